What follows belongs to an exercise in optimizing a design on an open flow for small area; a production flow would make more cautious choices.
RTL that was checked went through simulation tests only; none was proved equivalent to the original.
Order is by start time. A run may have started before the one above it ended, and the first run may already hold edits.
Some runs may be left out. An edit can pass the tests and still lose a function that they never use.
Only the layout flow was run in runs 2, 5 to 7, 11, 15, 21 to 23, 25, 27 and 32; the RTL was not checked for function there.
Power figures rest on the tool's default switching activity, not on a simulated workload.

==> flow/design.v <==
module ptp_perout_gen #(
    parameter int FNS_W        = 16,
    parameter bit OUT_POLARITY = 1'b1
) (
    input  logic        clk,
    input  logic        rst_n,
    input  logic [95:0] ts_96,
    input  logic        enable,
    input  logic        cfg_valid,
    input  logic [79:0] cfg_start,
    input  logic [79:0] cfg_period,
    input  logic [79:0] cfg_width,
    output logic        perout,
    output logic        locked,
    output logic        cfg_error
);
    localparam logic [32:0] NS_PER_SEC = 33'd1_000_000_000;
    typedef enum logic [1:0] {IDLE, ARMED, HIGH} state_t;
    state_t      state;
    logic [79:0] ts_now;
    logic [79:0] ts_prev;
    logic [79:0] start_q;
    logic [79:0] period_q;
    logic [79:0] width_q;
    logic [79:0] next_rise;
    logic [79:0] next_fall;
    logic [79:0] rise_next;
    logic [79:0] fall_next;
    logic        cfg_held;
    logic        pulse;
    logic        cfg_legal;
    logic        back_step;
    logic        unused_fns;
    function automatic logic [79:0] t_add(input logic [79:0] a, input logic [79:0] b);
        logic [32:0] ns_sum;
        logic [47:0] sec;
        ns_sum = {1'b0, a[31:0]} + {1'b0, b[31:0]};
        sec    = a[79:32] + b[79:32];
        if (ns_sum >= NS_PER_SEC) begin
            ns_sum = ns_sum - NS_PER_SEC;
            sec    = sec + 48'd1;
        end
        t_add = {sec, ns_sum[31:0]};
    endfunction
    assign unused_fns = ^ts_96[FNS_W-1:0];
    assign rise_next  = t_add(next_rise, period_q);
    assign fall_next  = t_add(next_rise, width_q);
    assign cfg_legal  = (cfg_period != 80'd0) && (cfg_width != 80'd0) && (cfg_width < cfg_period);
    assign back_step  = ts_now < ts_prev;
    assign perout     = OUT_POLARITY ? pulse : ~pulse;
    always_ff @(posedge clk) begin
        if (!rst_n) begin
            state     <= IDLE;
            ts_now    <= '0;
            ts_prev   <= '0;
            start_q   <= '0;
            period_q  <= '0;
            width_q   <= '0;
            next_rise <= '0;
            next_fall <= '0;
            cfg_held  <= 1'b0;
            pulse     <= 1'b0;
            locked    <= 1'b0;
            cfg_error <= 1'b0;
        end else begin
            ts_now  <= ts_96[95 -: 80];
            ts_prev <= ts_now;
            if (cfg_valid) begin
                pulse  <= 1'b0;
                locked <= 1'b0;
                if (cfg_legal) begin
                    cfg_error <= 1'b0;
                    cfg_held  <= 1'b1;
                    start_q   <= cfg_start;
                    period_q  <= cfg_period;
                    width_q   <= cfg_width;
                    next_rise <= cfg_start;
                    state     <= enable ? ARMED : IDLE;
                end else begin
                    cfg_error <= 1'b1;
                    cfg_held  <= 1'b0;
                    start_q   <= '0;
                    period_q  <= '0;
                    width_q   <= '0;
                    next_rise <= '0;
                    next_fall <= '0;
                    state     <= IDLE;
                end
            end else if (!enable) begin
                state  <= IDLE;
                pulse  <= 1'b0;
                locked <= 1'b0;
            end else if (state != IDLE && back_step) begin
                pulse     <= 1'b0;
                locked    <= 1'b0;
                next_rise <= start_q;
                state     <= ARMED;
            end else begin
                case (state)
                    IDLE: begin
                        pulse  <= 1'b0;
                        locked <= 1'b0;
                        if (cfg_held) begin
                            next_rise <= start_q;
                            state     <= ARMED;
                        end
                    end
                    ARMED: begin
                        pulse <= 1'b0;
                        if (ts_now >= rise_next) begin
                            next_rise <= rise_next;
                            locked    <= 1'b0;
                        end else if (ts_now >= next_rise) begin
                            pulse     <= 1'b1;
                            next_fall <= fall_next;
                            next_rise <= rise_next;
                            locked    <= 1'b1;
                            state     <= HIGH;
                        end
                    end
                    HIGH: begin
                        if (ts_now >= next_fall) begin
                            pulse <= 1'b0;
                            state <= ARMED;
                        end
                    end
                    default: state <= IDLE;
                endcase
            end
        end
    end
endmodule
==> flow/run.sh <==
#!/bin/bash
# synth_recipe.tcl (not shown) runs the flow's synth.tcl, then flattens the netlist and writes it again
# the make line also repeats each setting of config.mk as NAME=value (left out here)
make -C /OpenROAD-flow-scripts/flow DESIGN_CONFIG=/design/flow/config.mk WORK_HOME=/design/flow/orfs CLKGATE_MAP_FILE= SYNTH_SCRIPT=/design/flow/synth_recipe.tcl finish
==> flow/config.mk <==
export PLATFORM = sky130hd
export DESIGN_NAME = ptp_perout_gen
export DESIGN_NICKNAME = ptp_perout_gen
export VERILOG_FILES = /design/flow/design.v
export SDC_FILE = /design/flow/constraint.sdc
export NUM_CORES = 4
export LEC_CHECK = 0
export CAP_MARGIN = 20
export CORE_MARGIN = 2
export CORE_UTILIZATION = 40
export SLEW_MARGIN = 20
==> flow/constraint.sdc <==
create_clock -name core_clock -period 8.5 [get_ports {clk}]
set_input_delay 1.7000 -clock core_clock [delete_from_list [all_inputs] [get_ports {clk}]]
set_output_delay 1.7000 -clock core_clock [all_outputs]
set_load 0.01 [all_outputs]
==> results_dict.tcl, run 1 <==
set metrics [dict create \
    slew-limit-headroom 0.302 \
    clk_latency_ns 0.66 \
    wl_per_cell_um 23.9 \
    power_density_nw_per_um2 170 \
    synthCells 5671 \
    syn2layout_area_growth_pct 16.6 \
    timing.hold.ws_ns 0.446 \
    peakVddDrop_mv 0.125 \
    cap_viol_max_count 0 \
    synthArstFlopShare 0 \
    cts_setup_buffers 0 \
    crit_start "next_rise[1]" \
    grt_first_pass_wirelength_um 257000 \
    ys_seq_area_frac 0.257 \
    cts_made_buffers 69 \
    fmaxAchievable_mhz 123 \
    vias 44000 \
    cts_buffer_depth 3 \
    start_util 0.404 \
    cts_sinks 566 \
    crit_type "reg -> reg" \
    hold_class "reg -> reg" \
    critPathLaunchType "register" \
    cts_tree "done" \
    rsz0062_at_grt "no" \
    multiInputGateArea_sq_um 30200 \
    cts-htree-levels 3 \
    status "timing/DRC/antenna clean" \
    ios 343 \
    final-seq-area_sq_um 11300 \
    ff2ff_path_depth 28 \
    crit_path_max_incr_delay_ns 0.65 \
    drt_wl_total_um 177000 \
    drc_errors 0 \
    die_x_um 336 \
    nets 6822 \
    synth.ff_latch_count 566 \
    drive_gt1_frac 0.0596 \
    synth_edf_count 0 \
    worst_setup_path_end_kind "register" \
    place.port_buffers 326 \
    cp_data_required_time_ns 8.98 \
    critPathSlowestCell "a2111oi_0" \
    worstMarginPinSlew_ns 1.02 \
    dpl.hpwl_um 141000 \
    grt_start_max_net_pins 177 \
    setup-violations-final 0 \
    syn_area_per_cell_sq_um 7.76 \
    p_total_mw 8.71 \
    antenna_found_initial 5 \
    tns_ns 0 \
    period_share 0.953 \
    synth_cell_types 123 \
    worstHoldPathCells 2 \
    grt_pass1_vias 40000 \
    hp-start "next_fall[54]" \
    stdcell_count 7389 \
    hold_buffers 0 \
    fillers 11000 \
    syn_nets 6575 \
    ys.flop_type "dfxtp_1" \
    power.leakage_nw 20.8 \
    first_pass_iters 6 \
    finalCriticalPeriod_ns 8.10 \
    hold_violations 0 \
    syn_area_sq_um 44000 \
    vias_per_cell 5.96 \
    drtIter0Drc 4859 \
    dieArea_sq_um 113000 \
    dp.cells 7259 \
    skew_ns 0.0308 \
    die_h_um 336 \
    cp.arrival_ns 8.58 \
    critical-path-top-delay-family "compound AO/OA/AOI/OAI gates" \
    final_cell_mix "nand2_1 (697), dfxtp_1 (566), a21oi_1 (560), ha_1 (560), inv_1 (383)" \
    cts-resized-gates 0 \
    timing.critical_path.buf_inv 6 \
    cp.depth 28 \
    worstReg2RegStart "next_rise[1]" \
    final_common_cell "nand2_1" \
    coreArea_sq_um 109000 \
    cts.clk_slew.worst_paths_ns 0.06 \
    final_antenna_net_count 0 \
    row_count 121 \
    cpMostUsedCell "buf_4" \
    grt_overflow_total 0 \
    ys_warn_count 1 \
    fin_util 0.471 \
    root_buffer "clkbuf_16" \
    grt_use_total 0.303 \
    globalplace.congestion 0.956 \
    slew_viol_final 0 \
    path_max_fanout 12 \
]
==> synth_stat cells, drive strengths merged (13+ instances only) <==
master | n | area [sq um]
or4 | 16 | 124
mux2i | 19 | 190
o21bai | 15 | 113
o2111ai | 30 | 269
a211oi | 73 | 573
or3 | 45 | 282
o31ai | 24 | 190
ha | 560 | 7010
dfxtp | 566 | 11300
o21ai | 287 | 1440
nand2 | 699 | 2630
a211o | 23 | 204
and3 | 52 | 332
a311oi | 19 | 179
or2 | 22 | 138
o31a | 13 | 114
nor4 | 90 | 616
o211ai | 54 | 405
nor3 | 99 | 505
clkbuf | 207 | 778
o211a | 31 | 310
a21boi | 16 | 120
a221oi | 49 | 429
nor3b | 17 | 128
nand3 | 270 | 1360
a21oi | 565 | 2840
xnor2 | 135 | 1190
nor2 | 243 | 912
o21a | 41 | 308
a31oi | 52 | 325
and4 | 23 | 201
inv | 385 | 1450
xor2 | 73 | 639
a21o | 178 | 1340
and2 | 208 | 1300
nor2b | 30 | 188
nand2b | 34 | 213
a2111oi | 27 | 284
nand4 | 131 | 826
buf | 54 | 294
==> registers in the layout, indices dropped and copies added, names as in the netlist, 2 cells and up <==
register	count
width_q	80
period_q	80
ts_now	80
start_q	80
next_fall	80
ts_prev	80
state	2
next_rise	80
==> path summary, 6_finish.rpt <==
path	endpoint	slack [ns]
worst min register to register	next_fall[54]	0.45
worst max register to register	next_rise[79]	0.40
worst min-delay path	next_fall[54]	0.45
worst max-delay path	next_rise[79]	0.40
==> power breakdown <==
part / switching (mW) / total [mW] / internal (mW)
sequential: 0.232 / 3.03 / 2.79
combinational: 1.57 / 2.55 / 0.977
clock: 1.29 / 3.13 / 1.84
==> logic make-up (layout without fill, tap and decap cells) <==
family                     count (synthesis)  after routing  share of synthesized area
xor gates and xnor gates                 208            208                     0.0416
adders and majority gates                564            564                      0.161
and+or+nand+nor                         2023           2023                      0.231
AOI/OAI and AO/OA                       1630           1630                      0.244
other                                      0              2                          0
buffers and inverters                    651            953                     0.0583
muxes                                     29             29                    0.00697
DFF                                      566            566                      0.257
==> worst register-to-register path: cells and delay by family, from the launching register on <==
kind | cells | cell delay (ns)
AO/OA/AOI/OAI | 12 | 3.34
XOR/XNOR | 1 | 0.47
adder cells (fa/ha/maj) | 2 | 0.68
buffers and inverters | 6 | 0.97
flip-flops | 1 | 0.44
AND/OR/NAND/NOR | 7 | 2.02
==> per-layer routing <==
metal / share of wire / vias up / track usage
met1: 0.48 / 20900 / 0.464
met2: 0.39 / 1788 / 0.416
li1: - / 21200 / -
met4: 0.026 / 6 / 0.0864
met3: 0.11 / 200 / 0.0662
met5: 0.00029 / - / 0
==> final cells by class <==
| class | instances | share of cell area |
|---|---|---|
| Antenna cell | 2 | 0.0000975 |
| Multi-Input combinational cell | 4454 | 0.588 |
| Clock buffer | 88 | 0.0378 |
| Inverter | 386 | 0.0285 |
| Timing Repair Buffer | 441 | 0.0822 |
| Sequential cell | 566 | 0.221 |
| Tap cell | 1414 | 0.0345 |
| Clock inverter | 38 | 0.00815 |
==> stage by stage <==
step                      setup WS [ns]  cell area (sq um)
final                             0.397              51300
after global routing             0.0331              51300
after CTS                         0.482              51300
after detailed placement          0.539              48900
after global placement            0.695              48900
after floorplan                    1.82              44000
==> inputs of run 2 (changes only) <==
==> flow/design.v (replaced) <==
module ptp_perout_gen #(
    parameter int FNS_W        = 16,
    parameter bit OUT_POLARITY = 1'b1
) (
    input  logic        clk,
    input  logic        rst_n,
    input  logic [95:0] ts_96,
    input  logic        enable,
    input  logic        cfg_valid,
    input  logic [79:0] cfg_start,
    input  logic [79:0] cfg_period,
    input  logic [79:0] cfg_width,
    output logic        perout,
    output logic        locked,
    output logic        cfg_error
);
    localparam int TW = 78;   
    typedef enum logic [1:0] {IDLE, ARMED, HIGH} state_t;
    state_t        state;
    logic [TW-1:0] ts_now;
    logic [TW-1:0] start_q;
    logic [TW-1:0] period_q;
    logic [TW-1:0] width_q;
    logic [TW-1:0] next_rise;
    logic [TW-1:0] rise_next;
    logic [TW-1:0] edge_t;
    logic [TW-1:0] ts_in;
    logic [TW-1:0] c_start, c_period, c_width;
    logic          cfg_held;
    logic          pulse;
    logic          cfg_legal;
    logic          back_q;
    logic          was_rst;
    logic          ge_edge, ge_skip;
    logic          unused;
    function automatic logic [TW-1:0] t80(input logic [79:0] t);
        t80 = {t[79:32], t[29:0]};
    endfunction
    function automatic logic t_ge(input logic [TW-1:0] a, input logic [TW-1:0] b);
        logic g;
        g = 1'b1;
        for (int i = 0; i < TW; i++) g = (a[i] & ~b[i]) | ((a[i] | ~b[i]) & g);
        t_ge = g;
    endfunction
    function automatic logic [TW-1:0] t_add(input logic [TW-1:0] a, input logic [TW-1:0] b);
        logic [30:0] ns_sum;
        logic [31:0] ns_adj;
        logic        c;
        ns_sum = {1'b0, a[29:0]} + {1'b0, b[29:0]};
        ns_adj = {1'b0, ns_sum} + 32'd1147483648;   
        c      = ns_adj[31];
        t_add  = {a[TW-1:30] + b[TW-1:30] + {47'd0, c}, c ? ns_adj[29:0] : ns_sum[29:0]};
    endfunction
    assign ts_in     = t80(ts_96[95:16]);
    assign c_start   = t80(cfg_start);
    assign c_period  = t80(cfg_period);
    assign c_width   = t80(cfg_width);
    assign unused    = ^{ts_96[47:46], ts_96[15:0], cfg_start[31:30], cfg_period[31:30], cfg_width[31:30]};
    assign rise_next = t_add(next_rise, period_q);
    assign edge_t    = t_add(next_rise, width_q & {TW{state == HIGH}});
    assign ge_edge   = t_ge(ts_now, edge_t);
    assign ge_skip   = t_ge(ts_now, rise_next);
    assign cfg_legal = (c_width != '0) && !t_ge(c_width, c_period);
    assign perout    = OUT_POLARITY ? pulse : ~pulse;
    always_ff @(posedge clk) begin
        ts_now  <= ts_in;
        was_rst <= !rst_n;
        back_q  <= !was_rst && !t_ge(ts_in, ts_now);
        if (cfg_valid) begin
            start_q  <= c_start;
            period_q <= c_period;
            width_q  <= c_width;
        end
        if (cfg_valid)
            next_rise <= c_start;
        else if (!enable || state == IDLE || back_q)
            next_rise <= start_q;
        else if ((state == ARMED && ge_skip) || (state == HIGH && ge_edge))
            next_rise <= rise_next;
    end
    always_ff @(posedge clk) begin
        if (!rst_n) begin
            state     <= IDLE;
            cfg_held  <= 1'b0;
            pulse     <= 1'b0;
            locked    <= 1'b0;
            cfg_error <= 1'b0;
        end else begin
            if (cfg_valid) begin
                pulse     <= 1'b0;
                locked    <= 1'b0;
                cfg_error <= !cfg_legal;
                cfg_held  <= cfg_legal;
                state     <= (cfg_legal && enable) ? ARMED : IDLE;
            end else if (!enable) begin
                state  <= IDLE;
                pulse  <= 1'b0;
                locked <= 1'b0;
            end else if (state != IDLE && back_q) begin
                pulse  <= 1'b0;
                locked <= 1'b0;
                state  <= ARMED;
            end else begin
                case (state)
                    IDLE: begin
                        pulse  <= 1'b0;
                        locked <= 1'b0;
                        if (cfg_held) state <= ARMED;
                    end
                    ARMED: begin
                        pulse <= 1'b0;
                        if (ge_skip) begin
                            locked <= 1'b0;
                        end else if (ge_edge) begin
                            pulse  <= 1'b1;
                            locked <= 1'b1;
                            state  <= HIGH;
                        end
                    end
                    HIGH: begin
                        if (ge_edge) begin
                            pulse <= 1'b0;
                            state <= ARMED;
                        end
                    end
                    default: state <= IDLE;
                endcase
            end
        end
    end
endmodule
==> results_dict.tcl, run 2 <==
set metrics [dict create \
    status "failed layout checks" \
    check-failures "setup timing" \
    drc_errors 0 \
    power_density_nw_per_um2 208 \
    ys_seq_area_frac 0.380 \
    fmaxAchievable_mhz 97.5 \
    coreArea_sq_um 72600 \
    reg2reg_setup_slack_ns -1.76 \
    synth_comb_area_leader "compound AO/OA/AOI/OAI gates" \
    cp_data_required_time_ns 8.87 \
    synth_common_cells "edfxtp_1 (312), nand2_1 (277), a21oi_1 (275)" \
    final_antenna_net_count 0 \
    critPathLaunchType "register" \
    vias_per_cell 5.58 \
    row_count 99 \
    setup_slack_ns -1.76 \
    clk_latency_ns 0.62 \
    syn2layout_area_growth_pct 39.2 \
    vias 28600 \
    synth_cell_types 114 \
    start_util 0.402 \
    dpl.hpwl_um 82700 \
    die_h_um 274 \
    syn_nets 3752 \
    drive_gt1_frac 0.218 \
    synth_top_cells_by_area "edfxtp_1 (32%), ha_1 (6.6%), dfxtp_1 (5.9%)" \
    synth_edf_count 312 \
    cts_sinks 398 \
    root_buffer "clkbuf_16" \
    hold_class "reg -> reg" \
    synthArstFlopShare 0 \
    cap_viol_max_count 0 \
    cts-htree-levels 2 \
    synthCells 3252 \
    ys_warn_count 1 \
    slew-limit-headroom 0.286 \
    grt_overflow_total 0 \
    crit_type "reg -> reg" \
    drtIter0Drc 2188 \
    fin_util 0.560 \
    grt_pass1_vias 26700 \
    drt_wl_total_um 105000 \
    peakVddDrop_mv 0.144 \
    wl_per_cell_um 20.5 \
    worstMarginPinSlew_ns 1.06 \
    slew_viol_final 0 \
    cts_buffer_depth 3 \
    first_pass_iters 6 \
    synth-simple-area-share 0.188 \
    final_common_cell "buf_4" \
    power.leakage_nw 16.7 \
    ios 343 \
    globalplace.congestion 0.950 \
    worstReg2RegStart "next_rise[0]" \
    antenna_found_initial 10 \
    rsz0062_at_grt "yes" \
    cts_made_buffers 47 \
    synth.ff_latch_count 398 \
    synth-xor-area-share 0.0458 \
    ys.flop_type "edfxtp_1" \
    synth.mux.area_fraction 0.00836 \
    grt_use_total 0.268 \
    reg2reg_to "next_rise[9]" \
    period_share 1.21 \
    grt_first_pass_wirelength_um 155000 \
    worstHoldPathCells 1 \
    cts.clk_slew.worst_paths_ns 0.06 \
    place.port_buffers 318 \
    die_x_um 274 \
    p_total_mw 8.47 \
    yosysMostFrequentCell "edfxtp_1" \
    path_max_fanout 8 \
    synth_top_area_frac 0.321 \
    dieArea_sq_um 75200 \
    hp-start "was_rst" \
    syn_area_sq_um 29200 \
    nets 4626 \
    min_to "back_q" \
    critPathSlowestCell "or4_4" \
    cp.arrival_ns 10.63 \
    ff2ff_path_depth 48 \
    synth_compound_area_frac 0.244 \
    finalCriticalPeriod_ns 10.26 \
    hold_buffers 0 \
    hold_violations 0 \
    yosysTopAreaCell "edfxtp_1" \
    grt_start_max_net_pins 84 \
    cpMostUsedCell "fa_2" \
    crit_path_max_incr_delay_ns 0.53 \
    setup-violations-final 84 \
    cts_tree "done" \
    yosys.area_share.adder 0.0966 \
    final_cell_mix "buf_4 (580), clkdlybuf4s50_1 (317), edfxtp_1 (312)" \
    worst_setup_path_end_kind "register" \
    syn_area_per_cell_sq_um 8.98 \
    skew_ns 0.0260 \
]
## run 2: cell count changes after synthesis, sizes merged, moves of 77 or more
cell / change
nand2: -421
ha: -406
maj3: +77
a21o: -122
edfxtp: +312
nand3: -205
dfxtp: -480
a21oi: -288
nand4: -105
and2: -94
inv: -195
clkbuf: -130
## run 2: repair_timing
action / CTS / global route
setup buffers: 18 / 16
endpoints found under the setup margin: 91 / 91
gates cloned: 6 / 5
resized for setup: 95 / 108
pin swaps: 55 / 90
endpoints found under the hold margin: 0 / 0
## run 2: power by group
part | internal, mW | switching (mW) | leakage [nW] | total [mW]
registers | 2.30 | 0.140 | 3.86 | 2.44
clock network | 1.20 | 0.889 | 0.775 | 2.09
logic | 1.95 | 1.99 | 12.0 | 3.94
## run 2: worst max-delay path, delay by kind of cell, from the launching register on
| family | cells | cell delay, ns |
|---|---|---|
| buffers and inverters | 5 | 0.87 |
| AND/OR/NAND/NOR | 10 | 1.93 |
| AO/OA/AOI/OAI | 25 | 4.87 |
| flip-flops | 1 | 0.40 |
| adder cells (fa/ha/maj) | 6 | 1.58 |
| XOR/XNOR | 2 | 0.32 |
## run 2: area by class of cell
class	instances	area [sq um]
fillers	6648	31900
multi-input cells	2567	18000
flip-flops and latches	398	11100
repair buffers	922	8030
clock buffers	65	1340
well taps	959	1200
inverters	190	716
clock inverters	23	245
diodes	3	7.51
## run 2: worst max path at each step
stage | from | end | slack (ns) | cells after the start
finish | next_rise[0] | next_rise[9] | -1.76 | 48
global route | next_rise[3] | next_rise[32] | -2.23 | 47
CTS | next_rise[0] | next_rise[11] | -1.82 | 49
detailed placement | next_rise[0] | next_rise[39] | -2.20 | 45
global placement | next_rise[0] | next_rise[39] | -1.98 | 46
floorplan | state[1] | next_rise[0] | -1.47 | 52
## run 2: cells by family (layout without fill, tap and decap cells)
family | after synthesis | after routing
AO/OA/AOI/OAI | 1065 | 1065
XOR/XNOR | 151 | 151
adder cells (fa/ha/maj) | 237 | 237
buffers and inverters | 287 | 1200
flip-flops | 398 | 398
multiplexers | 24 | 24
other | 0 | 3
AND/OR/NAND/NOR | 1090 | 1090
## run 2: per-layer routing
metal / vias to the layer above / GRT usage / part of all wire
met2: 889 / 0.429 / 0.45
met5: - / 0 / 0.00077
met3: 147 / 0.0336 / 0.058
met4: 14 / 0.0731 / 0.026
met1: 13600 / 0.382 / 0.46
li1: 14000 / - / -
## run 2: per-stage QoR
| stage | instances | setup WS, ns | hold WS (ns) | setup TNS [ns] | cell area [sq um] |
|---|---|---|---|---|---|
| after global placement | 4994 | -1.98 | 0.385 | -161.90 | 37600 |
| after CTS | 5106 | -1.82 | 0.396 | -145.19 | 39900 |
| final | 5127 | -1.76 | 0.396 | -141.08 | 40700 |
| after detailed placement | 4994 | -2.20 | 0.387 | -181.19 | 37600 |
| after global routing | 5126 | -2.23 | 0.404 | -181.30 | 40600 |
| after floorplan | 3252 | -1.47 | 0.374 | -117.24 | 29400 |
==> inputs of run 3 (changes only) <==
==> flow/design.v (replaced) <==
module ptp_perout_gen #(
    parameter int FNS_W        = 16,
    parameter bit OUT_POLARITY = 1'b1
) (
    input  logic        clk,
    input  logic        rst_n,
    input  logic [95:0] ts_96,
    input  logic        enable,
    input  logic        cfg_valid,
    input  logic [79:0] cfg_start,
    input  logic [79:0] cfg_period,
    input  logic [79:0] cfg_width,
    output logic        perout,
    output logic        locked,
    output logic        cfg_error
);
    localparam int TW = 78;   
    logic [TW-1:0] ts_now;
    logic [TW-1:0] start_q;
    logic [TW-1:0] period_q;
    logic [TW-1:0] wmp_q;       
    logic [TW-1:0] next_rise;
    logic [TW-1:0] addend;
    logic [TW-1:0] sum;
    logic [TW-1:0] ts_in;
    logic [TW-1:0] c_start, c_period, c_width;
    logic [TW-1:0] c_wmp;
    logic          c_w_lt_p;
    logic          armed;       
    logic          cfg_held;
    logic          pulse;
    logic          cfg_legal;
    logic          back_q;
    logic          was_rst;
    logic          ge_rise, ge_sum;
    logic          idle;
    logic          unused;
    function automatic logic [TW-1:0] t80(input logic [79:0] t);
        t80 = {t[79:32], t[29:0]};
    endfunction
    function automatic logic [TW-1:0] t_add(input logic [TW-1:0] a, input logic [TW-1:0] b);
        logic [30:0] ns_sum;
        logic [31:0] ns_adj;
        logic        c;
        ns_sum = {1'b0, a[29:0]} + {1'b0, b[29:0]};
        ns_adj = {1'b0, ns_sum} + 32'd1147483648;   
        c      = ns_adj[31];
        t_add  = {a[TW-1:30] + b[TW-1:30] + {47'd0, c}, c ? ns_adj[29:0] : ns_sum[29:0]};
    endfunction
    function automatic logic [TW:0] t_sub(input logic [TW-1:0] a, input logic [TW-1:0] b);
        logic [30:0] ns_d;
        logic [48:0] sec_d;
        logic [29:0] ns_r;
        ns_d  = {1'b0, a[29:0]} - {1'b0, b[29:0]};
        ns_r  = ns_d[30] ? ns_d[29:0] + 30'd1000000000 : ns_d[29:0];
        sec_d = {1'b0, a[TW-1:30]} - {1'b0, b[TW-1:30]} - {48'd0, ns_d[30]};
        t_sub = {sec_d[48], sec_d[47:0], ns_r};
    endfunction
    assign ts_in     = t80(ts_96[95:16]);
    assign c_start   = t80(cfg_start);
    assign c_period  = t80(cfg_period);
    assign c_width   = t80(cfg_width);
    assign unused    = ^{ts_96[47:46], ts_96[15:0], cfg_start[31:30], cfg_period[31:30], cfg_width[31:30]};
    assign {c_w_lt_p, c_wmp} = t_sub(c_width, c_period);
    assign cfg_legal = (c_width != '0) && c_w_lt_p;
    assign addend    = pulse ? wmp_q : period_q;
    assign sum       = t_add(next_rise, addend);
    assign ge_sum    = ts_now >= sum;
    assign ge_rise   = ts_now >= next_rise;
    assign idle      = !armed && !pulse;
    assign perout    = OUT_POLARITY ? pulse : ~pulse;
    always_ff @(posedge clk) begin
        ts_now  <= ts_in;
        was_rst <= !rst_n;
        back_q  <= !was_rst && (ts_in < ts_now);
        if (cfg_valid) begin
            start_q  <= c_start;
            period_q <= c_period;
            wmp_q    <= c_wmp;
        end
        if (cfg_valid)
            next_rise <= c_start;
        else if (!enable || idle || back_q)
            next_rise <= start_q;
        else if (armed && (ge_sum || ge_rise))
            next_rise <= sum;
    end
    always_ff @(posedge clk) begin
        if (!rst_n) begin
            armed     <= 1'b0;
            cfg_held  <= 1'b0;
            pulse     <= 1'b0;
            locked    <= 1'b0;
            cfg_error <= 1'b0;
        end else begin
            if (cfg_valid) begin
                pulse     <= 1'b0;
                locked    <= 1'b0;
                cfg_error <= !cfg_legal;
                cfg_held  <= cfg_legal;
                armed     <= cfg_legal && enable;
            end else if (!enable) begin
                armed  <= 1'b0;
                pulse  <= 1'b0;
                locked <= 1'b0;
            end else if (!idle && back_q) begin
                pulse  <= 1'b0;
                locked <= 1'b0;
                armed  <= 1'b1;
            end else if (idle) begin
                locked <= 1'b0;
                armed  <= cfg_held;
            end else if (armed) begin
                if (ge_sum) begin
                    locked <= 1'b0;
                end else if (ge_rise) begin
                    pulse  <= 1'b1;
                    locked <= 1'b1;
                    armed  <= 1'b0;
                end
            end else if (ge_sum) begin
                pulse <= 1'b0;
                armed <= 1'b1;
            end
        end
    end
endmodule
==> results_dict.tcl, run 3 <==
set metrics [dict create \
    status "failed layout checks" \
    check-failures "setup timing" \
    drt_wl_total_um 100000 \
    setup-violations-final 80 \
    ios 343 \
    synth_edf_count 312 \
    ys.flop_type "edfxtp_1" \
    worst_setup_path_end_kind "register" \
    fmaxAchievable_mhz 112 \
    period_share 1.05 \
    grt_overflow_total 0 \
    syn_area_sq_um 30400 \
    globalplace.congestion 0.941 \
    cp_data_required_time_ns 8.83 \
    synthCells 3176 \
    final_antenna_net_count 0 \
    pre_cts_slack_ns -1.32 \
    grt_start_max_net_pins 83 \
    syn_area_per_cell_sq_um 9.58 \
    synth_top_area_frac 0.308 \
    final_common_cell "ha_1" \
    coreArea_sq_um 75600 \
    dieArea_sq_um 78300 \
    first_pass_iters 6 \
    crit_path_max_incr_delay_ns 0.61 \
    path_max_fanout 8 \
    synthArstFlopShare 0 \
    cap_viol_max_count 0 \
    tns_ns -30.29 \
    fillers 6895 \
    finalCriticalPeriod_ns 8.93 \
    p_total_mw 7.89 \
    synth.ff_latch_count 397 \
    place.port_buffers 318 \
    slew-limit-headroom 0.266 \
    synth-simple-area-share 0.120 \
    synth_top_cells_by_area "edfxtp_1 (31%), ha_1 (18%), dfxtp_1 (5.6%)" \
    peakVddDrop_mv 0.141 \
    syn_nets 3957 \
    cts_sinks 397 \
    dpl.hpwl_um 78300 \
    skew_ns 0.0281 \
    vias 26300 \
    hold_violations 0 \
    power.leakage_nw 18.3 \
    grt_first_pass_wirelength_um 149000 \
    drtIter0Drc 1958 \
    slew_viol_final 0 \
    crit_type "reg -> reg" \
    synth_cell_types 94 \
    grt_pass1_vias 25200 \
    drive_gt1_frac 0.175 \
    critPathSlowestCell "or4_4" \
    clk_latency_ns 0.62 \
    hold_buffers 0 \
    syn2layout_area_growth_pct 32.3 \
    synth_common_cells "ha_1 (435), inv_1 (388), edfxtp_1 (312)" \
    hold_class "reg -> reg" \
    cts.clk_slew.worst_paths_ns 0.06 \
    yosys.area_share.adder 0.183 \
    nets 4634 \
    die_h_um 280 \
    cts_buffer_depth 3 \
    cpMostUsedCell "buf_4" \
    grt_use_total 0.249 \
    fin_area_sq_um 40200 \
    start_util 0.402 \
    cts_made_buffers 49 \
    ys_seq_area_frac 0.364 \
    rsz0062_at_grt "yes" \
    cts-htree-levels 2 \
    ys_warn_count 1 \
    vias_per_cell 5.39 \
    yosysMostFrequentCell "ha_1" \
    power_density_nw_per_um2 196 \
    yosysTopAreaCell "edfxtp_1" \
    worstMarginPinSlew_ns 1.09 \
    final_cell_mix "ha_1 (417), inv_1 (384), buf_4 (351)" \
    dpl_cell_area_sq_um 37200 \
    root_buffer "clkbuf_16" \
    drc_errors 0 \
    antenna_found_initial 9 \
    synth_compound_area_frac 0.196 \
    die_x_um 280 \
    synth_comb_area_leader "compound AO/OA/AOI/OAI gates" \
    cts_tree "done" \
    synth.mux.area_fraction 0.0340 \
    setup_slack_ns -0.427 \
    cp.arrival_ns 9.25 \
    critPathLaunchType "register" \
    fin_util 0.533 \
    row_count 101 \
    wl_per_cell_um 20.5 \
    synth-xor-area-share 0.0455 \
]
## run 3: cell count changes in the layout (fill, tap and decap cells not counted), moves of 39 or more
cell / previous run / this run
a21o_1: 56 / 182
and2_1: 110 / 11
buf_4: 580 / 351
ha_1: 148 / 417
inv_1: 186 / 384
maj3_1: 71 / 0
mux2_2: 2 / 75
nand2_1: 277 / 172
nand2b_1: 67 / 28
nand4_1: 26 / 80
nor2_1: 243 / 152
o21ai_0: 205 / 163
## run 3: logic make-up (layout without fill, tap and decap cells)
family,Yosys count,count (layout)
AO/OA/AOI/OAI,902,902
XOR/XNOR,157,157
adder cells (fa/ha/maj),441,441
buffers and inverters,467,1185
flip-flops,397,397
multiplexers,93,93
other,0,6
AND/OR/NAND/NOR,719,719
## run 3: final cells by class
| class | instances | area [sq um] | share of cell area |
|---|---|---|---|
| Sequential cell | 397 | 11100 | 0.275 |
| Clock buffer | 70 | 1440 | 0.0357 |
| Inverter | 389 | 1470 | 0.0364 |
| Tap cell | 978 | 1220 | 0.0304 |
| Multi-Input combinational cell | 2312 | 18200 | 0.452 |
| Timing Repair Buffer | 704 | 6590 | 0.164 |
| Antenna cell | 6 | 15.0 | 0.000373 |
| Clock inverter | 22 | 250 | 0.00622 |
## run 3: worst paths after layout
check | slack, ns | cells after the start | end | startpoint
max | -0.43 | 45 | next_rise[53] | pulse
min | 0.52 | 2 | locked | locked
max reg2reg | -0.43 | 45 | next_rise[53] | pulse
min reg2reg | 0.52 | 2 | locked | locked
## run 3: per-layer routing
layer / part of all wire / GRT usage
met1: 0.44 / 0.323
met2: 0.49 / 0.435
met3: 0.049 / 0.0288
met4: 0.026 / 0.0720
met5: 0.00024 / 0
## run 3: through the flow
stage,hold WS (ns),std cells
final,0.515,4878
after global routing,0.549,4876
after CTS,0.518,4861
after detailed placement,0.509,4731
after global placement,0.504,4731
after floorplan,0.496,3176
## run 3: repair_timing
item                                   CTS  global route
resized for setup                      106            27
setup endpoints to repair               91            87
setup buffers                           28            12
endpoints found under the hold margin    0             0
gates cloned                            14             0
pin swaps                               46            35
## run 3: report_power, final
group | internal (mW) | switching, mW
clock | 1.31 | 0.909
combinational | 1.52 | 1.70
sequential | 2.36 | 0.104
total | 5.18 | 2.71
## run 3: worst max-delay path, delay by kind of cell, from the launching register on
| kind | cells | cell delay, ns |
|---|---|---|
| AO/OA/AOI/OAI | 16 | 2.74 |
| XOR/XNOR | 1 | 0.07 |
| adder cells (fa/ha/maj) | 4 | 1.30 |
| buffers and inverters | 12 | 1.59 |
| flip-flops | 1 | 0.45 |
| multiplexers | 1 | 0.33 |
| AND/OR/NAND/NOR | 11 | 2.10 |
==> inputs of run 4 (changes only) <==
--- a/flow/config.mk
+++ b/flow/config.mk
@@ -7,2 +7,3 @@
 export LEC_CHECK = 0
+export ABC_AREA = 1
 export CAP_MARGIN = 20
==> results_dict.tcl, run 4 <==
set metrics [dict create \
    die_h_um 289 \
    drtIter0Drc 2098 \
    final-seq-area_sq_um 11100 \
    rsz0062_at_grt "no" \
    start_util 0.404 \
    crit_path_max_incr_delay_ns 0.46 \
    tns_ns 0 \
    syn_area_per_cell_sq_um 7.48 \
    power_density_nw_per_um2 194 \
    synthCells 4347 \
    worstMarginPinSlew_ns 1.05 \
    cts.clk_slew.worst_paths_ns 0.06 \
    die_x_um 289 \
    grt_overflow_total 0 \
    crit_type "reg -> reg" \
    cap_viol_max_count 0 \
    timing.hold.ws_ns 0.481 \
    final_antenna_net_count 0 \
    grt_first_pass_wirelength_um 163000 \
    drive_gt1_frac 0.0410 \
    drt_wl_total_um 108000 \
    reg2reg_setup_slack_ns 0.52 \
    syn2layout_area_growth_pct 19.7 \
    globalplace.congestion 0.950 \
    setup-violations-final 0 \
    fmaxAchievable_mhz 125 \
    synth_top_area_frac 0.288 \
    synth_edf_count 312 \
    power.leakage_nw 18.5 \
    slew_viol_final 0 \
    first_pass_iters 5 \
    syn_nets 5128 \
    pwr-share-seq 0.326 \
    hold_class "reg -> reg" \
    stdcell_count 5791 \
    skew_ns 0.0382 \
    status "timing/DRC/antenna clean" \
    ys_warn_count 1 \
    row_count 104 \
    clk_latency_ns 0.62 \
    grt_pass1_vias 28400 \
    dpl_cell_area_sq_um 37200 \
    critPathSlowestCell "dfxtp_2" \
    yosysMostFrequentCell "nand2_1" \
    worst_setup_path_end_kind "register" \
    hold_violations 0 \
    hold_buffers 0 \
    dpl.hpwl_um 91100 \
    timing.critical_path.buf_inv 8 \
    cp_data_required_time_ns 8.78 \
    grt_use_total 0.256 \
    dp.cells 5691 \
    grt_start_max_net_pins 85 \
    cts_made_buffers 49 \
    fin_area_sq_um 38900 \
    slew-limit-headroom 0.289 \
    fin_util 0.483 \
    synthArstFlopShare 0 \
    vias_per_cell 5.09 \
    synth_common_cells "nand2_1 (1233), inv_1 (702), ha_1 (435)" \
    wl_per_cell_um 18.7 \
    vias 29500 \
    cts_sinks 397 \
    fillers 7978 \
    cts-htree-levels 2 \
    synth_top_cells_by_area "edfxtp_1 (29%), ha_1 (17%), nand2_1 (14%)" \
    final_cell_mix "nand2_1 (1227), inv_1 (697), ha_1 (427)" \
    cp.arrival_ns 8.26 \
    drc_errors 0 \
    antenna_found_initial 11 \
    ys.flop_type "edfxtp_1" \
    ios 343 \
    period_share 0.939 \
    switchingPower_mw 2.80 \
    finalCriticalPeriod_ns 7.98 \
    dieArea_sq_um 83600 \
    yosysTopAreaCell "edfxtp_1" \
    ys_seq_area_frac 0.340 \
    nets 5467 \
    combPwrFrac 0.375 \
    cts_buffer_depth 3 \
    syn_area_sq_um 32500 \
    coreArea_sq_um 80500 \
    intPower_mw 4.77 \
    place.port_buffers 318 \
    root_buffer "clkbuf_16" \
    swShare 0.370 \
    clockPowerShare 0.299 \
    synth_cell_types 61 \
    final_common_cell "nand2_1" \
    cpMostUsedCell "nand2_1" \
    cts_tree "done" \
    critical-path-top-delay-family "simple AND/OR/NAND/NOR gates" \
    peakVddDrop_mv 0.141 \
    multiInputGateArea_sq_um 18700 \
    critPathLaunchType "register" \
    synth.ff_latch_count 397 \
    path_max_fanout 26 \
]
[run 4: cell types whose count changed after synthesis, moves of 82 or more]
| cell | change |
|---|---|
| nand2_1 | +1057 |
| inv_1 | +314 |
| a21o_1 | -169 |
| nor2_1 | +167 |
| nand3_1 | +110 |
| mux2_2 | -82 |
[run 4: area by class of cell]
cell class	instances	area share
multi-input cells	3186	0.480
flip-flops and latches	397	0.284
repair buffers	345	0.0887
inverters	707	0.0684
well taps	1060	0.0341
clock buffers	61	0.0335
clock inverters	30	0.0105
diodes	5	0.000321
[run 4: worst register-to-register path: cells and delay by family, from the launching register on]
kind / cells / cell delay [ns]
flip-flops: 1 / 0.46
AND/OR/NAND/NOR: 29 / 3.65
buffers and inverters: 8 / 0.95
adder cells (fa/ha/maj): 5 / 1.58
AO/OA/AOI/OAI: 6 / 0.98
[run 4: power by group through the flow]
stage / clock, mW / sequential [mW] / combinational, mW
floorplan: 0 / 2.46 / 1.93
global placement: 0 / 2.50 / 2.78
detailed placement: 0 / 2.51 / 2.82
CTS: 2.30 / 2.47 / 2.83
global route: 2.38 / 2.49 / 3.22
finish: 2.26 / 2.47 / 2.84
[run 4: routing by layer]
layer  GRT usage  part of all wire  vias up
met2       0.408              0.44      708
met3      0.0343             0.053      136
met5           0            0.0011        -
li1            -                 -    15100
met4      0.0610             0.024       18
met1       0.366              0.48    13500
[run 4: kinds of logic after synthesis]
kind of cell / count (synthesis) / synth area share
AOI/OAI and AO/OA: 670 / 0.115
xor gates and xnor gates: 129 / 0.0347
adders and majority gates: 441 / 0.171
buffers and inverters: 764 / 0.0893
DFF: 397 / 0.340
muxes: 1 / 0.000308
and+or+nand+nor: 1945 / 0.249
[run 4: repair_timing]
item                                    4_1_cts  5_1_grt
setup buffers                                 0        4
endpoints found under the setup margin        0       78
gates resized for setup                       0        1
[run 4: metrics by stage]
stage,power [mW],setup slack (ns)
after floorplan,4.39,-0.371
after global placement,5.29,0.477
after detailed placement,5.32,0.355
after CTS,7.61,0.313
after global routing,8.09,0.00157
final,7.57,0.520
[run 4: worst paths after layout]
path                                from            end  depth (start not counted)
worst max-delay path               pulse  next_rise[51]                         48
worst min register to register  cfg_held       cfg_held                          2
worst min-delay path            cfg_held       cfg_held                          2
worst max register to register     pulse  next_rise[51]                         48
==> inputs of run 5 (changes only) <==
--- a/flow/design.v
+++ b/flow/design.v
@@ -40,2 +40,16 @@
     endfunction
+    function automatic logic t_ge(input logic [TW-1:0] a, input logic [TW-1:0] b);
+        logic g, g0, g1;
+        g = 1'b1;
+        g0 = 1'b0; g1 = 1'b1;
+        for (int i = 0; i < TW; i++) begin
+            g0 = (a[i] & ~b[i]) | ((a[i] | ~b[i]) & g0);
+            g1 = (a[i] & ~b[i]) | ((a[i] | ~b[i]) & g1);
+            if (i % 6 == 6 - 1 || i == TW - 1) begin
+                g = g0 | (g1 & g);
+                g0 = 1'b0; g1 = 1'b1;
+            end
+        end
+        t_ge = g;
+    endfunction
     function automatic logic [TW-1:0] t_add(input logic [TW-1:0] a, input logic [TW-1:0] b);
@@ -67,4 +81,4 @@
     assign sum       = t_add(next_rise, addend);
-    assign ge_sum    = ts_now >= sum;
-    assign ge_rise   = ts_now >= next_rise;
+    assign ge_sum    = t_ge(ts_now, sum);
+    assign ge_rise   = t_ge(ts_now, next_rise);
     assign idle      = !armed && !pulse;
@@ -74,3 +88,3 @@
         was_rst <= !rst_n;
-        back_q  <= !was_rst && (ts_in < ts_now);
+        back_q  <= !was_rst && !t_ge(ts_in, ts_now);
         if (cfg_valid) begin
==> results_dict.tcl, run 5 <==
set metrics [dict create \
    vias_per_cell 5.04 \
    crit_path_max_incr_delay_ns 0.52 \
    synth.ff_latch_count 397 \
    setup_slack_ns -0.310 \
    grt_start_max_net_pins 107 \
    cts.clk_slew.worst_paths_ns 0.06 \
    power_density_nw_per_um2 204 \
    final_cell_mix "nand2_1 (1150), inv_1 (577), edfxtp_1 (312)" \
    drtIter0Drc 1912 \
    dieArea_sq_um 73300 \
    dp.cells 5153 \
    root_buffer "clkbuf_16" \
    peakVddDrop_mv 0.151 \
    die_x_um 271 \
    crit_type "in -> reg" \
    critPathLaunchType "input pin" \
    synth_cell_types 58 \
    hold_class "reg -> reg" \
    final_common_cell "nand2_1" \
    ys.flop_type "edfxtp_1" \
    switchingPower_mw 2.71 \
    drive_gt1_frac 0.115 \
    fmaxAchievable_mhz 114 \
    synth_edf_count 312 \
    clk_latency_ns 0.60 \
    syn2layout_area_growth_pct 28.7 \
    grt_overflow_total 0 \
    slew-limit-headroom 0.296 \
    syn_area_per_cell_sq_um 7.40 \
    worstMarginPinSlew_ns 1.05 \
    grt_use_total 0.242 \
    syn_nets 4391 \
    synth_common_cells "nand2_1 (1186), inv_1 (589), edfxtp_1 (312)" \
    final_antenna_net_count 0 \
    pwr-share-seq 0.331 \
    rsz0062_at_grt "yes" \
    cpMostUsedCell "nand2_2" \
    globalplace.congestion 0.924 \
    critPathSlowestCell "fa_1" \
    ios 343 \
    path_max_fanout 3 \
    yosysTopAreaCell "edfxtp_1" \
    ys_seq_area_frac 0.389 \
    combPwrFrac 0.384 \
    diodes 0 \
    period_share 1.04 \
    drt_wl_total_um 92200 \
    power.leakage_nw 17.3 \
    cts-htree-levels 2 \
    grt_pass1_vias 25700 \
    critical-path-top-delay-family "compound AO/OA/AOI/OAI gates" \
    wl_per_cell_um 17.3 \
    place.port_buffers 318 \
    finalCriticalPeriod_ns 8.81 \
    row_count 97 \
    skew_ns 0.0303 \
    synth_top_area_frac 0.329 \
    cts_buffer_depth 3 \
    yosysMostFrequentCell "nand2_1" \
    check-failures "setup timing" \
    die_h_um 271 \
    drc_errors 0 \
    nets 4915 \
    cap_viol_max_count 0 \
    cts_made_buffers 48 \
    cp_data_required_time_ns 8.84 \
    setup-violations-final 6 \
    vias 27000 \
    status "failed layout checks" \
    cp.arrival_ns 9.15 \
    cts_tree "done" \
    worst_setup_path_end_kind "register" \
    intPower_mw 4.77 \
    grt_first_pass_wirelength_um 140000 \
    pre_cts_slack_ns -1.63 \
    synthCells 3843 \
    first_pass_iters 6 \
    hold_violations 0 \
    swShare 0.363 \
    clockPowerShare 0.284 \
    ys_warn_count 1 \
    antenna_found_initial 2 \
    start_util 0.405 \
    synthArstFlopShare 0 \
    dpl.hpwl_um 70400 \
    slew_viol_final 0 \
    coreArea_sq_um 70300 \
    syn_area_sq_um 28400 \
    synth_top_cells_by_area "edfxtp_1 (33%), nand2_1 (16%), ha_1 (8.9%)" \
    timing.critical_path.buf_inv 14 \
    cts_sinks 397 \
    stdcell_count 5346 \
]
[run 5: cell types whose count changed in the layout (fill, tap and decap cells not counted), sizes merged, moves of 46 or more]
cell   previous run  this run
ha              435       202
buf              28       209
inv             711       594
nor2            332       258
o21ai           222       276
nand4            83        31
o22ai             0        46
[run 5: worst paths after layout]
check / start / end / slack [ns] / cells after the start
max: cfg_width[0] / wmp_q[76] / -0.31 / 65
min: cfg_error / cfg_error / 0.49 / 2
max reg2reg: pulse / next_rise[21] / 0.56 / 59
min reg2reg: cfg_error / cfg_error / 0.49 / 2
[run 5: worst reg2reg max path, delay by kind of cell (launching register included)]
family	cells	cell delay (ns)
AOI/OAI and AO/OA	11	1.51
xor gates and xnor gates	1	0.17
adders and majority gates	4	1.26
buffers and inverters	9	0.95
DFF	1	0.41
and+or+nand+nor	34	3.32
[run 5: area by class of cell]
class | count | area, sq um
Multi-Input combinational cell | 2797 | 15500
Timing Repair Buffer | 529 | 4970
Tap cell | 940 | 1180
Fill cell | 6752 | 33700
Clock buffer | 63 | 1330
Inverter | 594 | 2240
Clock inverter | 26 | 282
Sequential cell | 397 | 11100
[run 5: logic make-up after synthesis]
| group | count (synthesis) | synth area share |
|---|---|---|
| simple gates | 1747 | 0.252 |
| compound gates | 696 | 0.134 |
| buf+inv | 650 | 0.0867 |
| flops | 397 | 0.389 |
| fa+ha+maj | 208 | 0.0931 |
| xor+xnor | 144 | 0.0449 |
| mux | 1 | 0.000352 |
[run 5: routing by layer]
| layer | vias up | GRT usage | wire length (um) |
|---|---|---|---|
| met1 | 12300 | 0.326 | 41600 |
| met4 | 2 | 0.0817 | 2910 |
| li1 | 13700 | - | - |
| met3 | 143 | 0.0256 | 4370 |
| met5 | - | 0 | 10 |
| met2 | 755 | 0.404 | 43300 |
[run 5: per-stage QoR]
stage / TNS, ns / hold WS [ns] / cell area, sq um / power [mW] / util
after floorplan: -0.272 / 0.448 / 28500 / 4.27 / -
after global placement: -28.77 / 0.469 / 33600 / 5.15 / 0.478
after detailed placement: -30.99 / 0.481 / 33600 / 5.16 / 0.478
after CTS: -1.29 / 0.493 / 36000 / 7.40 / 0.512
after global routing: -7.51 / 0.501 / 36600 / 7.96 / 0.521
final: -1.20 / 0.487 / 36600 / 7.48 / 0.521
[run 5: what timing repair did]
action / CTS / global route
hold buffers: 0 / 0
gates resized for setup: 66 / 100
pin swaps: 26 / 56
setup buffers: 83 / 28
cloned: 0 / 5
setup endpoints to repair: 21 / 112
[run 5: power by group through the flow]
stage          Sequential [mW]  Combinational (mW)  Clock (mW)
6_report                  2.48                2.87        2.13
5_1_grt                   2.50                3.23        2.24
4_1_cts                   2.47                2.77        2.16
3_5_place_dp              2.51                2.65           0
3_3_place_gp              2.51                2.64           0
2_1_floorplan             2.47                1.81           0
==> inputs of run 6 (changes only) <==
--- a/flow/design.v
+++ b/flow/design.v
@@ -47,3 +47,3 @@
             g1 = (a[i] & ~b[i]) | ((a[i] | ~b[i]) & g1);
-            if (i % 6 == 6 - 1 || i == TW - 1) begin
+            if (i % 10 == 10 - 1 || i == TW - 1) begin
                 g = g0 | (g1 & g);
==> results_dict.tcl, run 6 <==
set metrics [dict create \
    syn_area_sq_um 28400 \
    hold_buffers 0 \
    path_max_fanout 3 \
    synthCells 3793 \
    final_common_cell "nand2_1" \
    power.leakage_nw 16.7 \
    critPathSlowestCell "fa_1" \
    swShare 0.355 \
    die_x_um 271 \
    slew-limit-headroom 0.317 \
    critPathLaunchType "input pin" \
    worst_setup_path_end_kind "register" \
    switchingPower_mw 2.61 \
    drt_wl_total_um 88500 \
    ys_seq_area_frac 0.390 \
    dpl.hpwl_um 68700 \
    grt_pass1_vias 24400 \
    intPower_mw 4.74 \
    status "timing/DRC/antenna clean" \
    row_count 97 \
    root_buffer "clkbuf_16" \
    coreArea_sq_um 70100 \
    ys.flop_type "edfxtp_1" \
    ys_warn_count 1 \
    wl_per_cell_um 16.9 \
    hold_class "reg -> reg" \
    synth_top_area_frac 0.330 \
    cp_data_required_time_ns 8.85 \
    cts.clk_slew.worst_paths_ns 0.06 \
    period_share 0.955 \
    vias_per_cell 5.00 \
    syn2layout_area_growth_pct 26.4 \
    timing.hold.ws_ns 0.493 \
    ios 343 \
    start_util 0.405 \
    cap_viol_max_count 0 \
    rsz0062_at_grt "yes" \
    syn_area_per_cell_sq_um 7.49 \
    worstMarginPinSlew_ns 1.01 \
    clockPowerShare 0.296 \
    drc_errors 0 \
    routed.top_layer "met5" \
    clk_latency_ns 0.60 \
    grt_overflow_total 0 \
    grt_use_total 0.233 \
    final_antenna_net_count 0 \
    power_density_nw_per_um2 205 \
    drtIter0Drc 1930 \
    fillers 6891 \
    place.port_buffers 318 \
    cts_sinks 397 \
    synthArstFlopShare 0 \
    dieArea_sq_um 73200 \
    slew_viol_final 0 \
    route.met2.wl_um 39400 \
    grt_start_max_net_pins 80 \
    crit_type "in -> reg" \
    yosysTopAreaCell "edfxtp_1" \
    combPwrFrac 0.366 \
    globalplace.congestion 0.938 \
    fmaxAchievable_mhz 123 \
    crit_path_max_incr_delay_ns 0.54 \
    final_cell_mix "nand2_1 (1080), inv_1 (569), edfxtp_1 (312)" \
    cts_tree "done" \
    p_total_mw 7.35 \
    met3_length_um 5570 \
    synth_cell_types 61 \
    pwr-share-seq 0.337 \
    grt_first_pass_wirelength_um 134000 \
    synth_top_cells_by_area "edfxtp_1 (33%), nand2_1 (15%), ha_1 (8.9%)" \
    peakVddDrop_mv 0.175 \
    skew_ns 0.0238 \
    cts_made_buffers 49 \
    synth.ff_latch_count 397 \
    cp.arrival_ns 8.46 \
    die_h_um 271 \
    cts-htree-levels 2 \
    multiInputGateArea_sq_um 15300 \
    cpMostUsedCell "nand2_2" \
    nets 4799 \
    setup-violations-final 0 \
    antenna_found_initial 13 \
    finalCriticalPeriod_ns 8.11 \
    vias 26200 \
    final-seq-area_sq_um 11100 \
    first_pass_iters 5 \
    synth_common_cells "nand2_1 (1112), inv_1 (581), edfxtp_1 (312)" \
    drt-met1-wl_um 41600 \
    synth_edf_count 312 \
    yosysMostFrequentCell "nand2_1" \
    drive_gt1_frac 0.0928 \
    cts_buffer_depth 3 \
    hold_violations 0 \
    syn_nets 4341 \
]
run 6: cell count changes after synthesis, moves of 9 or more:
cell	delta
a21oi_1	-25
a31oi_1	-10
nand2_1	-74
nand3_1	-25
nor2_1	+36
o21bai_1	+9
or2_2	-11
xor2_1	+14
run 6: power by group through the flow:
stage,registers [mW],clock network (mW),logic [mW]
after global placement,2.51,0,2.56
after CTS,2.48,2.23,2.60
final,2.48,2.18,2.69
after detailed placement,2.52,0,2.57
after global routing,2.50,2.29,3.05
after floorplan,2.47,0,1.78
run 6: repair_timing:
item	in CTS	in global routing
setup buffers	8	27
endpoints found under the setup margin	17	101
gates resized for setup	16	110
pin swaps	10	62
cloned	0	5
run 6: routing by layer:
layer	track usage	up-vias
met5	0	-
met4	0.0558	22
met3	0.0394	119
met2	0.372	671
met1	0.328	11900
li1	-	13400
run 6: cell families (layout without fill, tap and decap cells):
logic type / count (synthesis) / count (layout) / synth area share
other cells: 0 / 3 / 0
xor+xnor: 158 / 158 / 0.0490
flops: 397 / 397 / 0.390
mux: 1 / 1 / 0.000352
buf+inv: 641 / 1139 / 0.0854
fa+ha+maj: 208 / 208 / 0.0932
simple gates: 1663 / 1663 / 0.238
compound gates: 725 / 725 / 0.145
run 6: critical path, delay by kind of cell:
| kind | cells | cell delay, ns |
|---|---|---|
| and+or+nand+nor | 26 | 2.21 |
| adders and majority gates | 5 | 1.58 |
| buffers and inverters | 9 | 0.53 |
| xor gates and xnor gates | 1 | 0.09 |
| AOI/OAI and AO/OA | 18 | 2.30 |
run 6: stage by stage:
step / util / std cells / area [sq um] / TNS [ns] / worst slack (ns)
6_report: 0.512 / 5234 / 35900 / 0 / 0.386
5_1_grt: 0.512 / 5233 / 35900 / -2.03 / -0.243
4_1_cts: 0.502 / 5200 / 35200 / 0 / 0.0120
3_5_place_dp: 0.477 / 5101 / 33400 / -20.49 / -1.31
3_3_place_gp: 0.477 / 5101 / 33400 / -19.03 / -1.24
2_1_floorplan: - / 3793 / 28500 / -0.158 / -0.136
run 6: area by class of cell:
type / instances / share of cell area
Clock buffer: 66 / 0.0388
Timing Repair Buffer: 463 / 0.124
Clock inverter: 25 / 0.00742
Tap cell: 940 / 0.0328
Sequential cell: 397 / 0.308
Inverter: 585 / 0.0614
Multi-Input combinational cell: 2755 / 0.427
Antenna cell: 3 / 0.000209
run 6: final timing paths:
check	start	to	slack, ns	cells after the start
worst max-delay path	cfg_width[0]	wmp_q[76]	0.39	59
worst min-delay path	cfg_error	cfg_error	0.49	2
worst min register to register	cfg_error	cfg_error	0.49	2
worst max register to register	pulse	next_rise[13]	0.51	56
==> inputs of run 7 (changes only) <==
--- a/flow/design.v
+++ b/flow/design.v
@@ -19,3 +19,3 @@
     logic [TW-1:0] start_q;
-    logic [TW-1:0] period_q;
+    logic [TW-1:0] period_q;    
     logic [TW-1:0] wmp_q;       
@@ -47,3 +47,3 @@
             g1 = (a[i] & ~b[i]) | ((a[i] | ~b[i]) & g1);
-            if (i % 10 == 10 - 1 || i == TW - 1) begin
+            if (i % 6 == 6 - 1 || i == TW - 1) begin
                 g = g0 | (g1 & g);
@@ -54,19 +54,16 @@
     endfunction
+    localparam logic [29:0] NS_BIAS = 30'd73741824;   
     function automatic logic [TW-1:0] t_add(input logic [TW-1:0] a, input logic [TW-1:0] b);
-        logic [30:0] ns_sum;
-        logic [31:0] ns_adj;
-        logic        c;
-        ns_sum = {1'b0, a[29:0]} + {1'b0, b[29:0]};
-        ns_adj = {1'b0, ns_sum} + 32'd1147483648;   
-        c      = ns_adj[31];
-        t_add  = {a[TW-1:30] + b[TW-1:30] + {47'd0, c}, c ? ns_adj[29:0] : ns_sum[29:0]};
+        logic [TW-1:0] s;
+        logic          c;
+        s     = a + b;
+        c     = s[30] ^ a[30] ^ b[30];
+        t_add = {s[TW-1:30], c ? s[29:0] : s[29:0] - NS_BIAS};
     endfunction
-    function automatic logic [TW:0] t_sub(input logic [TW-1:0] a, input logic [TW-1:0] b);
-        logic [30:0] ns_d;
-        logic [48:0] sec_d;
-        logic [29:0] ns_r;
-        ns_d  = {1'b0, a[29:0]} - {1'b0, b[29:0]};
-        ns_r  = ns_d[30] ? ns_d[29:0] + 30'd1000000000 : ns_d[29:0];
-        sec_d = {1'b0, a[TW-1:30]} - {1'b0, b[TW-1:30]} - {48'd0, ns_d[30]};
-        t_sub = {sec_d[48], sec_d[47:0], ns_r};
+    function automatic logic [TW:0] t_sub_b(input logic [TW-1:0] a, input logic [TW-1:0] b);
+        logic [TW:0] d;
+        logic        bw;
+        d       = {1'b0, a} - {1'b0, b};
+        bw      = d[30] ^ a[30] ^ b[30];
+        t_sub_b = {d[TW:30], bw ? d[29:0] : d[29:0] + NS_BIAS};
     endfunction
@@ -77,3 +74,3 @@
     assign unused    = ^{ts_96[47:46], ts_96[15:0], cfg_start[31:30], cfg_period[31:30], cfg_width[31:30]};
-    assign {c_w_lt_p, c_wmp} = t_sub(c_width, c_period);
+    assign {c_w_lt_p, c_wmp} = t_sub_b(c_width, c_period);
     assign cfg_legal = (c_width != '0) && c_w_lt_p;
@@ -91,3 +88,3 @@
             start_q  <= c_start;
-            period_q <= c_period;
+            period_q <= {c_period[TW-1:30], c_period[29:0] + NS_BIAS};
             wmp_q    <= c_wmp;
==> results_dict.tcl, run 7 <==
set metrics [dict create \
    synth.ff_latch_count 397 \
    clk_latency_ns 0.60 \
    syn2layout_area_growth_pct 20.4 \
    cp.arrival_ns 7.35 \
    cts-htree-levels 2 \
    synth_top_area_frac 0.322 \
    p_total_mw 7.29 \
    vias_per_cell 5.10 \
    cts_made_buffers 48 \
    intPower_mw 4.60 \
    synth_top_cells_by_area "edfxtp_1 (32%), nand2_1 (15%), inv_1 (7.0%)" \
    final_common_cell "nand2_1" \
    dpl.hpwl_um 73600 \
    wl_per_cell_um 17.3 \
    power_density_nw_per_um2 208 \
    slew-limit-headroom 0.384 \
    grt_first_pass_wirelength_um 139000 \
    synth-simple-area-share 0.252 \
    start_util 0.405 \
    tns_ns 0 \
    worstMarginPinSlew_ns 0.915 \
    place.port_buffers 318 \
    grt_use_total 0.239 \
    synthArstFlopShare 0 \
    yosys.area_share.adder 0.0692 \
    drtIter0Drc 1964 \
    setup_slack_ns 1.36 \
    slew_viol_final 0 \
    synth_edf_count 312 \
    drt_wl_total_um 92000 \
    globalplace.congestion 0.924 \
    row_count 98 \
    setup-violations-final 0 \
    combPwrFrac 0.363 \
    finalCriticalPeriod_ns 7.14 \
    cts.clk_slew.worst_paths_ns 0.06 \
    clockPowerShare 0.300 \
    ys.flop_type "edfxtp_1" \
    nets 4827 \
    swShare 0.370 \
    cpMostUsedCell "nand2_1" \
    critical-path-top-delay-family "simple AND/OR/NAND/NOR gates" \
    rsz0062_at_grt "no" \
    grt_start_max_net_pins 148 \
    worstReg2RegStart "pulse" \
    cp_data_required_time_ns 8.71 \
    power.leakage_nw 16.0 \
    syn_area_per_cell_sq_um 7.28 \
    crit_start "pulse" \
    antenna_found_initial 13 \
    cts_buffer_depth 3 \
    first_pass_iters 5 \
    synth_comb_area_leader "simple AND/OR/NAND/NOR gates" \
    period_share 0.840 \
    cap_viol_max_count 0 \
    die_h_um 274 \
    synth_compound_area_frac 0.167 \
    hold_violations 0 \
    ios 343 \
    dieArea_sq_um 75000 \
    worst_setup_path_end_kind "register" \
    pre_cts_slack_ns 1.36 \
    syn_nets 4500 \
    drc_errors 0 \
    timing.critical_path.buf_inv 4 \
    synth-xor-area-share 0.0516 \
    fmaxAchievable_mhz 140 \
    synthCells 4000 \
    grt_overflow_total 0 \
    path_max_fanout 57 \
    fillers 7303 \
    pwr-share-seq 0.337 \
    peakVddDrop_mv 0.135 \
    synth_common_cells "nand2_1 (1151), inv_1 (546), nor2_1 (333)" \
    cts_setup_buffers 0 \
    dpl_cell_area_sq_um 33400 \
    cts_sinks 397 \
    coreArea_sq_um 71900 \
    cts_tree "done" \
    grt_pass1_vias 25100 \
    hold_class "reg -> reg" \
    hp-start "cfg_error" \
    skew_ns 0.0227 \
    drive_gt1_frac 0.0511 \
    yosysTopAreaCell "edfxtp_1" \
    crit_path_max_incr_delay_ns 0.65 \
    status "timing/DRC/antenna clean" \
    syn_area_sq_um 29100 \
    hold_buffers 0 \
    critPathSlowestCell "buf_4" \
    synth.mux.area_fraction 0 \
    fin_area_sq_um 35100 \
    cts-resized-gates 0 \
    synth_cell_types 65 \
    root_buffer "clkbuf_16" \
    vias 27200 \
    yosysMostFrequentCell "nand2_1" \
    crit_type "reg -> reg" \
    critPathLaunchType "register" \
    die_x_um 274 \
    ys_warn_count 1 \
    ys_seq_area_frac 0.380 \
    final_antenna_net_count 0 \
    final_cell_mix "nand2_1 (1151), inv_1 (545), nor2_1 (333)" \
    switchingPower_mw 2.70 \
]
==> run 7: cell types whose count changed after synthesis, sizes merged, moves of 9 or more <==
cell / before / now
o21ai: 288 / 332
xnor2: 55 / 65
inv: 585 / 562
ha: 202 / 158
o21bai: 17 / 8
o22ai: 45 / 54
a21oi: 254 / 334
nand2: 1126 / 1190
nor2: 295 / 343
a31oi: 20 / 61
==> run 7: through the flow <==
stage          hold slack (ns)  std cells  utilization
2_1_floorplan            0.458       4000            -
3_3_place_gp             0.458       5227        0.465
3_5_place_dp             0.463       5227        0.465
4_1_cts                  0.481       5317        0.488
5_1_grt                  0.507       5321        0.488
6_report                 0.477       5322        0.488
==> run 7: final cells by class <==
| class | count | area, sq um | area share |
|---|---|---|---|
| repair buffers | 331 | 3310 | 0.0944 |
| clock buffers | 60 | 1320 | 0.0376 |
| well taps | 950 | 1190 | 0.0339 |
| flip-flops and latches | 397 | 11100 | 0.316 |
| inverters | 565 | 2120 | 0.0605 |
| diodes | 5 | 12.5 | 0.000357 |
| multi-input cells | 2984 | 15700 | 0.448 |
| clock inverters | 30 | 339 | 0.00966 |
==> run 7: cell families after synthesis <==
family,Yosys count
simple gates,1781
buf+inv,619
xor+xnor,169
fa+ha+maj,160
flops,397
compound gates,874
==> run 7: worst paths after layout <==
path	end	slack, ns	depth (start not counted)
setup / recovery	next_rise[24]	1.36	46
hold / removal	cfg_error	0.48	2
setup reg to reg	next_rise[24]	1.36	46
hold reg to reg	cfg_error	0.48	2
==> run 7: power groups by stage <==
stage	combinational, mW	clock (mW)	sequential (mW)
CTS	2.63	2.23	2.46
global placement	2.60	0	2.49
detailed placement	2.62	0	2.50
global route	2.98	2.30	2.48
floorplan	1.87	0	2.45
finish	2.65	2.19	2.46
==> run 7: routing by layer <==
metal  part of all wire  GRT usage  vias up
met4              0.018     0.0546       18
met2               0.42      0.356      677
li1                   -          -    14000
met3              0.063     0.0370      103
met1               0.50      0.361    12400
met5             0.0012          0        -
==> run 7: worst min-delay path: cells and delay by family, from the launching register on <==
kind / cells / cell delay, ns
flops: 1 / 0.31
simple gates: 1 / 0.06
compound gates: 1 / 0.06
==> inputs of run 8 (changes only) <==
--- a/flow/design.v
+++ b/flow/design.v
@@ -54,2 +54,8 @@
     endfunction
+    function automatic logic t_ge_r(input logic [TW-1:0] a, input logic [TW-1:0] b);
+        logic g;
+        g = 1'b1;
+        for (int i = 0; i < TW; i++) g = (a[i] & ~b[i]) | ((a[i] | ~b[i]) & g);
+        t_ge_r = g;
+    endfunction
     localparam logic [29:0] NS_BIAS = 30'd73741824;   
@@ -79,3 +85,3 @@
     assign ge_sum    = t_ge(ts_now, sum);
-    assign ge_rise   = t_ge(ts_now, next_rise);
+    assign ge_rise   = t_ge_r(ts_now, next_rise);
     assign idle      = !armed && !pulse;
@@ -85,3 +91,3 @@
         was_rst <= !rst_n;
-        back_q  <= !was_rst && !t_ge(ts_in, ts_now);
+        back_q  <= !was_rst && !t_ge_r(ts_in, ts_now);
         if (cfg_valid) begin
==> results_dict.tcl, run 8 <==
set metrics [dict create \
    cp.arrival_ns 8.26 \
    hold_buffers 0 \
    hold_class "reg -> reg" \
    reg2reg_to "next_rise[31]" \
    synth_top_cells_by_area "edfxtp_1 (35%), nand2_1 (14%), ha_1 (7.3%)" \
    syn2layout_area_growth_pct 22.7 \
    final_antenna_net_count 0 \
    drc_errors 0 \
    ys.flop_type "edfxtp_1" \
    critPathLaunchType "register" \
    pwr-share-seq 0.351 \
    skew_ns 0.0314 \
    die_h_um 264 \
    cap_viol_max_count 0 \
    worstHoldPathCells 2 \
    critPathSlowestCell "dfxtp_4" \
    synth_edf_count 312 \
    dieArea_sq_um 69500 \
    worstReg2RegStart "pulse" \
    worst_setup_path_end_kind "register" \
    worstMarginPinSlew_ns 0.886 \
    clockPowerShare 0.318 \
    cts_sinks 397 \
    cts_buffer_depth 3 \
    switchingPower_mw 2.36 \
    fmaxAchievable_mhz 126 \
    nets 4283 \
    min_to "back_q" \
    ios 343 \
    cp_data_required_time_ns 8.80 \
    ys_seq_area_frac 0.411 \
    cts_made_buffers 49 \
    crit_type "reg -> reg" \
    grt_first_pass_wirelength_um 120000 \
    cts_tree "done" \
    pre_cts_slack_ns 0.0791 \
    synth_common_cells "nand2_1 (990), inv_1 (500), edfxtp_1 (312)" \
    coreArea_sq_um 66900 \
    root_buffer "clkbuf_16" \
    start_util 0.403 \
    power_density_nw_per_um2 211 \
    syn_area_sq_um 27000 \
    hp-start "was_rst" \
    reg2reg_setup_slack_ns 0.54 \
    final_common_cell "nand2_1" \
    yosysTopAreaCell "edfxtp_1" \
    status "timing/DRC/antenna clean" \
    critical-path-top-delay-family "simple AND/OR/NAND/NOR gates" \
    synth.ff_latch_count 397 \
    hold_violations 0 \
    synthArstFlopShare 0 \
    final_cell_mix "nand2_1 (988), inv_1 (497), clkdlybuf4s50_1 (317)" \
    ys_warn_count 1 \
    cts-htree-levels 2 \
    globalplace.congestion 0.927 \
    crit_path_max_incr_delay_ns 0.40 \
    setup-violations-final 0 \
    clk_latency_ns 0.60 \
    fin_util 0.494 \
    vias 23500 \
    yosysMostFrequentCell "nand2_1" \
    ff2ff_path_depth 61 \
    grt_overflow_total 0 \
    cts.clk_slew.worst_paths_ns 0.06 \
    setup_slack_ns 0.541 \
    vias_per_cell 4.99 \
    finalCriticalPeriod_ns 7.96 \
    synthCells 3443 \
    slew-limit-headroom 0.410 \
    synth_cell_types 69 \
    syn_area_per_cell_sq_um 7.83 \
    syn_nets 3943 \
    power.leakage_nw 15.1 \
    drive_gt1_frac 0.0560 \
    drtIter0Drc 1469 \
    intPower_mw 4.61 \
    place.port_buffers 318 \
    period_share 0.936 \
    grt_start_max_net_pins 74 \
    timing.critical_path.buf_inv 8 \
    combPwrFrac 0.331 \
    synth_top_area_frac 0.348 \
    grt_use_total 0.220 \
    grt_pass1_vias 22400 \
    drt_wl_total_um 78700 \
    peakVddDrop_mv 0.143 \
    swShare 0.339 \
    first_pass_iters 5 \
    die_x_um 264 \
    antenna_found_initial 7 \
    wl_per_cell_um 16.8 \
    row_count 95 \
    dpl.hpwl_um 62200 \
    slew_viol_final 0 \
    cpMostUsedCell "nand2_1" \
    path_max_fanout 24 \
]
[run 8: routing by layer]
layer  GRT usage  vias to the layer above  wire (um)
li1            -                    12200          -
met3      0.0332                      111       4160
met5           0                        -         32
met2       0.363                      520      35500
met4      0.0703                        6       2260
met1       0.297                    10600      36800
[run 8: logic make-up after synthesis]
kind of cell | synth area share
and+or+nand+nor | 0.209
AOI/OAI and AO/OA | 0.157
buffers and inverters | 0.0785
DFF | 0.411
xor gates and xnor gates | 0.0688
adders and majority gates | 0.0756
[run 8: worst min-delay path, cell delays in order, from the launching register on]
cell,delay [ns]
dfxtp_1,0.31
a21o_1,0.07
nor2_1,0.03
[run 8: cell type report]
type                            count  area [sq um]
Timing Repair Buffer              347          3450
Multi-Input combinational cell   2484         13900
Inverter                          504          1900
Tap cell                          873          1090
Antenna cell                        2          5.00
Clock inverter                     34           382
Sequential cell                   397         11100
Fill cell                        6531         33900
Clock buffer                       58          1300
[run 8: what timing repair did]
| action | 4_1_cts | 5_1_grt |
|---|---|---|
| setup buffers | 0 | 3 |
| setup endpoints to repair | 0 | 78 |
| gates resized for setup | 0 | 23 |
[run 8: how the worst max path moves through the flow]
| stage | from | endpoint | slack [ns] | depth (start not counted) |
|---|---|---|---|---|
| 2_1_floorplan | pulse | next_rise[0] | -0.77 | 61 |
| 3_3_place_gp | pulse | next_rise[29] | 0.24 | 58 |
| 3_5_place_dp | pulse | next_rise[27] | 0.08 | 58 |
| 4_1_cts | pulse | next_rise[8] | 0.06 | 58 |
| 5_1_grt | pulse | next_rise[31] | -0.007 | 61 |
| 6_report | pulse | next_rise[31] | 0.54 | 61 |
[run 8: power by group through the flow]
stage / combinational [mW] / sequential (mW) / clock, mW
after floorplan: 1.61 / 2.45 / 0
after global placement: 2.23 / 2.48 / 0
after detailed placement: 2.25 / 2.48 / 0
after CTS: 2.26 / 2.45 / 2.25
after global routing: 2.58 / 2.47 / 2.32
final: 2.30 / 2.45 / 2.21
[run 8: through the flow]
stage                     cells  area, sq um  hold WS [ns]  power, mW  TNS (ns)
after detailed placement   4601        31300         0.458       4.74         0
after CTS                  4693        32900         0.466       6.96         0
after floorplan            3443        27000         0.438       4.05    -60.38
after global placement     4601        31300         0.455       4.72         0
final                      4699        33100         0.460       6.96         0
after global routing       4699        33100         0.477       7.37   -0.0518
==> inputs of run 9 (changes only) <==
--- a/flow/config.mk
+++ b/flow/config.mk
@@ -11,2 +11,3 @@
 export CORE_UTILIZATION = 40
+export CTS_BUF_LIST = sky130_fd_sc_hd__clkbuf_4
 export SLEW_MARGIN = 20
==> results_dict.tcl, run 9 <==
set metrics [dict create \
    critical-path-top-delay-family "simple AND/OR/NAND/NOR gates" \
    ff2ff_path_depth 61 \
    row_count 95 \
    final_cell_mix "nand2_1 (987), inv_1 (497), clkdlybuf4s50_1 (317)" \
    root_buffer "clkbuf_4" \
    crit_path_max_incr_delay_ns 0.41 \
    timing.hold.ws_ns 0.457 \
    critPathSlowestCell "dfxtp_4" \
    worstHoldPathCells 2 \
    drtIter0Drc 1553 \
    grt_overflow_total 0 \
    tns_ns 0 \
    syn2layout_area_growth_pct 22.4 \
    slew_viol_final 0 \
    antenna_found_initial 8 \
    peakVddDrop_mv 0.111 \
    synth.ff_latch_count 397 \
    fillers 6623 \
    ys.flop_type "edfxtp_1" \
    ys_seq_area_frac 0.411 \
    final_antenna_net_count 0 \
    min_to "back_q" \
    hold_class "reg -> reg" \
    worstMarginPinSlew_ns 0.896 \
    yosysMostFrequentCell "nand2_1" \
    syn_nets 3943 \
    multiInputGateArea_sq_um 13900 \
    cts_tree "done" \
    synthArstFlopShare 0 \
    final_common_cell "nand2_1" \
    synth-xor-area-share 0.0688 \
    yosysTopAreaCell "edfxtp_1" \
    dp.cells 4601 \
    first_pass_iters 5 \
    hp-start "was_rst" \
    die_x_um 264 \
    wl_per_cell_um 16.6 \
    reg2reg_to "next_rise[42]" \
    cts-htree-levels 3 \
    vias 23900 \
    fmaxAchievable_mhz 125 \
    syn_area_per_cell_sq_um 7.83 \
    hold_violations 0 \
    start_util 0.403 \
    cp_data_required_time_ns 9.10 \
    synth_cell_types 69 \
    cp.arrival_ns 8.57 \
    power_density_nw_per_um2 203 \
    timing.critical_path.buf_inv 8 \
    critPathLaunchType "register" \
    dpl.hpwl_um 62200 \
    final-seq-area_sq_um 11100 \
    cts_sinks 397 \
    slew-limit-headroom 0.402 \
    status "timing/DRC/antenna clean" \
    worst_setup_path_end_kind "register" \
    grt_pass1_vias 22900 \
    synth.mux.area_fraction 0 \
    grt_start_max_net_pins 74 \
    fin_util 0.493 \
    finalCriticalPeriod_ns 7.97 \
    nets 4351 \
    worstReg2RegStart "pulse" \
    syn_area_sq_um 27000 \
    synth_compound_area_frac 0.157 \
    cts.clk_slew.worst_paths_ns 0.07 \
    synth_comb_area_leader "simple AND/OR/NAND/NOR gates" \
    cap_viol_max_count 0 \
    crit_type "reg -> reg" \
    dieArea_sq_um 69500 \
    ios 343 \
    synth_common_cells "nand2_1 (990), inv_1 (500), edfxtp_1 (312)" \
    stdcell_count 4830 \
    path_max_fanout 12 \
    synth_top_area_frac 0.348 \
    synthCells 3443 \
    ys_warn_count 1 \
    coreArea_sq_um 66900 \
    globalplace.congestion 0.927 \
    power.leakage_nw 15.2 \
    clk_latency_ns 0.91 \
    vias_per_cell 4.96 \
    grt_use_total 0.223 \
    setup-violations-final 0 \
    drc_errors 0 \
    drive_gt1_frac 0.0850 \
    cts_made_buffers 115 \
    grt_first_pass_wirelength_um 122000 \
    skew_ns 0.0666 \
    cts_buffer_depth 3 \
    reg2reg_setup_slack_ns 0.53 \
    period_share 0.938 \
    yosys.area_share.adder 0.0756 \
    drt_wl_total_um 80200 \
    synth_top_cells_by_area "edfxtp_1 (35%), nand2_1 (14%), ha_1 (7.3%)" \
    place.port_buffers 318 \
    synth_edf_count 312 \
    synth-simple-area-share 0.209 \
    die_h_um 264 \
]
## run 9: through the flow
step	setup WS (ns)	power, mW	area (sq um)
after floorplan	-0.774	4.05	27000
after global placement	0.242	4.72	31300
after detailed placement	0.0791	4.74	31300
after CTS	0.0326	6.70	32800
after global routing	-0.0194	7.13	33000
final	0.530	6.69	33000
## run 9: routing by layer
metal | up-vias | GRT usage | part of all wire
li1 | 12400 | - | -
met4 | 4 | 0.0658 | 0.022
met5 | - | 0 | 0.00026
met2 | 582 | 0.370 | 0.46
met1 | 10800 | 0.296 | 0.46
met3 | 127 | 0.0405 | 0.052
## run 9: layout make-up
class	count	share of cell area
Tap cell	873	0.0331
Clock inverter	33	0.00580
Sequential cell	397	0.336
Antenna cell	6	0.000455
Inverter	504	0.0575
Clock buffer	184	0.0419
Multi-Input combinational cell	2484	0.420
Timing Repair Buffer	349	0.106
## run 9: worst max path at each step
stage	startpoint	to	slack (ns)	cells after the start
after floorplan	pulse	next_rise[0]	-0.77	61
after global placement	pulse	next_rise[29]	0.24	58
after detailed placement	pulse	next_rise[27]	0.08	58
after CTS	pulse	next_rise[27]	0.03	58
after global routing	pulse	next_rise[42]	-0.02	54
final	pulse	next_rise[42]	0.53	61
## run 9: logic make-up (layout without fill, tap and decap cells)
family	Yosys count	after routing
and+or+nand+nor	1386	1386
AOI/OAI and AO/OA	725	725
buffers and inverters	562	1070
DFF	397	397
xor gates and xnor gates	211	211
adders and majority gates	162	162
other	0	6
## run 9: timing repair
action / in CTS / in global routing
setup endpoints to repair: 0 / 78
hold buffers: 0 / 0
setup buffers: 0 / 4
resized for setup: 0 / 28
## run 9: power by group
part | switching (mW) | internal, mW | leakage (nW)
combinational | 1.39 | 0.921 | 10.4
sequential | 0.0975 | 2.35 | 3.85
clock | 0.897 | 1.04 | 0.945
## run 9: worst register-to-register path, delay by kind of cell, from the launching register on
kind / cells / cell delay [ns]
flip-flops: 1 / 0.41
AO/OA/AOI/OAI: 15 / 2.33
adder cells (fa/ha/maj): 2 / 0.57
buffers and inverters: 8 / 1.01
AND/OR/NAND/NOR: 35 / 3.13
XOR/XNOR: 1 / 0.15
==> inputs of run 10 (changes only) <==
--- a/flow/design.v
+++ b/flow/design.v
@@ -68,8 +68,23 @@
     endfunction
+    function automatic logic [TW+1:0] cia(input logic [TW-1:0] a, input logic [TW-1:0] b, input logic cin);
+        logic [TW-1:0] s0, s;
+        logic          g, carry, cblk, pf, c30;
+        carry = cin; cblk = cin; g = cin; pf = 1'b1; c30 = 1'b0;
+        for (int i = 0; i < TW; i++) begin
+            if (i % 6 == 0 && i != 0) begin
+                cblk = carry; g = 1'b0; pf = 1'b1;
+                if (i == 30) c30 = carry;
+            end
+            s0[i] = a[i] ^ b[i] ^ g;
+            g     = (a[i] & b[i]) | (a[i] & g) | (b[i] & g);
+            s[i]  = (i < 6 || !cblk) ? s0[i] : s0[i] ^ pf;
+            pf    = pf & s0[i];
+            if (i % 6 == 5) carry = (i < 6) ? g : (g | (cblk & pf));
+        end
+        cia = {carry, c30, s};
+    endfunction
     function automatic logic [TW:0] t_sub_b(input logic [TW-1:0] a, input logic [TW-1:0] b);
-        logic [TW:0] d;
-        logic        bw;
-        d       = {1'b0, a} - {1'b0, b};
-        bw      = d[30] ^ a[30] ^ b[30];
-        t_sub_b = {d[TW:30], bw ? d[29:0] : d[29:0] + NS_BIAS};
+        logic [TW+1:0] d;
+        d       = cia(a, ~b, 1'b1);
+        t_sub_b = {!d[TW+1], d[TW-1:30], d[TW] ? d[29:0] + NS_BIAS : d[29:0]};
     endfunction
--- a/flow/config.mk
+++ b/flow/config.mk
@@ -11,3 +11,2 @@
 export CORE_UTILIZATION = 40
-export CTS_BUF_LIST = sky130_fd_sc_hd__clkbuf_4
 export SLEW_MARGIN = 20
==> results_dict.tcl, run 10 <==
set metrics [dict create \
    crit_type "in -> reg" \
    peakVddDrop_mv 0.128 \
    slew-limit-headroom 0.338 \
    fillers 6292 \
    cts_made_buffers 47 \
    fmaxAchievable_mhz 128 \
    synth_top_area_frac 0.357 \
    timing.hold.ws_ns 0.455 \
    wl_per_cell_um 16.1 \
    grt_overflow_total 0 \
    syn_nets 3721 \
    hold_buffers 0 \
    final_common_cell "nand2_1" \
    dpl.hpwl_um 54400 \
    dpl_cell_area_sq_um 30600 \
    cts_sinks 397 \
    syn2layout_area_growth_pct 23.5 \
    grt_use_total 0.206 \
    die_h_um 260 \
    globalplace.congestion 0.881 \
    synth_common_cells "nand2_1 (983), inv_1 (468), edfxtp_1 (312)" \
    coreArea_sq_um 64700 \
    worst_setup_path_end_kind "register" \
    first_pass_iters 5 \
    ios 343 \
    dp.cells 4312 \
    ff2ff_path_depth 60 \
    die_x_um 260 \
    synth.ff_latch_count 397 \
    hold_class "reg -> reg" \
    row_count 93 \
    nets 4075 \
    cap_viol_max_count 0 \
    fin_util 0.501 \
    synth_top_cells_by_area "edfxtp_1 (36%), nand2_1 (14%), ha_1 (7.3%)" \
    yosysMostFrequentCell "nand2_1" \
    final_antenna_net_count 0 \
    cp_data_required_time_ns 9.00 \
    ys_seq_area_frac 0.421 \
    vias 21400 \
    start_util 0.406 \
    final_cell_mix "nand2_1 (982), inv_1 (467), clkdlybuf4s50_1 (317)" \
    dieArea_sq_um 67700 \
    syn_area_per_cell_sq_um 8.31 \
    p_total_mw 6.76 \
    drtIter0Drc 1157 \
    slew_viol_final 0 \
    synthArstFlopShare 0 \
    ys.flop_type "edfxtp_1" \
    drc_errors 0 \
    worstHoldPathCells 2 \
    power_density_nw_per_um2 208 \
    setup-violations-final 0 \
    cp.arrival_ns 8.30 \
    worstMarginPinSlew_ns 0.992 \
    synth_cell_types 59 \
    crit_path_max_incr_delay_ns 0.49 \
    place.port_buffers 318 \
    synthCells 3162 \
    skew_ns 0.0324 \
    clk_latency_ns 0.59 \
    critPathSlowestCell "clkdlybuf4s50_1" \
    cts.clk_slew.worst_paths_ns 0.06 \
    cts_buffer_depth 3 \
    cpMostUsedCell "inv_1" \
    grt_start_max_net_pins 167 \
    synth_edf_count 312 \
    syn_area_sq_um 26300 \
    yosysTopAreaCell "edfxtp_1" \
    vias_per_cell 4.85 \
    drt_wl_total_um 70900 \
    drive_gt1_frac 0.0700 \
    hold_violations 0 \
    cts-htree-levels 2 \
    ys_warn_count 1 \
    root_buffer "clkbuf_16" \
    cts_tree "done" \
    power.leakage_nw 14.9 \
    stdcell_count 4417 \
    critPathLaunchType "input pin" \
    finalCriticalPeriod_ns 7.80 \
    grt_pass1_vias 20800 \
    antenna_found_initial 16 \
    path_max_fanout 7 \
    period_share 0.917 \
    status "timing/DRC/antenna clean" \
    fin_area_sq_um 32400 \
    grt_first_pass_wirelength_um 109000 \
]
==> run 10: final timing paths <==
kind                               startpoint  slack [ns]            end
worst max-delay path            cfg_period[6]        0.70          armed
worst max register to register          pulse        0.76  next_rise[40]
worst min-delay path                 cfg_held        0.45       cfg_held
worst min register to register       cfg_held        0.45       cfg_held
==> run 10: cell type report <==
type                            count  area, sq um  area share
Multi-Input combinational cell   2221        13200       0.408
Sequential cell                   397        11100       0.341
Timing Repair Buffer              367         3690       0.114
Inverter                          482         1810      0.0559
Clock buffer                       62         1270      0.0393
Tap cell                          855         1070      0.0330
Clock inverter                     26          264     0.00814
Antenna cell                        7         17.5    0.000540
==> run 10: layer usage <==
metal / track usage / vias to the layer above / wire length (um)
li1: - / 11100 / -
met3: 0.0412 / 103 / 3870
met2: 0.354 / 395 / 34200
met1: 0.264 / 9802 / 31400
met5: 0 / - / 145
met4: 0.0551 / 22 / 1380
==> run 10: worst max-delay path, delay by kind of cell <==
family | cells | cell delay, ns
AOI/OAI and AO/OA | 10 | 2.22
adders and majority gates | 7 | 2.15
buffers and inverters | 12 | 1.58
and+or+nand+nor | 7 | 0.67
==> run 10: timing repair <==
item / in CTS / in global routing
setup endpoints to repair: 0 / 81
resized for setup: 0 / 22
setup buffers: 0 / 6
==> run 10: cell families (layout without fill, tap and decap cells) <==
family	Yosys count	in the layout	share of synthesized area
AOI/OAI and AO/OA	569	569	0.127
and+or+nand+nor	1282	1282	0.199
buffers and inverters	544	937	0.0780
muxes	5	5	0.00210
DFF	397	397	0.421
other	0	7	0
adders and majority gates	220	220	0.124
xor gates and xnor gates	145	145	0.0489
==> run 10: stage by stage <==
step                setup WS, ns  TNS [ns]
global placement          0.0571         0
finish                     0.702         0
global route             -0.0117   -0.0879
CTS                        0.236         0
floorplan                 0.0305         0
detailed placement       -0.0286   -0.0376
==> run 10: report_power, final <==
part / switching (mW) / leakage [nW] / internal, mW
Sequential: 0.0890 / 3.85 / 2.35
Combinational: 1.36 / 10.3 / 0.928
Clock: 0.846 / 0.740 / 1.18
==> inputs of run 11 (changes only) <==
--- a/flow/design.v
+++ b/flow/design.v
@@ -61,9 +61,2 @@
     localparam logic [29:0] NS_BIAS = 30'd73741824;   
-    function automatic logic [TW-1:0] t_add(input logic [TW-1:0] a, input logic [TW-1:0] b);
-        logic [TW-1:0] s;
-        logic          c;
-        s     = a + b;
-        c     = s[30] ^ a[30] ^ b[30];
-        t_add = {s[TW-1:30], c ? s[29:0] : s[29:0] - NS_BIAS};
-    endfunction
     function automatic logic [TW+1:0] cia(input logic [TW-1:0] a, input logic [TW-1:0] b, input logic cin);
@@ -84,2 +77,7 @@
         cia = {carry, c30, s};
+    endfunction
+    function automatic logic [TW-1:0] t_add(input logic [TW-1:0] a, input logic [TW-1:0] b);
+        logic [TW+1:0] s;
+        s     = cia(a, b, 1'b0);
+        t_add = {s[TW-1:30], s[TW] ? s[29:0] : s[29:0] - NS_BIAS};
     endfunction
==> results_dict.tcl, run 11 <==
set metrics [dict create \
    status "failed layout checks" \
    check-failures "setup timing" \
    setup-violations-final 15 \
    finalCriticalPeriod_ns 8.56 \
    final_cell_mix "nand2_1 (775), inv_1 (459), clkdlybuf4s50_1 (317)" \
    ys.flop_type "edfxtp_1" \
    syn_area_sq_um 25900 \
    dpl_cell_area_sq_um 30700 \
    syn2layout_area_growth_pct 27.5 \
    hold_violations 0 \
    final-seq-area_sq_um 11100 \
    cts_tree "done" \
    pre_cts_slack_ns -0.469 \
    cts_made_buffers 47 \
    cp_data_required_time_ns 8.84 \
    yosysTopAreaCell "edfxtp_1" \
    yosysMostFrequentCell "nand2_1" \
    fin_util 0.515 \
    die_h_um 259 \
    vias 20600 \
    vias_per_cell 4.87 \
    clk_latency_ns 0.59 \
    fin_area_sq_um 33100 \
    grt_use_total 0.209 \
    syn_area_per_cell_sq_um 8.94 \
    ys_seq_area_frac 0.427 \
    fillers 5916 \
    period_share 1.01 \
    grt_pass1_vias 20900 \
    place.port_buffers 318 \
    hold_class "reg -> reg" \
    drive_gt1_frac 0.112 \
    hold_buffers 0 \
    synth_top_area_frac 0.361 \
    ys_warn_count 1 \
    path_max_fanout 8 \
    slew_viol_final 0 \
    critPathLaunchType "register" \
    critPathSlowestCell "fa_1" \
    cap_viol_max_count 0 \
    cts-htree-levels 2 \
    setup_slack_ns -0.0593 \
    synth_edf_count 312 \
    coreArea_sq_um 64200 \
    synthArstFlopShare 0 \
    rsz0062_at_grt "yes" \
    synth_cell_types 53 \
    globalplace.congestion 0.843 \
    ios 343 \
    power_density_nw_per_um2 216 \
    peakVddDrop_mv 0.140 \
    final_antenna_net_count 0 \
    drtIter0Drc 1203 \
    drt_wl_total_um 70400 \
    first_pass_iters 6 \
    antenna_found_initial 12 \
    grt_overflow_total 0 \
    start_util 0.404 \
    dieArea_sq_um 66900 \
    wl_per_cell_um 16.6 \
    synth.ff_latch_count 397 \
    synth_top_cells_by_area "edfxtp_1 (36%), nand2_1 (12%), fa_1 (10%)" \
    final_common_cell "nand2_1" \
    crit_path_max_incr_delay_ns 0.54 \
    syn_nets 3516 \
    cts_sinks 397 \
    root_buffer "clkbuf_16" \
    worstMarginPinSlew_ns 1.03 \
    nets 3945 \
    die_x_um 259 \
    grt_start_max_net_pins 163 \
    crit_type "reg -> reg" \
    grt_first_pass_wirelength_um 110000 \
    p_total_mw 7.13 \
    power.leakage_nw 14.9 \
    slew-limit-headroom 0.312 \
    cts_buffer_depth 3 \
    synthCells 2899 \
    drc_errors 0 \
    row_count 93 \
    worst_setup_path_end_kind "register" \
    cpMostUsedCell "nand2_1" \
    skew_ns 0.0179 \
    fmaxAchievable_mhz 117 \
    multiInputGateArea_sq_um 12800 \
    cts.clk_slew.worst_paths_ns 0.06 \
    cp.arrival_ns 8.90 \
    synth_common_cells "nand2_1 (797), inv_1 (467), edfxtp_1 (312)" \
    dpl.hpwl_um 53300 \
]
-- run 11: cell types whose count changed in the layout (fill, tap and decap cells not counted), sizes merged, moves of 19 or more --
cell	before	now
nand2	1017	801
fa	66	129
nor2	151	112
a21oi	137	64
nand3	52	21
xor2	100	55
buf	47	127
xnor2	45	26
inv	482	519
mux2i	1	51
-- run 11: per-layer routing --
layer,share of wire,track usage,vias up
li1,-,-,10300
met1,0.44,0.272,9756
met2,0.49,0.362,411
met3,0.050,0.0347,90
met4,0.020,0.0531,10
met5,0.00078,0,-
-- run 11: metrics by stage --
step	hold slack, ns	std cells	TNS [ns]
floorplan	0.431	2899	0
global placement	0.447	4100	-28.40
detailed placement	0.448	4100	-35.05
CTS	0.461	4216	-8.23
global route	0.496	4228	-22.85
finish	0.467	4229	-0.809
-- run 11: worst paths after layout --
check | cells after the start | startpoint | end | slack (ns)
setup reg to reg | 51 | pulse | next_rise[60] | -0.06
setup / recovery | 51 | pulse | next_rise[60] | -0.06
hold reg to reg | 2 | cfg_held | cfg_held | 0.47
hold / removal | 2 | cfg_held | cfg_held | 0.47
-- run 11: repair_timing --
action | CTS | global route
resized for setup | 68 | 45
pin swaps | 24 | 31
gates cloned | 5 | 1
setup endpoints to repair | 81 | 81
endpoints found under the hold margin | 0 | 0
setup buffers | 24 | 8
-- run 11: cell families (layout without fill, tap and decap cells) --
family                     count (synthesis)  after routing  share of synthesized area
DFF                                      397            397                      0.427
other                                      0              7                          0
and+or+nand+nor                          991            991                      0.150
AOI/OAI and AO/OA                        488            488                      0.104
buffers and inverters                    598           1066                     0.0933
muxes                                     67             67                     0.0266
adders and majority gates                277            277                      0.171
xor gates and xnor gates                  81             81                     0.0274
-- run 11: cell type report --
cell class / count / area share
multi-input cells: 1904 / 0.386
repair buffers: 445 / 0.134
diodes: 7 / 0.000530
clock inverters: 21 / 0.00689
clock buffers: 67 / 0.0403
flip-flops and latches: 397 / 0.335
inverters: 533 / 0.0649
well taps: 855 / 0.0324
-- run 11: where the power goes --
part           total (mW)  switching [mW]  internal, mW
registers            2.44          0.0877          2.35
logic                2.64            1.42          1.22
clock network        2.05           0.837          1.22
-- run 11: critical path: cells and delay by family (launching register included) --
kind	cells	cell delay, ns
buffers and inverters	10	0.89
and+or+nand+nor	18	1.67
AOI/OAI and AO/OA	14	2.71
adders and majority gates	7	2.15
muxes	1	0.32
xor gates and xnor gates	1	0.17
DFF	1	0.36
==> inputs of run 12 (changes only) <==
--- a/flow/design.v
+++ b/flow/design.v
@@ -61,2 +61,9 @@
     localparam logic [29:0] NS_BIAS = 30'd73741824;   
+    function automatic logic [TW-1:0] t_add(input logic [TW-1:0] a, input logic [TW-1:0] b);
+        logic [TW-1:0] s;
+        logic          c;
+        s     = a + b;
+        c     = s[30] ^ a[30] ^ b[30];
+        t_add = {s[TW-1:30], c ? s[29:0] : s[29:0] - NS_BIAS};
+    endfunction
     function automatic logic [TW+1:0] cia(input logic [TW-1:0] a, input logic [TW-1:0] b, input logic cin);
@@ -77,7 +84,2 @@
         cia = {carry, c30, s};
-    endfunction
-    function automatic logic [TW-1:0] t_add(input logic [TW-1:0] a, input logic [TW-1:0] b);
-        logic [TW+1:0] s;
-        s     = cia(a, b, 1'b0);
-        t_add = {s[TW-1:30], s[TW] ? s[29:0] : s[29:0] - NS_BIAS};
     endfunction
==> flow/flow/run.sh (new file) <==
#!/bin/bash
# The standard layout (standard.sh, unchanged synthesis), except that the buffers put on
# the input and output ports are the smallest buffer cell, sky130_fd_sc_hd__buf_1.
set -euo pipefail
export BUFFER_PORTS_ARGS="-buffer_cell sky130_fd_sc_hd__buf_1"
bash standard.sh > standard.log 2>&1
==> flow/standard.sh (new file) <==
#!/bin/bash
# synth_recipe.tcl (not shown) runs the flow's synth.tcl, then flattens the netlist and writes it again
# the make line also repeats each setting of config.mk as NAME=value (left out here)
make -C /OpenROAD-flow-scripts/flow DESIGN_CONFIG=/design/flow/config.mk WORK_HOME=/design/flow/orfs CLKGATE_MAP_FILE= SYNTH_SCRIPT=/design/flow/synth_recipe.tcl "${@:-finish}"
--- a/flow/config.mk
+++ b/flow/config.mk
@@ -11,2 +11,3 @@
 export CORE_UTILIZATION = 40
+export CTS_BUF_LIST = sky130_fd_sc_hd__clkbuf_4
 export SLEW_MARGIN = 20
removed: flow/run.sh
==> results_dict.tcl, run 12 <==
set metrics [dict create \
    hold_violations 0 \
    cts_setup_buffers 0 \
    vias_per_cell 4.81 \
    skew_ns 0.0726 \
    peakVddDrop_mv 0.0894 \
    combPwrFrac 0.329 \
    cp_data_required_time_ns 9.04 \
    grt_first_pass_wirelength_um 108000 \
    synth_compound_area_frac 0.127 \
    rsz0062_at_grt "no" \
    antenna_found_initial 20 \
    ios 343 \
    critPathSlowestCell "fa_1" \
    p_total_mw 6.52 \
    intPower_mw 4.24 \
    cts-htree-levels 3 \
    yosysMostFrequentCell "nand2_1" \
    synth-xor-area-share 0.0489 \
    cts_sinks 397 \
    hold_class "reg -> reg" \
    status "timing/DRC/antenna clean" \
    syn_nets 3721 \
    swShare 0.350 \
    clk_latency_ns 0.88 \
    fin_area_sq_um 30200 \
    synthCells 3162 \
    critical-path-top-delay-family "compound AO/OA/AOI/OAI gates" \
    nets 4127 \
    ys.flop_type "edfxtp_1" \
    syn2layout_area_growth_pct 15.1 \
    worstMarginPinSlew_ns 1.15 \
    period_share 0.911 \
    die_h_um 260 \
    synth_comb_area_leader "simple AND/OR/NAND/NOR gates" \
    drc_errors 0 \
    dpl_cell_area_sq_um 28600 \
    final_cell_mix "nand2_1 (983), inv_1 (467), buf_1 (317)" \
    coreArea_sq_um 64700 \
    cts_made_buffers 114 \
    timing.critical_path.buf_inv 7 \
    synth.mux.area_fraction 0.00210 \
    vias 21800 \
    grt_start_max_net_pins 78 \
    place.port_buffers 318 \
    final_common_cell "nand2_1" \
    cts_tree "done" \
    final_antenna_net_count 0 \
    power.leakage_nw 14.1 \
    cap_viol_max_count 0 \
    synth_edf_count 312 \
    syn_area_per_cell_sq_um 8.31 \
    first_pass_iters 5 \
    synth-simple-area-share 0.199 \
    setup_slack_ns 0.755 \
    drtIter0Drc 1062 \
    pre_cts_slack_ns -0.0405 \
    row_count 93 \
    slew-limit-headroom 0.223 \
    critPathLaunchType "register" \
    synth.ff_latch_count 397 \
    setup-violations-final 0 \
    power_density_nw_per_um2 216 \
    wl_per_cell_um 15.3 \
    drive_gt1_frac 0.0942 \
    crit_path_max_incr_delay_ns 0.46 \
    hold_buffers 0 \
    pwr-share-seq 0.374 \
    die_x_um 260 \
    syn_area_sq_um 26300 \
    cts_buffer_depth 3 \
    clockPowerShare 0.297 \
    finalCriticalPeriod_ns 7.74 \
    fmaxAchievable_mhz 129 \
    dieArea_sq_um 67700 \
    cp.arrival_ns 8.29 \
    cts-resized-gates 0 \
    root_buffer "clkbuf_4" \
    grt_overflow_total 0 \
    synthArstFlopShare 0 \
    synth_cell_types 59 \
    worst_setup_path_end_kind "register" \
    cts.clk_slew.worst_paths_ns 0.06 \
    drt_wl_total_um 69200 \
    cpMostUsedCell "nand2_1" \
    switchingPower_mw 2.28 \
    grt_use_total 0.204 \
    yosysTopAreaCell "edfxtp_1" \
    globalplace.congestion 0.895 \
    start_util 0.406 \
    fillers 6483 \
    synth_common_cells "nand2_1 (983), inv_1 (468), edfxtp_1 (312)" \
    final-seq-area_sq_um 11100 \
    path_max_fanout 41 \
    crit_type "reg -> reg" \
    slew_viol_final 0 \
    grt_pass1_vias 21100 \
    dpl.hpwl_um 53800 \
    yosys.area_share.adder 0.124 \
    multiInputGateArea_sq_um 13200 \
    ys_seq_area_frac 0.421 \
    ys_warn_count 1 \
    synth_top_cells_by_area "edfxtp_1 (36%), nand2_1 (14%), ha_1 (7.3%)" \
    synth_top_area_frac 0.357 \
]
run 12: cells by family after synthesis:
| kind of cell | Yosys count |
|---|---|
| buffers and inverters | 544 |
| AO/OA/AOI/OAI | 569 |
| adder cells (fa/ha/maj) | 220 |
| AND/OR/NAND/NOR | 1282 |
| flip-flops | 397 |
| multiplexers | 5 |
| XOR/XNOR | 145 |
run 12: cell type report:
type                       count  area share
clock inverter                30     0.00733
tap                          855      0.0354
multi-input combinational   2221       0.437
clock buffer                 180      0.0447
inverter                     482      0.0599
antenna                        7    0.000579
sequential                   397       0.366
timing repair buffer         352      0.0493
run 12: worst paths after layout:
kind,start,endpoint,slack [ns],depth (start not counted)
worst min register to register,cfg_held,cfg_held,0.46,2
worst max-delay path,pulse,next_rise[55],0.76,59
worst max register to register,pulse,next_rise[55],0.76,59
worst min-delay path,cfg_held,cfg_held,0.46,2
run 12: tightest hold or removal path, delay by kind of cell, from the launching register on:
kind	cells	cell delay, ns
DFF	1	0.30
AOI/OAI and AO/OA	1	0.06
buffers and inverters	1	0.06
run 12: routing by layer:
metal	up-vias	global-route usage	part of all wire
li1	11300	-	-
met1	9830	0.259	0.44
met2	471	0.340	0.47
met3	133	0.0432	0.057
met4	24	0.0778	0.026
met5	-	0	0.0025
run 12: per-stage QoR:
step,hold WS (ns),TNS [ns],cells,utilization
3_3_place_gp,0.446,0,4307,0.442
6_report,0.460,0,4524,0.467
4_1_cts,0.460,0,4517,0.466
5_1_grt,0.490,0,4523,0.467
3_5_place_dp,0.451,-0.0405,4307,0.442
2_1_floorplan,0.433,0,3162,-
run 12: power groups by stage:
stage / registers, mW / logic (mW) / clock network [mW]
after global placement: 2.48 / 2.10 / 0
final: 2.44 / 2.14 / 1.93
after detailed placement: 2.48 / 2.13 / 0
after global routing: 2.46 / 2.46 / 2.10
after floorplan: 2.45 / 1.59 / 0
after CTS: 2.44 / 2.14 / 2.00
==> inputs of run 13 (changes only) <==
--- a/flow/design.v
+++ b/flow/design.v
@@ -19,2 +19,3 @@
     logic [TW-1:0] start_q;
+    logic [TW-1:0] start_d;     
     logic [TW-1:0] period_q;    
@@ -90,2 +91,3 @@
     endfunction
+    assign start_d   = (c_start & {TW{cfg_valid}}) | (start_q & {TW{!cfg_valid}});
     assign ts_in     = t80(ts_96[95:16]);
@@ -107,4 +109,4 @@
         back_q  <= !was_rst && !t_ge_r(ts_in, ts_now);
+        start_q <= start_d;
         if (cfg_valid) begin
-            start_q  <= c_start;
             period_q <= {c_period[TW-1:30], c_period[29:0] + NS_BIAS};
@@ -112,6 +114,4 @@
         end
-        if (cfg_valid)
-            next_rise <= c_start;
-        else if (!enable || idle || back_q)
-            next_rise <= start_q;
+        if (cfg_valid || !enable || idle || back_q)
+            next_rise <= start_d;
         else if (armed && (ge_sum || ge_rise))
==> results_dict.tcl, run 13 <==
set metrics [dict create \
    status "timing/DRC/antenna clean" \
    period_share 0.917 \
    cts_sinks 397 \
    rsz0062_at_grt "no" \
    ys.flop_type "edfxtp_1" \
    final_common_cell "nand2_1" \
    worstMarginPinSlew_ns 1.07 \
    first_pass_iters 7 \
    cts_made_buffers 114 \
    yosysTopAreaCell "edfxtp_1" \
    coreArea_sq_um 64300 \
    drt_wl_total_um 73200 \
    synth_top_cells_by_area "edfxtp_1 (27%), nand2_1 (18%), dfxtp_1 (13%)" \
    final_cell_mix "nand2_1 (1212), inv_1 (492), buf_1 (317)" \
    dieArea_sq_um 66900 \
    fmaxAchievable_mhz 128 \
    crit_type "reg -> reg" \
    power.leakage_nw 14.9 \
    dpl_cell_area_sq_um 28300 \
    clk_latency_ns 0.95 \
    cts.clk_slew.worst_paths_ns 0.06 \
    nets 4303 \
    yosysMostFrequentCell "nand2_1" \
    hold_class "reg -> reg" \
    wl_per_cell_um 15.5 \
    globalplace.congestion 0.880 \
    finalCriticalPeriod_ns 7.80 \
    grt_overflow_total 0 \
    synthCells 3326 \
    die_x_um 259 \
    reg2reg_to "next_rise[77]" \
    grt_start_max_net_pins 81 \
    ys_warn_count 1 \
    timing.hold.ws_ns 0.441 \
    start_util 0.403 \
    syn_area_per_cell_sq_um 7.80 \
    dpl.hpwl_um 56200 \
    pre_cts_slack_ns 0.0872 \
    grt_pass1_vias 21500 \
    ys_seq_area_frac 0.397 \
    p_total_mw 6.54 \
    hold_violations 0 \
    critPathLaunchType "register" \
    syn2layout_area_growth_pct 16.0 \
    cp-endpoint "next_rise[77]" \
    cts_buffer_depth 3 \
    hold_buffers 0 \
    peakVddDrop_mv 0.0998 \
    die_h_um 259 \
    dp.cells 4475 \
    crit_start "pulse" \
    cpMostUsedCell "nand2_1" \
    cp_data_required_time_ns 9.11 \
    fin_util 0.468 \
    tns_ns 0 \
    cp.arrival_ns 8.41 \
    cts_setup_buffers 0 \
    synthArstFlopShare 0 \
    vias 22800 \
    syn_area_sq_um 26000 \
    power_density_nw_per_um2 217 \
    syn_nets 3885 \
    synth_edf_count 234 \
    synth_cell_types 55 \
    stdcell_count 4709 \
    fillers 6553 \
    ff2ff_path_depth 61 \
    slew_viol_final 0 \
    fin_area_sq_um 30100 \
    place.port_buffers 318 \
    slew-limit-headroom 0.288 \
    synth_top_area_frac 0.271 \
    worst_setup_path_end_kind "register" \
    critPathSlowestCell "fa_1" \
    skew_ns 0.0916 \
    cts_tree "done" \
    setup-violations-final 0 \
    drive_gt1_frac 0.0840 \
    worstReg2RegStart "pulse" \
    path_max_fanout 13 \
    root_buffer "clkbuf_4" \
    drc_errors 0 \
    ios 343 \
    hp-start "start_q[50]" \
    grt_first_pass_wirelength_um 113000 \
    crit_path_max_incr_delay_ns 0.43 \
    vias_per_cell 4.83 \
    setup_slack_ns 0.702 \
    row_count 93 \
    cap_viol_max_count 0 \
    grt_use_total 0.213 \
    cts-htree-levels 3 \
    drtIter0Drc 1387 \
    final_antenna_net_count 0 \
    synth_common_cells "nand2_1 (1214), inv_1 (492), edfxtp_1 (234)" \
    antenna_found_initial 11 \
    synth.ff_latch_count 397 \
    reg2reg_setup_slack_ns 0.70 \
]
## run 13: cell types whose count changed in the layout (fill, tap and decap cells not counted), sizes merged, moves of 5 or more
| cell | previous run | this run |
|---|---|---|
| a31oi | 20 | 30 |
| clkinv | 28 | 40 |
| dfxtp | 85 | 163 |
| inv | 480 | 504 |
| nand4 | 17 | 12 |
| edfxtp | 312 | 234 |
| a21oi | 137 | 150 |
| nor2 | 151 | 128 |
| nand3 | 52 | 69 |
| xor2 | 100 | 107 |
| o21ai | 282 | 189 |
| nand2 | 1017 | 1229 |
| xnor2 | 45 | 39 |
| a221oi | 0 | 5 |
## run 13: worst min-delay path by stage
stage	to	slack, ns	cells past startpoint
3_3_place_gp	start_q[26]	0.42	2
4_1_cts	start_q[28]	0.45	2
6_report	start_q[50]	0.44	2
2_1_floorplan	start_q[0]	0.41	2
5_1_grt	start_q[65]	0.46	2
3_5_place_dp	start_q[32]	0.43	2
## run 13: layout make-up
| cell class | instances | area (sq um) | share of cell area |
|---|---|---|---|
| Antenna cell | 9 | 22.5 | 0.000748 |
| Timing Repair Buffer | 359 | 1630 | 0.0543 |
| Tap cell | 855 | 1070 | 0.0355 |
| Inverter | 502 | 1880 | 0.0626 |
| Sequential cell | 397 | 10300 | 0.342 |
| Clock inverter | 45 | 268 | 0.00889 |
| Clock buffer | 172 | 1290 | 0.0429 |
| Multi-Input combinational cell | 2370 | 13600 | 0.453 |
## run 13: layer usage
layer | share of wire | track usage
met1 | 0.47 | 0.299
met2 | 0.45 | 0.337
met3 | 0.061 | 0.0439
met4 | 0.015 | 0.0517
met5 | 0.0014 | 0
## run 13: where the power goes
part / total [mW] / internal [mW] / switching (mW) / leakage (nW)
logic: 2.26 / 0.832 / 1.42 / 10.2
registers: 2.39 / 2.30 / 0.0955 / 3.75
clock network: 1.89 / 1.02 / 0.876 / 0.927
total: 6.54 / 4.15 / 2.40 / 14.9
## run 13: repair_timing
item,4_1_cts,5_1_grt
setup endpoints to repair,0,78
gates resized for setup,0,18
hold endpoints to repair,0,0
## run 13: worst max-delay path, delay by kind of cell (launching register included)
family                   cells  cell delay [ns]
AND/OR/NAND/NOR             42             3.88
AO/OA/AOI/OAI               11             1.73
XOR/XNOR                     2             0.36
adder cells (fa/ha/maj)      2             0.64
flip-flops                   1             0.38
buffers and inverters        4             0.45
## run 13: cells by family (layout without fill, tap and decap cells)
family                   Yosys count  count (layout)  synth area share
AND/OR/NAND/NOR                 1484            1485             0.227
buffers and inverters            560            1078            0.0812
AO/OA/AOI/OAI                    510             510             0.116
flip-flops                       397             397             0.397
adder cells (fa/ha/maj)          219             219             0.125
XOR/XNOR                         146             146            0.0496
multiplexers                      10              10           0.00424
other                              0               9                 0
==> inputs of run 14 (changes only) <==
==> flow/flow/run.sh (replaced) <==
#!/bin/bash
# The standard layout (standard.sh, unchanged synthesis), except that the buffers put on
# the input and output ports are the smallest buffer cell, sky130_fd_sc_hd__buf_1, and clock
# tree synthesis builds the tree from sky130_fd_sc_hd__clkbuf_4 without dummy loads.
set -euo pipefail
export BUFFER_PORTS_ARGS="-buffer_cell sky130_fd_sc_hd__buf_1"
export CTS_ARGS="-sink_clustering_enable -repair_clock_nets -dont_use_dummy_load -buf_list sky130_fd_sc_hd__clkbuf_4"
bash standard.sh > standard.log 2>&1
==> results_dict.tcl, run 14 <==
set metrics [dict create \
    pre_cts_slack_ns 0.0872 \
    path_max_fanout 14 \
    synth-simple-area-share 0.227 \
    synth_top_area_frac 0.271 \
    drt_wl_total_um 72200 \
    fmaxAchievable_mhz 127 \
    drc_errors 0 \
    multiInputGateArea_sq_um 13600 \
    synth.ff_latch_count 397 \
    reg2reg_setup_slack_ns 0.62 \
    globalplace.congestion 0.880 \
    grt_overflow_total 0 \
    final_common_cell "nand2_1" \
    status "timing/DRC/antenna clean" \
    stdcell_count 4607 \
    fillers 6589 \
    setup_slack_ns 0.621 \
    synth_top_cells_by_area "edfxtp_1 (27%), nand2_1 (18%), dfxtp_1 (13%)" \
    grt_use_total 0.212 \
    reg2reg_to "next_rise[45]" \
    drtIter0Drc 1278 \
    ys.flop_type "edfxtp_1" \
    cts_sinks 397 \
    intPower_mw 3.74 \
    cts.clk_slew.worst_paths_ns 0.05 \
    switchingPower_mw 2.26 \
    cp_data_required_time_ns 9.03 \
    yosysMostFrequentCell "nand2_1" \
    wl_per_cell_um 15.7 \
    timing.critical_path.buf_inv 5 \
    syn_nets 3885 \
    ff2ff_path_depth 62 \
    final_cell_mix "nand2_1 (1212), inv_1 (491), buf_1 (317)" \
    synth_edf_count 234 \
    setup-violations-final 0 \
    crit_type "reg -> reg" \
    die_x_um 259 \
    grt_first_pass_wirelength_um 112000 \
    worstReg2RegStart "pulse" \
    antenna_found_initial 11 \
    start_util 0.403 \
    critical-path-top-delay-family "simple AND/OR/NAND/NOR gates" \
    syn_area_sq_um 26000 \
    grt_start_max_net_pins 81 \
    critPathLaunchType "register" \
    swShare 0.377 \
    synth-xor-area-share 0.0496 \
    ios 343 \
    final-seq-area_sq_um 10300 \
    dp.cells 4475 \
    power.leakage_nw 14.4 \
    clockPowerShare 0.224 \
    grt_pass1_vias 21300 \
    cpMostUsedCell "nand2_1" \
    place.port_buffers 318 \
    drive_gt1_frac 0.0681 \
    synthCells 3326 \
    root_buffer "clkbuf_4" \
    synth_cell_types 55 \
    synth.mux.area_fraction 0.00424 \
    period_share 0.927 \
    skew_ns 0.120 \
    coreArea_sq_um 64300 \
    nets 4306 \
    die_h_um 259 \
    critPathSlowestCell "fa_1" \
    cap_viol_max_count 0 \
    hp-start "start_q[17]" \
    hold_buffers 0 \
    min_to "start_q[17]" \
    power_density_nw_per_um2 204 \
    hold_class "reg -> reg" \
    hold_violations 0 \
    dpl.hpwl_um 56200 \
    vias 22600 \
    synth_compound_area_frac 0.116 \
    cts_made_buffers 114 \
    synthArstFlopShare 0 \
    syn2layout_area_growth_pct 13.2 \
    timing.hold.ws_ns 0.442 \
    worstMarginPinSlew_ns 1.05 \
    final_antenna_net_count 0 \
    yosysTopAreaCell "edfxtp_1" \
    cp.arrival_ns 8.41 \
    worst_setup_path_end_kind "register" \
    slew-limit-headroom 0.298 \
    synth_common_cells "nand2_1 (1214), inv_1 (492), edfxtp_1 (234)" \
    cts_tree "done" \
    combPwrFrac 0.377 \
    crit_path_max_incr_delay_ns 0.43 \
    dieArea_sq_um 66900 \
    ys_seq_area_frac 0.397 \
    clk_latency_ns 0.94 \
    slew_viol_final 0 \
    row_count 93 \
    first_pass_iters 5 \
    cts-htree-levels 3 \
    pwr-share-seq 0.400 \
    synth_comb_area_leader "simple AND/OR/NAND/NOR gates" \
    peakVddDrop_mv 0.107 \
    tns_ns 0 \
    ys_warn_count 1 \
    vias_per_cell 4.90 \
    syn_area_per_cell_sq_um 7.80 \
    cts_buffer_depth 3 \
    yosys.area_share.adder 0.125 \
    worstHoldPathCells 2 \
    finalCriticalPeriod_ns 7.88 \
]
## run 14: power groups by stage
stage | combinational [mW] | clock (mW) | sequential (mW)
after floorplan | 1.64 | 0 | 2.40
after global placement | 2.17 | 0 | 2.43
after detailed placement | 2.20 | 0 | 2.43
after CTS | 2.21 | 1.40 | 2.39
after global routing | 2.59 | 1.48 | 2.42
final | 2.26 | 1.34 | 2.39
## run 14: repair_timing
item                                    CTS  global route
endpoints found under the setup margin    0            78
resized for setup                         0            16
setup buffers                             0             6
## run 14: metal layers
metal	global-route usage	vias up	wire length (um)	part of all wire
met5	0	-	44	0.00061
met4	0.0515	8	1220	0.017
met3	0.0441	105	4620	0.064
met2	0.334	567	32500	0.45
met1	0.298	10300	33800	0.47
li1	-	11600	-	-
## run 14: tightest hold or removal path, stage by stage (launching register included)
cell and delay [ns]:
dfxtp_1 0.30, nand2_1 0.06, nand2_1 0.05
## run 14: metrics by stage
step | utilization | cell area, sq um | power [mW]
2_1_floorplan | - | 26000 | 4.04
3_3_place_gp | 0.440 | 28300 | 4.60
3_5_place_dp | 0.440 | 28300 | 4.63
4_1_cts | 0.453 | 29100 | 6.00
5_1_grt | 0.457 | 29400 | 6.49
6_report | 0.457 | 29400 | 5.99
## run 14: logic make-up (layout without fill, tap and decap cells)
kind of cell               after synthesis  count (layout)
and+or+nand+nor                       1484            1484
xor gates and xnor gates               146             146
other                                    0               7
AOI/OAI and AO/OA                      510             510
muxes                                   10              10
buffers and inverters                  560             979
DFF                                    397             397
adders and majority gates              219             219
## run 14: area by class of cell
class                      instances  area share
antenna                            7    0.000596
timing repair buffer             363      0.0558
multi-input combinational       2369       0.464
sequential                       397       0.350
clock buffer                     114      0.0291
tap                              855      0.0364
inverter                         502      0.0641
## run 14: worst max path at each step
| stage | startpoint | endpoint | slack (ns) | cells after the start |
|---|---|---|---|---|
| floorplan | cfg_period[6] | wmp_q[74] | 0.04 | 32 |
| global placement | cfg_period[6] | armed | 0.21 | 35 |
| finish | pulse | next_rise[45] | 0.62 | 62 |
| detailed placement | cfg_period[6] | armed | 0.09 | 35 |
| CTS | pulse | next_rise[15] | 0.27 | 61 |
| global route | pulse | next_rise[45] | -0.009 | 64 |
==> inputs of run 15 (changes only) <==
--- a/flow/design.v
+++ b/flow/design.v
@@ -55,2 +55,13 @@
     endfunction
+    function automatic logic t_ge_t(input logic [TW-1:0] a, input logic [TW-1:0] b);
+        logic [127:0] gt, ge;
+        gt = '0; ge = '1;
+        for (int i = 0; i < TW; i++) begin gt[i] = a[i] & ~b[i]; ge[i] = a[i] | ~b[i]; end
+        for (int l = 0; l < 7; l++)
+            for (int j = 0; j < (128 >> (l + 1)); j++) begin
+                gt[j] = gt[2*j+1] | (ge[2*j+1] & gt[2*j]);
+                ge[j] = gt[2*j+1] | (ge[2*j+1] & ge[2*j]);
+            end
+        t_ge_t = ge[0];
+    endfunction
     function automatic logic t_ge_r(input logic [TW-1:0] a, input logic [TW-1:0] b);
@@ -62,9 +73,2 @@
     localparam logic [29:0] NS_BIAS = 30'd73741824;   
-    function automatic logic [TW-1:0] t_add(input logic [TW-1:0] a, input logic [TW-1:0] b);
-        logic [TW-1:0] s;
-        logic          c;
-        s     = a + b;
-        c     = s[30] ^ a[30] ^ b[30];
-        t_add = {s[TW-1:30], c ? s[29:0] : s[29:0] - NS_BIAS};
-    endfunction
     function automatic logic [TW+1:0] cia(input logic [TW-1:0] a, input logic [TW-1:0] b, input logic cin);
@@ -86,2 +90,7 @@
     endfunction
+    function automatic logic [TW-1:0] t_add(input logic [TW-1:0] a, input logic [TW-1:0] b);
+        logic [TW+1:0] s;
+        s     = cia(a, b, 1'b0);
+        t_add = {s[TW-1:30], s[TW] ? s[29:0] : s[29:0] - NS_BIAS};
+    endfunction
     function automatic logic [TW:0] t_sub_b(input logic [TW-1:0] a, input logic [TW-1:0] b);
@@ -101,3 +110,3 @@
     assign sum       = t_add(next_rise, addend);
-    assign ge_sum    = t_ge(ts_now, sum);
+    assign ge_sum    = t_ge_t(ts_now, sum);
     assign ge_rise   = t_ge_r(ts_now, next_rise);
==> flow/flow/run.sh (replaced) <==
#!/bin/bash
# The standard layout (standard.sh, unchanged synthesis), except that the buffers put on
# the input and output ports are the smallest buffer cell, sky130_fd_sc_hd__buf_1.
set -euo pipefail
export BUFFER_PORTS_ARGS="-buffer_cell sky130_fd_sc_hd__buf_1"
bash standard.sh > standard.log 2>&1
==> results_dict.tcl, run 15 <==
set metrics [dict create \
    status "timing/DRC/antenna clean" \
    final_antenna_net_count 0 \
    synthArstFlopShare 0 \
    die_h_um 256 \
    intPower_mw 4.43 \
    synth.ff_latch_count 397 \
    slew_viol_final 0 \
    dpl.hpwl_um 49200 \
    tns_ns 0 \
    cts-htree-levels 3 \
    crit_path_max_incr_delay_ns 0.55 \
    antenna_found_initial 16 \
    syn_area_sq_um 25400 \
    synth_cell_types 53 \
    power.leakage_nw 14.7 \
    globalplace.congestion 0.841 \
    setup-violations-final 0 \
    hold_violations 0 \
    dpl_cell_area_sq_um 28200 \
    final_common_cell "nand2_1" \
    ys_warn_count 1 \
    syn2layout_area_growth_pct 19.4 \
    synth_edf_count 234 \
    drtIter0Drc 935 \
    rsz0062_at_grt "yes" \
    clockPowerShare 0.283 \
    cpMostUsedCell "nand2_2" \
    power_density_nw_per_um2 223 \
    grt_start_max_net_pins 149 \
    cp_data_required_time_ns 9.06 \
    ys_seq_area_frac 0.405 \
    dp.cells 4223 \
    ios 343 \
    hold_buffers 0 \
    fmaxAchievable_mhz 123 \
    combPwrFrac 0.365 \
    p_total_mw 6.78 \
    drc_errors 0 \
    path_max_fanout 6 \
    stdcell_count 4460 \
    skew_ns 0.0657 \
    fin_area_sq_um 30300 \
    cts_sinks 397 \
    syn_area_per_cell_sq_um 8.38 \
    die_x_um 256 \
    peakVddDrop_mv 0.0859 \
    cp.arrival_ns 8.68 \
    setup_slack_ns 0.380 \
    cts_buffer_depth 3 \
    fillers 6296 \
    period_share 0.955 \
    cap_viol_max_count 0 \
    critical-path-top-delay-family "compound AO/OA/AOI/OAI gates" \
    multiInputGateArea_sq_um 13000 \
    worstMarginPinSlew_ns 1.02 \
    grt_first_pass_wirelength_um 101000 \
    pre_cts_slack_ns -0.132 \
    critPathSlowestCell "fa_1" \
    drive_gt1_frac 0.114 \
    pwr-share-seq 0.352 \
    nets 4126 \
    final_cell_mix "nand2_1 (975), inv_1 (517), buf_1 (317)" \
    cts_tree "done" \
    coreArea_sq_um 63000 \
    root_buffer "clkbuf_4" \
    row_count 92 \
    syn_nets 3648 \
    cts_made_buffers 113 \
    synth_common_cells "nand2_1 (989), inv_1 (521), edfxtp_1 (234)" \
    timing.critical_path.buf_inv 9 \
    finalCriticalPeriod_ns 8.12 \
    start_util 0.403 \
    yosysTopAreaCell "edfxtp_1" \
    synth_top_area_frac 0.277 \
    yosysMostFrequentCell "nand2_1" \
    synthCells 3031 \
    first_pass_iters 5 \
    drt_wl_total_um 64400 \
    grt_use_total 0.193 \
    place.port_buffers 318 \
    slew-limit-headroom 0.322 \
    crit_type "reg -> reg" \
    vias 20300 \
    worst_setup_path_end_kind "register" \
    timing.hold.ws_ns 0.439 \
    vias_per_cell 4.56 \
    ys.flop_type "edfxtp_1" \
    grt_pass1_vias 20000 \
    dieArea_sq_um 65500 \
    grt_overflow_total 0 \
    fin_util 0.482 \
    switchingPower_mw 2.34 \
    clk_latency_ns 0.86 \
    synth_top_cells_by_area "edfxtp_1 (28%), nand2_1 (15%), dfxtp_1 (13%)" \
    hold_class "reg -> reg" \
    swShare 0.346 \
    wl_per_cell_um 14.4 \
    cts.clk_slew.worst_paths_ns 0.08 \
    final-seq-area_sq_um 10300 \
    critPathLaunchType "register" \
]
## run 15: layout make-up
type                            instances  area share
Sequential cell                       397       0.339
Clock buffer                          170      0.0421
Tap cell                              846      0.0349
Multi-Input combinational cell       2015       0.428
Inverter                              556      0.0710
Clock inverter                         45      0.0107
Timing Repair Buffer                  426      0.0734
Antenna cell                            5    0.000412
## run 15: cell families after synthesis
group                      after synthesis  synth area share
AOI/OAI and AO/OA                      392            0.0880
adders and majority gates              277             0.175
and+or+nand+nor                       1196             0.184
muxes                                   63            0.0254
buffers and inverters                  621            0.0942
xor gates and xnor gates                85            0.0293
DFF                                    397             0.405
## run 15: worst paths after layout
check,start,endpoint,slack (ns),depth (start not counted)
max,pulse,next_rise[62],0.38,49
min,start_q[8],start_q[8],0.44,2
max reg2reg,pulse,next_rise[62],0.38,49
min reg2reg,start_q[8],start_q[8],0.44,2
## run 15: worst reg2reg max path: cells and delay by family, from the launching register on
kind / cells / cell delay, ns
flops: 1 / 0.37
buf+inv: 9 / 0.91
compound gates: 16 / 2.52
simple gates: 15 / 1.50
fa+ha+maj: 7 / 2.16
xor+xnor: 2 / 0.38
## run 15: what timing repair did
item                       in CTS  in global routing
hold endpoints to repair        0                  0
setup buffers                   1                  4
pin swaps                       6                 12
cloned                          0                 12
resized for setup              11                 74
setup endpoints to repair      79                 81
## run 15: layer usage
metal	vias up	GRT usage	share of wire
met4	18	0.0767	0.025
met5	-	0	0.0018
met2	375	0.320	0.47
met1	9110	0.242	0.45
met3	100	0.0484	0.056
li1	10700	-	-
## run 15: power groups by stage
stage               Combinational [mW]  Sequential, mW  Clock [mW]
global placement                  2.29            2.42           0
finish                            2.47            2.38        1.92
CTS                               2.37            2.38        1.99
detailed placement                2.34            2.42           0
global route                      2.88            2.41        2.10
floorplan                         1.63            2.40           0
==> inputs of run 16 (changes only) <==
--- a/flow/design.v
+++ b/flow/design.v
@@ -55,13 +55,2 @@
     endfunction
-    function automatic logic t_ge_t(input logic [TW-1:0] a, input logic [TW-1:0] b);
-        logic [127:0] gt, ge;
-        gt = '0; ge = '1;
-        for (int i = 0; i < TW; i++) begin gt[i] = a[i] & ~b[i]; ge[i] = a[i] | ~b[i]; end
-        for (int l = 0; l < 7; l++)
-            for (int j = 0; j < (128 >> (l + 1)); j++) begin
-                gt[j] = gt[2*j+1] | (ge[2*j+1] & gt[2*j]);
-                ge[j] = gt[2*j+1] | (ge[2*j+1] & ge[2*j]);
-            end
-        t_ge_t = ge[0];
-    endfunction
     function automatic logic t_ge_r(input logic [TW-1:0] a, input logic [TW-1:0] b);
@@ -73,2 +62,9 @@
     localparam logic [29:0] NS_BIAS = 30'd73741824;   
+    function automatic logic [TW-1:0] t_add(input logic [TW-1:0] a, input logic [TW-1:0] b);
+        logic [TW-1:0] s;
+        logic          c;
+        s     = a + b;
+        c     = s[30] ^ a[30] ^ b[30];
+        t_add = {s[TW-1:30], c ? s[29:0] : s[29:0] - NS_BIAS};
+    endfunction
     function automatic logic [TW+1:0] cia(input logic [TW-1:0] a, input logic [TW-1:0] b, input logic cin);
@@ -90,7 +86,2 @@
     endfunction
-    function automatic logic [TW-1:0] t_add(input logic [TW-1:0] a, input logic [TW-1:0] b);
-        logic [TW+1:0] s;
-        s     = cia(a, b, 1'b0);
-        t_add = {s[TW-1:30], s[TW] ? s[29:0] : s[29:0] - NS_BIAS};
-    endfunction
     function automatic logic [TW:0] t_sub_b(input logic [TW-1:0] a, input logic [TW-1:0] b);
@@ -110,3 +101,3 @@
     assign sum       = t_add(next_rise, addend);
-    assign ge_sum    = t_ge_t(ts_now, sum);
+    assign ge_sum    = t_ge(ts_now, sum);
     assign ge_rise   = t_ge_r(ts_now, next_rise);
==> flow/flow/run.sh (replaced) <==
#!/bin/bash
# The standard layout (standard.sh, unchanged synthesis), except that the buffers put on
# the input and output ports are the smallest buffer cell, sky130_fd_sc_hd__buf_1, and clock
# tree synthesis builds the tree from sky130_fd_sc_hd__clkbuf_8 without dummy loads.
set -euo pipefail
export BUFFER_PORTS_ARGS="-buffer_cell sky130_fd_sc_hd__buf_1"
export CTS_ARGS="-sink_clustering_enable -repair_clock_nets -dont_use_dummy_load -buf_list sky130_fd_sc_hd__clkbuf_8"
bash standard.sh > standard.log 2>&1
==> results_dict.tcl, run 16 <==
set metrics [dict create \
    final_common_cell "nand2_1" \
    synth_cell_types 55 \
    first_pass_iters 5 \
    syn2layout_area_growth_pct 13.8 \
    die_x_um 259 \
    final_cell_mix "nand2_1 (1211), inv_1 (492), buf_1 (317)" \
    ys.flop_type "edfxtp_1" \
    ys_warn_count 1 \
    yosysMostFrequentCell "nand2_1" \
    synth_compound_area_frac 0.116 \
    worstMarginPinSlew_ns 1.07 \
    synth.ff_latch_count 397 \
    syn_nets 3885 \
    finalCriticalPeriod_ns 7.85 \
    synth_top_area_frac 0.271 \
    tns_ns 0 \
    p_total_mw 6.16 \
    cp_data_required_time_ns 8.83 \
    fmaxAchievable_mhz 127 \
    worst_setup_path_end_kind "register" \
    synth_comb_area_leader "simple AND/OR/NAND/NOR gates" \
    vias 22300 \
    cap_viol_max_count 0 \
    cts-resized-gates 0 \
    crit_path_max_incr_delay_ns 0.43 \
    crit_type "reg -> reg" \
    cp-endpoint "next_rise[30]" \
    path_max_fanout 14 \
    slew_viol_final 0 \
    root_buffer "clkbuf_8" \
    synth-xor-area-share 0.0496 \
    wl_per_cell_um 15.9 \
    slew-limit-headroom 0.287 \
    period_share 0.923 \
    critPathLaunchType "register" \
    drive_gt1_frac 0.0562 \
    status "timing/DRC/antenna clean" \
    antenna_found_initial 11 \
    hold_violations 0 \
    cpMostUsedCell "nand2_1" \
    nets 4261 \
    yosys.area_share.adder 0.125 \
    cts_made_buffers 74 \
    dieArea_sq_um 66900 \
    cts_tree "done" \
    grt_use_total 0.212 \
    globalplace.congestion 0.880 \
    reg2reg_to "next_rise[30]" \
    drt_wl_total_um 72300 \
    coreArea_sq_um 64300 \
    synth-simple-area-share 0.227 \
    hold_class "reg -> reg" \
    grt_first_pass_wirelength_um 111000 \
    hold_buffers 0 \
    drtIter0Drc 1370 \
    grt_start_max_net_pins 81 \
    yosysTopAreaCell "edfxtp_1" \
    grt_overflow_total 0 \
    synth_common_cells "nand2_1 (1214), inv_1 (492), edfxtp_1 (234)" \
    die_h_um 259 \
    dpl.hpwl_um 56200 \
    place.port_buffers 318 \
    skew_ns 0.0642 \
    vias_per_cell 4.89 \
    final_antenna_net_count 0 \
    ys_seq_area_frac 0.397 \
    cts.clk_slew.worst_paths_ns 0.05 \
    start_util 0.403 \
    crit_start "pulse" \
    cts_buffer_depth 3 \
    drc_errors 0 \
    cp.arrival_ns 8.18 \
    syn_area_sq_um 26000 \
    peakVddDrop_mv 0.103 \
    synth.mux.area_fraction 0.00424 \
    cts_sinks 397 \
    cts-htree-levels 3 \
    reg2reg_setup_slack_ns 0.65 \
    syn_area_per_cell_sq_um 7.80 \
    synth_edf_count 234 \
    setup-violations-final 0 \
    worstReg2RegStart "pulse" \
    cts_setup_buffers 0 \
    power_density_nw_per_um2 209 \
    timing.hold.ws_ns 0.440 \
    critPathSlowestCell "fa_1" \
    rsz0062_at_grt "no" \
    ff2ff_path_depth 61 \
    row_count 93 \
    ios 343 \
    clk_latency_ns 0.66 \
    grt_pass1_vias 21000 \
    synthArstFlopShare 0 \
    synth_top_cells_by_area "edfxtp_1 (27%), nand2_1 (18%), dfxtp_1 (13%)" \
    power.leakage_nw 14.4 \
    synthCells 3326 \
]
run 16: worst min-delay path by stage:
stage / cells after the start / slack, ns / endpoint / start
floorplan: 2 / 0.41 / start_q[0] / start_q[0]
global placement: 2 / 0.42 / start_q[26] / start_q[26]
finish: 2 / 0.44 / start_q[50] / start_q[50]
detailed placement: 2 / 0.43 / start_q[32] / start_q[32]
CTS: 2 / 0.44 / start_q[28] / start_q[28]
global route: 2 / 0.45 / start_q[65] / start_q[65]
run 16: logic make-up (layout without fill, tap and decap cells):
logic type | count (synthesis) | in the layout
compound gates | 510 | 510
xor+xnor | 146 | 146
fa+ha+maj | 219 | 219
buf+inv | 560 | 934
flops | 397 | 397
mux | 10 | 10
other cells | 0 | 7
simple gates | 1484 | 1484
run 16: cell type report:
class,count,area [sq um]
antenna,7,17.5
multi-input combinational,2369,13600
timing repair buffer,358,1620
sequential,397,10300
fill,6539,34800
clock buffer,74,1020
inverter,502,1880
tap,855,1070
run 16: layer usage:
metal  track usage  wire, um  vias up
met5             0        23        -
met2         0.327     31900      532
met1         0.301     34200    10200
met3        0.0419      4430      118
li1              -         -    11500
met4        0.0588      1780        4
run 16: stage by stage:
step | std cells | util | worst slack, ns | instance area [sq um]
floorplan | 3326 | - | 0.0401 | 26000
global placement | 4475 | 0.440 | 0.208 | 28300
detailed placement | 4475 | 0.440 | 0.0872 | 28300
CTS | 4549 | 0.455 | 0.301 | 29300
global route | 4559 | 0.459 | 0.0000986 | 29500
finish | 4562 | 0.459 | 0.653 | 29500
run 16: critical path, delay by kind of cell (launching register included):
kind / cells / cell delay (ns)
adders and majority gates: 2 / 0.64
buffers and inverters: 4 / 0.46
xor gates and xnor gates: 2 / 0.38
DFF: 1 / 0.38
AOI/OAI and AO/OA: 11 / 1.75
and+or+nand+nor: 42 / 3.89
run 16: where the power goes:
part	internal, mW	switching [mW]	total, mW
clock	0.765	0.746	1.51
combinational	0.829	1.42	2.25
sequential	2.30	0.0956	2.40
total	3.89	2.26	6.16
==> inputs of run 17 (changes only) <==
==> flow/flow/run.sh (replaced) <==
#!/bin/bash
# The standard layout (standard.sh, unchanged synthesis), except that the buffers put on
# the input and output ports are the smallest buffer cell, sky130_fd_sc_hd__buf_1, and clock
# tree synthesis builds the tree from sky130_fd_sc_hd__clkbuf_4 without dummy loads.
set -euo pipefail
export BUFFER_PORTS_ARGS="-buffer_cell sky130_fd_sc_hd__buf_1"
export CTS_ARGS="-sink_clustering_enable -repair_clock_nets -dont_use_dummy_load -buf_list sky130_fd_sc_hd__clkbuf_4"
bash standard.sh > standard.log 2>&1
--- a/flow/config.mk
+++ b/flow/config.mk
@@ -10,4 +10,3 @@
 export CORE_MARGIN = 2
-export CORE_UTILIZATION = 40
-export CTS_BUF_LIST = sky130_fd_sc_hd__clkbuf_4
+export CORE_UTILIZATION = 60
 export SLEW_MARGIN = 20
==> results_dict.tcl, run 17 <==
set metrics [dict create \
    ios 343 \
    yosysTopAreaCell "edfxtp_1" \
    place.port_buffers 318 \
    skew_ns 0.0884 \
    crit_type "reg -> reg" \
    critPathLaunchType "register" \
    final_cell_mix "nand2_1 (1210), inv_1 (491), buf_1 (317)" \
    cts_tree "done" \
    synth_cell_types 55 \
    slew_viol_final 0 \
    dpl_cell_area_sq_um 27900 \
    intPower_mw 3.71 \
    power_density_nw_per_um2 207 \
    crit_start "period_q[0]" \
    die_x_um 212 \
    cts-htree-levels 3 \
    worstMarginPinSlew_ns 0.996 \
    drt_wl_total_um 69200 \
    drtIter0Drc 1716 \
    critPathSlowestCell "fa_1" \
    root_buffer "clkbuf_4" \
    globalplace.congestion 0.927 \
    cts_sinks 397 \
    fin_area_sq_um 29000 \
    swShare 0.381 \
    slew-limit-headroom 0.336 \
    hold_buffers 0 \
    period_share 0.926 \
    final_antenna_net_count 0 \
    syn_nets 3885 \
    fin_util 0.675 \
    synth_top_area_frac 0.271 \
    pwr-share-seq 0.400 \
    worst_setup_path_end_kind "register" \
    grt_first_pass_wirelength_um 108000 \
    vias_per_cell 5.38 \
    ys_warn_count 1 \
    hp-start "start_q[39]" \
    yosysMostFrequentCell "nand2_1" \
    vias 23300 \
    stdcell_count 4325 \
    fmaxAchievable_mhz 127 \
    setup-violations-final 0 \
    grt_overflow_total 0 \
    dieArea_sq_um 44900 \
    wl_per_cell_um 16.0 \
    worstReg2RegStart "period_q[0]" \
    final_common_cell "nand2_1" \
    synthArstFlopShare 0 \
    crit_path_max_incr_delay_ns 0.43 \
    critical-path-top-delay-family "simple AND/OR/NAND/NOR gates" \
    antenna_found_initial 13 \
    synth_common_cells "nand2_1 (1214), inv_1 (492), edfxtp_1 (234)" \
    rsz0062_at_grt "no" \
    timing.critical_path.buf_inv 4 \
    row_count 76 \
    syn2layout_area_growth_pct 11.6 \
    cap_viol_max_count 0 \
    nets 4289 \
    dp.cells 4199 \
    cp_data_required_time_ns 9.00 \
    path_max_fanout 16 \
    cts.clk_slew.worst_paths_ns 0.06 \
    grt_start_max_net_pins 98 \
    cts_made_buffers 107 \
    cts_buffer_depth 3 \
    hold_class "reg -> reg" \
    synth_edf_count 234 \
    ys_seq_area_frac 0.397 \
    drc_errors 0 \
    syn_area_per_cell_sq_um 7.80 \
    clockPowerShare 0.214 \
    cp.arrival_ns 8.37 \
    die_h_um 212 \
    combPwrFrac 0.386 \
    clk_latency_ns 0.87 \
    grt_pass1_vias 22300 \
    start_util 0.605 \
    synthCells 3326 \
    first_pass_iters 5 \
    cpMostUsedCell "nand2_1" \
    synth_top_cells_by_area "edfxtp_1 (27%), nand2_1 (18%), dfxtp_1 (13%)" \
    grt_use_total 0.305 \
    drive_gt1_frac 0.0646 \
    finalCriticalPeriod_ns 7.87 \
    syn_area_sq_um 26000 \
    switchingPower_mw 2.28 \
    hold_violations 0 \
    ys.flop_type "edfxtp_1" \
    peakVddDrop_mv 0.154 \
    status "timing/DRC/antenna clean" \
    coreArea_sq_um 42900 \
    synth.ff_latch_count 397 \
    dpl.hpwl_um 53500 \
    power.leakage_nw 14.4 \
]
run 17: changes by cell type in the layout (fill, tap and decap cells not counted), sizes merged:
| cell | before | now |
|---|---|---|
| clkbuf | 79 | 111 |
| diode | 7 | 12 |
| buf | 353 | 349 |
run 17: what timing repair did:
| item | CTS | global route |
|---|---|---|
| setup buffers | 0 | 3 |
| setup endpoints to repair | 0 | 80 |
| resized for setup | 0 | 17 |
run 17: layout make-up:
class | count | area, sq um
well taps | 585 | 732
flip-flops and latches | 397 | 10300
fillers | 3761 | 13900
inverters | 502 | 1880
diodes | 12 | 30.0
repair buffers | 353 | 1570
clock buffers | 107 | 803
multi-input cells | 2369 | 13600
run 17: tightest hold or removal path, cell delays in order (launching register included):
cell and delay (ns):
dfxtp_1 0.30, nand2_1 0.04, nand2_1 0.06
run 17: per-stage QoR:
| stage | hold WS (ns) | TNS [ns] | power, mW | setup WS, ns |
|---|---|---|---|---|
| CTS | 0.443 | 0 | 5.94 | 0.197 |
| floorplan | 0.414 | 0 | 4.04 | 0.0401 |
| detailed placement | 0.428 | -0.0252 | 4.65 | -0.0252 |
| global placement | 0.422 | 0 | 4.57 | 0.171 |
| global route | 0.460 | 0 | 6.42 | 0.0275 |
| finish | 0.441 | 0 | 5.99 | 0.631 |
run 17: final timing paths:
path	endpoint	slack [ns]	cells after the start
max reg2reg	next_rise[17]	0.63	61
min reg2reg	start_q[39]	0.44	2
min	start_q[39]	0.44	2
max	next_rise[17]	0.63	61
run 17: cells by family (layout without fill, tap and decap cells):
family	Yosys count	count (layout)	share of synthesized area
buf+inv	560	962	0.0812
simple gates	1484	1484	0.227
flops	397	397	0.397
other cells	0	12	0
fa+ha+maj	219	219	0.125
xor+xnor	146	146	0.0496
compound gates	510	510	0.116
mux	10	10	0.00424
run 17: layer usage:
| layer | track usage | wire [um] | up-vias |
|---|---|---|---|
| met4 | 0.114 | 1920 | 4 |
| met1 | 0.408 | 30400 | 10700 |
| met3 | 0.0654 | 5270 | 137 |
| met2 | 0.487 | 31600 | 796 |
| li1 | - | - | 11600 |
| met5 | 0 | 24 | - |
run 17: power by group through the flow:
| stage | logic [mW] | registers (mW) | clock network (mW) |
|---|---|---|---|
| after global placement | 2.14 | 2.43 | 0 |
| after detailed placement | 2.22 | 2.43 | 0 |
| after floorplan | 1.64 | 2.40 | 0 |
| after global routing | 2.60 | 2.41 | 1.40 |
| after CTS | 2.24 | 2.39 | 1.31 |
| final | 2.31 | 2.40 | 1.28 |
==> inputs of run 18 (changes only) <==
==> flow/flow/run.sh (replaced) <==
#!/bin/bash
# The standard layout (standard.sh, unchanged synthesis), except that the buffers put on
# the input and output ports are the smallest buffer cell, sky130_fd_sc_hd__buf_1, and clock
# tree synthesis builds the tree from sky130_fd_sc_hd__clkbuf_16 in larger sink clusters,
# without dummy loads.
set -euo pipefail
export BUFFER_PORTS_ARGS="-buffer_cell sky130_fd_sc_hd__buf_1"
export CTS_ARGS="-sink_clustering_enable -repair_clock_nets -dont_use_dummy_load -buf_list sky130_fd_sc_hd__clkbuf_16 -sink_clustering_size 30 -sink_clustering_max_diameter 150"
bash standard.sh > standard.log 2>&1
--- a/flow/config.mk
+++ b/flow/config.mk
@@ -10,3 +10,3 @@
 export CORE_MARGIN = 2
-export CORE_UTILIZATION = 60
+export CORE_UTILIZATION = 40
 export SLEW_MARGIN = 20
==> results_dict.tcl, run 18 <==
set metrics [dict create \
    ios 343 \
    cpMostUsedCell "nand2_1" \
    coreArea_sq_um 64300 \
    worstMarginPinSlew_ns 1.09 \
    final_common_cell "nand2_1" \
    dieArea_sq_um 66900 \
    die_x_um 259 \
    path_max_fanout 13 \
    cp-endpoint "next_rise[75]" \
    crit_path_max_incr_delay_ns 0.43 \
    synth_comb_area_leader "simple AND/OR/NAND/NOR gates" \
    peakVddDrop_mv 0.104 \
    rsz0062_at_grt "no" \
    hold_violations 0 \
    reg2reg_setup_slack_ns 0.70 \
    syn2layout_area_growth_pct 11.5 \
    critPathLaunchType "register" \
    power_density_nw_per_um2 194 \
    drt_wl_total_um 70700 \
    final_antenna_net_count 0 \
    synthArstFlopShare 0 \
    cp.depth 61 \
    vias_per_cell 4.89 \
    grt_overflow_total 0 \
    status "timing/DRC/antenna clean" \
    root_buffer "clkbuf_16" \
    hold_class "reg -> reg" \
    synth_top_cells_by_area "edfxtp_1 (27%), nand2_1 (18%), dfxtp_1 (13%)" \
    yosysTopAreaCell "edfxtp_1" \
    cap_viol_max_count 0 \
    cts_made_buffers 17 \
    finalCriticalPeriod_ns 7.80 \
    synthCells 3326 \
    start_util 0.403 \
    grt_pass1_vias 20500 \
    cp.arrival_ns 8.09 \
    crit_start "pulse" \
    synth.mux.area_fraction 0.00424 \
    synth_compound_area_frac 0.116 \
    grt_use_total 0.206 \
    syn_area_per_cell_sq_um 7.80 \
    period_share 0.918 \
    worstHoldPathCells 2 \
    cts.clk_slew.worst_paths_ns 0.12 \
    globalplace.congestion 0.880 \
    fmaxAchievable_mhz 128 \
    drc_errors 0 \
    tns_ns 0 \
    critical-path-top-delay-family "simple AND/OR/NAND/NOR gates" \
    slew_viol_final 0 \
    synth-xor-area-share 0.0496 \
    antenna_found_initial 10 \
    nets 4204 \
    synth_edf_count 234 \
    crit_type "reg -> reg" \
    die_h_um 259 \
    synth_common_cells "nand2_1 (1214), inv_1 (492), edfxtp_1 (234)" \
    power.leakage_nw 14.1 \
    drive_gt1_frac 0.0414 \
    clk_latency_ns 0.57 \
    cts-htree-levels 1 \
    ys.flop_type "edfxtp_1" \
    cts_tree "done" \
    slew-limit-headroom 0.276 \
    ys_warn_count 1 \
    critPathSlowestCell "fa_1" \
    first_pass_iters 5 \
    grt_first_pass_wirelength_um 110000 \
    row_count 93 \
    cts_setup_buffers 0 \
    skew_ns 0.0512 \
    timing.critical_path.buf_inv 4 \
    cp_data_required_time_ns 8.78 \
    final_cell_mix "nand2_1 (1211), inv_1 (492), buf_1 (317)" \
    reg2reg_to "next_rise[75]" \
    vias 22000 \
    dpl.hpwl_um 56200 \
    setup-violations-final 0 \
    cts_sinks 397 \
    synth_top_area_frac 0.271 \
    syn_nets 3885 \
    ys_seq_area_frac 0.397 \
    syn_area_sq_um 26000 \
    timing.hold.ws_ns 0.447 \
    cts_buffer_depth 3 \
    drtIter0Drc 1506 \
    synth_cell_types 55 \
    grt_start_max_net_pins 81 \
    yosysMostFrequentCell "nand2_1" \
    yosys.area_share.adder 0.125 \
    place.port_buffers 318 \
    synth-simple-area-share 0.227 \
    synth.ff_latch_count 397 \
    worst_setup_path_end_kind "register" \
    worstReg2RegStart "pulse" \
    wl_per_cell_um 15.7 \
    ff2ff_path_depth 61 \
]
==> run 18: cell counts after synthesis <==
Identical to the previous run, type by type.
==> run 18: through the flow <==
stage / cells / total power, mW / worst slack, ns / cell area [sq um] / utilization
after floorplan: 3326 / 4.04 / 0.0401 / 26000 / -
after global placement: 4475 / 4.60 / 0.208 / 28300 / 0.440
after detailed placement: 4475 / 4.63 / 0.0872 / 28300 / 0.440
after CTS: 4492 / 5.61 / 0.291 / 28700 / 0.446
after global routing: 4501 / 6.05 / 0.0109 / 28900 / 0.449
final: 4504 / 5.61 / 0.698 / 28900 / 0.450
==> run 18: how the worst min path moves through the flow <==
stage           startpoint           to  slack (ns)
6_report        start_q[4]   start_q[4]        0.45
3_3_place_gp   start_q[26]  start_q[26]        0.42
2_1_floorplan   start_q[0]   start_q[0]        0.41
3_5_place_dp   start_q[32]  start_q[32]        0.43
5_1_grt        start_q[65]  start_q[65]        0.47
4_1_cts         start_q[4]   start_q[4]        0.45
==> run 18: area by class of cell <==
cell class / count / area [sq um]
Tap cell: 855 / 1070
Clock buffer: 17 / 425
Timing Repair Buffer: 358 / 1620
Inverter: 502 / 1880
Antenna cell: 6 / 15.0
Fill cell: 6563 / 35400
Multi-Input combinational cell: 2369 / 13600
Sequential cell: 397 / 10300
==> run 18: per-layer routing <==
layer	global-route usage	part of all wire	vias to the layer above
li1	-	-	11400
met1	0.300	0.48	10100
met2	0.328	0.45	479
met3	0.0293	0.060	57
met4	0.0355	0.016	6
met5	0	0.00051	-
==> run 18: cell families (layout without fill, tap and decap cells) <==
group,after synthesis,in the layout
multiplexers,10,10
flip-flops,397,397
AO/OA/AOI/OAI,510,510
XOR/XNOR,146,146
other,0,6
buffers and inverters,560,877
adder cells (fa/ha/maj),219,219
AND/OR/NAND/NOR,1484,1484
==> run 18: worst register-to-register path: cells and delay by family, from the launching register on <==
| kind | cells | cell delay (ns) |
|---|---|---|
| xor gates and xnor gates | 2 | 0.38 |
| DFF | 1 | 0.40 |
| adders and majority gates | 2 | 0.64 |
| and+or+nand+nor | 42 | 3.88 |
| AOI/OAI and AO/OA | 11 | 1.75 |
| buffers and inverters | 4 | 0.47 |
==> run 18: repair_timing <==
action | CTS | global route
hold buffers | 0 | 0
endpoints found under the hold margin | 0 | 0
gates resized for setup | 0 | 15
endpoints found under the setup margin | 0 | 78
==> run 18: power by group <==
part	total, mW	switching [mW]	internal, mW
Sequential	2.39	0.0951	2.29
Clock	0.973	0.609	0.365
Combinational	2.25	1.42	0.829
Total	5.61	2.12	3.49
==> inputs of run 19 (changes only) <==
--- a/flow/flow/run.sh
+++ b/flow/flow/run.sh
@@ -7,3 +7,3 @@
 export BUFFER_PORTS_ARGS="-buffer_cell sky130_fd_sc_hd__buf_1"
-export CTS_ARGS="-sink_clustering_enable -repair_clock_nets -dont_use_dummy_load -buf_list sky130_fd_sc_hd__clkbuf_16 -sink_clustering_size 30 -sink_clustering_max_diameter 150"
+export CTS_ARGS="-sink_clustering_enable -repair_clock_nets -dont_use_dummy_load -buf_list sky130_fd_sc_hd__clkbuf_16 -sink_clustering_size 24 -sink_clustering_max_diameter 100"
 bash standard.sh > standard.log 2>&1
--- a/flow/config.mk
+++ b/flow/config.mk
@@ -10,3 +10,3 @@
 export CORE_MARGIN = 2
-export CORE_UTILIZATION = 40
+export CORE_UTILIZATION = 60
 export SLEW_MARGIN = 20
==> results_dict.tcl, run 19 <==
set metrics [dict create \
    status "timing/DRC/antenna clean" \
    hold_class "reg -> reg" \
    worstReg2RegStart "pulse" \
    worstHoldPathCells 2 \
    cts_buffer_depth 3 \
    use_met1 0.414 \
    die_h_um 212 \
    grt_pass1_vias 21500 \
    synth_top_cells_by_area "edfxtp_1 (27%), nand2_1 (18%), dfxtp_1 (13%)" \
    synth_top_area_frac 0.271 \
    syn_nets 3885 \
    grt_first_pass_wirelength_um 106000 \
    final_cell_mix "nand2_1 (1209), inv_1 (491), buf_1 (317)" \
    first_pass_iters 9 \
    met3_usage 0.0439 \
    start_util 0.605 \
    drc_errors 0 \
    path_max_fanout 9 \
    crit_type "in -> reg" \
    cp_data_required_time_ns 9.00 \
    rsz0062_at_grt "no" \
    cpMostUsedCell "inv_1" \
    grt_overflow_total 0 \
    vias 22900 \
    reg2reg_to "next_rise[46]" \
    cts.clk_slew.worst_paths_ns 0.10 \
    globalplace.congestion 0.927 \
    min_to "start_q[60]" \
    ff2ff_path_depth 61 \
    cap_viol_max_count 0 \
    tns_ns 0 \
    nets 4205 \
    fin_util 0.670 \
    period_share 0.943 \
    worstMarginPinSlew_ns 0.996 \
    crit_path_max_incr_delay_ns 0.47 \
    use_met2 0.485 \
    place.port_buffers 318 \
    cts-htree-levels 1 \
    dpl.hpwl_um 53500 \
    cp.arrival_ns 8.51 \
    cts_tree "done" \
    vias_per_cell 5.41 \
    synthCells 3326 \
    fin_area_sq_um 28700 \
    slew_viol_final 0 \
    coreArea_sq_um 42900 \
    setup-violations-final 0 \
    yosysTopAreaCell "edfxtp_1" \
    reg2reg_setup_slack_ns 0.59 \
    synth_edf_count 234 \
    syn2layout_area_growth_pct 10.7 \
    ys_warn_count 1 \
    cts_sinks 397 \
    syn_area_per_cell_sq_um 7.80 \
    dpl_cell_area_sq_um 27900 \
    fillers 3796 \
    critPathSlowestCell "fa_1" \
    peakVddDrop_mv 0.172 \
    drtIter0Drc 1726 \
    hold_buffers 0 \
    finalCriticalPeriod_ns 8.02 \
    antenna_found_initial 10 \
    wl_per_cell_um 16.3 \
    cts_made_buffers 20 \
    synth_common_cells "nand2_1 (1214), inv_1 (492), edfxtp_1 (234)" \
    grt_use_total 0.297 \
    final_common_cell "nand2_1" \
    synth.ff_latch_count 397 \
    root_buffer "clkbuf_16" \
    synth_cell_types 55 \
    ios 343 \
    skew_ns 0.0383 \
    grt_start_max_net_pins 98 \
    yosysMostFrequentCell "nand2_1" \
    drt_wl_total_um 69000 \
    clk_latency_ns 0.56 \
    hold_violations 0 \
    die_x_um 212 \
    stdcell_count 4236 \
    drive_gt1_frac 0.0439 \
    row_count 76 \
    hp-start "start_q[60]" \
    ys_seq_area_frac 0.397 \
    grt.busiest_layer "met2" \
    p_total_mw 5.74 \
    power_density_nw_per_um2 200 \
    worst_setup_path_end_kind "register" \
    slew-limit-headroom 0.336 \
    ys.flop_type "edfxtp_1" \
    dieArea_sq_um 44900 \
    syn_area_sq_um 26000 \
    fmaxAchievable_mhz 125 \
    synthArstFlopShare 0 \
    final_antenna_net_count 0 \
    critPathLaunchType "input pin" \
    power.leakage_nw 14.2 \
    dp.cells 4199 \
]
run 19: cell types whose count changed in the layout (fill, tap and decap cells not counted), sizes merged:
cell and change:
buf -3, diode +1, clkbuf +3, nand2 +1
run 19: critical path: cells and delay by family:
kind                     cells  cell delay, ns
buffers and inverters       11            1.31
adder cells (fa/ha/maj)      7            2.23
AO/OA/AOI/OAI               11            2.55
AND/OR/NAND/NOR              6            0.71
run 19: metal layers:
layer  up-vias  share of wire
li1      11400              -
met1     10700           0.44
met2       771           0.46
met3        95          0.074
met4         4          0.023
met5         -        0.00039
run 19: cell families after synthesis:
group,share of synthesized area
mux,0.00424
buf+inv,0.0812
xor+xnor,0.0496
compound gates,0.116
simple gates,0.227
fa+ha+maj,0.125
flops,0.397
run 19: report_power, final:
part           leakage [nW]  internal [mW]  switching, mW
Combinational          10.2          0.846           1.47
Clock                 0.247          0.424          0.606
Sequential             3.75           2.29         0.0979
run 19: repair_timing:
action / in CTS / in global routing
gates resized for setup: 0 / 25
setup buffers: 0 / 1
endpoints found under the setup margin: 0 / 80
run 19: stage by stage:
stage	worst slack [ns]	hold slack, ns
6_report	0.484	0.449
2_1_floorplan	0.0401	0.414
3_5_place_dp	-0.0252	0.428
5_1_grt	0.0146	0.469
4_1_cts	0.121	0.451
3_3_place_gp	0.171	0.422
run 19: worst max-delay path by stage:
| stage | slack, ns | from | end | cells past startpoint |
|---|---|---|---|---|
| finish | 0.48 | cfg_period[6] | armed | 35 |
| global route | 0.01 | pulse | next_rise[16] | 61 |
| CTS | 0.12 | pulse | next_rise[16] | 63 |
| detailed placement | -0.03 | cfg_period[6] | armed | 35 |
| global placement | 0.17 | cfg_period[6] | armed | 35 |
| floorplan | 0.04 | cfg_period[6] | wmp_q[74] | 32 |
run 19: final cells by class:
class                   count  area, sq um  area share
clock buffers              20          500      0.0174
well taps                 585          732      0.0255
multi-input cells        2370        13700       0.477
diodes                      7         17.5    0.000610
flip-flops and latches    397        10300       0.358
repair buffers            355         1600      0.0557
inverters                 502         1880      0.0656
==> inputs of run 20 (changes only) <==
==> flow/flow/run.sh (replaced) <==
#!/bin/bash
# The standard layout (standard.sh, unchanged synthesis), except that the buffers put on
# the input and output ports are the smallest buffer cell, sky130_fd_sc_hd__buf_1, and clock
# tree synthesis builds the tree from sky130_fd_sc_hd__clkbuf_8 in larger sink clusters,
# without dummy loads.
set -euo pipefail
export BUFFER_PORTS_ARGS="-buffer_cell sky130_fd_sc_hd__buf_1"
export CTS_ARGS="-sink_clustering_enable -repair_clock_nets -dont_use_dummy_load -buf_list sky130_fd_sc_hd__clkbuf_8 -sink_clustering_size 16 -sink_clustering_max_diameter 80"
bash standard.sh > standard.log 2>&1
--- a/flow/config.mk
+++ b/flow/config.mk
@@ -10,3 +10,3 @@
 export CORE_MARGIN = 2
-export CORE_UTILIZATION = 60
+export CORE_UTILIZATION = 40
 export SLEW_MARGIN = 20
==> results_dict.tcl, run 20 <==
set metrics [dict create \
    ff2ff_path_depth 61 \
    final_cell_mix "nand2_1 (1212), inv_1 (492), buf_1 (317)" \
    clk_latency_ns 0.63 \
    synth_common_cells "nand2_1 (1214), inv_1 (492), edfxtp_1 (234)" \
    coreArea_sq_um 64300 \
    drtIter0Drc 1293 \
    fillers 6580 \
    critPathLaunchType "register" \
    power.leakage_nw 14.2 \
    synthCells 3326 \
    crit_path_max_incr_delay_ns 0.43 \
    grt_start_max_net_pins 81 \
    worstHoldPathCells 2 \
    cts_setup_buffers 0 \
    skew_ns 0.0625 \
    tns_ns 0 \
    synth.ff_latch_count 397 \
    worstMarginPinSlew_ns 1.09 \
    dpl.hpwl_um 56200 \
    peakVddDrop_mv 0.100 \
    cap_viol_max_count 0 \
    setup-violations-final 0 \
    grt_pass1_vias 20600 \
    finalCriticalPeriod_ns 7.84 \
    globalplace.congestion 0.880 \
    nets 4223 \
    min_to "start_q[50]" \
    synth_top_area_frac 0.271 \
    drive_gt1_frac 0.0464 \
    critical-path-top-delay-family "simple AND/OR/NAND/NOR gates" \
    cts_buffer_depth 3 \
    ios 343 \
    vias_per_cell 4.88 \
    place.port_buffers 318 \
    hp-start "start_q[50]" \
    die_x_um 259 \
    final_antenna_net_count 0 \
    yosysMostFrequentCell "nand2_1" \
    first_pass_iters 5 \
    reg2reg_to "next_rise[23]" \
    cpMostUsedCell "nand2_1" \
    period_share 0.923 \
    syn_nets 3885 \
    cts-htree-levels 2 \
    timing.hold.ws_ns 0.442 \
    wl_per_cell_um 15.9 \
    synthArstFlopShare 0 \
    worstReg2RegStart "pulse" \
    swShare 0.383 \
    combPwrFrac 0.400 \
    cp_data_required_time_ns 8.82 \
    synth_cell_types 55 \
    crit_type "reg -> reg" \
    slew-limit-headroom 0.275 \
    dieArea_sq_um 66900 \
    power_density_nw_per_um2 195 \
    hold_violations 0 \
    syn_area_per_cell_sq_um 7.80 \
    ys.flop_type "edfxtp_1" \
    critPathSlowestCell "fa_1" \
    status "timing/DRC/antenna clean" \
    synth_top_cells_by_area "edfxtp_1 (27%), nand2_1 (18%), dfxtp_1 (13%)" \
    worst_setup_path_end_kind "register" \
    syn2layout_area_growth_pct 11.8 \
    ys_seq_area_frac 0.397 \
    fmaxAchievable_mhz 127 \
    grt_overflow_total 0 \
    root_buffer "clkbuf_8" \
    syn_area_sq_um 26000 \
    cts.clk_slew.worst_paths_ns 0.09 \
    vias 22100 \
    antenna_found_initial 11 \
    start_util 0.403 \
    intPower_mw 3.48 \
    fin_util 0.451 \
    path_max_fanout 7 \
    timing.critical_path.buf_inv 4 \
    grt_first_pass_wirelength_um 110000 \
    drc_errors 0 \
    pwr-share-seq 0.423 \
    clockPowerShare 0.178 \
    yosysTopAreaCell "edfxtp_1" \
    die_h_um 259 \
    cts_made_buffers 34 \
    reg2reg_setup_slack_ns 0.66 \
    cts_sinks 397 \
    switchingPower_mw 2.17 \
    ys_warn_count 1 \
    hold_class "reg -> reg" \
    cp.arrival_ns 8.16 \
    slew_viol_final 0 \
    final_common_cell "nand2_1" \
    drt_wl_total_um 72100 \
    cts_tree "done" \
    grt_use_total 0.209 \
    row_count 93 \
    synth_edf_count 234 \
]
run 20: cell counts after synthesis:
Identical to the previous run, type by type.
run 20: timing repair:
item	in CTS	in global routing
hold buffers	0	0
resized for setup	0	16
endpoints found under the setup margin	0	78
run 20: worst reg2reg max path, delay by kind of cell, from the launching register on:
family / cells / cell delay [ns]
AND/OR/NAND/NOR: 42 / 3.92
AO/OA/AOI/OAI: 11 / 1.78
adder cells (fa/ha/maj): 2 / 0.64
buffers and inverters: 4 / 0.44
flip-flops: 1 / 0.39
XOR/XNOR: 2 / 0.38
run 20: worst max path at each step:
stage,startpoint,end,cells past startpoint
floorplan,cfg_period[6],wmp_q[74],32
detailed placement,cfg_period[6],armed,35
global placement,cfg_period[6],armed,35
CTS,pulse,next_rise[51],61
finish,pulse,next_rise[23],61
global route,pulse,next_rise[51],63
run 20: routing by layer:
| metal | global-route usage | vias to the layer above | part of all wire |
|---|---|---|---|
| met1 | 0.299 | 10100 | 0.48 |
| li1 | - | 11400 | - |
| met3 | 0.0342 | 74 | 0.057 |
| met4 | 0.0493 | 6 | 0.021 |
| met2 | 0.329 | 482 | 0.44 |
| met5 | 0 | - | 0.00047 |
run 20: cell families (layout without fill, tap and decap cells):
family	Yosys count	in the layout	synth area share
simple gates	1484	1485	0.227
buf+inv	560	895	0.0812
compound gates	510	510	0.116
flops	397	397	0.397
fa+ha+maj	219	219	0.125
xor+xnor	146	146	0.0496
mux	10	10	0.00424
other cells	0	6	0
run 20: cell type report:
cell class                 instances  area (sq um)  area share
timing repair buffer             359          1640      0.0567
antenna                            6          15.0    0.000517
multi-input combinational       2370         13600       0.470
clock buffer                      34           468      0.0161
tap                              855          1070      0.0369
inverter                         502          1880      0.0649
sequential                       397         10300       0.355
run 20: power groups by stage:
stage | logic [mW] | clock network (mW) | registers, mW
global placement | 2.17 | 0 | 2.43
finish | 2.26 | 1.00 | 2.39
detailed placement | 2.20 | 0 | 2.43
CTS | 2.22 | 1.04 | 2.39
global route | 2.58 | 1.11 | 2.41
floorplan | 1.64 | 0 | 2.40
run 20: stage by stage:
step | power, mW | setup WS [ns] | instance area [sq um] | instances
final | 5.65 | 0.655 | 29000 | 4523
after CTS | 5.65 | 0.260 | 28800 | 4509
after detailed placement | 4.63 | 0.0872 | 28300 | 4475
after global routing | 6.11 | -0.0147 | 29000 | 4521
after floorplan | 4.04 | 0.0401 | 26000 | 3326
after global placement | 4.60 | 0.208 | 28300 | 4475
==> inputs of run 21 (changes only) <==
--- a/flow/design.v
+++ b/flow/design.v
@@ -48,3 +48,3 @@
             g1 = (a[i] & ~b[i]) | ((a[i] | ~b[i]) & g1);
-            if (i % 6 == 6 - 1 || i == TW - 1) begin
+            if (i % 10 == 10 - 1 || i == TW - 1) begin
                 g = g0 | (g1 & g);
@@ -74,3 +74,3 @@
         for (int i = 0; i < TW; i++) begin
-            if (i % 6 == 0 && i != 0) begin
+            if (i % 10 == 0 && i != 0) begin
                 cblk = carry; g = 1'b0; pf = 1'b1;
@@ -80,5 +80,5 @@
             g     = (a[i] & b[i]) | (a[i] & g) | (b[i] & g);
-            s[i]  = (i < 6 || !cblk) ? s0[i] : s0[i] ^ pf;
+            s[i]  = (i < 10 || !cblk) ? s0[i] : s0[i] ^ pf;
             pf    = pf & s0[i];
-            if (i % 6 == 5) carry = (i < 6) ? g : (g | (cblk & pf));
+            if (i % 10 == 9) carry = (i < 10) ? g : (g | (cblk & pf));
         end
==> results_dict.tcl, run 21 <==
set metrics [dict create \
    ys.flop_type "edfxtp_1" \
    drive_gt1_frac 0.0691 \
    cpMostUsedCell "nand2_2" \
    cp_data_required_time_ns 8.91 \
    grt_first_pass_wirelength_um 104000 \
    hold_class "reg -> reg" \
    antenna_found_initial 6 \
    grt_use_total 0.195 \
    power.leakage_nw 13.8 \
    nets 4064 \
    worstReg2RegStart "pulse" \
    cts_made_buffers 31 \
    globalplace.congestion 0.872 \
    cts_tree "done" \
    period_share 0.919 \
    final-seq-area_sq_um 10300 \
    reg2reg_to "next_rise[57]" \
    crit_path_max_incr_delay_ns 0.38 \
    grt_pass1_vias 19900 \
    drtIter0Drc 1192 \
    syn_nets 3735 \
    worstMarginPinSlew_ns 1.26 \
    dieArea_sq_um 66100 \
    synth_common_cells "nand2_1 (1125), inv_1 (465), edfxtp_1 (234)" \
    worstHoldPathCells 2 \
    fillers 6375 \
    finalCriticalPeriod_ns 7.81 \
    cts.clk_slew.worst_paths_ns 0.10 \
    slew-limit-headroom 0.151 \
    cap_viol_max_count 0 \
    clk_latency_ns 0.67 \
    timing.critical_path.buf_inv 7 \
    skew_ns 0.0431 \
    cts_sinks 397 \
    pre_cts_slack_ns 0.302 \
    setup_slack_ns 0.688 \
    worst_setup_path_end_kind "register" \
    cts_buffer_depth 3 \
    grt_overflow_total 0 \
    synth_edf_count 234 \
    syn_area_sq_um 25600 \
    die_x_um 257 \
    die_h_um 257 \
    critPathLaunchType "register" \
    slew_viol_final 0 \
    critPathSlowestCell "dfxtp_4" \
    hold_buffers 0 \
    first_pass_iters 5 \
    crit_type "reg -> reg" \
    coreArea_sq_um 63200 \
    path_max_fanout 12 \
    synth_cell_types 56 \
    grt_start_max_net_pins 85 \
    setup-violations-final 0 \
    fmaxAchievable_mhz 128 \
    critical-path-top-delay-family "compound AO/OA/AOI/OAI gates" \
    cts-htree-levels 1 \
    status "timing/DRC/antenna clean" \
    ios 343 \
    min_to "start_q[6]" \
    final_cell_mix "nand2_1 (1120), inv_1 (464), buf_1 (317)" \
    peakVddDrop_mv 0.102 \
    ff2ff_path_depth 64 \
    ys_warn_count 1 \
    syn2layout_area_growth_pct 12.0 \
    yosysMostFrequentCell "nand2_1" \
    final_antenna_net_count 0 \
    drc_errors 0 \
    root_buffer "clkbuf_8" \
    synth_top_area_frac 0.274 \
    power_density_nw_per_um2 193 \
    synthCells 3177 \
    dpl.hpwl_um 52000 \
    hp-start "start_q[6]" \
    wl_per_cell_um 15.3 \
    reg2reg_setup_slack_ns 0.69 \
    place.port_buffers 318 \
    cp.arrival_ns 8.22 \
    row_count 92 \
    multiInputGateArea_sq_um 13500 \
    syn_area_per_cell_sq_um 8.06 \
    synth.ff_latch_count 397 \
    fin_util 0.454 \
    vias 20600 \
    vias_per_cell 4.73 \
    final_common_cell "nand2_1" \
    synth_top_cells_by_area "edfxtp_1 (27%), nand2_1 (16%), dfxtp_1 (13%)" \
    synthArstFlopShare 0 \
    ys_seq_area_frac 0.402 \
    yosysTopAreaCell "edfxtp_1" \
    start_util 0.405 \
    drt_wl_total_um 66700 \
    hold_violations 0 \
]
[run 21: cell types whose count changed after synthesis, sizes merged, moves of 12 or more]
cell,change
mux2,+24
nand2,-58
nand3,-20
xor2,-12
inv,-31
a21oi,-17
nor2,-29
[run 21: cells by family (layout without fill, tap and decap cells)]
family | Yosys count | count (layout) | share of synthesized area
AO/OA/AOI/OAI | 472 | 472 | 0.110
XOR/XNOR | 143 | 143 | 0.0495
adder cells (fa/ha/maj) | 221 | 221 | 0.128
buffers and inverters | 535 | 861 | 0.0785
flip-flops | 397 | 397 | 0.402
multiplexers | 36 | 36 | 0.0156
other | 0 | 4 | 0
AND/OR/NAND/NOR | 1373 | 1374 | 0.216
[run 21: worst max path at each step]
stage | from | to | slack (ns) | cells past startpoint
finish | pulse | next_rise[57] | 0.69 | 64
CTS | pulse | next_rise[36] | 0.22 | 66
global route | pulse | next_rise[57] | -0.04 | 66
floorplan | pulse | next_rise[0] | 0.63 | 66
detailed placement | pulse | next_rise[34] | 0.30 | 66
global placement | pulse | next_rise[34] | 0.29 | 66
[run 21: metrics by stage]
| step | cell area (sq um) | hold WS (ns) | TNS, ns | std cells | total power, mW |
|---|---|---|---|---|---|
| after CTS | 28300 | 0.453 | 0 | 4336 | 5.56 |
| after floorplan | 25600 | 0.414 | 0 | 3177 | 4.03 |
| after global placement | 27900 | 0.423 | 0 | 4305 | 4.56 |
| after detailed placement | 27900 | 0.429 | 0 | 4305 | 4.60 |
| final | 28700 | 0.448 | 0 | 4354 | 5.55 |
| after global routing | 28700 | 0.469 | -0.938 | 4353 | 6.00 |
[run 21: tightest hold or removal path, cell delays in order (launching register included)]
cell and delay [ns]:
dfxtp_1 0.32, nand2_1 0.06, nand2_1 0.05
[run 21: cell type report]
| class | count | area share |
|---|---|---|
| timing repair buffer | 357 | 0.0577 |
| antenna | 4 | 0.000349 |
| sequential | 397 | 0.359 |
| multi-input combinational | 2246 | 0.469 |
| tap | 846 | 0.0369 |
| clock buffer | 31 | 0.0149 |
| inverter | 473 | 0.0621 |
[run 21: layer usage]
layer | global-route usage | routed length [um]
met5 | 0 | 40
met4 | 0.0389 | 1250
met3 | 0.0285 | 3660
met2 | 0.326 | 30200
met1 | 0.269 | 31600
[run 21: where the power goes]
| part | leakage (nW) | switching [mW] | internal (mW) |
|---|---|---|---|
| logic | 9.85 | 1.34 | 0.869 |
| clock network | 0.223 | 0.625 | 0.324 |
| registers | 3.76 | 0.0988 | 2.29 |
[run 21: repair_timing]
item | CTS | global route
setup endpoints to repair | 0 | 81
setup buffers | 0 | 5
gates resized for setup | 0 | 27
==> inputs of run 22 (changes only) <==
--- a/flow/design.v
+++ b/flow/design.v
@@ -82,3 +82,3 @@
             pf    = pf & s0[i];
-            if (i % 10 == 9) carry = (i < 10) ? g : (g | (cblk & pf));
+            if (i % 10 == 9 || i == TW - 1) carry = (i < 10) ? g : (g | (cblk & pf));
         end
==> results_dict.tcl, run 22 <==
set metrics [dict create \
    vias 21400 \
    synthCells 3260 \
    fmaxAchievable_mhz 130 \
    cts_made_buffers 31 \
    power.leakage_nw 13.8 \
    yosysTopAreaCell "edfxtp_1" \
    worstReg2RegStart "pulse" \
    antenna_found_initial 13 \
    cts_setup_buffers 0 \
    cts_buffer_depth 3 \
    ff2ff_path_depth 52 \
    place.port_buffers 318 \
    clk_latency_ns 0.69 \
    yosysMostFrequentCell "nand2_1" \
    syn_area_sq_um 26000 \
    reg2reg_setup_slack_ns 0.80 \
    synth_common_cells "nand2_1 (1130), inv_1 (495), edfxtp_1 (234)" \
    critPathSlowestCell "fa_1" \
    tns_ns 0 \
    cts_sinks 397 \
    synth_cell_types 59 \
    peakVddDrop_mv 0.131 \
    ys.flop_type "edfxtp_1" \
    coreArea_sq_um 64300 \
    cts.clk_slew.worst_paths_ns 0.10 \
    ys_seq_area_frac 0.396 \
    synthArstFlopShare 0 \
    drc_errors 0 \
    slew-limit-headroom 0.288 \
    grt_first_pass_wirelength_um 110000 \
    synth_top_area_frac 0.271 \
    slew_viol_final 0 \
    globalplace.congestion 0.911 \
    cp.arrival_ns 8.10 \
    drive_gt1_frac 0.0476 \
    reg2reg_to "next_rise[17]" \
    start_util 0.403 \
    hold_class "reg -> reg" \
    drtIter0Drc 1406 \
    worstMarginPinSlew_ns 1.07 \
    synth.ff_latch_count 397 \
    die_x_um 259 \
    syn_nets 3820 \
    fillers 6567 \
    critPathLaunchType "register" \
    cp-endpoint "next_rise[17]" \
    finalCriticalPeriod_ns 7.70 \
    syn_area_per_cell_sq_um 7.96 \
    syn2layout_area_growth_pct 10.5 \
    die_h_um 259 \
    crit_type "reg -> reg" \
    synth_top_cells_by_area "edfxtp_1 (27%), nand2_1 (16%), dfxtp_1 (13%)" \
    skew_ns 0.0498 \
    ios 343 \
    wl_per_cell_um 15.9 \
    power_density_nw_per_um2 196 \
    worst_setup_path_end_kind "register" \
    status "timing/DRC/antenna clean" \
    hold_violations 0 \
    setup-violations-final 0 \
    ys_warn_count 1 \
    final_antenna_net_count 0 \
    dpl.hpwl_um 56500 \
    root_buffer "clkbuf_8" \
    cpMostUsedCell "nand2_1" \
    grt_overflow_total 0 \
    nets 4132 \
    crit_start "pulse" \
    final_cell_mix "nand2_1 (1129), inv_1 (495), buf_1 (317)" \
    grt_start_max_net_pins 118 \
    final_common_cell "nand2_1" \
    cp_data_required_time_ns 8.91 \
    period_share 0.905 \
    drt_wl_total_um 70600 \
    rsz0062_at_grt "no" \
    grt_pass1_vias 20400 \
    row_count 93 \
    vias_per_cell 4.83 \
    cap_viol_max_count 0 \
    cts_tree "done" \
    crit_path_max_incr_delay_ns 0.44 \
    grt_use_total 0.210 \
    dpl_cell_area_sq_um 28200 \
    path_max_fanout 33 \
    fin_area_sq_um 28700 \
    synth_edf_count 234 \
    dieArea_sq_um 67000 \
    first_pass_iters 5 \
    cts-htree-levels 1 \
]
==> run 22: repair_timing <==
item	CTS	global route
setup endpoints to repair	0	81
hold endpoints to repair	0	0
hold buffers	0	0
resized for setup	0	8
==> run 22: final cells by class <==
type | instances | area [sq um] | area share
diodes | 5 | 12.5 | 0.000436
clock buffers | 31 | 427 | 0.0149
inverters | 505 | 1900 | 0.0661
multi-input cells | 2296 | 13600 | 0.473
flip-flops and latches | 397 | 10300 | 0.359
well taps | 855 | 1070 | 0.0373
repair buffers | 341 | 1420 | 0.0496
==> run 22: where the power goes <==
part / internal (mW) / switching [mW] / leakage (nW)
logic: 0.843 / 1.41 / 9.83
clock network: 0.324 / 0.637 / 0.223
registers: 2.29 / 0.0966 / 3.75
==> run 22: through the flow <==
stage	hold slack [ns]	instances	util	total power, mW	setup WS [ns]
4_1_cts	0.451	4425	0.445	5.65	0.426
3_3_place_gp	0.424	4394	0.438	4.65	0.370
6_report	0.448	4430	0.446	5.61	0.805
3_5_place_dp	0.429	4394	0.438	4.67	0.306
5_1_grt	0.470	4429	0.446	6.06	0.0370
2_1_floorplan	0.414	3260	-	4.07	0.0131
==> run 22: cells by family after synthesis <==
group	share of synthesized area
XOR/XNOR	0.0475
AND/OR/NAND/NOR	0.212
multiplexers	0.0155
AO/OA/AOI/OAI	0.120
flip-flops	0.396
adder cells (fa/ha/maj)	0.127
buffers and inverters	0.0820
==> run 22: how the worst min path moves through the flow <==
stage	start	to	slack (ns)	cells past startpoint
global route	locked	locked	0.47	2
global placement	start_q[74]	start_q[74]	0.42	2
CTS	start_q[43]	start_q[43]	0.45	2
detailed placement	start_q[62]	start_q[62]	0.43	2
floorplan	start_q[20]	start_q[20]	0.41	2
finish	start_q[43]	start_q[43]	0.45	2
==> run 22: critical path, delay by kind of cell, from the launching register on <==
kind,cells,cell delay (ns)
and+or+nand+nor,17,1.53
AOI/OAI and AO/OA,25,3.78
buffers and inverters,7,0.75
DFF,1,0.39
xor gates and xnor gates,1,0.26
adders and majority gates,2,0.65
==> run 22: metal layers <==
metal / GRT usage / share of wire
met4: 0.0393 / 0.014
met2: 0.324 / 0.43
met1: 0.313 / 0.50
met5: 0 / 0.0014
met3: 0.0286 / 0.052
==> inputs of run 23 (changes only) <==
--- a/flow/design.v
+++ b/flow/design.v
@@ -28,2 +28,7 @@
     logic [TW-1:0] c_wmp;
+    logic [TW-1:0] add_a, add_b;
+    logic [TW+1:0] add_s;
+    logic          add_c30;
+    logic [TW-1:0] rise_d;
+    logic          restart, advance;
     logic          c_w_lt_p;
@@ -62,31 +67,2 @@
     localparam logic [29:0] NS_BIAS = 30'd73741824;   
-    function automatic logic [TW-1:0] t_add(input logic [TW-1:0] a, input logic [TW-1:0] b);
-        logic [TW-1:0] s;
-        logic          c;
-        s     = a + b;
-        c     = s[30] ^ a[30] ^ b[30];
-        t_add = {s[TW-1:30], c ? s[29:0] : s[29:0] - NS_BIAS};
-    endfunction
-    function automatic logic [TW+1:0] cia(input logic [TW-1:0] a, input logic [TW-1:0] b, input logic cin);
-        logic [TW-1:0] s0, s;
-        logic          g, carry, cblk, pf, c30;
-        carry = cin; cblk = cin; g = cin; pf = 1'b1; c30 = 1'b0;
-        for (int i = 0; i < TW; i++) begin
-            if (i % 10 == 0 && i != 0) begin
-                cblk = carry; g = 1'b0; pf = 1'b1;
-                if (i == 30) c30 = carry;
-            end
-            s0[i] = a[i] ^ b[i] ^ g;
-            g     = (a[i] & b[i]) | (a[i] & g) | (b[i] & g);
-            s[i]  = (i < 10 || !cblk) ? s0[i] : s0[i] ^ pf;
-            pf    = pf & s0[i];
-            if (i % 10 == 9 || i == TW - 1) carry = (i < 10) ? g : (g | (cblk & pf));
-        end
-        cia = {carry, c30, s};
-    endfunction
-    function automatic logic [TW:0] t_sub_b(input logic [TW-1:0] a, input logic [TW-1:0] b);
-        logic [TW+1:0] d;
-        d       = cia(a, ~b, 1'b1);
-        t_sub_b = {!d[TW+1], d[TW-1:30], d[TW] ? d[29:0] + NS_BIAS : d[29:0]};
-    endfunction
     assign start_d   = (c_start & {TW{cfg_valid}}) | (start_q & {TW{!cfg_valid}});
@@ -97,6 +73,11 @@
     assign unused    = ^{ts_96[47:46], ts_96[15:0], cfg_start[31:30], cfg_period[31:30], cfg_width[31:30]};
-    assign {c_w_lt_p, c_wmp} = t_sub_b(c_width, c_period);
+    assign add_a     = cfg_valid ? c_width : next_rise;
+    assign add_b     = cfg_valid ? ~c_period : addend;
+    assign add_s     = {1'b0, add_a, 1'b1} + {1'b0, add_b, cfg_valid};
+    assign add_c30   = add_s[31] ^ add_a[30] ^ add_b[30];
+    assign sum       = {add_s[TW:31], add_c30 ? add_s[30:1] : add_s[30:1] - NS_BIAS};
+    assign c_wmp     = {add_s[TW:31], add_c30 ? add_s[30:1] + NS_BIAS : add_s[30:1]};
+    assign c_w_lt_p  = !add_s[TW+1];
     assign cfg_legal = (c_width != '0) && c_w_lt_p;
     assign addend    = pulse ? wmp_q : period_q;
-    assign sum       = t_add(next_rise, addend);
     assign ge_sum    = t_ge(ts_now, sum);
@@ -105,2 +86,6 @@
     assign perout    = OUT_POLARITY ? pulse : ~pulse;
+    assign restart   = cfg_valid || !enable || idle || back_q;
+    assign advance   = !restart && armed && (ge_sum || ge_rise);
+    assign rise_d    = (start_d & {TW{restart}}) | (sum & {TW{advance}}) |
+                       (next_rise & {TW{!restart && !advance}});
     always_ff @(posedge clk) begin
@@ -114,6 +99,3 @@
         end
-        if (cfg_valid || !enable || idle || back_q)
-            next_rise <= start_d;
-        else if (armed && (ge_sum || ge_rise))
-            next_rise <= sum;
+        next_rise <= rise_d;
     end
==> results_dict.tcl, run 23 <==
set metrics [dict create \
    slew-limit-headroom 0.301 \
    worst_setup_path_end_kind "register" \
    syn2layout_area_growth_pct 19.5 \
    nets 4410 \
    ys.flop_type "dfxtp_1" \
    start_util 0.406 \
    peakVddDrop_mv 0.139 \
    antenna_found_initial 8 \
    finalCriticalPeriod_ns 8.27 \
    hold_buffers 0 \
    final_cell_mix "nand2_1 (1175), inv_1 (504), buf_1 (317)" \
    hold_class "reg -> reg" \
    multiInputGateArea_sq_um 12800 \
    syn_area_sq_um 24600 \
    dieArea_sq_um 63600 \
    place.port_buffers 318 \
    drive_gt1_frac 0.116 \
    intPower_mw 3.91 \
    crit_path_max_incr_delay_ns 0.34 \
    path_max_fanout 7 \
    vias 23600 \
    synth.ff_latch_count 397 \
    drc_errors 0 \
    synth_top_cells_by_area "dfxtp_1 (20%), edfxtp_1 (19%), nand2_1 (18%)" \
    hp-start "start_q[77]" \
    power_density_nw_per_um2 214 \
    synth_edf_count 156 \
    crit_type "in -> reg" \
    setup_slack_ns 0.230 \
    rsz0062_at_grt "yes" \
    cpMostUsedCell "nand2_2" \
    synthArstFlopShare 0 \
    synthCells 3470 \
    drtIter0Drc 1497 \
    grt_start_max_net_pins 176 \
    final_common_cell "nand2_1" \
    root_buffer "clkbuf_8" \
    min_to "start_q[77]" \
    combPwrFrac 0.460 \
    vias_per_cell 4.94 \
    crit_start "cfg_valid" \
    die_x_um 252 \
    hold_violations 0 \
    final_antenna_net_count 0 \
    p_total_mw 6.29 \
    yosysMostFrequentCell "nand2_1" \
    clockPowerShare 0.161 \
    cts_buffer_depth 3 \
    syn_nets 3892 \
    syn_area_per_cell_sq_um 7.10 \
    critPathLaunchType "input pin" \
    ios 343 \
    reg2reg_to "next_rise[25]" \
    cts_tree "done" \
    grt_overflow_total 0 \
    synth_cell_types 63 \
    cts_made_buffers 34 \
    slew_viol_final 0 \
    reg2reg_setup_slack_ns 0.64 \
    row_count 90 \
    globalplace.congestion 0.900 \
    worstHoldPathCells 2 \
    worstReg2RegStart "pulse" \
    coreArea_sq_um 60600 \
    fin_util 0.486 \
    pwr-share-seq 0.379 \
    switchingPower_mw 2.38 \
    stdcell_count 4775 \
    ys_warn_count 1 \
    clk_latency_ns 0.65 \
    grt_first_pass_wirelength_um 114000 \
    status "timing/DRC/antenna clean" \
    yosysTopAreaCell "dfxtp_1" \
    ys_seq_area_frac 0.386 \
    period_share 0.973 \
    ff2ff_path_depth 66 \
    critPathSlowestCell "ha_1" \
    die_h_um 252 \
    cts_sinks 397 \
    setup-violations-final 0 \
    swShare 0.378 \
    dpl.hpwl_um 55600 \
    cts.clk_slew.worst_paths_ns 0.08 \
    grt_pass1_vias 21800 \
    cp_data_required_time_ns 8.99 \
    power.leakage_nw 14.6 \
    synth_common_cells "nand2_1 (1191), inv_1 (506), dfxtp_1 (241)" \
    drt_wl_total_um 75600 \
    grt_use_total 0.225 \
    first_pass_iters 8 \
    pre_cts_slack_ns -0.621 \
    fillers 6270 \
    final-seq-area_sq_um 9510 \
    cts-htree-levels 2 \
    dp.cells 4706 \
    skew_ns 0.0795 \
    wl_per_cell_um 15.8 \
    synth_top_area_frac 0.196 \
    cp.arrival_ns 8.76 \
    fmaxAchievable_mhz 121 \
    cap_viol_max_count 0 \
    worstMarginPinSlew_ns 1.05 \
]
-- run 23: cell types whose count changed in the layout (fill, tap and decap cells not counted), sizes merged, moves of 69 or more --
cell	before	now
a21oi	140	209
nand2	1145	1216
buf	340	588
a22oi	2	79
edfxtp	234	156
dfxtp	163	241
nand3	44	188
fa	71	1
-- run 23: repair_timing --
item,in CTS,in global routing
setup endpoints to repair,0,81
gates resized for setup,0,82
hold endpoints to repair,0,0
setup buffers,0,20
-- run 23: how the worst max path moves through the flow --
stage	to	slack (ns)
floorplan	next_rise[57]	0.02
global placement	next_rise[54]	-0.60
detailed placement	next_rise[54]	-0.62
CTS	next_rise[54]	0.004
global route	next_rise[58]	-0.30
finish	next_rise[25]	0.23
-- run 23: worst max-delay path, delay by kind of cell --
family | cells | cell delay [ns]
xor gates and xnor gates | 1 | 0.16
buffers and inverters | 9 | 1.01
AOI/OAI and AO/OA | 20 | 2.74
adders and majority gates | 1 | 0.34
and+or+nand+nor | 35 | 2.79
-- run 23: metal layers --
layer	GRT usage	share of wire
met5	0	0.00033
met4	0.0639	0.025
met3	0.0265	0.047
met2	0.377	0.46
met1	0.306	0.46
-- run 23: cells by family after synthesis --
family | after synthesis | synth area share
fa+ha+maj | 82 | 0.0420
buf+inv | 643 | 0.104
xor+xnor | 131 | 0.0478
compound gates | 628 | 0.155
simple gates | 1589 | 0.265
flops | 397 | 0.386
-- run 23: cell type report --
type | count | share of cell area
Multi-Input combinational cell | 2430 | 0.435
Timing Repair Buffer | 596 | 0.124
Tap cell | 782 | 0.0333
Antenna cell | 7 | 0.000595
Sequential cell | 397 | 0.323
Clock buffer | 34 | 0.0159
Inverter | 529 | 0.0676
-- run 23: power groups by stage --
stage | Clock [mW] | Sequential [mW] | Combinational, mW
after floorplan | 0 | 2.39 | 1.63
after global placement | 0 | 2.42 | 2.64
after detailed placement | 0 | 2.42 | 2.65
after CTS | 1.06 | 2.38 | 2.67
after global routing | 1.11 | 2.41 | 3.22
final | 1.02 | 2.39 | 2.89
-- run 23: through the flow --
step	hold slack [ns]	setup TNS (ns)	area, sq um
5_1_grt	0.467	-19.14	29400
3_5_place_dp	0.431	-44.20	28200
4_1_cts	0.449	0	28700
3_3_place_gp	0.428	-42.84	28200
6_report	0.448	0	29400
2_1_floorplan	0.416	0	24600
==> inputs of run 24 (changes only) <==
--- a/flow/design.v
+++ b/flow/design.v
@@ -28,7 +28,2 @@
     logic [TW-1:0] c_wmp;
-    logic [TW-1:0] add_a, add_b;
-    logic [TW+1:0] add_s;
-    logic          add_c30;
-    logic [TW-1:0] rise_d;
-    logic          restart, advance;
     logic          c_w_lt_p;
@@ -67,2 +62,31 @@
     localparam logic [29:0] NS_BIAS = 30'd73741824;   
+    function automatic logic [TW-1:0] t_add(input logic [TW-1:0] a, input logic [TW-1:0] b);
+        logic [TW-1:0] s;
+        logic          c;
+        s     = a + b;
+        c     = s[30] ^ a[30] ^ b[30];
+        t_add = {s[TW-1:30], c ? s[29:0] : s[29:0] - NS_BIAS};
+    endfunction
+    function automatic logic [TW+1:0] cia(input logic [TW-1:0] a, input logic [TW-1:0] b, input logic cin);
+        logic [TW-1:0] s0, s;
+        logic          g, carry, cblk, pf, c30;
+        carry = cin; cblk = cin; g = cin; pf = 1'b1; c30 = 1'b0;
+        for (int i = 0; i < TW; i++) begin
+            if (i % 6 == 0 && i != 0) begin
+                cblk = carry; g = 1'b0; pf = 1'b1;
+                if (i == 30) c30 = carry;
+            end
+            s0[i] = a[i] ^ b[i] ^ g;
+            g     = (a[i] & b[i]) | (a[i] & g) | (b[i] & g);
+            s[i]  = (i < 6 || !cblk) ? s0[i] : s0[i] ^ pf;
+            pf    = pf & s0[i];
+            if (i % 6 == 5) carry = (i < 6) ? g : (g | (cblk & pf));
+        end
+        cia = {carry, c30, s};
+    endfunction
+    function automatic logic [TW:0] t_sub_b(input logic [TW-1:0] a, input logic [TW-1:0] b);
+        logic [TW+1:0] d;
+        d       = cia(a, ~b, 1'b1);
+        t_sub_b = {!d[TW+1], d[TW-1:30], d[TW] ? d[29:0] + NS_BIAS : d[29:0]};
+    endfunction
     assign start_d   = (c_start & {TW{cfg_valid}}) | (start_q & {TW{!cfg_valid}});
@@ -73,11 +97,6 @@
     assign unused    = ^{ts_96[47:46], ts_96[15:0], cfg_start[31:30], cfg_period[31:30], cfg_width[31:30]};
-    assign add_a     = cfg_valid ? c_width : next_rise;
-    assign add_b     = cfg_valid ? ~c_period : addend;
-    assign add_s     = {1'b0, add_a, 1'b1} + {1'b0, add_b, cfg_valid};
-    assign add_c30   = add_s[31] ^ add_a[30] ^ add_b[30];
-    assign sum       = {add_s[TW:31], add_c30 ? add_s[30:1] : add_s[30:1] - NS_BIAS};
-    assign c_wmp     = {add_s[TW:31], add_c30 ? add_s[30:1] + NS_BIAS : add_s[30:1]};
-    assign c_w_lt_p  = !add_s[TW+1];
+    assign {c_w_lt_p, c_wmp} = t_sub_b(c_width, c_period);
     assign cfg_legal = (c_width != '0) && c_w_lt_p;
     assign addend    = pulse ? wmp_q : period_q;
+    assign sum       = t_add(next_rise, addend);
     assign ge_sum    = t_ge(ts_now, sum);
@@ -86,6 +105,2 @@
     assign perout    = OUT_POLARITY ? pulse : ~pulse;
-    assign restart   = cfg_valid || !enable || idle || back_q;
-    assign advance   = !restart && armed && (ge_sum || ge_rise);
-    assign rise_d    = (start_d & {TW{restart}}) | (sum & {TW{advance}}) |
-                       (next_rise & {TW{!restart && !advance}});
     always_ff @(posedge clk) begin
@@ -99,3 +114,6 @@
         end
-        next_rise <= rise_d;
+        if (cfg_valid || !enable || idle || back_q)
+            next_rise <= start_d;
+        else if (armed && (ge_sum || ge_rise))
+            next_rise <= sum;
     end
--- a/flow/config.mk
+++ b/flow/config.mk
@@ -11,2 +11,3 @@
 export CORE_UTILIZATION = 40
+export GPL_TIMING_DRIVEN = 0
 export SLEW_MARGIN = 20
==> results_dict.tcl, run 24 <==
set metrics [dict create \
    status "failed layout checks" \
    check-failures "capacitance limit, slew limit" \
    synth_cell_types 67 \
    place.port_buffers 318 \
    fin_util 0.459 \
    root_buffer "clkbuf_8" \
    hp-start "start_q[55]" \
    tns_ns 0 \
    drtIter0Drc 1257 \
    critical-path-top-delay-family "compound AO/OA/AOI/OAI gates" \
    syn_area_per_cell_sq_um 7.97 \
    synthCells 3255 \
    hold_violations 0 \
    finalCriticalPeriod_ns 8.06 \
    reg2reg_to "next_rise[16]" \
    cts.clk_slew.worst_paths_ns 0.10 \
    globalplace.congestion 0.921 \
    critPathSlowestCell "fa_1" \
    coreArea_sq_um 64200 \
    clk_latency_ns 0.63 \
    ys_seq_area_frac 0.397 \
    grt_overflow_total 0 \
    fin_area_sq_um 29500 \
    cpMostUsedCell "a21oi_4" \
    cap_viol_max_count 1 \
    hold_buffers 0 \
    dieArea_sq_um 66900 \
    cp.arrival_ns 8.59 \
    cts_sinks 397 \
    drc_errors 0 \
    min_to "start_q[55]" \
    slew_viol_final 5 \
    synth.ff_latch_count 397 \
    dpl.hpwl_um 59400 \
    ios 343 \
    fillers 6556 \
    cts_made_buffers 34 \
    pre_cts_slack_ns -2.30 \
    drive_gt1_frac 0.0666 \
    cp_data_required_time_ns 9.04 \
    synth_top_area_frac 0.271 \
    p_total_mw 5.76 \
    setup-violations-final 0 \
    path_max_fanout 10 \
    reg2reg_setup_slack_ns 0.50 \
    worstHoldPathCells 2 \
    slew-limit-headroom -0.820 \
    ys.flop_type "edfxtp_1" \
    period_share 0.948 \
    ff2ff_path_depth 69 \
    peakVddDrop_mv 0.0907 \
    setup_slack_ns 0.443 \
    syn_area_sq_um 25900 \
    synth_top_cells_by_area "edfxtp_1 (27%), nand2_1 (17%), dfxtp_1 (13%)" \
    synthArstFlopShare 0 \
    hold_class "reg -> reg" \
    vias 22000 \
    dp.cells 4435 \
    grt_use_total 0.216 \
    cts-htree-levels 2 \
    worstMarginPinSlew_ns 2.71 \
    grt_start_max_net_pins 36 \
    route.met2.wl_um 35000 \
    yosysMostFrequentCell "nand2_1" \
    grt_first_pass_wirelength_um 112000 \
    drt-met1-wl_um 33400 \
    vias_per_cell 4.88 \
    power.leakage_nw 14.3 \
    worst_setup_path_end_kind "register" \
    routed.top_layer "met5" \
    row_count 93 \
    start_util 0.404 \
    drt_wl_total_um 75100 \
    synth_edf_count 234 \
    syn_nets 3814 \
    wl_per_cell_um 16.7 \
    ys_warn_count 1 \
    antenna_found_initial 11 \
    final_antenna_net_count 0 \
    nets 4211 \
    cts_buffer_depth 3 \
    first_pass_iters 5 \
    timing.critical_path.buf_inv 14 \
    crit_type "in -> reg" \
    timing.hold.ws_ns 0.454 \
    skew_ns 0.0563 \
    cts_tree "done" \
    final_cell_mix "nand2_1 (1138), inv_1 (483), buf_1 (320)" \
    worstReg2RegStart "pulse" \
    fmaxAchievable_mhz 124 \
    met3_length_um 4530 \
    final_common_cell "nand2_1" \
    crit_path_max_incr_delay_ns 0.47 \
    yosysTopAreaCell "edfxtp_1" \
    die_h_um 259 \
    dpl_cell_area_sq_um 28400 \
    syn2layout_area_growth_pct 13.7 \
    stdcell_count 4507 \
    synth_common_cells "nand2_1 (1145), inv_1 (490), edfxtp_1 (234)" \
    critPathLaunchType "input pin" \
    die_x_um 259 \
    grt_pass1_vias 20700 \
    power_density_nw_per_um2 195 \
]
==> run 24: cell count changes after synthesis, sizes merged, moves of 30 or more <==
cell | before | now
o22ai | 101 | 71
nand2 | 1216 | 1178
clkbuf | 83 | 46
ha | 81 | 153
edfxtp | 156 | 234
a22oi | 79 | 2
fa | 1 | 66
dfxtp | 241 | 163
nand3 | 188 | 48
a21oi | 209 | 146
==> run 24: layout make-up <==
type                            count  area, sq um  area share
Multi-Input combinational cell   2300        13700       0.466
Sequential cell                   397        10300       0.349
Inverter                          502         1900      0.0645
Timing Repair Buffer              360         1750      0.0592
Tap cell                          855         1070      0.0363
Clock buffer                       34          468      0.0159
Buffer                             57          277     0.00938
Antenna cell                        2         5.00    0.000170
==> run 24: worst register-to-register path: cells and delay by family, from the launching register on <==
| family | cells | cell delay (ns) |
|---|---|---|
| fa+ha+maj | 3 | 0.86 |
| buf+inv | 4 | 0.68 |
| simple gates | 44 | 3.49 |
| flops | 1 | 0.48 |
| compound gates | 16 | 1.86 |
| xor+xnor | 2 | 0.37 |
==> run 24: how the worst max path moves through the flow <==
stage / start / slack (ns) / end / depth (start not counted)
2_1_floorplan: cfg_period[6] / 0.08 / armed / 37
3_3_place_gp: cfg_valid / -4.12 / next_rise[29] / 4
3_5_place_dp: cfg_period[6] / -2.30 / armed / 38
4_1_cts: cfg_period[6] / -0.005 / armed / 38
5_1_grt: pulse / -0.04 / next_rise[67] / 69
6_report: cfg_period[6] / 0.44 / armed / 38
==> run 24: logic make-up (layout without fill, tap and decap cells) <==
family | Yosys count | in the layout | synth area share
buffers and inverters | 560 | 953 | 0.0823
and+or+nand+nor | 1402 | 1404 | 0.218
xor gates and xnor gates | 146 | 146 | 0.0499
muxes | 8 | 8 | 0.00328
other | 0 | 2 | 0
DFF | 397 | 397 | 0.397
AOI/OAI and AO/OA | 520 | 520 | 0.124
adders and majority gates | 222 | 222 | 0.126
==> run 24: per-layer routing <==
metal,GRT usage,up-vias
li1,-,11300
met1,0.285,10000
met2,0.364,507
met3,0.0368,120
met4,0.0576,14
met5,0,-
==> run 24: power by group <==
| group | internal, mW | total, mW | switching [mW] |
|---|---|---|---|
| registers | 2.29 | 2.39 | 0.0970 |
| clock network | 0.360 | 1.01 | 0.646 |
| logic | 0.889 | 2.36 | 1.47 |
| total | 3.54 | 5.76 | 2.22 |
==> run 24: repair_timing <==
action                                  CTS  global route
endpoints found under the hold margin     0             0
cloned                                    0            10
pin swaps                                 1            18
endpoints found under the setup margin  101            89
resized for setup                        14            49
setup buffers                             1            26
==> inputs of run 25 (changes only) <==
==> flow/design.v: back to that of run 23 <==
==> results_dict.tcl, run 25 <==
set metrics [dict create \
    fin_area_sq_um 29100 \
    syn2layout_area_growth_pct 18.0 \
    synth_common_cells "nand2_1 (1191), inv_1 (506), dfxtp_1 (241)" \
    hold_violations 0 \
    drive_gt1_frac 0.0867 \
    met3_usage 0.0297 \
    synth.mux.area_fraction 0 \
    syn_area_sq_um 24600 \
    row_count 90 \
    grt_use_total 0.254 \
    place.port_buffers 318 \
    hold_class "reg -> reg" \
    drc_errors 0 \
    root_buffer "clkbuf_8" \
    grt_overflow_total 0 \
    power.leakage_nw 14.1 \
    wl_per_cell_um 17.7 \
    final_antenna_net_count 0 \
    synth-simple-area-share 0.265 \
    slew-limit-headroom 0.278 \
    fillers 6343 \
    use_met1 0.338 \
    dpl_cell_area_sq_um 26900 \
    cts_tree "done" \
    synthCells 3470 \
    grt_pass1_vias 22300 \
    synth.ff_latch_count 397 \
    drt_wl_total_um 82900 \
    clk_latency_ns 0.63 \
    critPathSlowestCell "fa_2" \
    synth_edf_count 156 \
    vias_per_cell 5.10 \
    synth_cell_types 63 \
    grt.busiest_layer "met2" \
    syn_area_per_cell_sq_um 7.10 \
    die_x_um 252 \
    synth_top_cells_by_area "dfxtp_1 (20%), edfxtp_1 (19%), nand2_1 (18%)" \
    swShare 0.397 \
    synthArstFlopShare 0 \
    worst_setup_path_end_kind "register" \
    fin_util 0.480 \
    dieArea_sq_um 63600 \
    pwr-share-seq 0.401 \
    clockPowerShare 0.169 \
    timing.hold.ws_ns 0.445 \
    yosys.area_share.adder 0.0420 \
    cp.arrival_ns 9.67 \
    setup_slack_ns -0.613 \
    start_util 0.406 \
    drtIter0Drc 1440 \
    use_met2 0.426 \
    cap_viol_max_count 0 \
    dpl.hpwl_um 63500 \
    die_h_um 252 \
    first_pass_iters 5 \
    setup-violations-final 80 \
    yosysTopAreaCell "dfxtp_1" \
    synth-xor-area-share 0.0478 \
    intPower_mw 3.59 \
    antenna_found_initial 14 \
    cts.clk_slew.worst_paths_ns 0.09 \
    power_density_nw_per_um2 205 \
    syn_nets 3892 \
    critPathLaunchType "input pin" \
    synth_compound_area_frac 0.155 \
    ios 343 \
    cts_sinks 397 \
    hold_buffers 0 \
    slew_viol_final 0 \
    crit_path_max_incr_delay_ns 0.36 \
    skew_ns 0.0610 \
    synth_comb_area_leader "simple AND/OR/NAND/NOR gates" \
    period_share 1.07 \
    switchingPower_mw 2.36 \
    crit_type "in -> reg" \
    cts_made_buffers 34 \
    ys_seq_area_frac 0.386 \
    coreArea_sq_um 60600 \
    yosysMostFrequentCell "nand2_1" \
    status "failed layout checks" \
    final_cell_mix "nand2_1 (1178), inv_1 (503), buf_1 (326)" \
    finalCriticalPeriod_ns 9.11 \
    cts-htree-levels 2 \
    ys.flop_type "dfxtp_1" \
    combPwrFrac 0.430 \
    cts_buffer_depth 3 \
    ys_warn_count 1 \
    globalplace.congestion 0.948 \
    final_common_cell "nand2_1" \
    rsz0062_at_grt "yes" \
    cp_data_required_time_ns 9.06 \
    check-failures "setup timing" \
    peakVddDrop_mv 0.129 \
    tns_ns -43.74 \
    grt_start_max_net_pins 33 \
    synth_top_area_frac 0.196 \
    fmaxAchievable_mhz 110 \
    cpMostUsedCell "nand2_2" \
    nets 4324 \
    worstMarginPinSlew_ns 1.08 \
    vias 23900 \
    grt_first_pass_wirelength_um 125000 \
    path_max_fanout 10 \
]
==> run 25: cell count changes after synthesis, sizes merged, moves of 18 or more <==
cell	previous run	this run
nand3	48	188
dfxtp	163	241
edfxtp	234	156
a22oi	2	79
ha	153	81
fa	66	1
a21oi	146	209
nand2	1178	1216
clkbuf	46	83
o22ai	71	101
o21ai	195	167
buf	12	31
a31oi	30	12
==> run 25: cell families (layout without fill, tap and decap cells) <==
family | count (synthesis) | count (layout)
AND/OR/NAND/NOR | 1589 | 1589
buffers and inverters | 643 | 1073
AO/OA/AOI/OAI | 628 | 628
flip-flops | 397 | 397
XOR/XNOR | 131 | 131
adder cells (fa/ha/maj) | 82 | 82
other | 0 | 8
==> run 25: metal layers <==
metal	wire length (um)	vias up
met1	36800	10900
li1	-	12100
met4	2670	10
met5	61	-
met2	38500	719
met3	4820	138
==> run 25: final cells by class <==
type / instances / area [sq um] / area share
Tap cell: 782 / 978 / 0.0337
Timing Repair Buffer: 397 / 2180 / 0.0749
Sequential cell: 397 / 9510 / 0.327
Antenna cell: 8 / 20.0 / 0.000689
Buffer: 113 / 805 / 0.0277
Multi-Input combinational cell: 2430 / 13100 / 0.451
Clock buffer: 34 / 468 / 0.0161
Inverter: 529 / 1990 / 0.0685
==> run 25: power by group through the flow <==
stage	Sequential (mW)	Clock, mW	Combinational, mW
finish	2.39	1.01	2.56
global route	2.41	1.10	2.85
CTS	2.38	1.04	2.43
detailed placement	2.42	0	2.23
global placement	2.43	0	2.21
floorplan	2.39	0	1.63
==> run 25: worst paths after layout <==
path / from / to / slack [ns] / depth (start not counted)
worst max register to register: pulse / next_rise[75] / -0.31 / 66
worst min-delay path: start_q[12] / start_q[12] / 0.44 / 2
worst min register to register: start_q[12] / start_q[12] / 0.44 / 2
worst max-delay path: cfg_valid / next_rise[75] / -0.61 / 68
==> run 25: worst max-delay path, delay by kind of cell <==
kind	cells	cell delay [ns]
xor gates and xnor gates	1	0.18
adders and majority gates	1	0.36
AOI/OAI and AO/OA	27	3.69
buffers and inverters	13	1.71
and+or+nand+nor	26	1.95
==> run 25: through the flow <==
stage	instances	power [mW]	setup WS, ns
2_1_floorplan	3470	4.02	0.0210
3_3_place_gp	4570	4.64	-10.87
3_5_place_dp	4576	4.65	-4.34
4_1_cts	4653	5.85	-0.546
5_1_grt	4690	6.36	-1.03
6_report	4690	5.96	-0.613
==> run 25: timing repair <==
action | in CTS | in global routing
hold endpoints to repair | 0 | 0
endpoints found under the setup margin | 132 | 81
resized for setup | 112 | 74
setup buffers | 39 | 23
pin swaps | 38 | 85
gates cloned | 6 | 5
==> inputs of run 26 (changes only) <==
==> flow/design.v: back to that of run 24 <==
--- a/flow/config.mk
+++ b/flow/config.mk
@@ -11,3 +11,2 @@
 export CORE_UTILIZATION = 40
-export GPL_TIMING_DRIVEN = 0
 export SLEW_MARGIN = 20
==> results_dict.tcl, run 26 <==
set metrics [dict create \
    synth_common_cells "nand2_1 (1145), inv_1 (490), edfxtp_1 (234)" \
    nets 4136 \
    crit_path_max_incr_delay_ns 0.41 \
    dp.cells 4395 \
    fillers 6619 \
    cts_made_buffers 35 \
    reg2reg_setup_slack_ns 0.71 \
    dpl_cell_area_sq_um 28200 \
    peakVddDrop_mv 0.0953 \
    finalCriticalPeriod_ns 7.79 \
    ys.flop_type "edfxtp_1" \
    worstHoldPathCells 2 \
    hp-start "start_q[33]" \
    stdcell_count 4433 \
    fmaxAchievable_mhz 128 \
    path_max_fanout 38 \
    skew_ns 0.0579 \
    vias_per_cell 4.82 \
    drtIter0Drc 1025 \
    crit_type "reg -> reg" \
    hold_class "reg -> reg" \
    power.leakage_nw 13.9 \
    grt_start_max_net_pins 84 \
    power_density_nw_per_um2 198 \
    critPathLaunchType "register" \
    vias 21400 \
    syn_nets 3814 \
    critPathSlowestCell "dfxtp_2" \
    worst_setup_path_end_kind "register" \
    fin_area_sq_um 28700 \
    cts.clk_slew.worst_paths_ns 0.11 \
    coreArea_sq_um 64200 \
    fin_util 0.446 \
    ios 343 \
    period_share 0.916 \
    die_h_um 259 \
    ys_warn_count 1 \
    rsz0062_at_grt "no" \
    slew-limit-headroom 0.399 \
    row_count 93 \
    cp_data_required_time_ns 8.72 \
    drt_wl_total_um 68200 \
    dpl.hpwl_um 54800 \
    grt_pass1_vias 20400 \
    worstReg2RegStart "pulse" \
    grt_use_total 0.201 \
    grt_first_pass_wirelength_um 107000 \
    root_buffer "clkbuf_8" \
    setup-violations-final 0 \
    final_common_cell "nand2_1" \
    wl_per_cell_um 15.4 \
    globalplace.congestion 0.913 \
    drive_gt1_frac 0.0540 \
    ys_seq_area_frac 0.397 \
    tns_ns 0 \
    synth_top_cells_by_area "edfxtp_1 (27%), nand2_1 (17%), dfxtp_1 (13%)" \
    yosysMostFrequentCell "nand2_1" \
    synth_edf_count 234 \
    cts_tree "done" \
    dieArea_sq_um 66900 \
    antenna_found_initial 11 \
    start_util 0.404 \
    synth_cell_types 67 \
    cts_buffer_depth 3 \
    status "timing/DRC/antenna clean" \
    clk_latency_ns 0.62 \
    cpMostUsedCell "nand2_1" \
    timing.hold.ws_ns 0.446 \
    worstMarginPinSlew_ns 0.901 \
    syn2layout_area_growth_pct 10.5 \
    final_cell_mix "nand2_1 (1144), inv_1 (488), buf_1 (317)" \
    die_x_um 259 \
    cp.arrival_ns 8.01 \
    cap_viol_max_count 0 \
    syn_area_sq_um 25900 \
    cts-htree-levels 2 \
    min_to "start_q[33]" \
    final_antenna_net_count 0 \
    grt_overflow_total 0 \
    syn_area_per_cell_sq_um 7.97 \
    synthArstFlopShare 0 \
    synth.ff_latch_count 397 \
    first_pass_iters 7 \
    drc_errors 0 \
    synthCells 3255 \
    hold_violations 0 \
    slew_viol_final 0 \
    place.port_buffers 318 \
    synth_top_area_frac 0.271 \
    cts_sinks 397 \
    yosysTopAreaCell "edfxtp_1" \
    reg2reg_to "next_rise[31]" \
    ff2ff_path_depth 53 \
]
-- run 26: cell families after synthesis --
family,synth area share
AO/OA/AOI/OAI,0.124
adder cells (fa/ha/maj),0.126
buffers and inverters,0.0823
XOR/XNOR,0.0499
flip-flops,0.397
AND/OR/NAND/NOR,0.218
multiplexers,0.00328
-- run 26: through the flow --
stage / total power [mW] / worst slack (ns)
2_1_floorplan: 4.12 / 0.0754
3_3_place_gp: 4.66 / 0.260
3_5_place_dp: 4.69 / 0.169
4_1_cts: 5.73 / 0.474
5_1_grt: 6.13 / 0.0126
6_report: 5.67 / 0.711
-- run 26: metal layers --
metal / wire length, um / up-vias / global-route usage
met5: 121 / - / 0
met4: 1280 / 18 / 0.0466
met3: 3870 / 92 / 0.0378
met2: 32200 / 399 / 0.342
met1: 30800 / 9693 / 0.266
li1: - / 11200 / -
-- run 26: critical path, delay by kind of cell (launching register included) --
family                     cells  cell delay, ns
DFF                            1            0.41
and+or+nand+nor               20            1.98
AOI/OAI and AO/OA             24            3.38
xor gates and xnor gates       1            0.23
adders and majority gates      1            0.35
buffers and inverters          7            0.94
-- run 26: power by group --
part           internal [mW]  switching (mW)
clock network          0.371           0.651
registers               2.29          0.0932
logic                  0.844            1.42
-- run 26: repair_timing --
item,4_1_cts,5_1_grt
hold buffers,0,0
resized for setup,0,5
setup buffers,0,0
setup endpoints to repair,0,78
-- run 26: cell type report --
class | instances | area, sq um | area share
diodes | 3 | 7.51 | 0.000262
inverters | 502 | 1890 | 0.0659
flip-flops and latches | 397 | 10300 | 0.359
clock buffers | 35 | 482 | 0.0168
well taps | 855 | 1070 | 0.0373
repair buffers | 343 | 1400 | 0.0488
multi-input cells | 2298 | 13500 | 0.472
-- run 26: how the worst max path moves through the flow --
stage,start,endpoint,slack (ns)
2_1_floorplan,cfg_period[6],armed,0.08
3_3_place_gp,cfg_period[6],armed,0.26
3_5_place_dp,cfg_period[6],armed,0.17
4_1_cts,pulse,next_rise[42],0.47
5_1_grt,pulse,next_rise[42],0.01
6_report,pulse,next_rise[31],0.71
==> inputs of run 27 (changes only) <==
--- a/flow/design.v
+++ b/flow/design.v
@@ -28,2 +28,9 @@
     logic [TW-1:0] c_wmp;
+    logic [TW-1:0] add_a, add_b;
+    logic [TW+1:0] add_s;
+    logic          add_c30;
+    logic [29:0]   ts_ns_b;
+    logic          ge_ns;
+    logic [TW-1:0] rise_d;
+    logic          restart, advance;
     logic          c_w_lt_p;
@@ -55,2 +62,30 @@
     endfunction
+    function automatic logic t_ge_sec(input logic [47:0] a, input logic [47:0] b, input logic gin);
+        logic g, g0, g1;
+        g = gin;
+        g0 = 1'b0; g1 = 1'b1;
+        for (int i = 0; i < 48; i++) begin
+            g0 = (a[i] & ~b[i]) | ((a[i] | ~b[i]) & g0);
+            g1 = (a[i] & ~b[i]) | ((a[i] | ~b[i]) & g1);
+            if (i % 10 == 9 || i == 47) begin
+                g = g0 | (g1 & g);
+                g0 = 1'b0; g1 = 1'b1;
+            end
+        end
+        t_ge_sec = g;
+    endfunction
+    function automatic logic t_ge_ns(input logic [29:0] a, input logic [29:0] b);
+        logic g, g0, g1;
+        g = 1'b1;
+        g0 = 1'b0; g1 = 1'b1;
+        for (int i = 0; i < 30; i++) begin
+            g0 = (a[i] & ~b[i]) | ((a[i] | ~b[i]) & g0);
+            g1 = (a[i] & ~b[i]) | ((a[i] | ~b[i]) & g1);
+            if (i % 10 == 9) begin
+                g = g0 | (g1 & g);
+                g0 = 1'b0; g1 = 1'b1;
+            end
+        end
+        t_ge_ns = g;
+    endfunction
     function automatic logic t_ge_r(input logic [TW-1:0] a, input logic [TW-1:0] b);
@@ -62,31 +97,2 @@
     localparam logic [29:0] NS_BIAS = 30'd73741824;   
-    function automatic logic [TW-1:0] t_add(input logic [TW-1:0] a, input logic [TW-1:0] b);
-        logic [TW-1:0] s;
-        logic          c;
-        s     = a + b;
-        c     = s[30] ^ a[30] ^ b[30];
-        t_add = {s[TW-1:30], c ? s[29:0] : s[29:0] - NS_BIAS};
-    endfunction
-    function automatic logic [TW+1:0] cia(input logic [TW-1:0] a, input logic [TW-1:0] b, input logic cin);
-        logic [TW-1:0] s0, s;
-        logic          g, carry, cblk, pf, c30;
-        carry = cin; cblk = cin; g = cin; pf = 1'b1; c30 = 1'b0;
-        for (int i = 0; i < TW; i++) begin
-            if (i % 6 == 0 && i != 0) begin
-                cblk = carry; g = 1'b0; pf = 1'b1;
-                if (i == 30) c30 = carry;
-            end
-            s0[i] = a[i] ^ b[i] ^ g;
-            g     = (a[i] & b[i]) | (a[i] & g) | (b[i] & g);
-            s[i]  = (i < 6 || !cblk) ? s0[i] : s0[i] ^ pf;
-            pf    = pf & s0[i];
-            if (i % 6 == 5) carry = (i < 6) ? g : (g | (cblk & pf));
-        end
-        cia = {carry, c30, s};
-    endfunction
-    function automatic logic [TW:0] t_sub_b(input logic [TW-1:0] a, input logic [TW-1:0] b);
-        logic [TW+1:0] d;
-        d       = cia(a, ~b, 1'b1);
-        t_sub_b = {!d[TW+1], d[TW-1:30], d[TW] ? d[29:0] + NS_BIAS : d[29:0]};
-    endfunction
     assign start_d   = (c_start & {TW{cfg_valid}}) | (start_q & {TW{!cfg_valid}});
@@ -97,7 +103,14 @@
     assign unused    = ^{ts_96[47:46], ts_96[15:0], cfg_start[31:30], cfg_period[31:30], cfg_width[31:30]};
-    assign {c_w_lt_p, c_wmp} = t_sub_b(c_width, c_period);
+    assign add_a     = cfg_valid ? c_width : next_rise;
+    assign add_b     = cfg_valid ? ~c_period : addend;
+    assign add_s     = {1'b0, add_a, 1'b1} + {1'b0, add_b, cfg_valid};
+    assign add_c30   = add_s[31] ^ add_a[30] ^ add_b[30];
+    assign sum       = {add_s[TW:31], add_c30 ? add_s[30:1] : add_s[30:1] - NS_BIAS};
+    assign c_wmp     = {add_s[TW:31], add_c30 ? add_s[30:1] + NS_BIAS : add_s[30:1]};
+    assign c_w_lt_p  = !add_s[TW+1];
     assign cfg_legal = (c_width != '0) && c_w_lt_p;
     assign addend    = pulse ? wmp_q : period_q;
-    assign sum       = t_add(next_rise, addend);
-    assign ge_sum    = t_ge(ts_now, sum);
+    assign ts_ns_b   = ts_now[29:0] + NS_BIAS;
+    assign ge_ns     = add_c30 ? t_ge_ns(ts_now[29:0], add_s[30:1]) : t_ge_ns(ts_ns_b, add_s[30:1]);
+    assign ge_sum    = t_ge_sec(ts_now[TW-1:30], add_s[TW:31], ge_ns);
     assign ge_rise   = t_ge_r(ts_now, next_rise);
@@ -105,2 +118,6 @@
     assign perout    = OUT_POLARITY ? pulse : ~pulse;
+    assign restart   = cfg_valid || !enable || idle || back_q;
+    assign advance   = !restart && armed && (ge_sum || ge_rise);
+    assign rise_d    = (start_d & {TW{restart}}) | (sum & {TW{advance}}) |
+                       (next_rise & {TW{!restart && !advance}});
     always_ff @(posedge clk) begin
@@ -114,6 +131,3 @@
         end
-        if (cfg_valid || !enable || idle || back_q)
-            next_rise <= start_d;
-        else if (armed && (ge_sum || ge_rise))
-            next_rise <= sum;
+        next_rise <= rise_d;
     end
==> results_dict.tcl, run 27 <==
set metrics [dict create \
    status "timing/DRC/antenna clean" \
    crit_type "in -> reg" \
    final_antenna_net_count 0 \
    synth_top_area_frac 0.196 \
    coreArea_sq_um 61400 \
    hold_violations 0 \
    start_util 0.402 \
    finalCriticalPeriod_ns 8.29 \
    final_cell_mix "nand2_1 (1066), inv_1 (409), buf_1 (317)" \
    yosysMostFrequentCell "nand2_1" \
    fin_util 0.488 \
    grt_pass1_vias 22800 \
    drive_gt1_frac 0.135 \
    globalplace.congestion 0.944 \
    drc_errors 0 \
    synthArstFlopShare 0 \
    clk_latency_ns 0.64 \
    hold_class "reg -> reg" \
    dpl.hpwl_um 57500 \
    antenna_found_initial 5 \
    fmaxAchievable_mhz 121 \
    syn_area_sq_um 24700 \
    cts_buffer_depth 3 \
    timing.hold.ws_ns 0.449 \
    setup-violations-final 0 \
    grt_overflow_total 0 \
    die_h_um 252 \
    cts-htree-levels 2 \
    row_count 91 \
    vias 24000 \
    place.port_buffers 318 \
    cts_tree "done" \
    critPathSlowestCell "or3_4" \
    drtIter0Drc 1742 \
    syn2layout_area_growth_pct 21.4 \
    cp.arrival_ns 8.85 \
    cts.clk_slew.worst_paths_ns 0.10 \
    die_x_um 252 \
    worst_setup_path_end_kind "register" \
    ios 343 \
    cts_made_buffers 35 \
    drt_wl_total_um 78700 \
    power_density_nw_per_um2 207 \
    cp_data_required_time_ns 9.06 \
    rsz0062_at_grt "yes" \
    critPathLaunchType "input pin" \
    crit_path_max_incr_delay_ns 0.36 \
    first_pass_iters 7 \
    slew_viol_final 0 \
    root_buffer "clkbuf_8" \
    skew_ns 0.0588 \
    synth.ff_latch_count 397 \
    peakVddDrop_mv 0.119 \
    slew-limit-headroom 0.261 \
    final_common_cell "nand2_1" \
    dieArea_sq_um 63700 \
    ys_warn_count 1 \
    vias_per_cell 5.08 \
    yosysTopAreaCell "dfxtp_1" \
    dp.cells 4635 \
    nets 4349 \
    synth_cell_types 71 \
    ys_seq_area_frac 0.386 \
    wl_per_cell_um 16.7 \
    syn_nets 3817 \
    cts_sinks 397 \
    synthCells 3394 \
    grt_use_total 0.237 \
    cpMostUsedCell "nand2_2" \
    cap_viol_max_count 0 \
    dpl_cell_area_sq_um 28200 \
    fin_area_sq_um 29900 \
    ys.flop_type "dfxtp_1" \
    synth_edf_count 156 \
    worstMarginPinSlew_ns 1.10 \
    path_max_fanout 7 \
    grt_start_max_net_pins 99 \
    power.leakage_nw 14.3 \
    grt_first_pass_wirelength_um 120000 \
    stdcell_count 4722 \
    synth_common_cells "nand2_1 (1092), inv_1 (411), nand3_1 (270)" \
    period_share 0.976 \
    synth_top_cells_by_area "dfxtp_1 (20%), edfxtp_1 (19%), nand2_1 (17%)" \
    syn_area_per_cell_sq_um 7.27 \
    hold_buffers 0 \
]
## run 27: cell count changes in the layout (fill, tap and decap cells not counted), sizes merged, moves of 64 or more
cell and delta:
fa -65, buf +261, a21oi +77, nand3 +236
a22oi +76, inv -84, edfxtp -78, ha -71
nand2 -64, dfxtp +78
## run 27: path summary, 6_finish.rpt
| path | start | to | slack (ns) | cells after the start |
|---|---|---|---|---|
| max reg2reg | pulse | next_rise[75] | 0.79 | 58 |
| min reg2reg | start_q[55] | start_q[55] | 0.45 | 2 |
| min | start_q[55] | start_q[55] | 0.45 | 2 |
| max | cfg_valid | next_rise[61] | 0.21 | 65 |
## run 27: worst max-delay path, delay by kind of cell
family / cells / cell delay, ns
adders and majority gates: 1 / 0.12
xor gates and xnor gates: 1 / 0.28
AOI/OAI and AO/OA: 20 / 2.71
and+or+nand+nor: 36 / 3.17
buffers and inverters: 7 / 0.84
## run 27: final cells by class
| cell class | instances | area (sq um) |
|---|---|---|
| Antenna cell | 8 | 20.0 |
| Clock buffer | 35 | 482 |
| Fill cell | 6254 | 31400 |
| Inverter | 422 | 1590 |
| Multi-Input combinational cell | 2460 | 13500 |
| Sequential cell | 397 | 9510 |
| Tap cell | 790 | 988 |
| Timing Repair Buffer | 610 | 3840 |
## run 27: layer usage
metal  part of all wire  vias to the layer above  track usage
met4              0.028                        2       0.0717
li1                   -                    12300            -
met3              0.059                      109       0.0282
met5            0.00017                        -            0
met1               0.46                    11000        0.330
met2               0.45                      617        0.385
## run 27: cells by family after synthesis
group           after synthesis  synth area share
simple gates               1590             0.271
compound gates              641             0.156
buf+inv                     537            0.0930
flops                       397             0.386
xor+xnor                    144            0.0514
fa+ha+maj                    85            0.0432
## run 27: repair_timing
item                       in CTS  in global routing
gates resized for setup        13                138
setup buffers                   1                 32
setup endpoints to repair      69                 81
pin swaps                       4                 50
cloned                          1                  9
## run 27: per-stage QoR
stage | worst slack (ns) | setup TNS [ns] | total power, mW
detailed placement | -0.721 | -54.56 | 4.96
global placement | -0.637 | -47.21 | 4.94
CTS | -0.00909 | -0.00909 | 6.04
floorplan | -0.0515 | -0.765 | 3.97
global route | -0.319 | -20.74 | 6.63
finish | 0.206 | 0 | 6.19
## run 27: power by group
part | internal, mW | switching (mW)
Sequential | 2.28 | 0.106
Clock | 0.371 | 0.662
Combinational | 1.20 | 1.57
Total | 3.86 | 2.34
==> inputs of run 28 (changes only) <==
==> flow/design.v: back to that of run 24 <==
==> flow/flow/run.sh (replaced) <==
#!/bin/bash
# The standard layout (standard.sh, unchanged synthesis), except that the buffers put on
# the input and output ports are the smallest buffer cell, sky130_fd_sc_hd__buf_1, and clock
# tree synthesis builds the tree from sky130_fd_sc_hd__clkbuf_16 in larger sink clusters,
# without dummy loads.
set -euo pipefail
export BUFFER_PORTS_ARGS="-buffer_cell sky130_fd_sc_hd__buf_1"
export CTS_ARGS="-sink_clustering_enable -repair_clock_nets -dont_use_dummy_load -buf_list sky130_fd_sc_hd__clkbuf_16 -sink_clustering_size 24 -sink_clustering_max_diameter 100"
bash standard.sh > standard.log 2>&1
--- a/flow/config.mk
+++ b/flow/config.mk
@@ -10,3 +10,3 @@
 export CORE_MARGIN = 2
-export CORE_UTILIZATION = 40
+export CORE_UTILIZATION = 60
 export SLEW_MARGIN = 20
==> results_dict.tcl, run 28 <==
set metrics [dict create \
    drive_gt1_frac 0.0527 \
    use_met1 0.364 \
    drt_wl_total_um 66400 \
    coreArea_sq_um 42900 \
    syn_area_sq_um 25900 \
    power.leakage_nw 14.0 \
    wl_per_cell_um 16.0 \
    ys_seq_area_frac 0.397 \
    clockPowerShare 0.181 \
    dieArea_sq_um 44900 \
    combPwrFrac 0.402 \
    hold_violations 0 \
    min_to "start_q[0]" \
    synth_common_cells "nand2_1 (1145), inv_1 (490), edfxtp_1 (234)" \
    stdcell_count 4160 \
    met3_usage 0.0393 \
    ys.flop_type "edfxtp_1" \
    drtIter0Drc 1406 \
    use_met2 0.508 \
    grt_pass1_vias 21500 \
    cts_made_buffers 20 \
    place.port_buffers 318 \
    reg2reg_setup_slack_ns 0.62 \
    cap_viol_max_count 1 \
    vias_per_cell 5.31 \
    synth.ff_latch_count 397 \
    yosysTopAreaCell "edfxtp_1" \
    synth_top_cells_by_area "edfxtp_1 (27%), nand2_1 (17%), dfxtp_1 (13%)" \
    check-failures "capacitance limit, slew limit" \
    finalCriticalPeriod_ns 7.98 \
    critPathLaunchType "input pin" \
    final_cell_mix "nand2_1 (1143), inv_1 (488), buf_1 (317)" \
    setup_slack_ns 0.517 \
    grt_use_total 0.291 \
    ff2ff_path_depth 66 \
    power_density_nw_per_um2 201 \
    globalplace.congestion 0.932 \
    synthCells 3255 \
    swShare 0.377 \
    period_share 0.939 \
    dpl_cell_area_sq_um 27800 \
    grt.busiest_layer "met2" \
    grt_overflow_total 0 \
    critPathSlowestCell "fa_1" \
    grt_start_max_net_pins 80 \
    fmaxAchievable_mhz 125 \
    peakVddDrop_mv 0.150 \
    fin_area_sq_um 28500 \
    cts_tree "done" \
    hold_buffers 0 \
    slew-limit-headroom -0.267 \
    cp_data_required_time_ns 9.00 \
    final_common_cell "nand2_1" \
    row_count 76 \
    worstReg2RegStart "pulse" \
    yosysMostFrequentCell "nand2_1" \
    synth_edf_count 234 \
    grt_first_pass_wirelength_um 104000 \
    syn2layout_area_growth_pct 9.99 \
    pwr-share-seq 0.417 \
    nets 4130 \
    cts_buffer_depth 3 \
    slew_viol_final 4 \
    path_max_fanout 8 \
    ios 343 \
    pre_cts_slack_ns -0.0121 \
    multiInputGateArea_sq_um 13600 \
    ys_warn_count 1 \
    fin_util 0.665 \
    syn_area_per_cell_sq_um 7.97 \
    cts-htree-levels 1 \
    switchingPower_mw 2.16 \
    intPower_mw 3.57 \
    fillers 3675 \
    worstHoldPathCells 2 \
    cts_sinks 397 \
    root_buffer "clkbuf_16" \
    crit_path_max_incr_delay_ns 0.47 \
    synth_cell_types 67 \
    syn_nets 3814 \
    rsz0062_at_grt "no" \
    dpl.hpwl_um 52500 \
    worstMarginPinSlew_ns 1.88 \
    dp.cells 4123 \
    die_x_um 212 \
    crit_start "cfg_period[6]" \
    skew_ns 0.0320 \
    clk_latency_ns 0.56 \
    first_pass_iters 5 \
    cp.arrival_ns 8.48 \
    start_util 0.605 \
    setup-violations-final 0 \
    reg2reg_to "next_rise[21]" \
    synthArstFlopShare 0 \
    vias 22100 \
    crit_type "in -> reg" \
    hp-start "start_q[0]" \
    drc_errors 0 \
    status "failed layout checks" \
    worst_setup_path_end_kind "register" \
    die_h_um 212 \
    tns_ns 0 \
    final_antenna_net_count 0 \
    antenna_found_initial 9 \
    final-seq-area_sq_um 10300 \
    hold_class "reg -> reg" \
    synth_top_area_frac 0.271 \
    cpMostUsedCell "inv_1" \
    cts.clk_slew.worst_paths_ns 0.10 \
]
==> run 28: area by class of cell <==
cell class | instances | share of cell area
multi-input cells | 2299 | 0.475
flip-flops and latches | 397 | 0.361
inverters | 502 | 0.0663
repair buffers | 351 | 0.0542
well taps | 585 | 0.0257
clock buffers | 20 | 0.0175
diodes | 6 | 0.000526
==> run 28: worst max path at each step <==
stage,to,depth (start not counted),slack [ns]
after global placement,armed,36,0.25
after global routing,next_rise[21],69,0.006
after floorplan,armed,37,0.08
after detailed placement,armed,36,-0.01
after CTS,next_rise[42],67,0.49
final,armed,36,0.52
==> run 28: power by group through the flow <==
| stage | combinational [mW] | clock (mW) | sequential, mW |
|---|---|---|---|
| after floorplan | 1.72 | 0 | 2.40 |
| after global placement | 2.20 | 0 | 2.43 |
| after detailed placement | 2.27 | 0 | 2.43 |
| after CTS | 2.28 | 1.05 | 2.39 |
| after global routing | 2.60 | 1.11 | 2.41 |
| final | 2.30 | 1.03 | 2.39 |
==> run 28: per-stage QoR <==
step	hold slack, ns	total power [mW]
after CTS	0.452	5.72
final	0.453	5.73
after detailed placement	0.429	4.70
after global routing	0.472	6.12
after floorplan	0.414	4.12
after global placement	0.423	4.63
==> run 28: layer usage <==
layer | share of wire | up-vias
li1 | - | 11200
met1 | 0.42 | 10200
met2 | 0.48 | 576
met3 | 0.055 | 146
met4 | 0.043 | 6
met5 | 0.00054 | -
==> run 28: critical path, delay by kind of cell <==
family | cells | cell delay, ns
AOI/OAI and AO/OA | 11 | 2.45
adders and majority gates | 7 | 2.19
buffers and inverters | 12 | 1.55
and+or+nand+nor | 6 | 0.55
==> run 28: cells by family after synthesis <==
logic type / count (synthesis) / synth area share
AO/OA/AOI/OAI: 520 / 0.124
AND/OR/NAND/NOR: 1402 / 0.218
adder cells (fa/ha/maj): 222 / 0.126
flip-flops: 397 / 0.397
buffers and inverters: 560 / 0.0823
XOR/XNOR: 146 / 0.0499
multiplexers: 8 / 0.00328
==> run 28: what timing repair did <==
item,CTS,global route
endpoints found under the setup margin,0,56
gates resized for setup,0,6
setup buffers,0,5
==> inputs of run 29 (changes only) <==
==> flow/flow/run.sh (replaced) <==
#!/bin/bash
# The standard layout (standard.sh, unchanged synthesis), except that the buffers put on
# the input and output ports are the smallest buffer cell, sky130_fd_sc_hd__buf_1, and clock
# tree synthesis builds the tree from sky130_fd_sc_hd__clkbuf_8 in larger sink clusters,
# without dummy loads.
set -euo pipefail
export BUFFER_PORTS_ARGS="-buffer_cell sky130_fd_sc_hd__buf_1"
export CTS_ARGS="-sink_clustering_enable -repair_clock_nets -dont_use_dummy_load -buf_list sky130_fd_sc_hd__clkbuf_8 -sink_clustering_size 16 -sink_clustering_max_diameter 80"
bash standard.sh > standard.log 2>&1
==> results_dict.tcl, run 29 <==
set metrics [dict create \
    status "failed layout checks" \
    check-failures "capacitance limit, slew limit" \
    period_share 0.925 \
    stdcell_count 4163 \
    cp_data_required_time_ns 8.91 \
    worstMarginPinSlew_ns 1.68 \
    dpl_cell_area_sq_um 27800 \
    rsz0062_at_grt "no" \
    cts_sinks 397 \
    dpl.hpwl_um 52500 \
    start_util 0.605 \
    hold_violations 0 \
    synthCells 3255 \
    vias 22000 \
    setup-violations-final 0 \
    yosysTopAreaCell "edfxtp_1" \
    path_max_fanout 28 \
    power.leakage_nw 13.9 \
    synth_top_cells_by_area "edfxtp_1 (27%), nand2_1 (17%), dfxtp_1 (13%)" \
    synth_cell_types 67 \
    grt_overflow_total 0 \
    crit_path_max_incr_delay_ns 0.44 \
    ys_seq_area_frac 0.397 \
    first_pass_iters 5 \
    root_buffer "clkbuf_8" \
    cts-htree-levels 1 \
    synth_top_area_frac 0.271 \
    critPathSlowestCell "dfxtp_2" \
    cap_viol_max_count 1 \
    clk_latency_ns 0.69 \
    syn2layout_area_growth_pct 9.08 \
    grt_first_pass_wirelength_um 104000 \
    ys_warn_count 1 \
    timing.hold.ws_ns 0.447 \
    fin_area_sq_um 28300 \
    synth_common_cells "nand2_1 (1145), inv_1 (490), edfxtp_1 (234)" \
    cts_tree "done" \
    ys.flop_type "edfxtp_1" \
    fmaxAchievable_mhz 127 \
    final_common_cell "nand2_1" \
    worst_setup_path_end_kind "register" \
    p_total_mw 5.62 \
    hold_class "reg -> reg" \
    cp.arrival_ns 8.27 \
    globalplace.congestion 0.932 \
    row_count 76 \
    antenna_found_initial 11 \
    synthArstFlopShare 0 \
    dp.cells 4123 \
    final_cell_mix "nand2_1 (1143), inv_1 (488), buf_1 (317)" \
    syn_nets 3814 \
    wl_per_cell_um 15.9 \
    yosysMostFrequentCell "nand2_1" \
    coreArea_sq_um 42900 \
    drc_errors 0 \
    fin_util 0.660 \
    slew_viol_final 4 \
    ios 343 \
    cts.clk_slew.worst_paths_ns 0.10 \
    critPathLaunchType "register" \
    drt_wl_total_um 66000 \
    place.port_buffers 318 \
    skew_ns 0.0494 \
    cts_made_buffers 30 \
    synth.ff_latch_count 397 \
    nets 4130 \
    drtIter0Drc 1263 \
    slew-limit-headroom -0.128 \
    cts_buffer_depth 3 \
    grt_pass1_vias 21400 \
    syn_area_per_cell_sq_um 7.97 \
    power_density_nw_per_um2 199 \
    synth_edf_count 234 \
    cpMostUsedCell "nand2_2" \
    hold_buffers 0 \
    syn_area_sq_um 25900 \
    crit_type "reg -> reg" \
    drive_gt1_frac 0.0527 \
    die_h_um 212 \
    grt_use_total 0.292 \
    die_x_um 212 \
    peakVddDrop_mv 0.122 \
    grt_start_max_net_pins 80 \
    finalCriticalPeriod_ns 7.87 \
    final_antenna_net_count 0 \
    dieArea_sq_um 44900 \
    fillers 3702 \
    vias_per_cell 5.27 \
]
-- run 29: cell counts after synthesis --
No cell type changed its count.
-- run 29: area by class of cell --
type                    count  area, sq um  share of cell area
diodes                      9         22.5            0.000796
clock buffers              30          413              0.0146
repair buffers            341         1400              0.0493
multi-input cells        2299        13600               0.479
inverters                 502         1890              0.0668
flip-flops and latches    397        10300               0.364
well taps                 585          732              0.0259
-- run 29: what timing repair did --
| item | CTS | global route |
|---|---|---|
| gates resized for setup | 0 | 3 |
| setup buffers | 0 | 0 |
| endpoints found under the setup margin | 0 | 56 |
-- run 29: metal layers --
| layer | track usage | up-vias | wire [um] |
|---|---|---|---|
| met5 | 0 | - | 36 |
| met4 | 0.126 | 6 | 2750 |
| met1 | 0.362 | 10100 | 27900 |
| li1 | - | 11200 | - |
| met2 | 0.506 | 507 | 31600 |
| met3 | 0.0447 | 128 | 3760 |
-- run 29: worst paths after layout --
path,from,depth (start not counted),to,slack [ns]
worst max-delay path,pulse,66,next_rise[42],0.63
worst max register to register,pulse,66,next_rise[42],0.63
worst min register to register,start_q[21],2,start_q[21],0.45
worst min-delay path,start_q[21],2,start_q[21],0.45
-- run 29: logic make-up after synthesis --
kind of cell,Yosys count,synth area share
fa+ha+maj,222,0.126
xor+xnor,146,0.0499
buf+inv,560,0.0823
mux,8,0.00328
compound gates,520,0.124
flops,397,0.397
simple gates,1402,0.218
-- run 29: where the power goes --
group	total (mW)	switching (mW)	internal, mW
combinational	2.30	1.45	0.848
sequential	2.39	0.0954	2.29
clock	0.935	0.621	0.314
-- run 29: per-stage QoR --
step / setup TNS [ns] / setup WS (ns)
global placement: 0 / 0.247
detailed placement: -0.0121 / -0.0121
CTS: 0 / 0.448
floorplan: 0 / 0.0754
global route: 0 / 0.0145
finish: 0 / 0.635
-- run 29: worst max-delay path, delay by kind of cell (launching register included) --
kind | cells | cell delay, ns
and+or+nand+nor | 44 | 3.61
buffers and inverters | 3 | 0.63
adders and majority gates | 2 | 0.63
AOI/OAI and AO/OA | 15 | 1.90
xor gates and xnor gates | 2 | 0.31
DFF | 1 | 0.44
==> inputs of run 30 (changes only) <==
--- a/flow/config.mk
+++ b/flow/config.mk
@@ -10,3 +10,4 @@
 export CORE_MARGIN = 2
-export CORE_UTILIZATION = 60
+export CORE_UTILIZATION = 40
+export PLACE_DENSITY = 0.5
 export SLEW_MARGIN = 20
==> results_dict.tcl, run 30 <==
set metrics [dict create \
    antenna_found_initial 22 \
    swShare 0.387 \
    stdcell_count 4435 \
    tns_ns 0 \
    grt_start_max_net_pins 99 \
    drtIter0Drc 1177 \
    syn2layout_area_growth_pct 10.4 \
    rsz0062_at_grt "no" \
    intPower_mw 3.45 \
    slew-limit-headroom 0.343 \
    path_max_fanout 39 \
    die_x_um 259 \
    fmaxAchievable_mhz 130 \
    worst_setup_path_end_kind "register" \
    final_cell_mix "nand2_1 (1144), inv_1 (488), buf_1 (317)" \
    worstMarginPinSlew_ns 0.985 \
    dpl_cell_area_sq_um 28200 \
    die_h_um 259 \
    syn_area_sq_um 25900 \
    ys_warn_count 1 \
    synthCells 3255 \
    grt_pass1_vias 21200 \
    drt_wl_total_um 70800 \
    syn_area_per_cell_sq_um 7.97 \
    period_share 0.908 \
    cts-htree-levels 1 \
    ys.flop_type "edfxtp_1" \
    drive_gt1_frac 0.0527 \
    synth_edf_count 234 \
    switchingPower_mw 2.18 \
    globalplace.congestion 0.867 \
    yosysMostFrequentCell "nand2_1" \
    cpMostUsedCell "nand2_2" \
    row_count 93 \
    cp.arrival_ns 8.09 \
    grt_first_pass_wirelength_um 111000 \
    reg2reg_setup_slack_ns 0.78 \
    cp_data_required_time_ns 8.87 \
    ios 343 \
    cp.depth 68 \
    dieArea_sq_um 66900 \
    ys_seq_area_frac 0.397 \
    nets 4131 \
    crit_path_max_incr_delay_ns 0.43 \
    cap_viol_max_count 0 \
    coreArea_sq_um 64200 \
    synth_top_cells_by_area "edfxtp_1 (27%), nand2_1 (17%), dfxtp_1 (13%)" \
    ff2ff_path_depth 68 \
    worstReg2RegStart "pulse" \
    cts_buffer_depth 3 \
    reg2reg_to "next_rise[54]" \
    wl_per_cell_um 16.0 \
    vias_per_cell 4.88 \
    place.port_buffers 318 \
    synth_cell_types 67 \
    critical-path-top-delay-family "simple AND/OR/NAND/NOR gates" \
    clk_latency_ns 0.68 \
    multiInputGateArea_sq_um 13500 \
    drc_errors 0 \
    hold_class "reg -> reg" \
    synth_common_cells "nand2_1 (1145), inv_1 (490), edfxtp_1 (234)" \
    peakVddDrop_mv 0.105 \
    cts_setup_buffers 0 \
    timing.hold.ws_ns 0.448 \
    critPathLaunchType "register" \
    p_total_mw 5.64 \
    cts_made_buffers 30 \
    synthArstFlopShare 0 \
    final-seq-area_sq_um 10300 \
    syn_nets 3814 \
    finalCriticalPeriod_ns 7.72 \
    yosysTopAreaCell "edfxtp_1" \
    critPathSlowestCell "fa_1" \
    slew_viol_final 0 \
    cts.clk_slew.worst_paths_ns 0.10 \
    cts_sinks 397 \
    root_buffer "clkbuf_8" \
    start_util 0.404 \
    final_common_cell "nand2_1" \
    final_antenna_net_count 0 \
    power_density_nw_per_um2 197 \
    cts_tree "done" \
    skew_ns 0.0353 \
    power.leakage_nw 13.9 \
    fin_area_sq_um 28700 \
    first_pass_iters 6 \
    hold_violations 0 \
    timing.critical_path.buf_inv 3 \
    crit_type "reg -> reg" \
    clockPowerShare 0.168 \
    pwr-share-seq 0.424 \
    combPwrFrac 0.409 \
    status "timing/DRC/antenna clean" \
    synth_top_area_frac 0.271 \
    fillers 6627 \
    vias 21600 \
    dp.cells 4394 \
    grt_use_total 0.207 \
    crit_start "pulse" \
    synth.ff_latch_count 397 \
    cp-endpoint "next_rise[54]" \
    dpl.hpwl_um 55900 \
    setup-violations-final 0 \
    grt_overflow_total 0 \
]
run 30: cell families (layout without fill, tap and decap cells):
| group | after synthesis | count (layout) | share of synthesized area |
|---|---|---|---|
| AOI/OAI and AO/OA | 520 | 520 | 0.124 |
| xor gates and xnor gates | 146 | 146 | 0.0499 |
| adders and majority gates | 222 | 222 | 0.126 |
| buffers and inverters | 560 | 875 | 0.0823 |
| DFF | 397 | 397 | 0.397 |
| muxes | 8 | 8 | 0.00328 |
| other | 0 | 10 | 0 |
| and+or+nand+nor | 1402 | 1402 | 0.218 |
run 30: worst min-delay path by stage:
| stage | depth (start not counted) | end | slack (ns) | from |
|---|---|---|---|---|
| detailed placement | 2 | start_q[36] | 0.43 | start_q[36] |
| global route | 2 | start_q[53] | 0.48 | start_q[53] |
| floorplan | 2 | start_q[0] | 0.41 | start_q[0] |
| global placement | 2 | start_q[21] | 0.42 | start_q[21] |
| CTS | 2 | start_q[14] | 0.45 | start_q[14] |
| finish | 2 | start_q[14] | 0.45 | start_q[14] |
run 30: what timing repair did:
item | CTS | global route
endpoints found under the setup margin | 0 | 78
hold buffers | 0 | 0
gates resized for setup | 0 | 3
run 30: through the flow:
step                 util  setup WS, ns
floorplan               -        0.0754
global placement    0.439         0.220
detailed placement  0.439         0.113
CTS                 0.445         0.599
global route        0.446        0.0425
finish              0.446         0.779
run 30: layer usage:
metal | track usage | wire [um]
met1 | 0.278 | 32600
met2 | 0.348 | 32700
met3 | 0.0338 | 3860
met4 | 0.0509 | 1450
met5 | 0 | 149
run 30: power groups by stage:
stage                     combinational [mW]  clock (mW)  sequential, mW
final                                   2.30       0.945            2.39
after detailed placement                2.30           0            2.43
after floorplan                         1.72           0            2.40
after CTS                               2.31       0.996            2.39
after global placement                  2.26           0            2.43
after global routing                    2.62        1.06            2.41
run 30: cell type report:
class / instances / share of cell area
multi-input combinational: 2298 / 0.472
sequential: 397 / 0.359
inverter: 502 / 0.0660
timing repair buffer: 343 / 0.0498
tap: 855 / 0.0373
clock buffer: 30 / 0.0144
antenna: 10 / 0.000873
run 30: worst reg2reg max path, delay by kind of cell, from the launching register on:
kind / cells / cell delay (ns)
compound gates: 16 / 1.80
xor+xnor: 2 / 0.37
fa+ha+maj: 3 / 0.96
buf+inv: 3 / 0.46
flops: 1 / 0.42
simple gates: 44 / 3.35
==> inputs of run 31 (changes only) <==
--- a/flow/config.mk
+++ b/flow/config.mk
@@ -11,3 +11,3 @@
 export CORE_UTILIZATION = 40
-export PLACE_DENSITY = 0.5
+export PLACE_DENSITY = 0.75
 export SLEW_MARGIN = 20
==> results_dict.tcl, run 31 <==
set metrics [dict create \
    peakVddDrop_mv 0.0926 \
    synth_top_area_frac 0.271 \
    cts_tree "done" \
    timing.hold.ws_ns 0.443 \
    yosysTopAreaCell "edfxtp_1" \
    final_cell_mix "nand2_1 (1143), inv_1 (488), buf_1 (317)" \
    ios 343 \
    wl_per_cell_um 15.3 \
    synth-simple-area-share 0.218 \
    die_h_um 259 \
    crit_path_max_incr_delay_ns 0.44 \
    ys_warn_count 1 \
    skew_ns 0.115 \
    grt_first_pass_wirelength_um 108000 \
    vias 21800 \
    cp.arrival_ns 8.08 \
    status "timing/DRC/antenna clean" \
    yosys.area_share.adder 0.126 \
    synthArstFlopShare 0 \
    grt_pass1_vias 21200 \
    synth-xor-area-share 0.0499 \
    drive_gt1_frac 0.0564 \
    slew_viol_final 0 \
    syn_area_per_cell_sq_um 7.97 \
    hold_class "reg -> reg" \
    fmaxAchievable_mhz 128 \
    row_count 93 \
    synth_common_cells "nand2_1 (1145), inv_1 (490), edfxtp_1 (234)" \
    die_x_um 259 \
    crit_type "reg -> reg" \
    finalCriticalPeriod_ns 7.84 \
    critPathSlowestCell "fa_1" \
    synth.mux.area_fraction 0.00328 \
    synthCells 3255 \
    globalplace.congestion 0.908 \
    synth_compound_area_frac 0.124 \
    cap_viol_max_count 0 \
    synth_cell_types 67 \
    dieArea_sq_um 66900 \
    start_util 0.404 \
    final_antenna_net_count 0 \
    hold_buffers 0 \
    cts-htree-levels 2 \
    nets 4142 \
    grt_start_max_net_pins 146 \
    syn_area_sq_um 25900 \
    cts.clk_slew.worst_paths_ns 0.10 \
    antenna_found_initial 11 \
    drt_wl_total_um 68000 \
    ys.flop_type "edfxtp_1" \
    synth_top_cells_by_area "edfxtp_1 (27%), nand2_1 (17%), dfxtp_1 (13%)" \
    drc_errors 0 \
    cts_buffer_depth 3 \
    syn2layout_area_growth_pct 10.9 \
    period_share 0.922 \
    yosysMostFrequentCell "nand2_1" \
    path_max_fanout 40 \
    root_buffer "clkbuf_8" \
    cts_sinks 397 \
    drtIter0Drc 1364 \
    worstMarginPinSlew_ns 1.08 \
    grt_overflow_total 0 \
    syn_nets 3814 \
    clk_latency_ns 0.63 \
    synth_comb_area_leader "simple AND/OR/NAND/NOR gates" \
    synth_edf_count 234 \
    grt_use_total 0.202 \
    fin_util 0.448 \
    vias_per_cell 4.91 \
    synth.ff_latch_count 397 \
    setup-violations-final 0 \
    worst_setup_path_end_kind "register" \
    final_common_cell "nand2_1" \
    hold_violations 0 \
    first_pass_iters 6 \
    slew-limit-headroom 0.281 \
    cpMostUsedCell "nand2_2" \
    power.leakage_nw 14.0 \
    critPathLaunchType "register" \
    ys_seq_area_frac 0.397 \
    dpl.hpwl_um 53700 \
    power_density_nw_per_um2 199 \
    coreArea_sq_um 64200 \
    cts_made_buffers 36 \
    place.port_buffers 318 \
    cp_data_required_time_ns 8.74 \
]
==> run 31: cell families after synthesis <==
| group | Yosys count |
|---|---|
| AOI/OAI and AO/OA | 520 |
| and+or+nand+nor | 1402 |
| DFF | 397 |
| xor gates and xnor gates | 146 |
| muxes | 8 |
| buffers and inverters | 560 |
| adders and majority gates | 222 |
==> run 31: area by class of cell <==
| class | count | area, sq um |
|---|---|---|
| antenna | 6 | 15.0 |
| fill | 6364 | 35400 |
| inverter | 502 | 1890 |
| timing repair inverter | 1 | 5.00 |
| sequential | 397 | 10300 |
| timing repair buffer | 347 | 1450 |
| multi-input combinational | 2298 | 13600 |
| tap | 855 | 1070 |
| clock buffer | 36 | 495 |
==> run 31: critical path: cells and delay by family (launching register included) <==
kind	cells	cell delay, ns
AND/OR/NAND/NOR	44	3.34
AO/OA/AOI/OAI	16	1.84
adder cells (fa/ha/maj)	3	0.97
flip-flops	1	0.43
buffers and inverters	3	0.40
XOR/XNOR	2	0.38
==> run 31: worst paths after layout <==
kind | start | endpoint | slack, ns | depth (start not counted)
worst min register to register | start_q[21] | start_q[21] | 0.44 | 2
worst min-delay path | start_q[21] | start_q[21] | 0.44 | 2
worst max-delay path | pulse | next_rise[21] | 0.66 | 68
worst max register to register | pulse | next_rise[21] | 0.66 | 68
==> run 31: through the flow <==
stage / instances / cell area, sq um / TNS, ns / worst slack (ns) / power (mW)
after floorplan: 3255 / 26000 / 0 / 0.0754 / 4.12
after global placement: 4395 / 28200 / 0 / 0.413 / 4.63
final: 4442 / 28800 / 0 / 0.662 / 5.72
after CTS: 4431 / 28700 / 0 / 0.370 / 5.72
after detailed placement: 4395 / 28200 / 0 / 0.313 / 4.70
after global routing: 4440 / 28800 / -0.00483 / -0.00483 / 6.16
==> run 31: per-layer routing <==
| metal | vias to the layer above | routed length (um) | global-route usage |
|---|---|---|---|
| met3 | 113 | 4400 | 0.0356 |
| met5 | - | 76 | 0 |
| met2 | 540 | 32400 | 0.344 |
| li1 | 11200 | - | - |
| met1 | 9973 | 29000 | 0.257 |
| met4 | 12 | 2110 | 0.0694 |
==> run 31: where the power goes <==
part,total (mW),internal (mW),switching [mW],leakage [nW]
registers,2.38,2.29,0.0906,3.75
logic,2.32,0.863,1.45,9.97
clock network,1.02,0.380,0.637,0.259
==> run 31: repair_timing <==
action	in CTS	in global routing
endpoints found under the setup margin	0	78
setup buffers	0	4
gates resized for setup	0	6
==> inputs of run 32 (changes only) <==
--- a/flow/design.v
+++ b/flow/design.v
@@ -74,3 +74,3 @@
         for (int i = 0; i < TW; i++) begin
-            if (i % 6 == 0 && i != 0) begin
+            if (i % 15 == 0 && i != 0) begin
                 cblk = carry; g = 1'b0; pf = 1'b1;
@@ -80,5 +80,5 @@
             g     = (a[i] & b[i]) | (a[i] & g) | (b[i] & g);
-            s[i]  = (i < 6 || !cblk) ? s0[i] : s0[i] ^ pf;
+            s[i]  = (i < 15 || !cblk) ? s0[i] : s0[i] ^ pf;
             pf    = pf & s0[i];
-            if (i % 6 == 5) carry = (i < 6) ? g : (g | (cblk & pf));
+            if (i % 15 == 14 || i == TW - 1) carry = (i < 15) ? g : (g | (cblk & pf));
         end
--- a/flow/config.mk
+++ b/flow/config.mk
@@ -11,3 +11,2 @@
 export CORE_UTILIZATION = 40
-export PLACE_DENSITY = 0.75
 export SLEW_MARGIN = 20
==> results_dict.tcl, run 32 <==
set metrics [dict create \
    synthArstFlopShare 0 \
    row_count 93 \
    die_x_um 258 \
    cts_made_buffers 34 \
    critPathLaunchType "input pin" \
    clk_latency_ns 0.63 \
    grt_first_pass_wirelength_um 110000 \
    ys.flop_type "edfxtp_1" \
    place.port_buffers 318 \
    critical-path-top-delay-family "adder cells" \
    cp.arrival_ns 8.78 \
    syn_area_per_cell_sq_um 7.94 \
    timing.critical_path.buf_inv 5 \
    cap_viol_max_count 0 \
    pre_cts_slack_ns -0.633 \
    hold_class "reg -> reg" \
    yosysTopAreaCell "edfxtp_1" \
    period_share 0.967 \
    synth_edf_count 234 \
    setup_slack_ns 0.277 \
    fin_util 0.455 \
    slew-limit-headroom 0.334 \
    cts_buffer_depth 3 \
    synth_common_cells "nand2_1 (1157), inv_1 (473), edfxtp_1 (234)" \
    antenna_found_initial 13 \
    vias_per_cell 4.85 \
    finalCriticalPeriod_ns 8.22 \
    dieArea_sq_um 66700 \
    min_to "start_q[50]" \
    critPathSlowestCell "fa_1" \
    crit_start "cfg_period[32]" \
    dpl_cell_area_sq_um 28400 \
    synth_cell_types 58 \
    crit_path_max_incr_delay_ns 0.51 \
    ys_seq_area_frac 0.398 \
    worstMarginPinSlew_ns 0.990 \
    grt_pass1_vias 20800 \
    cpMostUsedCell "fa_1" \
    status "timing/DRC/antenna clean" \
    yosysMostFrequentCell "nand2_1" \
    drtIter0Drc 1264 \
    root_buffer "clkbuf_8" \
    wl_per_cell_um 16.2 \
    syn_nets 3812 \
    syn_area_sq_um 25900 \
    cts.clk_slew.worst_paths_ns 0.10 \
    grt_start_max_net_pins 158 \
    peakVddDrop_mv 0.0968 \
    coreArea_sq_um 64200 \
    power.leakage_nw 14.1 \
    die_h_um 258 \
    synth.ff_latch_count 397 \
    hp-start "start_q[50]" \
    dpl.hpwl_um 54900 \
    power_density_nw_per_um2 197 \
    globalplace.congestion 0.903 \
    worstReg2RegStart "pulse" \
    cts_sinks 397 \
    grt_use_total 0.208 \
    synthCells 3255 \
    hold_buffers 0 \
    ios 343 \
    cp_data_required_time_ns 9.06 \
    drt_wl_total_um 72200 \
    nets 4166 \
    start_util 0.402 \
    final_cell_mix "nand2_1 (1151), inv_1 (471), buf_1 (317)" \
    ys_warn_count 1 \
    synth_top_area_frac 0.272 \
    final_antenna_net_count 0 \
    reg2reg_setup_slack_ns 0.60 \
    ff2ff_path_depth 58 \
    worst_setup_path_end_kind "register" \
    hold_violations 0 \
    setup-violations-final 0 \
    vias 21700 \
    timing.hold.ws_ns 0.449 \
    grt_overflow_total 0 \
    fin_area_sq_um 29200 \
    path_max_fanout 6 \
    final_common_cell "nand2_1" \
    cts_tree "done" \
    first_pass_iters 5 \
    syn2layout_area_growth_pct 13.0 \
    crit_type "in -> reg" \
    skew_ns 0.0733 \
    fmaxAchievable_mhz 122 \
    slew_viol_final 0 \
    drc_errors 0 \
    reg2reg_to "next_rise[72]" \
    cts-htree-levels 2 \
    drive_gt1_frac 0.0668 \
    worstHoldPathCells 2 \
    synth_top_cells_by_area "edfxtp_1 (27%), nand2_1 (17%), dfxtp_1 (13%)" \
    fillers 6580 \
]
-- run 32: cell count changes in the layout (fill, tap and decap cells not counted), sizes merged, moves of 7 or more --
cell / delta
fa: +7
nand2: -8
a21oi: -10
inv: -10
nand3: -10
nor3: +8
nor2: +18
ha: -9
buf: +28
mux2: +16
xnor2: -9
-- run 32: tightest hold or removal path, stage by stage, from the launching register on --
cell and delay, ns:
dfxtp_1 0.31, nand2_1 0.05, nand2_1 0.06
-- run 32: cell type report --
type                    count  area [sq um]  area share
well taps                 855          1070      0.0366
diodes                      9          22.5    0.000771
repair buffers            379          1850      0.0632
clock buffers              34           468      0.0160
inverters                 492          1850      0.0633
flip-flops and latches    397         10300       0.352
multi-input cells        2305         13700       0.468
-- run 32: how the worst max path moves through the flow --
stage / to / slack (ns) / cells past startpoint
after floorplan: armed / 0.01 / 33
after global placement: armed / -0.53 / 30
after detailed placement: armed / -0.63 / 30
after CTS: armed / 0.09 / 30
after global routing: armed / -0.005 / 30
final: armed / 0.28 / 30
-- run 32: power by group --
group	switching [mW]	internal, mW
combinational	1.47	0.896
clock	0.653	0.360
sequential	0.103	2.29
-- run 32: kinds of logic (layout without fill, tap and decap cells) --
group / count (synthesis) / in the layout / share of synthesized area
AND/OR/NAND/NOR: 1409 / 1411 / 0.217
buffers and inverters: 555 / 905 / 0.0813
AO/OA/AOI/OAI: 516 / 516 / 0.121
flip-flops: 397 / 397 / 0.398
adder cells (fa/ha/maj): 218 / 218 / 0.127
XOR/XNOR: 140 / 140 / 0.0474
multiplexers: 20 / 20 / 0.00871
other: 0 / 9 / 0
-- run 32: timing repair --
item / 4_1_cts / 5_1_grt
setup buffers: 0 / 2
setup endpoints to repair: 0 / 116
gates resized for setup: 0 / 43
-- run 32: per-stage QoR --
step	TNS [ns]	cells	total power [mW]
CTS	0	4451	5.73
floorplan	0	3255	4.06
finish	0	4471	5.77
global placement	-12.82	4417	4.68
global route	-0.00484	4470	6.22
detailed placement	-16.22	4417	4.71
-- run 32: per-layer routing --
layer | GRT usage | routed length, um | vias up
li1 | - | - | 11300
met1 | 0.286 | 33900 | 9856
met2 | 0.336 | 32300 | 452
met3 | 0.0359 | 4090 | 101
met4 | 0.0644 | 1860 | 8
met5 | 0 | 46 | -

## afterwards: timing with drivers on the ports
How much do the figures lean on ideal ports? The routed layouts below were timed once more, with nothing changed but the port constraints. Step 1: set_driving_cell puts a clkbuf_16 on clk and a buf_2 on each other input, an assumption about the parent block. Step 2, shift: input delay + t, output delay - t, t = (earliest + latest rising clock arrival at the registers) / 2. This alone moves slack from input paths to output paths. Slacks: no drivers / after step 1 / after step 2; pairs: no drivers / after step 1.
run	t, ns	slack for setup (ns)	worst setup path after step 2
run 1	0.712	0.397 / 0.397 / 0.397	register to register
run 2	0.674	-1.761 / -1.761 / -1.761	register to register
run 3	0.670	-0.427 / -0.427 / -0.427	register to register
run 4	0.664	0.520 / 0.520 / 0.520	register to register
run 5	0.642	-0.310 / -0.305 / -0.947	input to register
run 6	0.654	0.386 / 0.402 / -0.252	input to register
run 7	0.653	1.356 / 1.356 / 1.356	register to register
run 8	0.649	0.541 / 0.541 / 0.206	input to register
run 9	0.939	0.530 / 0.530 / 0.261	input to register
run 10	0.635	0.702 / 0.737 / 0.102	input to register
run 11	0.634	-0.059 / -0.059 / -0.059	register to register
run 12	0.897	0.755 / 0.755 / 0.112	input to register
run 13	0.957	0.702 / 0.702 / 0.280	input to register
run 14	0.931	0.621 / 0.621 / 0.308	input to register
run 15	0.878	0.380 / 0.380 / 0.377	input to register
run 16	0.684	0.653 / 0.653 / 0.230	input to register
run 17	0.884	0.631 / 0.631 / -0.186	input to register
run 18	0.601	0.698 / 0.698 / 0.235	input to register
run 19	0.598	0.484 / 0.519 / -0.079	input to register
run 20	0.645	0.655 / 0.655 / 0.227	input to register
run 21	0.706	0.688 / 0.688 / 0.561	input to register
run 22	0.720	0.805 / 0.805 / 0.413	input to register
run 23	0.662	0.230 / 0.125 / -0.537	input to register
run 24	0.655	0.443 / 0.474 / -0.181	input to register
run 25	0.655	-0.613 / -0.642 / -1.296	input to register
run 26	0.640	0.711 / 0.711 / 0.257	input to register
run 27	0.664	0.206 / 0.080 / -0.584	input to register
run 28	0.603	0.517 / 0.551 / -0.051	input to register
run 29	0.723	0.635 / 0.635 / -0.026	input to register
run 30	0.712	0.779 / 0.779 / 0.213	input to register
run 31	0.630	0.662 / 0.662 / 0.422	input to register
run 32	0.649	0.277 / 0.296 / -0.354	input to register
For run 17, which loses most, drivers alone change the setup slack by 0.000 ns; drivers and shift together by -0.817 ns.
